Background: an optimization exercise with open tools, aiming at small area, a short achievable clock period and few clock cycles per item. Do not read the settings as production practice. RTL that was checked went through simulation tests only; none was proved equivalent to the original. Runs are listed by start time; runs that overlapped did not see each other's results, and the first one shown may already differ from the original design. Not every run is shown, and edits may drop behaviour that the tests do not exercise. Function not checked in runs 3 to 7: the RTL went through the layout flow alone. Power is estimated from default activity; no workload was simulated.

===== design/flow/run.sh =====
#!/bin/bash
# synth_recipe.tcl (not shown) runs the flow's synth.tcl, then flattens the netlist and writes it again
# the make line also repeats each setting of config.mk as NAME=value (left out here)
make -C /OpenROAD-flow-scripts/flow DESIGN_CONFIG=/design/flow/config.mk WORK_HOME=/design/flow/orfs CLKGATE_MAP_FILE= SYNTH_SCRIPT=/design/flow/synth_recipe.tcl finish

===== design/flow/config.mk =====
export PLATFORM = sky130hd
export DESIGN_NAME = bounded_deque_with_dump
export DESIGN_NICKNAME = bounded_deque_with_dump
export VERILOG_FILES = /design/flow/design.v
export SDC_FILE = /design/flow/constraint.sdc
export NUM_CORES = 4
export LEC_CHECK = 0
export CAP_MARGIN = 20
export CORE_MARGIN = 2
export CORE_UTILIZATION = 40
export SLEW_MARGIN = 20

===== design/flow/constraint.sdc =====
create_clock -name core_clock -period 5.0 [get_ports {aclk}]
set_input_delay 1.0000 -clock core_clock [delete_from_list [all_inputs] [get_ports {aclk}]]
set_output_delay 1.0000 -clock core_clock [all_outputs]
set_load 0.01 [all_outputs]

===== design/flow/design.v =====
`default_nettype none
package bdq_pkg;
    localparam int OP_W     = 3;
    localparam int STATUS_W = 2;
    localparam int VALUE_W  = 32;
    typedef enum logic [OP_W-1:0] {
        OP_PUSH_FRONT = 3'd0,
        OP_PUSH_BACK  = 3'd1,
        OP_LIST       = 3'd2,
        OP_POP_FRONT  = 3'd3,
        OP_POP_BACK   = 3'd4
    } op_t;
    typedef enum logic [STATUS_W-1:0] {
        STAT_OK    = 2'd0,
        STAT_EMPTY = 2'd1,
        STAT_FULL  = 2'd2
    } status_t;
    typedef enum logic [2:0] {
        ACT_HOLD,
        ACT_PUSH_FRONT,
        ACT_PUSH_BACK,
        ACT_POP_FRONT,
        ACT_POP_BACK,
        ACT_ROTATE
    } act_t;
    typedef enum logic {
        ST_ACCEPT,
        ST_LIST
    } state_t;
endpackage
`default_nettype wire
`default_nettype none
import bdq_pkg::*;
module bdq_cell
#(
    parameter int DEPTH      = 16,
    parameter int DATA_WIDTH = 32,
    parameter int CNT_W      = 5,
    parameter int INDEX      = 0
) (
    input  wire logic                  aclk,
    input  bdq_pkg::act_t                act,
    input  wire logic [CNT_W-1:0]      count,
    input  wire logic [DATA_WIDTH-1:0] wr_value,
    input  wire logic [DATA_WIDTH-1:0] a_left,
    input  wire logic [DATA_WIDTH-1:0] a_right,
    input  wire logic [DATA_WIDTH-1:0] a_head,
    input  wire logic [DATA_WIDTH-1:0] b_left,
    input  wire logic [DATA_WIDTH-1:0] b_right,
    output logic      [DATA_WIDTH-1:0] a_q,
    output logic      [DATA_WIDTH-1:0] b_q
);
    localparam logic [CNT_W-1:0] A_SLOT = CNT_W'(INDEX);
    localparam logic [CNT_W-1:0] A_WRAP = CNT_W'(INDEX + 1);
    localparam logic [CNT_W-1:0] B_SLOT = CNT_W'(DEPTH - 1 - INDEX);
    logic [DATA_WIDTH-1:0] a_reg, a_next;
    logic [DATA_WIDTH-1:0] b_reg, b_next;
    always_comb begin
        a_next = a_reg;
        case (act)
            ACT_PUSH_FRONT: a_next = a_left;
            ACT_PUSH_BACK:  if (count == A_SLOT) a_next = wr_value;
            ACT_POP_FRONT:  a_next = a_right;
            ACT_ROTATE: begin
                if (count == A_WRAP) begin
                    a_next = a_head;
                end else if (count > A_SLOT) begin
                    a_next = a_right;
                end
            end
            default: a_next = a_reg;
        endcase
    end
    always_comb begin
        b_next = b_reg;
        case (act)
            ACT_PUSH_FRONT: if (count == B_SLOT) b_next = wr_value;
            ACT_PUSH_BACK:  b_next = b_right;
            ACT_POP_BACK:   b_next = b_left;
            default:        b_next = b_reg;
        endcase
    end
    always_ff @(posedge aclk) begin
        a_reg <= a_next;
        b_reg <= b_next;
    end
    assign a_q = a_reg;
    assign b_q = b_reg;
endmodule
`default_nettype wire
`default_nettype none
import bdq_pkg::*;
module bdq_ctrl
#(
    parameter int DEPTH      = 16,
    parameter int DATA_WIDTH = 32,
    parameter int CNT_W      = 5
) (
    input  wire logic                  aclk,
    input  wire logic                  aresetn,
    input  wire logic                  s_valid,
    output logic                       s_ready,
    input  wire logic [OP_W-1:0]       s_op,
    input  wire logic [VALUE_W-1:0]    s_value,
    output logic                       m_valid,
    input  wire logic                  m_ready,
    output logic      [STATUS_W-1:0]   m_status,
    output logic      [VALUE_W-1:0]    m_data,
    output logic      [CNT_W-1:0]      m_fill,
    output logic                       m_last,
    input  wire logic [DATA_WIDTH-1:0] a_head,
    input  wire logic [DATA_WIDTH-1:0] b_tail,
    output bdq_pkg::act_t              cell_act,
    output logic      [CNT_W-1:0]      cell_cnt,
    output logic      [DATA_WIDTH-1:0] wr_value
);
    localparam logic [CNT_W-1:0] CNT_FULL = CNT_W'(DEPTH);
    localparam logic [CNT_W-1:0] CNT_ONE  = CNT_W'(1);
    bdq_pkg::state_t             state_reg;
    bdq_pkg::state_t             state_next;
    logic [CNT_W-1:0]   cnt_reg, cnt_next;
    logic [CNT_W-1:0]   rem_reg, rem_next;
    logic               out_valid_reg, out_valid_next;
    bdq_pkg::status_t            out_status_reg;
    logic [VALUE_W-1:0] out_data_reg;
    logic [CNT_W-1:0]   out_fill_reg;
    logic               out_last_reg;
    logic               out_free;
    logic               load;
    bdq_pkg::status_t            res_status;
    logic [VALUE_W-1:0] res_data;
    logic [CNT_W-1:0]   res_fill;
    logic               res_last;
    logic               full;
    logic               empty;
    logic [63:0]        value_ext;
    logic [63:0]        head_ext;
    logic [63:0]        tail_ext;
    assign value_ext = 64'($unsigned(s_value));
    assign wr_value  = value_ext[DATA_WIDTH-1:0];
    assign head_ext  = 64'(a_head);
    assign tail_ext  = 64'(b_tail);
    assign full     = (cnt_reg == CNT_FULL);
    assign empty    = (cnt_reg == '0);
    assign out_free = !out_valid_reg || m_ready;
    assign cell_cnt = cnt_reg;
    always_comb begin
        state_next = state_reg;
        cnt_next   = cnt_reg;
        rem_next   = rem_reg;
        cell_act   = ACT_HOLD;
        load       = 1'b0;
        res_status = STAT_OK;
        res_data   = '0;
        res_fill   = cnt_reg;
        res_last   = 1'b1;
        s_ready    = 1'b0;
        unique case (state_reg)
            ST_ACCEPT: begin
                s_ready = out_free;
                if (s_valid && out_free) begin
                    load = 1'b1;
                    unique case (s_op)
                        OP_PUSH_FRONT, OP_PUSH_BACK: begin
                            if (full) begin
                                res_status = STAT_FULL;
                            end else begin
                                cell_act = (s_op == OP_PUSH_FRONT) ? ACT_PUSH_FRONT
                                                                   : ACT_PUSH_BACK;
                                cnt_next = cnt_reg + CNT_ONE;
                                res_fill = cnt_reg + CNT_ONE;
                            end
                        end
                        OP_LIST: begin
                            if (empty) begin
                                res_status = STAT_EMPTY;
                            end else begin
                                cell_act = ACT_ROTATE;
                                res_data = head_ext[VALUE_W-1:0];
                                res_last = (cnt_reg == CNT_ONE);
                                rem_next = cnt_reg - CNT_ONE;
                                if (cnt_reg != CNT_ONE) begin
                                    state_next = ST_LIST;
                                end
                            end
                        end
                        OP_POP_FRONT, OP_POP_BACK: begin
                            if (empty) begin
                                res_status = STAT_EMPTY;
                            end else if (s_op == OP_POP_FRONT) begin
                                cell_act = ACT_POP_FRONT;
                                res_data = head_ext[VALUE_W-1:0];
                                cnt_next = cnt_reg - CNT_ONE;
                                res_fill = cnt_reg - CNT_ONE;
                            end else begin
                                cell_act = ACT_POP_BACK;
                                res_data = tail_ext[VALUE_W-1:0];
                                cnt_next = cnt_reg - CNT_ONE;
                                res_fill = cnt_reg - CNT_ONE;
                            end
                        end
                        default: begin
                        end
                    endcase
                end
            end
            ST_LIST: begin
                if (out_free) begin
                    load     = 1'b1;
                    cell_act = ACT_ROTATE;
                    res_data = head_ext[VALUE_W-1:0];
                    res_last = (rem_reg == CNT_ONE);
                    rem_next = rem_reg - CNT_ONE;
                    if (rem_reg == CNT_ONE) begin
                        state_next = ST_ACCEPT;
                    end
                end
            end
            default: state_next = ST_ACCEPT;
        endcase
    end
    always_comb begin
        out_valid_next = out_valid_reg;
        if (load) begin
            out_valid_next = 1'b1;
        end else if (m_ready) begin
            out_valid_next = 1'b0;
        end
    end
    always_ff @(posedge aclk) begin
        if (!aresetn) begin
            state_reg     <= ST_ACCEPT;
            cnt_reg       <= '0;
            rem_reg       <= '0;
            out_valid_reg <= 1'b0;
        end else begin
            state_reg     <= state_next;
            cnt_reg       <= cnt_next;
            rem_reg       <= rem_next;
            out_valid_reg <= out_valid_next;
        end
    end
    always_ff @(posedge aclk) begin
        if (load) begin
            out_status_reg <= res_status;
            out_data_reg   <= res_data;
            out_fill_reg   <= res_fill;
            out_last_reg   <= res_last;
        end
    end
    assign m_valid  = out_valid_reg;
    assign m_status = out_status_reg;
    assign m_data   = out_data_reg;
    assign m_fill   = out_fill_reg;
    assign m_last   = out_last_reg;
endmodule
`default_nettype wire
`default_nettype none
import bdq_pkg::*;
module bounded_deque_with_dump
#(
    parameter int DEPTH      = 16,
    parameter int DATA_WIDTH = 32
) (
    input  wire logic                         aclk,
    input  wire logic                         aresetn,
    input  wire logic                         s_valid,
    output logic                              s_ready,
    input  wire logic        [OP_W-1:0]       s_op,
    input  wire logic signed [VALUE_W-1:0]    s_value,
    output logic                              m_valid,
    input  wire logic                         m_ready,
    output logic             [STATUS_W-1:0]   m_status,
    output logic signed      [VALUE_W-1:0]    m_data,
    output logic             [$clog2(DEPTH+1)-1:0] m_fill,
    output logic                              m_last
);
    localparam int CNT_W = $clog2(DEPTH + 1);
    bdq_pkg::act_t               cell_act;
    logic [CNT_W-1:0]      cell_cnt;
    logic [DATA_WIDTH-1:0] wr_value;
    logic [DATA_WIDTH-1:0] a_q      [DEPTH];
    logic [DATA_WIDTH-1:0] b_q      [DEPTH];
    logic [DATA_WIDTH-1:0] a_left_w [DEPTH];
    logic [DATA_WIDTH-1:0] a_right_w[DEPTH];
    logic [DATA_WIDTH-1:0] b_left_w [DEPTH];
    logic [DATA_WIDTH-1:0] b_right_w[DEPTH];
    logic [VALUE_W-1:0]    data_w;
    bdq_ctrl #(
        .DEPTH      (DEPTH),
        .DATA_WIDTH (DATA_WIDTH),
        .CNT_W      (CNT_W)
    ) u_ctrl (
        .aclk     (aclk),
        .aresetn  (aresetn),
        .s_valid  (s_valid),
        .s_ready  (s_ready),
        .s_op     (s_op),
        .s_value  (s_value),
        .m_valid  (m_valid),
        .m_ready  (m_ready),
        .m_status (m_status),
        .m_data   (data_w),
        .m_fill   (m_fill),
        .m_last   (m_last),
        .a_head   (a_q[0]),
        .b_tail   (b_q[DEPTH-1]),
        .cell_act (cell_act),
        .cell_cnt (cell_cnt),
        .wr_value (wr_value)
    );
    assign m_data = data_w;
    for (genvar i = 0; i < DEPTH; i++) begin : g_cell
        if (i == 0) begin : g_first
            assign a_left_w[i] = wr_value;
            assign b_left_w[i] = b_q[i];
        end else begin : g_mid_l
            assign a_left_w[i] = a_q[i-1];
            assign b_left_w[i] = b_q[i-1];
        end
        if (i == DEPTH - 1) begin : g_last
            assign a_right_w[i] = a_q[i];
            assign b_right_w[i] = wr_value;
        end else begin : g_mid_r
            assign a_right_w[i] = a_q[i+1];
            assign b_right_w[i] = b_q[i+1];
        end
        bdq_cell #(
            .DEPTH      (DEPTH),
            .DATA_WIDTH (DATA_WIDTH),
            .CNT_W      (CNT_W),
            .INDEX      (i)
        ) u_cell (
            .aclk     (aclk),
            .act      (cell_act),
            .count    (cell_cnt),
            .wr_value (wr_value),
            .a_left   (a_left_w[i]),
            .a_right  (a_right_w[i]),
            .a_head   (a_q[0]),
            .b_left   (b_left_w[i]),
            .b_right  (b_right_w[i]),
            .a_q      (a_q[i]),
            .b_q      (b_q[i])
        );
    end
endmodule
`default_nettype wire

==> results.py, run 1 <==
metrics = {
    "global_route": {
        "track_usage_pct": 24.3,
        "first_global_vias": 38500,
        "grt_max_degree": 177,
        "overflow": 0,
        "grt_pass1_wl_microns": 261000,
        "antenna_found_initial": 4,
    },
    "logic_synthesis": {
        "yosysWarningCount": 28,
        "synth_area_sq_mm": 0.0550,
        "synth_top_cell_by_area": "edfxtp_1",
        "ys_seq_elements": 1076,
        "ys.flop_type": "edfxtp_1",
        "avgSynthCellArea_sq_um": 12.6,
        "synth_fp_nets": 4412,
        "synth.distinct_cells": 66,
        "ys_async_sr_fraction_pct": 0,
        "synth_top_area_share_pct": 58.0,
        "ys_top_cells_by_count": "edfxtp_1, a221o_1, nand2_1, clkbuf_1, nor2_1",
        "synth_most_common_cell": "edfxtp_1",
        "synth_cells": 4366,
        "yosysSeqAreaShare_pct": 58.5,
        "ys_top_cells_by_area": "edfxtp_1, a221o_1, mux2_2",
        "synth_edf_count": 1064,
    },
    "floorplanning": {
        "core_sq_mm": 0.137,
        "die_h_microns": 375,
        "fp.dieW_microns": 375,
        "ioPinCount": 81,
        "dieArea_sq_mm": 0.141,
        "core.rowCount": 136,
        "initial_core_util_pct": 40.2,
    },
    "clocking": {
        "clkLatencyLatePin_ns": 0.74,
        "htree_levels": 3,
        "clock_path_buffers": 3,
        "post_cts_resized": 0,
        "numCtsBuffers": 110,
        "cts.sinks": 1076,
        "cts_hold_buf": 0,
        "cts_tree": "built",
        "clk_pin_slew_ns": 0.06,
        "cts_setup_buffers": 0,
        "cts_root_buffer": "clkbuf_16",
    },
    "run_status": {
        "status": "complete, no violations",
    },
    "worst_setup_path": {
        "crit_path_max_fanout": 105,
        "worst_path_max_delay_cell": "buf_4",
        "crit_arrival_ns": 4.70,
        "critical_path_class": "register to register",
        "path_delay_family": "buffers and inverters",
        "startpoint_type": "register",
        "critPathBufInv": 3,
        "cp-end-kind": "register",
        "max_stage_delay_ns": 0.64,
        "path_cells": "inv_1 -> ha_1 -> or4b_1 -> nand4_2 -> o211a_4 -> buf_12 -> buf_4 -> nand3_1 -> o21ai_0 -> a221o_1",
        "required_ns": 5.59,
    },
    "power_and_ir_drop": {
        "p_leak_nw": 20.7,
        "vdd_drop_max_v": 0.000294,
        "cellPowerDensity_mw_per_mm2": 336,
        "finalPower_mw": 20.7,
    },
    "sta": {
        "worst_pin_slew_ns": 1.18,
        "fmax_ghz": 0.244,
        "rsz0062_at_grt": "false",
        "hold_violations": 0,
        "maxSlewHeadroom_pct": 21.1,
        "finalCriticalPeriod_ns": 4.10,
        "finalCritPeriodShare_pct": 82.0,
        "drv_slew": 0,
        "fin_skew_ns": 0.0322,
        "setup_violations": 0,
    },
    "place": {
        "dpl_cell_area_sq_mm": 0.0580,
        "numPortBuffers": 80,
        "gp_congestion": 0.811,
        "place_hpwl_microns": 98300,
    },
    "route": {
        "drtIter0Drc": 5805,
        "antenna_left": 0,
        "vias": 41300,
        "drtPass1Iterations": 8,
        "routedWlPerCell_microns": 29.5,
        "routed_wl_microns": 178000,
        "drc": 0,
        "via_per_inst": 6.83,
    },
    "layout": {
        "layout.nets": 4197,
        "area_growth_pct": 12.1,
        "fin_area_sq_mm": 0.0617,
        "final_util_pct": 45.0,
        "final_layout_size_suffix_gt1_share_pct": 14.2,
    },
    "flow_run": {
        "max-cap-violations": 0,
    },
    "hold_path": {
        "hold_path_class": "register to register",
    },
}
[stage by stage]
step / cells / setup slack, ns / setup TNS (ns) / hold WS [ns]
finish: 6042 / 0.898 / 0 / 0.476
global route: 6042 / 0.746 / 0 / 0.507
CTS: 6040 / 1.05 / 0 / 0.479
detailed placement: 5833 / 0.526 / 0 / 0.470
global placement: 5833 / 0.555 / 0 / 0.455
floorplan: 4366 / -0.306 / -133.72 / 0.440
[worst reg2reg max path, cell delays in order, from the launching register on]
cell	delay [ns]
dfxtp_1	0.46
inv_1	0.14
ha_1	0.33
or4b_1	0.53
nand4_2	0.17
o211a_4	0.22
buf_12	0.50
buf_4	0.76
nand3_1	0.50
o21ai_0	0.22
a221o_1	0.14
[power breakdown]
| part | internal, mW | total [mW] | switching (mW) |
|---|---|---|---|
| sequential | 10.3 | 10.5 | 0.224 |
| combinational | 0.684 | 1.68 | 0.996 |
| clock | 4.81 | 8.56 | 3.75 |
| total | 15.8 | 20.7 | 4.97 |
[area by class of cell]
class                           instances  area [sq um]
Clock buffer                          135          2900
Clock inverter                         72           754
Fill cell                           12000         75300
Antenna cell                            2          5.00
Inverter                               42           158
Sequential cell                      1076         32200
Timing Repair Buffer                  208          2470
Tap cell                             1794          2240
Multi-Input combinational cell       2713         21000
[final timing paths]
kind	from	end	slack, ns	cells after the start
max	u_ctrl.cnt_reg[1]	g_cell[3].u_cell.a_reg[15]	0.90	10
min	u_ctrl.rem_reg[4]	u_ctrl.rem_reg[4]	0.48	2
max reg2reg	u_ctrl.cnt_reg[1]	g_cell[3].u_cell.a_reg[15]	0.90	10
min reg2reg	u_ctrl.rem_reg[4]	u_ctrl.rem_reg[4]	0.48	2
[placed cells by master, fill, tap and decap left out, types with 7 or more instances in the layout]
| cell type | netlist | routed |
|---|---|---|
| o21ai_4 | 0 | 15 |
| inv_1 | 42 | 42 |
| a22o_1 | 30 | 29 |
| mux2i_1 | 147 | 147 |
| and3_1 | 35 | 35 |
| nand2_2 | 0 | 8 |
| buf_12 | 0 | 57 |
| nand4_1 | 21 | 21 |
| a22oi_1 | 226 | 225 |
| bufinv_16 | 0 | 13 |
| a31oi_1 | 9 | 8 |
| nor2_1 | 276 | 270 |
| nand2_1 | 375 | 365 |
| a21oi_1 | 92 | 83 |
| a21oi_4 | 1 | 10 |
| edfxtp_1 | 1064 | 1064 |
| a221o_1 | 844 | 844 |
| clkdlybuf4s50_1 | 0 | 80 |
| clkbuf_1 | 352 | 21 |
| nand3_1 | 55 | 54 |
| mux2_2 | 237 | 237 |
| clkbuf_16 | 0 | 111 |
| o21ai_0 | 237 | 223 |
| dfxtp_1 | 12 | 12 |
| clkinv_1 | 0 | 20 |
| buf_4 | 1 | 71 |
| nor2_4 | 1 | 8 |
| and2_1 | 7 | 7 |
| clkinv_2 | 0 | 23 |
| o2111ai_1 | 32 | 32 |
| nor3_1 | 9 | 8 |
[per-layer routing]
layer	global-route usage [%]	share of wire, %
met2	38.1	46
met4	9.43	3.7
met5	0	0
met3	3.44	9.2
met1	34.2	41
[kinds of logic after synthesis]
group	count (synthesis)	synth area share [%]
AO/OA/AOI/OAI	1505	23.1
XOR/XNOR	6	0.0955
adder cells (fa/ha/maj)	7	0.159
buffers and inverters	577	4.40
flip-flops	1076	58.5
multiplexers	385	7.55
AND/OR/NAND/NOR	810	6.25
Testbench counts, summed over its fixed seeds: cycles 11,571, items 8,000.
==> inputs of run 2 (changes only) <==
==> design/flow/design.v (replaced) <==
`default_nettype none
package bdq_pkg;
    localparam int OP_W     = 3;
    localparam int STATUS_W = 2;
    localparam int VALUE_W  = 32;
    localparam logic [OP_W-1:0] OP_PUSH_FRONT = 3'd0;
    localparam logic [OP_W-1:0] OP_PUSH_BACK  = 3'd1;
    localparam logic [OP_W-1:0] OP_LIST       = 3'd2;
    localparam logic [OP_W-1:0] OP_POP_FRONT  = 3'd3;
    localparam logic [OP_W-1:0] OP_POP_BACK   = 3'd4;
    localparam logic [STATUS_W-1:0] STAT_OK    = 2'd0;
    localparam logic [STATUS_W-1:0] STAT_EMPTY = 2'd1;
    localparam logic [STATUS_W-1:0] STAT_FULL  = 2'd2;
endpackage
`default_nettype wire
`default_nettype none
import bdq_pkg::*;
module bounded_deque_with_dump
#(
    parameter int DEPTH      = 16,
    parameter int DATA_WIDTH = 32
) (
    input  wire logic                         aclk,
    input  wire logic                         aresetn,
    input  wire logic                         s_valid,
    output logic                              s_ready,
    input  wire logic        [OP_W-1:0]       s_op,
    input  wire logic signed [VALUE_W-1:0]    s_value,
    output logic                              m_valid,
    input  wire logic                         m_ready,
    output logic             [STATUS_W-1:0]   m_status,
    output logic signed      [VALUE_W-1:0]    m_data,
    output logic             [$clog2(DEPTH+1)-1:0] m_fill,
    output logic                              m_last
);
    localparam int CNT_W = $clog2(DEPTH + 1);
    localparam int PTR_W = $clog2(DEPTH);
    logic [DATA_WIDTH-1:0] mem [DEPTH];
    logic [PTR_W-1:0]      head_q, tail_q;      
    logic [CNT_W-1:0]      cnt_q;
    logic                  empty_q;
    logic                  lst_q;               
    logic [PTR_W-1:0]      lp_q;                
    logic [PTR_W-1:0]      lrem_q;              
    logic                  rdy_q;
    logic                  ov_q;                
    logic [STATUS_W-1:0]   o_st_q;
    logic [VALUE_W-1:0]    o_data_q;
    logic [CNT_W-1:0]      o_fill_q;
    logic                  o_last_q;
    logic                  kv_q;                
    logic [STATUS_W-1:0]   k_st_q;
    logic [CNT_W-1:0]      k_fill_q;
    logic                  k_last_q;
    logic [PTR_W-1:0]      k_addr_q;
    logic                  k_rd_q;
    logic                  acc, fire, take;
    logic                  full;
    logic                  is_push, is_list, is_popf, is_popb, is_pop;
    logic [STATUS_W-1:0]   b_st;
    logic [CNT_W-1:0]      b_fill;
    logic                  b_last;
    logic [PTR_W-1:0]      b_addr;
    logic                  b_rd;
    logic                  we;
    logic [PTR_W-1:0]      waddr;
    assign full    = cnt_q[CNT_W-1];
    assign acc     = s_valid && rdy_q;
    assign fire    = !kv_q && (lst_q || acc);
    assign take    = m_ready || !ov_q;
    assign is_push = (s_op == OP_PUSH_FRONT) || (s_op == OP_PUSH_BACK);
    assign is_list = (s_op == OP_LIST);
    assign is_popf = (s_op == OP_POP_FRONT);
    assign is_popb = (s_op == OP_POP_BACK);
    assign is_pop  = is_popf || is_popb;
    always_comb begin
        b_st   = STAT_OK;
        b_fill = cnt_q;
        b_last = 1'b1;
        b_rd   = 1'b0;
        b_addr = head_q;
        if (lst_q) begin
            b_rd   = 1'b1;
            b_addr = lp_q;
            b_last = (lrem_q == '0);
        end else if (is_push) begin
            if (full) b_st = STAT_FULL;
            else      b_fill = cnt_q + CNT_W'(1);
        end else if (is_list || is_pop) begin
            if (empty_q) begin
                b_st = STAT_EMPTY;
            end else begin
                b_rd = 1'b1;
                if (is_popb) b_addr = tail_q - PTR_W'(1);
                if (is_pop)  b_fill = cnt_q - CNT_W'(1);
                else         b_last = (cnt_q == CNT_W'(1));
            end
        end
    end
    assign we    = acc && !kv_q && !lst_q && is_push && !full;
    assign waddr = s_op[0] ? tail_q : head_q - PTR_W'(1);
    always_ff @(posedge aclk) begin
        for (int i = 0; i < DEPTH; i++) begin
            if (we && waddr == PTR_W'(i)) mem[i] <= s_value;
        end
    end
    logic                  kv_n, lst_n;
    always_comb begin
        kv_n  = !take && (kv_q || fire);
        lst_n = lst_q;
        if (fire) begin
            if (lst_q) begin
                if (lrem_q == '0) lst_n = 1'b0;
            end else if (is_list && !empty_q && cnt_q != CNT_W'(1)) begin
                lst_n = 1'b1;
            end
        end
    end
    always_ff @(posedge aclk) begin
        if (!aresetn) begin
            head_q  <= '0;
            tail_q  <= '0;
            cnt_q   <= '0;
            empty_q <= 1'b1;
            lst_q   <= 1'b0;
            kv_q    <= 1'b0;
            ov_q    <= 1'b0;
            rdy_q   <= 1'b1;
        end else begin
            kv_q  <= kv_n;
            lst_q <= lst_n;
            rdy_q <= !kv_n && !lst_n;
            if (take) ov_q <= kv_q || fire;
            if (fire && !lst_q) begin
                if (is_push && !full) begin
                    cnt_q   <= cnt_q + CNT_W'(1);
                    empty_q <= 1'b0;
                    if (s_op[0]) tail_q <= tail_q + PTR_W'(1);
                    else         head_q <= head_q - PTR_W'(1);
                end
                if (is_pop && !empty_q) begin
                    cnt_q   <= cnt_q - CNT_W'(1);
                    empty_q <= (cnt_q == CNT_W'(1));
                    if (is_popf) head_q <= head_q + PTR_W'(1);
                    else         tail_q <= tail_q - PTR_W'(1);
                end
            end
        end
    end
    always_ff @(posedge aclk) begin
        if (fire) begin
            if (lst_q) begin
                lp_q   <= lp_q + PTR_W'(1);
                lrem_q <= lrem_q - PTR_W'(1);
            end else begin
                lp_q   <= head_q + PTR_W'(1);
                lrem_q <= PTR_W'(cnt_q - CNT_W'(2));
            end
        end
    end
    always_ff @(posedge aclk) begin
        if (!kv_q) begin
            k_st_q   <= b_st;
            k_fill_q <= b_fill;
            k_last_q <= b_last;
            k_addr_q <= b_addr;
            k_rd_q   <= b_rd;
        end
    end
    logic [PTR_W-1:0]      r_addr;
    logic                  r_rd;
    logic [VALUE_W-1:0]    r_data;
    assign r_addr = kv_q ? k_addr_q : b_addr;
    assign r_rd   = kv_q ? k_rd_q   : b_rd;
    assign r_data = r_rd ? mem[r_addr] : '0;
    always_ff @(posedge aclk) begin
        if (take) begin
            o_st_q   <= kv_q ? k_st_q   : b_st;
            o_fill_q <= kv_q ? k_fill_q : b_fill;
            o_last_q <= kv_q ? k_last_q : b_last;
            o_data_q <= r_data;
        end
    end
    assign s_ready  = rdy_q;
    assign m_valid  = ov_q;
    assign m_status = o_st_q;
    assign m_data   = o_data_q;
    assign m_fill   = o_fill_q;
    assign m_last   = o_last_q;
endmodule
`default_nettype wire
==> run 2 against run 1 <==
Cell count shrank 59%. Combinational power shrank 55%. Non-clock buffer count shrank 41. Maximum frequency shrank 2.7%. Wire length shrank 62%. Clock power shrank 46%. Final area shrank 55%. Via count shrank 64%. Clock skew grew 0.0059 ns. Sequential share of layout area grew 11 points. Count of clock-buffer cells in the layout shrank 67. Critical endpoint is now o_data_q[14]. Largest power group unchanged.
==> results.py, run 2 <==
metrics = {
    "layout": {
        "fin_area_sq_mm": 0.0277,
        "top_register": "mem",
        "final-seq-area_sq_mm": 0.0174,
        "largest_reg_flops": 512,
        "final_layout_size_suffix_gt1_share_pct": 14.7,
        "stdcell_count": 2470,
        "fillers": 4944,
        "mostFrequentLayoutCells": "edfxtp_1, nand2_1, clkdlybuf4s50_1, o21ai_0, buf_4",
        "area_growth_pct": 18.4,
        "final_util_pct": 48.0,
        "multi_input_area_sq_mm": 0.00566,
        "layout.nets": 1705,
        "final_common_cell": "edfxtp_1",
    },
    "worst_setup_path": {
        "critical_path_class": "primary input to register",
        "r2r-end": "o_data_q[26]",
        "crit_start": "s_op[1]",
        "cp-endpoint": "o_data_q[14]",
        "crit_path_max_fanout": 15,
        "worst_path_max_delay_cell": "a2111oi_0",
        "ff2ff_path_depth": 9,
        "path_common_cell": "buf_4",
        "r2r_start": "lst_q",
        "crit_arrival_ns": 4.61,
        "cp-end-kind": "register",
        "required_ns": 5.40,
        "startpoint_type": "primary input",
        "path_cells": "clkdlybuf4s50_1 -> nor4b_4 -> mux2_2 -> nor2_4 -> inv_2 -> buf_4 -> nand2_1 -> nor3_1 -> a2111oi_0 -> buf_4 -> a31oi_1",
        "max_stage_delay_ns": 0.60,
        "rrSetupSlack_ns": 1.05,
    },
    "floorplanning": {
        "die_h_microns": 246,
        "core.rowCount": 88,
        "dieArea_sq_mm": 0.0605,
        "fp.dieW_microns": 246,
        "ioPinCount": 81,
        "core_sq_mm": 0.0578,
        "initial_core_util_pct": 40.5,
    },
    "sta": {
        "finalCritPeriodShare_pct": 84.3,
        "fmax_ghz": 0.237,
        "finalCriticalPeriod_ns": 4.22,
        "maxSlewHeadroom_pct": 26.8,
        "hold_violations": 0,
        "setup_violations": 0,
        "tns_ns": 0,
        "fin_skew_ns": 0.0382,
        "worst_pin_slew_ns": 1.09,
        "drv_slew": 0,
        "rsz0062_at_grt": "false",
    },
    "power_and_ir_drop": {
        "vdd_drop_max_v": 0.000278,
        "finalPower_mw": 10.9,
        "p_leak_nw": 9.13,
        "cellPowerDensity_mw_per_mm2": 394,
    },
    "clocking": {
        "cts_tree": "built",
        "cts_hold_buf": 0,
        "clkLatencyLatePin_ns": 0.65,
        "clk_pin_slew_ns": 0.06,
        "numCtsBuffers": 59,
        "cts.sinks": 591,
        "cts_root_buffer": "clkbuf_16",
        "clock_path_buffers": 3,
        "cts_setup_buffers": 0,
        "htree_levels": 2,
        "post_cts_resized": 0,
    },
    "route": {
        "via_per_inst": 5.93,
        "drc": 0,
        "routed_wl_microns": 67500,
        "drtIter0Drc": 1774,
        "antenna_left": 0,
        "vias": 14700,
        "routedWlPerCell_microns": 27.3,
        "drtPass1Iterations": 6,
    },
    "logic_synthesis": {
        "synth.distinct_cells": 77,
        "ys.flop_type": "edfxtp_1",
        "ys_top_cells_by_count": "edfxtp_1, nand2_1, o21ai_0, nand3_1, a21oi_1",
        "ys_seq_elements": 591,
        "synth_top_area_share_pct": 71.8,
        "yosysSeqAreaShare_pct": 74.4,
        "ys_top_cells_by_area": "edfxtp_1, dfxtp_1, mux2i_1",
        "ys_async_sr_fraction_pct": 0,
        "synth_edf_count": 560,
        "synth_area_sq_mm": 0.0234,
        "avgSynthCellArea_sq_um": 15.5,
        "synth_cells": 1513,
        "synth_top_cell_by_area": "edfxtp_1",
        "synth_most_common_cell": "edfxtp_1",
        "yosysWarningCount": 2,
        "synth_fp_nets": 1565,
    },
    "place": {
        "place_hpwl_microns": 40400,
        "dpl_cell_area_sq_mm": 0.0257,
        "gp_congestion": 0.827,
        "numPortBuffers": 80,
        "placed_cells": 2357,
    },
    "hold_path": {
        "hold_path_class": "register to register",
    },
    "flow_run": {
        "max-cap-violations": 0,
    },
    "global_route": {
        "overflow": 0,
        "first_global_vias": 14200,
        "track_usage_pct": 22.2,
        "grt_max_degree": 68,
        "antenna_found_initial": 1,
        "grt_pass1_wl_microns": 97900,
    },
    "run_status": {
        "status": "complete, no violations",
    },
}
[run 2: changes by cell type after synthesis, sizes merged, moves of 194 or more]
cell | previous run | this run
edfxtp | 1064 | 560
clkbuf | 357 | 28
mux2 | 237 | 15
a22oi | 226 | 32
nand2 | 375 | 83
nor2 | 278 | 49
a221o | 844 | 1
[run 2: where the power goes]
part	leakage (nW)	switching, mW	internal, mW	total (mW)
clock	0.972	1.97	2.66	4.63
sequential	5.39	0.0399	5.49	5.53
combinational	2.77	0.493	0.264	0.757
total	9.13	2.51	8.41	10.9
[run 2: metrics by stage]
stage | worst slack (ns) | hold slack [ns]
6_report | 0.784 | 0.466
3_3_place_gp | 0.334 | 0.437
4_1_cts | 0.888 | 0.468
2_1_floorplan | 1.05 | 0.418
3_5_place_dp | 0.228 | 0.456
5_1_grt | 0.605 | 0.495
[run 2: kinds of logic after synthesis]
logic type	Yosys count	share of synthesized area, %
simple gates	320	7.18
mux	63	2.77
compound gates	399	12.1
buf+inv	108	2.15
flops	591	74.4
xor+xnor	19	0.710
fa+ha+maj	13	0.694
[run 2: cell type report]
cell class | instances | share of cell area (%)
antenna | 1 | 0.00902
clock buffer | 68 | 5.45
clock inverter | 44 | 1.88
inverter | 20 | 0.280
multi-input combinational | 814 | 20.4
sequential | 591 | 62.9
tap | 765 | 3.45
timing repair buffer | 167 | 5.65
[run 2: routing by layer]
layer  part of all wire, %  global-route usage [%]
met4                   3.1                    7.29
met2                    47                    35.1
met3                   9.2                    4.63
met5                     0                       0
met1                    41                    30.7
[run 2: critical path, delay by kind of cell]
kind	cells	cell delay (ns)
AOI/OAI and AO/OA	2	0.68
buffers and inverters	4	1.29
muxes	1	0.45
and+or+nand+nor	4	1.17
[run 2: worst min-delay path by stage]
stage	start	endpoint	slack, ns	cells after the start
CTS	k_fill_q[2]	k_fill_q[2]	0.47	2
finish	k_fill_q[2]	k_fill_q[2]	0.47	2
detailed placement	k_fill_q[2]	k_fill_q[2]	0.46	2
floorplan	k_last_q	k_last_q	0.42	2
global route	k_fill_q[2]	k_fill_q[2]	0.49	2
global placement	k_last_q	k_last_q	0.44	2
Testbench counts for the RTL of run 2, summed over its fixed seeds: cycles 11,571, items 8,000.
==> inputs of run 3 (changes only) <==
--- a/design/flow/design.v
+++ b/design/flow/design.v
@@ -63,7 +63,6 @@
     logic [PTR_W-1:0]      b_addr;
     logic                  b_rd;
     logic                  we;
-    logic [PTR_W-1:0]      waddr;
     assign full    = cnt_q[CNT_W-1];
     assign acc     = s_valid && rdy_q;
     assign fire    = !kv_q && (lst_q || acc);
@@ -97,11 +96,11 @@
             end
         end
     end
-    assign we    = acc && !kv_q && !lst_q && is_push && !full;
-    assign waddr = s_op[0] ? tail_q : head_q - PTR_W'(1);
+    assign we = !kv_q && !full;
     always_ff @(posedge aclk) begin
         for (int i = 0; i < DEPTH; i++) begin
-            if (we && waddr == PTR_W'(i)) mem[i] <= s_value;
+            if (we && (tail_q == PTR_W'(i) || head_q == PTR_W'(i + 1)))
+                mem[i] <= s_value;
         end
     end
     logic                  kv_n, lst_n;
--- a/design/flow/config.mk
+++ b/design/flow/config.mk
@@ -5,7 +5,9 @@
 export SDC_FILE = /design/flow/constraint.sdc
 export NUM_CORES = 4
 export LEC_CHECK = 0
+export ABC_CLOCK_PERIOD_IN_PS = 2000
 export CAP_MARGIN = 20
 export CORE_MARGIN = 2
 export CORE_UTILIZATION = 40
+export SETUP_SLACK_MARGIN = 3.0
 export SLEW_MARGIN = 20
==> run 3 against run 2 <==
Highest routed layer is now met5. Largest power group unchanged. First-iteration DRC count increased by 12%. Clock skew increased by 0.0045 ns. Utilization increased by 4.2 points. Worst setup slack improved by 0.90 ns.
==> results.py, run 3 <==
metrics = {
    "power_and_ir_drop": {
        "switching_share_pct": 23.5,
        "switchingPower_mw": 2.63,
        "p_leak_nw": 9.98,
        "cellPowerDensity_mw_per_mm2": 380,
        "vdd_drop_max_v": 0.000285,
        "p_seq_share_pct": 50.2,
        "power_frac_comb_pct": 9.0,
        "clkPwrFrac_pct": 40.8,
        "p_int_mw": 8.58,
    },
    "hold_path": {
        "hold_path_class": "register to register",
    },
    "clocking": {
        "cts_root_buffer": "clkbuf_16",
        "htree_levels": 2,
        "cts_tree": "built",
        "clk_pin_slew_ns": 0.06,
        "clkLatencyLatePin_ns": 0.66,
        "clock_path_buffers": 3,
        "numCtsBuffers": 61,
        "cts.sinks": 591,
    },
    "place": {
        "numPortBuffers": 80,
        "gp_congestion": 0.823,
        "placed_cells": 2280,
        "place_hpwl_microns": 39900,
    },
    "global_route": {
        "overflow": 0,
        "track_usage_pct": 23.8,
        "first_global_vias": 14700,
        "grt_max_degree": 33,
        "antenna_found_initial": 1,
        "grt_pass1_wl_microns": 103000,
    },
    "worst_setup_path": {
        "crit_path_max_fanout": 7,
        "critical_path_class": "primary input to register",
        "cp-end-kind": "register",
        "required_ns": 5.48,
        "crit_arrival_ns": 3.79,
        "startpoint_type": "primary input",
    },
    "floorplanning": {
        "initial_core_util_pct": 40.6,
        "dieArea_sq_mm": 0.0594,
        "ioPinCount": 81,
        "core_sq_mm": 0.0566,
        "core.rowCount": 87,
        "fp.dieW_microns": 244,
        "die_h_microns": 244,
    },
    "layout": {
        "top_register": "mem",
        "layout.nets": 1779,
        "mostFrequentLayoutCells": "edfxtp_1, buf_4, nand2_1, clkbuf_16, a22oi_1",
        "largest_reg_flops": 512,
        "final_common_cell": "edfxtp_1",
        "final_layout_size_suffix_gt1_share_pct": 30.9,
        "area_growth_pct": 28.3,
        "diodes": 0,
        "stdcell_count": 2528,
        "fillers": 4617,
    },
    "logic_synthesis": {
        "synth_edf_count": 560,
        "yosysSeqAreaShare_pct": 75.8,
        "synth.distinct_cells": 77,
        "ys_top_cells_by_count": "edfxtp_1, nand2_1, o21ai_0, a21oi_1, a22oi_1",
        "ys_top_cells_by_area": "edfxtp_1, dfxtp_1, a22oi_1",
        "ys_async_sr_fraction_pct": 0,
        "synth_cells": 1436,
        "synth_top_cell_by_area": "edfxtp_1",
        "ys_seq_elements": 591,
        "avgSynthCellArea_sq_um": 16.0,
        "yosysWarningCount": 2,
        "synth_fp_nets": 1493,
        "synth_most_common_cell": "edfxtp_1",
        "ys.flop_type": "edfxtp_1",
        "synth_top_area_share_pct": 73.1,
        "synth_area_sq_mm": 0.0230,
    },
    "sta": {
        "worst_pin_slew_ns": 0.645,
        "setup_violations": 0,
        "fmax_ghz": 0.302,
        "finalCritPeriodShare_pct": 66.3,
        "drv_slew": 0,
        "finalCriticalPeriod_ns": 3.31,
        "tns_ns": 0,
        "maxSlewHeadroom_pct": 56.9,
        "hold_violations": 0,
        "fin_skew_ns": 0.0427,
        "rsz0062_at_grt": "true",
    },
    "route": {
        "vias": 15300,
        "antenna_left": 0,
        "drc": 0,
        "routedWlPerCell_microns": 29.1,
        "via_per_inst": 6.04,
        "routed_wl_microns": 73500,
        "drtIter0Drc": 1995,
        "drtPass1Iterations": 5,
    },
    "flow_run": {
        "max-cap-violations": 0,
    },
    "run_status": {
        "status": "complete, no violations",
    },
}
[run 3: changes by cell type after synthesis, moves of 11 or more]
| cell | previous run | this run |
|---|---|---|
| nand3_1 | 77 | 35 |
| a22oi_1 | 32 | 65 |
| mux2i_1 | 48 | 18 |
| a222oi_1 | 5 | 20 |
| nand2_1 | 82 | 95 |
| a221oi_1 | 25 | 37 |
| a32o_1 | 14 | 2 |
| a211oi_1 | 20 | 9 |
| o21ai_0 | 78 | 67 |
[run 3: final timing paths]
kind          startpoint      endpoint  slack (ns)  cells past startpoint
max              s_op[1]  o_data_q[12]        1.69                     14
max reg2reg      empty_q  o_data_q[12]        1.75                     13
min          k_fill_q[0]   k_fill_q[0]        0.46                      2
min reg2reg  k_fill_q[0]   k_fill_q[0]        0.46                      2
[run 3: what timing repair did]
action	CTS	global route
endpoints found under the setup margin	637	205
hold buffers	0	0
gates cloned	5	5
resized for setup	344	107
setup buffers	81	44
pin swaps	67	77
[run 3: stage by stage]
| stage | area (sq um) | hold WS, ns | power [mW] | setup slack (ns) | util, % |
|---|---|---|---|---|---|
| after global placement | 25400 | 0.448 | 6.53 | 0.368 | 44.9 |
| after global routing | 29500 | 0.483 | 11.5 | 1.65 | 52.1 |
| final | 29500 | 0.460 | 11.2 | 1.69 | 52.1 |
| after detailed placement | 25400 | 0.459 | 6.54 | 0.324 | 44.9 |
| after floorplan | 23400 | 0.430 | 6.12 | 1.44 | - |
| after CTS | 28600 | 0.466 | 11.1 | 1.75 | 50.6 |
[run 3: critical path: stages]
cell	delay [ns]
buf_8	0.09
or4b_4	0.55
buf_6	0.16
or4_4	0.55
nand2_8	0.14
inv_12	0.05
buf_12	0.14
buf_6	0.12
nor4_4	0.25
buf_6	0.19
clkbuf_16	0.17
a21oi_1	0.06
and3_1	0.19
a21oi_1	0.12
[run 3: final cells by class]
class                   count  area, sq um  share of cell area (%)
clock buffers              71         1560                    5.30
inverters                  19          103                   0.348
repair buffers            299         2940                    9.95
well taps                 756          946                    3.21
clock inverters            42          452                    1.53
flip-flops and latches    591        17500                    59.2
multi-input cells         750         6050                    20.5
[run 3: cell families (layout without fill, tap and decap cells)]
group / Yosys count / after routing / share of synthesized area (%)
xor+xnor: 16 / 16 / 0.609
mux: 33 / 33 / 1.52
simple gates: 277 / 279 / 6.42
flops: 591 / 591 / 75.8
compound gates: 404 / 404 / 12.6
buf+inv: 97 / 431 / 2.08
fa+ha+maj: 18 / 18 / 0.979
[run 3: power by group through the flow]
stage | clock, mW | sequential [mW] | combinational, mW
CTS | 4.61 | 5.63 | 0.904
detailed placement | 0 | 5.73 | 0.805
global route | 4.81 | 5.64 | 1.05
finish | 4.57 | 5.63 | 1.01
floorplan | 0 | 5.73 | 0.393
global placement | 0 | 5.73 | 0.798
[run 3: layer usage]
layer  up-vias  global-route usage, %  share of wire, %
met3       168                   3.88               9.8
met4         2                   8.75               4.0
met1      7794                   32.8                40
met2       913                   38.2                47
li1       6384                      -                 -
met5         -                      0             0.018
==> inputs of run 4 (changes only) <==
--- a/design/flow/config.mk
+++ b/design/flow/config.mk
@@ -9,5 +9,5 @@
 export CAP_MARGIN = 20
 export CORE_MARGIN = 2
 export CORE_UTILIZATION = 40
-export SETUP_SLACK_MARGIN = 3.0
+export SETUP_SLACK_MARGIN = 2.5
 export SLEW_MARGIN = 20
==> run 4 against run 3 <==
Sequential cell count did not move. Area after synthesis unchanged. Sequential power is essentially flat. Combinational power up 12%.
==> results.py, run 4 <==
metrics = {
    "run_status": {
        "status": "complete, no violations",
    },
    "place": {
        "gp_congestion": 0.869,
        "numPortBuffers": 80,
        "dpl_cell_area_sq_mm": 0.0252,
        "place_hpwl_microns": 40300,
    },
    "floorplanning": {
        "ioPinCount": 81,
        "fp.dieW_microns": 244,
        "core_sq_mm": 0.0566,
        "dieArea_sq_mm": 0.0594,
        "initial_core_util_pct": 40.6,
        "core.rowCount": 87,
        "die_h_microns": 244,
    },
    "layout": {
        "diodes": 0,
        "final_common_cell": "edfxtp_1",
        "fin_area_sq_mm": 0.0305,
        "final_layout_size_suffix_gt1_share_pct": 29.1,
        "top_register": "mem",
        "area_growth_pct": 32.7,
        "largest_reg_flops": 512,
        "mostFrequentLayoutCells": "edfxtp_1, buf_4, nand2_1, clkbuf_16, o21ai_0",
        "layout.nets": 1819,
    },
    "route": {
        "antenna_left": 0,
        "routedWlPerCell_microns": 30.7,
        "vias": 15800,
        "drtIter0Drc": 2167,
        "drtPass1Iterations": 7,
        "via_per_inst": 6.15,
        "routed_wl_microns": 78800,
        "drc": 0,
    },
    "sta": {
        "worst_pin_slew_ns": 0.995,
        "drv_slew": 0,
        "setup_violations": 0,
        "finalCritPeriodShare_pct": 65.3,
        "whs_ns": 0.458,
        "rsz0062_at_grt": "true",
        "hold_violations": 0,
        "fin_skew_ns": 0.0342,
        "tns_ns": 0,
        "maxSlewHeadroom_pct": 33.6,
        "finalCriticalPeriod_ns": 3.26,
        "fmax_ghz": 0.306,
    },
    "worst_setup_path": {
        "ff2ff_path_depth": 11,
        "required_ns": 5.35,
        "crit_path_max_fanout": 7,
        "critical_path_class": "primary input to register",
        "r2r_start": "empty_q",
        "cp-end-kind": "register",
        "critPathBufInv": 5,
        "path_delay_family": "compound AO/OA/AOI/OAI gates",
        "startpoint_type": "primary input",
        "path_cells": "buf_6 -> or4b_4 -> buf_12 -> a311oi_4 -> o2bb2ai_4 -> buf_6 -> nor3_4 -> clkbuf_16 -> buf_12 -> a221o_1 -> a221oi_2 -> a31oi_1",
        "max_stage_delay_ns": 0.57,
        "rrSetupSlack_ns": 1.77,
        "crit_arrival_ns": 3.61,
        "r2r-end": "o_data_q[30]",
        "worst_path_max_delay_cell": "or4b_4",
    },
    "hold_path": {
        "hold_path_class": "register to register",
        "hp-start": "k_fill_q[1]",
        "worstHoldEndpoint": "k_fill_q[1]",
        "min_path_cells": 2,
    },
    "global_route": {
        "first_global_vias": 15200,
        "overflow": 0,
        "grt_max_degree": 33,
        "antenna_found_initial": 1,
        "track_usage_pct": 25.7,
        "grt_pass1_wl_microns": 110000,
    },
    "clocking": {
        "numCtsBuffers": 58,
        "clk_pin_slew_ns": 0.06,
        "clock_path_buffers": 3,
        "htree_levels": 2,
        "cts.sinks": 591,
        "cts_root_buffer": "clkbuf_16",
        "clkLatencyLatePin_ns": 0.65,
        "cts_tree": "built",
    },
    "logic_synthesis": {
        "yosysSeqAreaShare_pct": 75.8,
        "synth_area_sq_mm": 0.0230,
        "ys_seq_elements": 591,
        "yosysWarningCount": 2,
        "synth.distinct_cells": 77,
        "synth_top_cell_by_area": "edfxtp_1",
        "ys.flop_type": "edfxtp_1",
        "avgSynthCellArea_sq_um": 16.0,
        "ys_top_cells_by_count": "edfxtp_1, nand2_1, o21ai_0, a21oi_1, a22oi_1",
        "synth_top_area_share_pct": 73.1,
        "ys_async_sr_fraction_pct": 0,
        "synth_cells": 1436,
        "synth_fp_nets": 1493,
        "synth_most_common_cell": "edfxtp_1",
        "synth_edf_count": 560,
        "ys_top_cells_by_area": "edfxtp_1, dfxtp_1, a22oi_1",
    },
    "power_and_ir_drop": {
        "cellPowerDensity_mw_per_mm2": 355,
        "finalPower_mw": 10.8,
        "vdd_drop_max_v": 0.000273,
        "p_leak_nw": 10.5,
    },
    "flow_run": {
        "max-cap-violations": 0,
    },
}
-- run 4: cell counts after synthesis --
No cell type changed its count.
-- run 4: metal layers --
layer  vias up  wire length [microns]  part of all wire [%]  GRT usage [%]
li1       6470                      -                     -              -
met1      8004                  29400                    37           34.4
met2      1058                  36200                    46           40.2
met3       235                   9300                    12           5.55
met4         0                   3950                   5.0           11.8
met5         -                      0                     0              0
-- run 4: timing repair --
action	in CTS	in global routing
cloned	23	2
resized for setup	257	76
hold buffers	0	0
setup buffers	137	28
pin swaps	107	83
endpoints found under the hold margin	0	0
setup endpoints to repair	397	40
-- run 4: logic make-up (layout without fill, tap and decap cells) --
family / after synthesis / count (layout) / synth area share [%]
DFF: 591 / 591 / 75.8
AOI/OAI and AO/OA: 404 / 404 / 12.6
and+or+nand+nor: 277 / 278 / 6.42
xor gates and xnor gates: 16 / 16 / 0.609
adders and majority gates: 18 / 18 / 0.979
muxes: 33 / 33 / 1.52
buffers and inverters: 97 / 468 / 2.08
-- run 4: worst max path at each step --
stage | start | slack, ns | depth (start not counted) | to
detailed placement | s_op[1] | 0.31 | 10 | o_data_q[30]
global route | s_op[0] | 1.65 | 13 | o_data_q[7]
floorplan | s_op[0] | 1.44 | 12 | o_data_q[10]
global placement | s_op[0] | 0.34 | 11 | o_data_q[14]
finish | s_op[0] | 1.74 | 12 | o_data_q[30]
CTS | s_op[1] | 1.80 | 15 | o_data_q[31]
-- run 4: worst reg2reg max path: stages (launching register included) --
cell and delay [ns]:
dfxtp_1 0.37, or4b_4 0.62, buf_12 0.17, a311oi_4 0.34, o2bb2ai_4 0.26, buf_6 0.17
nor3_4 0.05, clkbuf_16 0.18, buf_12 0.16, a221o_1 0.33, a221oi_2 0.18, a31oi_1 0.10
-- run 4: power by group --
part | leakage (nW) | switching (mW) | internal [mW]
clock | 0.845 | 1.87 | 2.21
sequential | 5.48 | 0.0548 | 5.58
combinational | 4.18 | 0.663 | 0.465
total | 10.5 | 2.59 | 8.25
-- run 4: metrics by stage --
step / util, % / setup WS (ns) / std cells
6_report: 53.9 / 1.74 / 2564
5_1_grt: 53.9 / 1.65 / 2564
4_1_cts: 52.6 / 1.80 / 2534
3_5_place_dp: 44.6 / 0.314 / 2268
3_3_place_gp: 44.6 / 0.343 / 2267
2_1_floorplan: - / 1.44 / 1436
-- run 4: layout make-up --
class                           count  area [sq um]
Clock buffer                       78          1550
Timing Repair inverter              1          8.76
Sequential cell                   591         17400
Timing Repair Buffer              342          4090
Clock inverter                     28           178
Inverter                           19           124
Tap cell                          756           946
Multi-Input combinational cell    749          6180
Fill cell                        4421         26100
==> inputs of run 5 (changes only) <==
--- a/design/flow/design.v
+++ b/design/flow/design.v
@@ -43,6 +43,8 @@
     logic [PTR_W-1:0]      lp_q;                
     logic [PTR_W-1:0]      lrem_q;              
     logic                  rdy_q;
+    logic                  rv_q;                
+    logic [OP_W-1:0]       rop_q;
     logic                  ov_q;                
     logic [STATUS_W-1:0]   o_st_q;
     logic [VALUE_W-1:0]    o_data_q;
@@ -50,28 +52,30 @@
     logic                  o_last_q;
     logic                  kv_q;                
     logic [STATUS_W-1:0]   k_st_q;
+    logic [VALUE_W-1:0]    k_data_q;
     logic [CNT_W-1:0]      k_fill_q;
     logic                  k_last_q;
-    logic [PTR_W-1:0]      k_addr_q;
-    logic                  k_rd_q;
-    logic                  acc, fire, take;
+    logic                  acc, fire, fire_r, take;
     logic                  full;
-    logic                  is_push, is_list, is_popf, is_popb, is_pop;
+    logic                  is_push, is_pushf, is_pushb, is_list, is_popf, is_popb, is_pop;
     logic [STATUS_W-1:0]   b_st;
+    logic [VALUE_W-1:0]    b_data;
     logic [CNT_W-1:0]      b_fill;
     logic                  b_last;
     logic [PTR_W-1:0]      b_addr;
     logic                  b_rd;
-    logic                  we;
     assign full    = cnt_q[CNT_W-1];
     assign acc     = s_valid && rdy_q;
-    assign fire    = !kv_q && (lst_q || acc);
+    assign fire_r  = rv_q && !lst_q && !kv_q;
+    assign fire    = !kv_q && (lst_q || rv_q);
     assign take    = m_ready || !ov_q;
-    assign is_push = (s_op == OP_PUSH_FRONT) || (s_op == OP_PUSH_BACK);
-    assign is_list = (s_op == OP_LIST);
-    assign is_popf = (s_op == OP_POP_FRONT);
-    assign is_popb = (s_op == OP_POP_BACK);
-    assign is_pop  = is_popf || is_popb;
+    assign is_pushf = (rop_q == OP_PUSH_FRONT);
+    assign is_pushb = (rop_q == OP_PUSH_BACK);
+    assign is_push  = is_pushf || is_pushb;
+    assign is_list  = (rop_q == OP_LIST);
+    assign is_popf  = (rop_q == OP_POP_FRONT);
+    assign is_popb  = (rop_q == OP_POP_BACK);
+    assign is_pop   = is_popf || is_popb;
     always_comb begin
         b_st   = STAT_OK;
         b_fill = cnt_q;
@@ -96,14 +100,35 @@
             end
         end
     end
-    assign we = !kv_q && !full;
+    assign b_data = b_rd ? mem[b_addr] : '0;
+    logic [PTR_W-1:0]      head_n, tail_n;
+    logic [CNT_W-1:0]      cnt_n;
+    always_comb begin
+        head_n = head_q;
+        tail_n = tail_q;
+        cnt_n  = cnt_q;
+        if (fire_r) begin
+            if (is_push && !full) begin
+                cnt_n = cnt_q + CNT_W'(1);
+                if (is_pushb) tail_n = tail_q + PTR_W'(1);
+                else          head_n = head_q - PTR_W'(1);
+            end
+            if (is_pop && !empty_q) begin
+                cnt_n = cnt_q - CNT_W'(1);
+                if (is_popf) head_n = head_q + PTR_W'(1);
+                else         tail_n = tail_q - PTR_W'(1);
+            end
+        end
+    end
+    logic                  we;
+    assign we = !cnt_n[CNT_W-1] && !(rv_q && (lst_q || kv_q));
     always_ff @(posedge aclk) begin
         for (int i = 0; i < DEPTH; i++) begin
-            if (we && (tail_q == PTR_W'(i) || head_q == PTR_W'(i + 1)))
+            if (we && (tail_n == PTR_W'(i) || head_n == PTR_W'(i + 1)))
                 mem[i] <= s_value;
         end
     end
-    logic                  kv_n, lst_n;
+    logic                  kv_n, lst_n, rv_n;
     always_comb begin
         kv_n  = !take && (kv_q || fire);
         lst_n = lst_q;
@@ -114,6 +139,7 @@
                 lst_n = 1'b1;
             end
         end
+        rv_n = acc || (rv_q && !fire_r);
     end
     always_ff @(posedge aclk) begin
         if (!aresetn) begin
@@ -122,29 +148,24 @@
             cnt_q   <= '0;
             empty_q <= 1'b1;
             lst_q   <= 1'b0;
+            rv_q    <= 1'b0;
             kv_q    <= 1'b0;
             ov_q    <= 1'b0;
             rdy_q   <= 1'b1;
         end else begin
-            kv_q  <= kv_n;
-            lst_q <= lst_n;
-            rdy_q <= !kv_n && !lst_n;
+            head_q  <= head_n;
+            tail_q  <= tail_n;
+            cnt_q   <= cnt_n;
+            empty_q <= (cnt_n == '0);
+            kv_q    <= kv_n;
+            lst_q   <= lst_n;
+            rv_q    <= rv_n;
+            rdy_q   <= !rv_n || (!kv_n && !lst_n);
             if (take) ov_q <= kv_q || fire;
-            if (fire && !lst_q) begin
-                if (is_push && !full) begin
-                    cnt_q   <= cnt_q + CNT_W'(1);
-                    empty_q <= 1'b0;
-                    if (s_op[0]) tail_q <= tail_q + PTR_W'(1);
-                    else         head_q <= head_q - PTR_W'(1);
-                end
-                if (is_pop && !empty_q) begin
-                    cnt_q   <= cnt_q - CNT_W'(1);
-                    empty_q <= (cnt_q == CNT_W'(1));
-                    if (is_popf) head_q <= head_q + PTR_W'(1);
-                    else         tail_q <= tail_q - PTR_W'(1);
-                end
-            end
-        end
+        end
+    end
+    always_ff @(posedge aclk) begin
+        if (acc) rop_q <= s_op;
     end
     always_ff @(posedge aclk) begin
         if (fire) begin
@@ -160,24 +181,17 @@
     always_ff @(posedge aclk) begin
         if (!kv_q) begin
             k_st_q   <= b_st;
+            k_data_q <= b_data;
             k_fill_q <= b_fill;
             k_last_q <= b_last;
-            k_addr_q <= b_addr;
-            k_rd_q   <= b_rd;
-        end
-    end
-    logic [PTR_W-1:0]      r_addr;
-    logic                  r_rd;
-    logic [VALUE_W-1:0]    r_data;
-    assign r_addr = kv_q ? k_addr_q : b_addr;
-    assign r_rd   = kv_q ? k_rd_q   : b_rd;
-    assign r_data = r_rd ? mem[r_addr] : '0;
+        end
+    end
     always_ff @(posedge aclk) begin
         if (take) begin
             o_st_q   <= kv_q ? k_st_q   : b_st;
+            o_data_q <= kv_q ? k_data_q : b_data;
             o_fill_q <= kv_q ? k_fill_q : b_fill;
             o_last_q <= kv_q ? k_last_q : b_last;
-            o_data_q <= r_data;
         end
     end
     assign s_ready  = rdy_q;
--- a/design/flow/config.mk
+++ b/design/flow/config.mk
@@ -9,5 +9,5 @@
 export CAP_MARGIN = 20
 export CORE_MARGIN = 2
 export CORE_UTILIZATION = 40
-export SETUP_SLACK_MARGIN = 2.5
+export SETUP_SLACK_MARGIN = 3.0
 export SLEW_MARGIN = 20
==> run 5 against run 4 <==
Clock power increased by 21%. Global-route usage rose by 4.0 points. Non-clock buffer count grew 140. Cell count increased by 12%. Maximum frequency shrank 1.7%. Clock skew increased by 0.019 ns. Area after synthesis rose by 4.9%. Critical path type is now register to register. Largest cell class unchanged.
==> results.py, run 5 <==
metrics = {
    "worst_setup_path": {
        "critical_path_class": "register to register",
        "max_stage_delay_ns": 0.64,
        "ff2ff_path_depth": 10,
        "crit_path_max_fanout": 11,
        "required_ns": 5.35,
        "r2r_start": "rop_q[0]",
        "crit_arrival_ns": 3.67,
        "path_delay_family": "compound AO/OA/AOI/OAI gates",
        "rrSetupSlack_ns": 1.68,
        "startpoint_type": "register",
        "path_cells": "nor4b_4 -> buf_4 -> nor2_4 -> o31ai_4 -> buf_4 -> nor2_4 -> a32oi_4 -> nand3_2 -> a211oi_2 -> a32oi_2",
        "cp-end-kind": "register",
        "r2r-end": "o_data_q[10]",
        "worst_path_max_delay_cell": "o31ai_4",
        "critPathBufInv": 2,
    },
    "place": {
        "numPortBuffers": 80,
        "gp_congestion": 0.834,
        "dpl_cell_area_sq_mm": 0.0264,
        "post-place-ws_ns": 0.860,
        "place_hpwl_microns": 40300,
    },
    "logic_synthesis": {
        "synth_fa_ha_area_share_pct": 0.674,
        "synth_compound_area_share_pct": 12.2,
        "avgSynthCellArea_sq_um": 15.5,
        "synth_top_cell_by_area": "edfxtp_1",
        "synth_top_area_share_pct": 70.0,
        "synth.area.mux_share_pct": 2.77,
        "synth_most_common_cell": "edfxtp_1",
        "synth_edf_count": 563,
        "ys_async_sr_fraction_pct": 0,
        "synth_comb_area_leader": "compound AO/OA/AOI/OAI gates",
        "yosysSeqAreaShare_pct": 74.9,
        "ys_seq_elements": 622,
        "synth_xor_area_share_pct": 0.726,
        "ys.flop_type": "edfxtp_1",
        "yosysWarningCount": 2,
        "synth_fp_nets": 1613,
        "synth.distinct_cells": 71,
        "synth-simple-area-share_pct": 6.60,
        "ys_top_cells_by_area": "edfxtp_1, dfxtp_1, a22oi_1",
        "ys_top_cells_by_count": "edfxtp_1, nand2_1, nor2_1, a22oi_1, o21ai_0",
        "synth_cells": 1561,
        "synth_area_sq_mm": 0.0241,
    },
    "global_route": {
        "grt_pass1_wl_microns": 131000,
        "overflow": 0,
        "first_global_vias": 17600,
        "grt_max_degree": 57,
        "track_usage_pct": 29.7,
        "antenna_found_initial": 3,
    },
    "sta": {
        "maxSlewHeadroom_pct": 31.6,
        "setup_violations": 0,
        "fmax_ghz": 0.301,
        "rsz0062_at_grt": "true",
        "tns_ns": 0,
        "finalCritPeriodShare_pct": 66.4,
        "worst_pin_slew_ns": 1.03,
        "drv_slew": 0,
        "fin_skew_ns": 0.0535,
        "finalCriticalPeriod_ns": 3.32,
        "hold_violations": 0,
        "setup_slack_ns": 1.68,
    },
    "floorplanning": {
        "initial_core_util_pct": 40.2,
        "fp.dieW_microns": 250,
        "die_h_microns": 250,
        "core_sq_mm": 0.0600,
        "dieArea_sq_mm": 0.0623,
        "core.rowCount": 90,
        "ioPinCount": 81,
    },
    "hold_path": {
        "hold_path_class": "register to register",
        "min_path_cells": 2,
        "worstHoldEndpoint": "k_data_q[14]",
        "hp-start": "k_data_q[14]",
    },
    "clocking": {
        "numCtsBuffers": 60,
        "clock_path_buffers": 3,
        "cts.sinks": 622,
        "cts_root_buffer": "clkbuf_16",
        "htree_levels": 2,
        "cts_tree": "built",
        "clkLatencyLatePin_ns": 0.67,
        "clk_pin_slew_ns": 0.07,
        "cts_hold_buf": 0,
    },
    "route": {
        "drc": 0,
        "drtPass1Iterations": 8,
        "drtIter0Drc": 3079,
        "vias": 18400,
        "via_per_inst": 6.42,
        "routedWlPerCell_microns": 34.7,
        "routed_wl_microns": 99400,
        "antenna_left": 0,
    },
    "layout": {
        "area_growth_pct": 46.8,
        "top_register": "mem",
        "final_util_pct": 59.1,
        "fin_area_sq_mm": 0.0354,
        "largest_reg_flops": 512,
        "layout.nets": 2085,
        "final_layout_size_suffix_gt1_share_pct": 41.4,
        "final_common_cell": "edfxtp_1",
        "mostFrequentLayoutCells": "edfxtp_1, buf_4, nand2_1, buf_12, buf_6",
    },
    "power_and_ir_drop": {
        "finalPower_mw": 13.0,
        "cellPowerDensity_mw_per_mm2": 368,
        "vdd_drop_max_v": 0.000306,
        "p_leak_nw": 12.5,
    },
    "run_status": {
        "status": "complete, no violations",
    },
    "flow_run": {
        "max-cap-violations": 0,
    },
}
[run 5: changes by cell type in the layout (fill, tap and decap cells not counted), sizes merged, moves of 8 or more]
| cell | before | now |
|---|---|---|
| mux2i | 18 | 50 |
| a32oi | 7 | 31 |
| a21oi | 65 | 55 |
| and3 | 16 | 3 |
| bufinv | 1 | 11 |
| a221oi | 38 | 30 |
| dlygate4sd2 | 36 | 0 |
| a22o | 38 | 19 |
| buf | 259 | 434 |
| a31oi | 28 | 14 |
| dfxtp | 31 | 59 |
| nand3 | 35 | 27 |
| nor2 | 57 | 100 |
| nand2 | 99 | 130 |
[run 5: metrics by stage]
step	std cells	hold WS [ns]
after floorplan	1561	0.413
after global routing	2866	0.481
after detailed placement	2402	0.435
after global placement	2401	0.439
after CTS	2794	0.459
final	2868	0.445
[run 5: area by class of cell]
cell class	count	area, sq um
inverter	16	60.1
sequential	622	18100
timing repair buffer	482	6400
tap	782	978
antenna	2	5.00
fill	4190	24600
clock buffer	73	1590
clock inverter	40	524
multi-input combinational	851	7780
[run 5: timing repair]
item                                    in CTS  in global routing
cloned                                      62                  6
endpoints found under the setup margin     660                664
resized for setup                          646                149
pin swaps                                  122                 90
setup buffers                              217                 66
[run 5: worst register-to-register path, stage by stage, from the launching register on]
cell and delay [ns]:
edfxtp_1 0.45, nor4b_4 0.28, buf_4 0.19, nor2_4 0.08, o31ai_4 0.64, buf_4 0.36
nor2_4 0.15, a32oi_4 0.37, nand3_2 0.11, a211oi_2 0.27, a32oi_2 0.15
[run 5: worst max-delay path by stage]
stage	cells after the start	slack (ns)	from	endpoint
2_1_floorplan	11	2.05	rop_q[0]	o_data_q[10]
3_3_place_gp	9	0.93	rop_q[0]	o_data_q[13]
3_5_place_dp	9	0.86	rop_q[0]	o_data_q[13]
4_1_cts	13	1.85	rop_q[1]	o_data_q[0]
5_1_grt	13	1.63	rop_q[0]	k_data_q[20]
6_report	10	1.68	rop_q[0]	o_data_q[10]
[run 5: logic make-up after synthesis]
kind of cell,Yosys count
muxes,65
buffers and inverters,100
AOI/OAI and AO/OA,408
and+or+nand+nor,333
DFF,622
adders and majority gates,13
xor gates and xnor gates,20
[run 5: layer usage]
layer  vias up  GRT usage (%)  part of all wire, %
li1       7239              -                    -
met1      9097           35.9                   33
met2      1569           45.0                   44
met3       497           9.24                   14
met4         4           21.1                  9.0
met5         -           1.54                 0.14
[run 5: power by group]
part | leakage [nW] | internal (mW) | switching (mW)
Sequential | 5.75 | 5.95 | 0.108
Combinational | 5.73 | 0.883 | 1.16
Clock | 1.02 | 2.85 | 2.09
==> inputs of run 6 (changes only) <==
==> design/flow/design.v (replaced) <==
`default_nettype none
package bdq_pkg;
    localparam int OP_W     = 3;
    localparam int STATUS_W = 2;
    localparam int VALUE_W  = 32;
    localparam logic [OP_W-1:0] OP_PUSH_FRONT = 3'd0;
    localparam logic [OP_W-1:0] OP_PUSH_BACK  = 3'd1;
    localparam logic [OP_W-1:0] OP_LIST       = 3'd2;
    localparam logic [OP_W-1:0] OP_POP_FRONT  = 3'd3;
    localparam logic [OP_W-1:0] OP_POP_BACK   = 3'd4;
    localparam logic [STATUS_W-1:0] STAT_OK    = 2'd0;
    localparam logic [STATUS_W-1:0] STAT_EMPTY = 2'd1;
    localparam logic [STATUS_W-1:0] STAT_FULL  = 2'd2;
endpackage
`default_nettype wire
`default_nettype none
import bdq_pkg::*;
module bounded_deque_with_dump
#(
    parameter int DEPTH      = 16,
    parameter int DATA_WIDTH = 32
) (
    input  wire logic                         aclk,
    input  wire logic                         aresetn,
    input  wire logic                         s_valid,
    output logic                              s_ready,
    input  wire logic        [OP_W-1:0]       s_op,
    input  wire logic signed [VALUE_W-1:0]    s_value,
    output logic                              m_valid,
    input  wire logic                         m_ready,
    output logic             [STATUS_W-1:0]   m_status,
    output logic signed      [VALUE_W-1:0]    m_data,
    output logic             [$clog2(DEPTH+1)-1:0] m_fill,
    output logic                              m_last
);
    localparam int CNT_W = $clog2(DEPTH + 1);
    localparam int PTR_W = $clog2(DEPTH);
    logic [DATA_WIDTH-1:0] mem [DEPTH];
    logic [PTR_W-1:0]      head_q, tail_q;      
    logic [CNT_W-1:0]      cnt_q;
    logic                  empty_q;
    logic                  rdy_q;
    logic [DEPTH-1:0]      wen_q;               
    logic                  dv_q;                
    logic [STATUS_W-1:0]   d_st_q;
    logic [CNT_W-1:0]      d_fill_q;
    logic                  d_last_q;
    logic                  d_more_q;            
    logic [PTR_W-1:0]      d_rem_q;             
    logic [DEPTH-1:0]      d_rsel_q;            
    logic                  ov_q;                
    logic [STATUS_W-1:0]   o_st_q;
    logic [VALUE_W-1:0]    o_data_q;
    logic [CNT_W-1:0]      o_fill_q;
    logic                  o_last_q;
    logic                  kv_q;                
    logic [STATUS_W-1:0]   k_st_q;
    logic [VALUE_W-1:0]    k_data_q;
    logic [CNT_W-1:0]      k_fill_q;
    logic                  k_last_q;
    logic                  acc;
    logic                  full;
    logic                  is_push, is_list, is_popf, is_popb, is_pop;
    logic [DEPTH-1:0]      head_oh, tail_oh, back_oh;
    assign acc     = s_valid && rdy_q;
    assign full    = cnt_q[CNT_W-1];
    assign is_push = (s_op == OP_PUSH_FRONT) || (s_op == OP_PUSH_BACK);
    assign is_list = (s_op == OP_LIST);
    assign is_popf = (s_op == OP_POP_FRONT);
    assign is_popb = (s_op == OP_POP_BACK);
    assign is_pop  = is_popf || is_popb;
    always_comb begin
        for (int i = 0; i < DEPTH; i++) begin
            head_oh[i] = (head_q == PTR_W'(i));
            tail_oh[i] = (tail_q == PTR_W'(i));
            back_oh[i] = (tail_q == PTR_W'(i + 1));
        end
    end
    logic [STATUS_W-1:0]   n_st;
    logic [CNT_W-1:0]      n_fill;
    logic                  n_last, n_more;
    logic [PTR_W-1:0]      n_rem;
    logic [DEPTH-1:0]      n_rsel;
    always_comb begin
        n_st   = STAT_OK;
        n_fill = cnt_q;
        n_last = 1'b1;
        n_more = 1'b0;
        n_rem  = PTR_W'(cnt_q - CNT_W'(2));
        n_rsel = '0;
        if (is_push) begin
            if (full) n_st = STAT_FULL;
            else      n_fill = cnt_q + CNT_W'(1);
        end else if (is_list || is_pop) begin
            if (empty_q) begin
                n_st = STAT_EMPTY;
            end else begin
                n_rsel = is_popb ? back_oh : head_oh;
                if (is_pop) begin
                    n_fill = cnt_q - CNT_W'(1);
                end else begin
                    n_last = (cnt_q == CNT_W'(1));
                    n_more = !n_last;
                end
            end
        end
    end
    logic [PTR_W-1:0]      head_n, tail_n;
    logic [CNT_W-1:0]      cnt_n;
    always_comb begin
        head_n = head_q;
        tail_n = tail_q;
        cnt_n  = cnt_q;
        if (acc) begin
            if (is_push && !full) begin
                cnt_n = cnt_q + CNT_W'(1);
                if (s_op[0]) tail_n = tail_q + PTR_W'(1);
                else         head_n = head_q - PTR_W'(1);
            end
            if (is_pop && !empty_q) begin
                cnt_n = cnt_q - CNT_W'(1);
                if (is_popf) head_n = head_q + PTR_W'(1);
                else         tail_n = tail_q - PTR_W'(1);
            end
        end
    end
    logic                  fire, take;
    logic [VALUE_W-1:0]    b_data;
    assign fire = dv_q && !kv_q;
    assign take = m_ready || !ov_q;
    always_comb begin
        b_data = '0;
        for (int i = 0; i < DEPTH; i++) b_data = b_data | (mem[i] & {VALUE_W{d_rsel_q[i]}});
    end
    logic                  kv_n, dv_n, more_n;
    assign kv_n   = !take && (kv_q || fire);
    assign dv_n   = acc || (dv_q && !(fire && !d_more_q));
    assign more_n = acc ? n_more : (fire ? (d_rem_q != '0) : d_more_q);
    always_ff @(posedge aclk) begin
        if (!aresetn) begin
            head_q   <= '0;
            tail_q   <= '0;
            cnt_q    <= '0;
            empty_q  <= 1'b1;
            dv_q     <= 1'b0;
            d_more_q <= 1'b0;
            kv_q     <= 1'b0;
            ov_q     <= 1'b0;
            rdy_q    <= 1'b1;
            wen_q    <= DEPTH'(1) | (DEPTH'(1) << (DEPTH - 1));
        end else begin
            head_q   <= head_n;
            tail_q   <= tail_n;
            cnt_q    <= cnt_n;
            empty_q  <= (cnt_n == '0);
            dv_q     <= dv_n;
            d_more_q <= more_n;
            kv_q     <= kv_n;
            rdy_q    <= !dv_n || (!kv_n && !more_n);
            if (take) ov_q <= kv_q || fire;
            for (int i = 0; i < DEPTH; i++)
                wen_q[i] <= !(kv_n && dv_n) && !cnt_n[CNT_W-1] &&
                            (head_n == PTR_W'(i + 1) || tail_n == PTR_W'(i));
        end
    end
    always_ff @(posedge aclk) begin
        for (int i = 0; i < DEPTH; i++) begin
            if (wen_q[i]) mem[i] <= s_value;
        end
    end
    always_ff @(posedge aclk) begin
        if (acc) begin
            d_st_q   <= n_st;
            d_fill_q <= n_fill;
            d_last_q <= n_last;
            d_rem_q  <= n_rem;
            d_rsel_q <= n_rsel;
        end else if (fire) begin
            d_last_q <= (d_rem_q == '0);
            d_rem_q  <= d_rem_q - PTR_W'(1);
            d_rsel_q <= {d_rsel_q[DEPTH-2:0], d_rsel_q[DEPTH-1]};
        end
    end
    always_ff @(posedge aclk) begin
        if (!kv_q) begin
            k_st_q   <= d_st_q;
            k_data_q <= b_data;
            k_fill_q <= d_fill_q;
            k_last_q <= d_last_q;
        end
    end
    always_ff @(posedge aclk) begin
        if (take) begin
            o_st_q   <= kv_q ? k_st_q   : d_st_q;
            o_data_q <= kv_q ? k_data_q : b_data;
            o_fill_q <= kv_q ? k_fill_q : d_fill_q;
            o_last_q <= kv_q ? k_last_q : d_last_q;
        end
    end
    assign s_ready  = rdy_q;
    assign m_valid  = ov_q;
    assign m_status = o_st_q;
    assign m_data   = o_data_q;
    assign m_fill   = o_fill_q;
    assign m_last   = o_last_q;
endmodule
`default_nettype wire
--- a/design/flow/config.mk
+++ b/design/flow/config.mk
@@ -8,6 +8,6 @@
 export ABC_CLOCK_PERIOD_IN_PS = 2000
 export CAP_MARGIN = 20
 export CORE_MARGIN = 2
-export CORE_UTILIZATION = 40
-export SETUP_SLACK_MARGIN = 3.0
+export CORE_UTILIZATION = 50
+export SETUP_SLACK_MARGIN = 2.8
 export SLEW_MARGIN = 20
==> run 6 against run 5 <==
Global-route usage fell by 4.2 points. Critical path depth fell by 2. Utilization rose by 1.1 points. Worst setup slack improved by 1.0 ns. Sequential cell count rose by 33. Critical endpoint is now wen_q[11]. Largest power group unchanged.
==> results.py, run 6 <==
metrics = {
    "run_status": {
        "status": "complete, no violations",
    },
    "sta": {
        "setup_violations": 0,
        "whs_ns": 0.450,
        "tns_ns": 0,
        "hold_violations": 0,
        "fin_skew_ns": 0.0226,
        "finalCritPeriodShare_pct": 45.8,
        "finalCriticalPeriod_ns": 2.29,
        "maxSlewHeadroom_pct": 26.6,
        "rsz0062_at_grt": "true",
        "worst_pin_slew_ns": 1.10,
        "fmax_ghz": 0.436,
        "drv_slew": 0,
    },
    "layout": {
        "multi_input_area_sq_mm": 0.00516,
        "top_register": "mem",
        "area_growth_pct": 18.7,
        "final_common_cell": "edfxtp_1",
        "final_layout_size_suffix_gt1_share_pct": 20.9,
        "layout.nets": 1656,
        "final-seq-area_sq_mm": 0.0190,
        "largest_reg_flops": 512,
        "fillers": 3563,
        "final_util_pct": 60.1,
        "mostFrequentLayoutCells": "edfxtp_1, a22oi_1, buf_4, clkbuf_16, a22o_1",
    },
    "clocking": {
        "cts_tree": "built",
        "clk_pin_slew_ns": 0.06,
        "cts_root_buffer": "clkbuf_16",
        "clock_path_buffers": 3,
        "numCtsBuffers": 69,
        "htree_levels": 3,
        "clkLatencyLatePin_ns": 0.60,
        "cts.sinks": 655,
        "cts_hold_buf": 0,
    },
    "logic_synthesis": {
        "yosysSeqAreaShare_pct": 78.4,
        "synth_cells": 1433,
        "synth_top_cell_by_area": "edfxtp_1",
        "synth.distinct_cells": 60,
        "synth_most_common_cell": "edfxtp_1",
        "avgSynthCellArea_sq_um": 16.8,
        "synth_fp_nets": 1490,
        "synth_top_area_share_pct": 72.2,
        "ys_async_sr_fraction_pct": 0,
        "synth_area_sq_mm": 0.0241,
        "ys_seq_elements": 655,
        "ys_top_cells_by_area": "edfxtp_1, dfxtp_1, a22oi_1",
        "ys.flop_type": "edfxtp_1",
        "synth_edf_count": 580,
        "yosysWarningCount": 2,
        "ys_top_cells_by_count": "edfxtp_1, a22oi_1, dfxtp_1, a22o_1, a221oi_1",
    },
    "place": {
        "numPortBuffers": 80,
        "gp_congestion": 0.825,
        "place_hpwl_microns": 31500,
    },
    "worst_setup_path": {
        "required_ns": 5.53,
        "r2r_start": "head_q[1]",
        "critPathBufInv": 2,
        "worst_path_max_delay_cell": "or3_4",
        "r2r-end": "wen_q[14]",
        "path_delay_family": "simple AND/OR/NAND/NOR gates",
        "startpoint_type": "primary input",
        "crit_path_max_fanout": 5,
        "critical_path_class": "primary input to register",
        "crit_arrival_ns": 2.82,
        "max_stage_delay_ns": 0.39,
        "path_cells": "buf_12 -> or3_4 -> a211oi_4 -> buf_6 -> mux2i_4 -> and2_4 -> or3b_1 -> a21oi_1",
        "cp-end-kind": "register",
        "rrSetupSlack_ns": 2.83,
        "ff2ff_path_depth": 7,
    },
    "global_route": {
        "grt_pass1_wl_microns": 91500,
        "overflow": 0,
        "track_usage_pct": 25.4,
        "first_global_vias": 13800,
        "antenna_found_initial": 2,
        "grt_max_degree": 66,
    },
    "route": {
        "routedWlPerCell_microns": 28.0,
        "drtIter0Drc": 1544,
        "top_layer": "met5",
        "m1WireLength_microns": 27200,
        "routed_wl_microns": 63600,
        "drc": 0,
        "wl_met3_microns": 4740,
        "routed-wl-met2_microns": 30700,
        "via_per_inst": 6.23,
        "antenna_left": 0,
        "drtPass1Iterations": 5,
        "vias": 14100,
    },
    "floorplanning": {
        "core.rowCount": 80,
        "core_sq_mm": 0.0476,
        "dieArea_sq_mm": 0.0500,
        "ioPinCount": 81,
        "initial_core_util_pct": 50.6,
        "die_h_microns": 224,
        "fp.dieW_microns": 224,
    },
    "power_and_ir_drop": {
        "p_leak_nw": 9.61,
        "cellPowerDensity_mw_per_mm2": 432,
        "vdd_drop_max_v": 0.000271,
    },
    "hold_path": {
        "min_path_cells": 2,
        "hp-start": "k_data_q[12]",
        "worstHoldEndpoint": "k_data_q[12]",
        "hold_path_class": "register to register",
    },
    "flow_run": {
        "max-cap-violations": 0,
    },
}
run 6: cell count changes after synthesis, sizes merged, moves of 36 or more:
cell | before | now
a221oi | 30 | 68
nand2 | 130 | 26
nand4 | 7 | 43
nor2 | 100 | 23
a22o | 19 | 70
o21ai | 73 | 24
mux2i | 50 | 5
a22oi | 68 | 122
run 6: kinds of logic after synthesis:
family,Yosys count,synth area share [%]
compound gates,379,11.8
fa+ha+maj,18,0.933
flops,655,78.4
buf+inv,118,1.90
simple gates,223,5.24
mux,26,1.19
xor+xnor,14,0.508
run 6: worst register-to-register path: cells and delay by family (launching register included):
kind            cells  cell delay [ns]
buf+inv             2             0.30
simple gates        1             0.49
xor+xnor            1             0.24
fa+ha+maj           1             0.33
mux                 1             0.13
flops               1             0.49
compound gates      1             0.13
run 6: layout make-up:
type                       count  area share (%)
tap                          615            2.69
clock buffer                  99            6.89
antenna                        1         0.00874
sequential                   655            66.2
clock inverter                27           0.786
inverter                      34           0.472
multi-input combinational    662            18.0
timing repair buffer         177            4.94
run 6: timing repair:
| action | in CTS | in global routing |
|---|---|---|
| setup buffers | 46 | 10 |
| setup endpoints to repair | 168 | 48 |
| gates resized for setup | 225 | 42 |
| pin swaps | 12 | 7 |
| cloned | 1 | 1 |
run 6: worst max-delay path by stage:
stage | start | end | cells past startpoint
4_1_cts | s_op[0] | wen_q[11] | 8
5_1_grt | s_op[0] | wen_q[11] | 8
3_5_place_dp | s_op[1] | wen_q[7] | 7
3_3_place_gp | s_op[1] | wen_q[11] | 7
6_report | s_op[0] | wen_q[11] | 8
2_1_floorplan | s_op[0] | wen_q[11] | 7
run 6: routing by layer:
metal  track usage, %  vias up
met5                0        -
li1                 -     6173
met4             6.71        2
met2             41.4      600
met3             3.99       80
met1             36.1     7283
run 6: where the power goes:
group          leakage (nW)  switching (mW)  internal (mW)
combinational          2.58           0.737          0.384
sequential             5.95          0.0946           6.22
clock                  1.07            2.04           2.91
run 6: per-stage QoR:
step	total power, mW	setup slack [ns]	instances	instance area (sq um)
6_report	12.4	2.71	2270	28600
5_1_grt	12.8	2.66	2270	28600
4_1_cts	12.4	2.72	2258	28400
3_5_place_dp	7.47	1.11	2085	25800
3_3_place_gp	7.45	1.23	2084	25800
2_1_floorplan	6.97	2.14	1433	24300
==> inputs of run 7 (changes only) <==
--- a/design/flow/config.mk
+++ b/design/flow/config.mk
@@ -9,5 +9,5 @@
 export CAP_MARGIN = 20
 export CORE_MARGIN = 2
 export CORE_UTILIZATION = 50
-export SETUP_SLACK_MARGIN = 2.8
+export SETUP_SLACK_MARGIN = 2.5
 export SLEW_MARGIN = 20
==> run 7 against run 6 <==
Wire length is 0.12% higher. Critical path depth fell by 7. Global-route usage about the same. Final area shrank 1.2%. Clock power down 2%. Highest routed layer unchanged. Die area stayed put. Synthesized cell count did not move. Count of clock-buffer cells in the layout fell by 1. Worst setup slack lost 0.16 ns.
==> results.py, run 7 <==
metrics = {
    "worst_setup_path": {
        "required_ns": 4.00,
        "rrSetupSlack_ns": 2.68,
        "path_cells": "clkdlybuf4s50_1",
        "critical_path_class": "register to primary output",
        "crit_arrival_ns": 1.45,
        "r2r-end": "o_data_q[1]",
        "crit_path_max_fanout": 1,
        "ff2ff_path_depth": 5,
        "path_delay_family": "buffers and inverters",
        "worst_path_max_delay_cell": "clkdlybuf4s50_1",
        "startpoint_type": "register",
        "critPathBufInv": 1,
        "max_stage_delay_ns": 0.54,
        "r2r_start": "d_rsel_q[5]",
        "cp-end-kind": "primary output",
    },
    "floorplanning": {
        "dieArea_sq_mm": 0.0500,
        "die_h_microns": 224,
        "fp.dieW_microns": 224,
        "initial_core_util_pct": 50.6,
        "core_sq_mm": 0.0476,
        "core.rowCount": 80,
        "ioPinCount": 81,
    },
    "route": {
        "routedWlPerCell_microns": 28.4,
        "routed_wl_microns": 63700,
        "vias": 14200,
        "drtIter0Drc": 1519,
        "antenna_left": 0,
        "via_per_inst": 6.34,
        "drc": 0,
        "drtPass1Iterations": 5,
    },
    "sta": {
        "tns_ns": 0,
        "fmax_ghz": 0.407,
        "finalCritPeriodShare_pct": 49.1,
        "setup_slack_ns": 2.55,
        "finalCriticalPeriod_ns": 2.45,
        "drv_slew": 0,
        "worst_pin_slew_ns": 1.16,
        "rsz0062_at_grt": "false",
        "maxSlewHeadroom_pct": 22.8,
        "setup_violations": 0,
        "hold_violations": 0,
        "fin_skew_ns": 0.0160,
    },
    "layout": {
        "mostFrequentLayoutCells": "edfxtp_1, a22oi_1, clkbuf_16, clkdlybuf4s50_1, buf_4",
        "fillers": 3576,
        "top_register": "mem",
        "layout.nets": 1630,
        "final_common_cell": "edfxtp_1",
        "stdcell_count": 2241,
        "area_growth_pct": 17.3,
        "final_layout_size_suffix_gt1_share_pct": 14.5,
        "largest_reg_flops": 512,
    },
    "logic_synthesis": {
        "synth_compound_area_share_pct": 11.8,
        "yosysSeqAreaShare_pct": 78.4,
        "synth.distinct_cells": 60,
        "synth_cells": 1433,
        "yosysWarningCount": 2,
        "ys_top_cells_by_count": "edfxtp_1, a22oi_1, dfxtp_1, a22o_1, a221oi_1",
        "synth_fa_ha_area_share_pct": 0.933,
        "avgSynthCellArea_sq_um": 16.8,
        "synth.area.mux_share_pct": 1.19,
        "synth_fp_nets": 1490,
        "ys_top_cells_by_area": "edfxtp_1, dfxtp_1, a22oi_1",
        "synth-simple-area-share_pct": 5.24,
        "synth_most_common_cell": "edfxtp_1",
        "ys_seq_elements": 655,
        "ys.flop_type": "edfxtp_1",
        "synth_comb_area_leader": "compound AO/OA/AOI/OAI gates",
        "synth_area_sq_mm": 0.0241,
        "synth_top_area_share_pct": 72.2,
        "synth_edf_count": 580,
        "synth_xor_area_share_pct": 0.508,
        "ys_async_sr_fraction_pct": 0,
        "synth_top_cell_by_area": "edfxtp_1",
    },
    "global_route": {
        "antenna_found_initial": 3,
        "grt_pass1_wl_microns": 91900,
        "overflow": 0,
        "first_global_vias": 13800,
        "grt_max_degree": 66,
        "track_usage_pct": 25.4,
    },
    "power_and_ir_drop": {
        "cellPowerDensity_mw_per_mm2": 434,
        "switchingPower_mw": 2.80,
        "p_seq_share_pct": 51.5,
        "p_int_mw": 9.47,
        "vdd_drop_max_v": 0.000245,
        "p_leak_nw": 9.45,
        "power_frac_comb_pct": 8.9,
        "switching_share_pct": 22.8,
        "clkPwrFrac_pct": 39.6,
    },
    "place": {
        "place_hpwl_microns": 31600,
        "placed_cells": 2083,
        "numPortBuffers": 80,
        "post-place-ws_ns": 1.11,
        "gp_congestion": 0.833,
    },
    "clocking": {
        "htree_levels": 3,
        "clock_path_buffers": 3,
        "clk_pin_slew_ns": 0.06,
        "cts_hold_buf": 0,
        "cts_tree": "built",
        "clkLatencyLatePin_ns": 0.58,
        "cts.sinks": 655,
        "numCtsBuffers": 67,
        "cts_root_buffer": "clkbuf_16",
    },
    "hold_path": {
        "min_path_cells": 2,
        "hold_path_class": "register to register",
        "worstHoldEndpoint": "k_data_q[26]",
        "hp-start": "k_data_q[26]",
    },
    "run_status": {
        "status": "complete, no violations",
    },
    "flow_run": {
        "max-cap-violations": 0,
    },
}
## run 7: cell counts after synthesis
No cell type changed its count.
## run 7: final cells by class
class	instances	area (sq um)	area share, %
well taps	615	769	2.72
multi-input cells	660	4890	17.3
flip-flops and latches	655	18900	66.9
repair buffers	155	1440	5.08
diodes	1	2.50	0.00884
inverters	34	131	0.464
clock inverters	23	201	0.712
clock buffers	98	1920	6.79
## run 7: per-stage QoR
step           util (%)  power (mW)  area [sq um]  hold slack (ns)
2_1_floorplan         -        6.97         24200            0.430
3_3_place_gp       54.0        7.45         25700            0.438
3_5_place_dp       54.0        7.46         25700            0.450
4_1_cts            59.1        12.3         28100            0.458
5_1_grt            59.4        12.6         28300            0.474
6_report           59.4        12.3         28300            0.454
## run 7: how the worst max path moves through the flow
stage                  from           to  slack (ns)  cells past startpoint
6_report          o_st_q[1]  m_status[1]        2.55                      1
5_1_grt        o_data_q[20]   m_data[20]        2.51                      1
4_1_cts                ov_q      m_valid        2.50                      1
3_5_place_dp        s_op[1]     wen_q[7]        1.11                      7
3_3_place_gp        s_op[1]    wen_q[11]        1.28                      7
2_1_floorplan       s_op[0]    wen_q[11]        2.14                      7
## run 7: timing repair
item                       4_1_cts  5_1_grt
setup buffers                   20       14
gates resized for setup         32       18
hold endpoints to repair         0        0
setup endpoints to repair       61       27
gates cloned                     2        0
pin swaps                        2        2
## run 7: logic make-up (layout without fill, tap and decap cells)
group,Yosys count,after routing
AND/OR/NAND/NOR,223,223
flip-flops,655,655
adder cells (fa/ha/maj),18,18
other,0,1
XOR/XNOR,14,14
buffers and inverters,118,310
AO/OA/AOI/OAI,379,379
multiplexers,26,26
## run 7: power groups by stage
stage	logic, mW	clock network [mW]	registers, mW
detailed placement	0.956	0	6.51
floorplan	0.502	0	6.46
global route	1.16	5.12	6.34
finish	1.09	4.86	6.32
global placement	0.946	0	6.50
CTS	1.04	4.92	6.35
## run 7: per-layer routing
| metal | wire length [microns] | up-vias | global-route usage, % | part of all wire (%) |
|---|---|---|---|---|
| met4 | 1280 | 4 | 6.88 | 2.0 |
| met5 | 30 | - | 0 | 0.047 |
| met3 | 4570 | 90 | 3.61 | 7.2 |
| met2 | 31100 | 583 | 41.8 | 49 |
| met1 | 26700 | 7424 | 36.0 | 42 |
| li1 | - | 6110 | - | - |
## run 7: worst reg2reg max path, cell delays in order (launching register included)
cell      delay, ns
edfxtp_1       0.61
buf_4          0.40
a221oi_1       0.35
nand3_1        0.14
nor3_1         0.39
a21oi_1        0.11
==> inputs of run 8 (changes only) <==
--- a/design/flow/design.v
+++ b/design/flow/design.v
@@ -58,6 +58,7 @@
     logic [VALUE_W-1:0]    k_data_q;
     logic [CNT_W-1:0]      k_fill_q;
     logic                  k_last_q;
+    logic                  kv_n, dv_n, more_n;
     logic                  acc;
     logic                  full;
     logic                  is_push, is_list, is_popf, is_popb, is_pop;
@@ -124,6 +125,23 @@
             end
         end
     end
+    logic                  take_pf, take_pb, take_qf, take_qb, full_n;
+    logic [DEPTH-1:0]      wen_h, wen_t, wen_n;
+    assign take_pf = acc && (s_op == OP_PUSH_FRONT) && !full;
+    assign take_pb = acc && (s_op == OP_PUSH_BACK)  && !full;
+    assign take_qf = acc && is_popf && !empty_q;
+    assign take_qb = acc && is_popb && !empty_q;
+    assign full_n  = (take_pf || take_pb) ? (cnt_q == CNT_W'(DEPTH - 1))
+                                          : (full && !(take_qf || take_qb));
+    always_comb begin
+        for (int i = 0; i < DEPTH; i++) begin
+            wen_h[i] = take_pf ? head_oh[(i + 2) % DEPTH] :
+                       take_qf ? head_oh[i] : head_oh[(i + 1) % DEPTH];
+            wen_t[i] = take_pb ? tail_oh[(i + DEPTH - 1) % DEPTH] :
+                       take_qb ? tail_oh[(i + 1) % DEPTH] : tail_oh[i];
+        end
+        wen_n = (wen_h | wen_t) & {DEPTH{!(kv_n && dv_n) && !full_n}};
+    end
     logic                  fire, take;
     logic [VALUE_W-1:0]    b_data;
     assign fire = dv_q && !kv_q;
@@ -132,7 +150,6 @@
         b_data = '0;
         for (int i = 0; i < DEPTH; i++) b_data = b_data | (mem[i] & {VALUE_W{d_rsel_q[i]}});
     end
-    logic                  kv_n, dv_n, more_n;
     assign kv_n   = !take && (kv_q || fire);
     assign dv_n   = acc || (dv_q && !(fire && !d_more_q));
     assign more_n = acc ? n_more : (fire ? (d_rem_q != '0) : d_more_q);
@@ -158,9 +175,7 @@
             kv_q     <= kv_n;
             rdy_q    <= !dv_n || (!kv_n && !more_n);
             if (take) ov_q <= kv_q || fire;
-            for (int i = 0; i < DEPTH; i++)
-                wen_q[i] <= !(kv_n && dv_n) && !cnt_n[CNT_W-1] &&
-                            (head_n == PTR_W'(i + 1) || tail_n == PTR_W'(i));
+            wen_q    <= wen_n;
         end
     end
     always_ff @(posedge aclk) begin
--- a/design/flow/config.mk
+++ b/design/flow/config.mk
@@ -9,5 +9,6 @@
 export CAP_MARGIN = 20
 export CORE_MARGIN = 2
 export CORE_UTILIZATION = 50
-export SETUP_SLACK_MARGIN = 2.5
+export CTS_BUF_LIST = sky130_fd_sc_hd__clkbuf_4 sky130_fd_sc_hd__clkbuf_8
+export SETUP_SLACK_MARGIN = 2.9
 export SLEW_MARGIN = 20
==> run 8 against run 7 <==
Sequential share of layout area about the same. Sequential cell count unchanged. Cell count up 1.5%. Via count up 0.83%. Die area up 0.51%. Sequential power down 1%. Critical path depth unchanged. Clock power down 3%. Critical path type unchanged. Largest cell class unchanged.
==> results.py, run 8 <==
metrics = {
    "logic_synthesis": {
        "ys_seq_elements": 655,
        "synth.distinct_cells": 57,
        "ys_top_cells_by_area": "edfxtp_1, dfxtp_1, a22o_1",
        "ys_top_cells_by_count": "edfxtp_1, a22o_1, a221oi_1, clkbuf_1, dfxtp_1",
        "ys.flop_type": "edfxtp_1",
        "yosysWarningCount": 2,
        "avgSynthCellArea_sq_um": 17.2,
        "synth_top_cell_by_area": "edfxtp_1",
        "ys_async_sr_fraction_pct": 0,
        "yosysSeqAreaShare_pct": 78.0,
        "synth_fp_nets": 1471,
        "synth_cells": 1413,
        "synth_most_common_cell": "edfxtp_1",
        "synth_top_area_share_pct": 71.8,
        "synth_area_sq_mm": 0.0243,
        "synth_edf_count": 580,
    },
    "layout": {
        "area_growth_pct": 16.7,
        "fin_area_sq_mm": 0.0283,
        "final_layout_size_suffix_gt1_share_pct": 24.6,
        "layout.nets": 1627,
        "mostFrequentLayoutCells": "edfxtp_1, a22o_1, a221oi_1, clkbuf_8, dfxtp_1",
        "final_common_cell": "edfxtp_1",
        "largest_reg_flops": 512,
        "final_util_pct": 59.2,
        "top_register": "mem",
    },
    "worst_setup_path": {
        "path_cells": "buf_2",
        "critPathBufInv": 1,
        "r2r-end": "o_data_q[3]",
        "path_delay_family": "flip-flops",
        "critical_path_class": "register to primary output",
        "r2r_start": "d_rsel_q[10]",
        "crit_path_max_fanout": 1,
        "cp-end-kind": "primary output",
        "startpoint_type": "register",
        "max_stage_delay_ns": 0.41,
        "crit_arrival_ns": 1.27,
        "ff2ff_path_depth": 5,
        "worst_path_max_delay_cell": "edfxtp_1",
        "cp_num_cells": 1,
        "required_ns": 4.00,
        "cp-endpoint": "m_data[15]",
        "crit_start": "o_data_q[15]",
        "rrSetupSlack_ns": 2.95,
    },
    "power_and_ir_drop": {
        "cellPowerDensity_mw_per_mm2": 422,
        "switching_share_pct": 23.7,
        "p_seq_share_pct": 52.1,
        "vdd_drop_max_v": 0.000179,
        "p_leak_nw": 9.40,
        "finalPower_mw": 12.0,
        "clkPwrFrac_pct": 39.3,
        "switchingPower_mw": 2.84,
        "power_frac_comb_pct": 8.6,
        "p_int_mw": 9.11,
    },
    "sta": {
        "drv_slew": 0,
        "tns_ns": 0,
        "setup_slack_ns": 2.73,
        "finalCriticalPeriod_ns": 2.27,
        "fmax_ghz": 0.441,
        "setup_violations": 0,
        "fin_skew_ns": 0.0412,
        "hold_violations": 0,
        "finalCritPeriodShare_pct": 45.3,
        "rsz0062_at_grt": "true",
        "worst_pin_slew_ns": 1.01,
        "maxSlewHeadroom_pct": 32.7,
    },
    "floorplanning": {
        "die_h_microns": 224,
        "core.rowCount": 80,
        "ioPinCount": 81,
        "dieArea_sq_mm": 0.0503,
        "core_sq_mm": 0.0478,
        "fp.dieW_microns": 224,
        "initial_core_util_pct": 50.7,
    },
    "hold_path": {
        "hold_path_class": "register to register",
    },
    "route": {
        "antenna_left": 0,
        "drtIter0Drc": 1451,
        "routedWlPerCell_microns": 28.9,
        "drtPass1Iterations": 6,
        "via_per_inst": 6.30,
        "vias": 14300,
        "routed_wl_microns": 65700,
        "drc": 0,
    },
    "clocking": {
        "cts.sinks": 655,
        "clk_pin_slew_ns": 0.06,
        "numCtsBuffers": 104,
        "cts_tree": "built",
        "clkLatencyLatePin_ns": 0.72,
        "cts_root_buffer": "clkbuf_8",
        "cts_hold_buf": 0,
        "htree_levels": 3,
        "clock_path_buffers": 3,
    },
    "global_route": {
        "antenna_found_initial": 3,
        "grt_max_degree": 34,
        "overflow": 0,
        "first_global_vias": 14300,
        "track_usage_pct": 26.3,
        "grt_pass1_wl_microns": 94900,
    },
    "place": {
        "place_hpwl_microns": 32100,
        "dpl_cell_area_sq_mm": 0.0259,
        "gp_congestion": 0.851,
        "post-place-ws_ns": 1.25,
        "numPortBuffers": 80,
    },
    "run_status": {
        "status": "complete, no violations",
    },
    "flow_run": {
        "max-cap-violations": 0,
    },
}
run 8: cell count changes after synthesis, moves of 14 or more:
cell | before | now
nand2_1 | 26 | 40
nor2_1 | 23 | 38
clkbuf_1 | 63 | 80
a22o_1 | 70 | 136
nor3_1 | 28 | 8
a21oi_1 | 50 | 20
inv_1 | 34 | 15
mux2_2 | 21 | 43
a221oi_1 | 68 | 130
a22oi_1 | 122 | 2
run 8: worst min path at each step:
stage | startpoint | endpoint | depth (start not counted)
after floorplan | k_fill_q[0] | k_fill_q[0] | 1
after global placement | k_data_q[8] | k_data_q[8] | 1
after detailed placement | k_fill_q[2] | k_fill_q[2] | 1
after CTS | k_fill_q[2] | k_fill_q[2] | 1
after global routing | k_data_q[29] | k_data_q[29] | 1
final | k_fill_q[2] | k_fill_q[2] | 1
run 8: worst register-to-register path, cell delays in order, from the launching register on:
cell and delay [ns]:
edfxtp_1 0.35, buf_4 0.33, a22o_1 0.29, a221oi_1 0.27
nand4_1 0.23, mux2_2 0.33
run 8: layer usage:
layer / vias to the layer above / track usage, % / routed length (microns)
met1: 7497 / 37.4 / 28700
li1: 6181 / - / -
met2: 536 / 42.2 / 31400
met3: 111 / 4.52 / 4130
met5: - / 0 / 33
met4: 4 / 7.61 / 1430
run 8: kinds of logic (layout without fill, tap and decap cells):
kind of cell / count (synthesis) / in the layout / share of synthesized area, %
flip-flops: 655 / 655 / 78.0
XOR/XNOR: 14 / 14 / 0.506
other: 0 / 2 / 0
AND/OR/NAND/NOR: 190 / 194 / 4.14
adder cells (fa/ha/maj): 19 / 19 / 0.980
buffers and inverters: 114 / 354 / 1.83
AO/OA/AOI/OAI: 375 / 375 / 12.4
multiplexers: 46 / 46 / 2.12
run 8: metrics by stage:
| step | std cells | hold WS [ns] |
|---|---|---|
| after floorplan | 1413 | 0.446 |
| after global placement | 2045 | 0.453 |
| after detailed placement | 2045 | 0.461 |
| after CTS | 2260 | 0.475 |
| after global routing | 2273 | 0.483 |
| final | 2274 | 0.469 |
run 8: timing repair:
action,in CTS,in global routing
setup buffers,18,11
resized for setup,218,31
cloned,3,1
pin swaps,3,5
setup endpoints to repair,185,68
run 8: power by group through the flow:
stage          logic (mW)  clock network, mW  registers, mW
2_1_floorplan       0.522                  0           6.35
3_3_place_gp        0.927                  0           6.38
3_5_place_dp        0.935                  0           6.38
4_1_cts              1.00               4.77           6.23
5_1_grt              1.09               5.00           6.24
6_report             1.03               4.70           6.23
run 8: cell type report:
type                            count  area, sq um
Inverter                           16         71.3
Tap cell                          615          769
Clock buffer                      150         1860
Antenna cell                        2         5.00
Fill cell                        3649        19500
Sequential cell                   655        19000
Multi-Input combinational cell    648         5200
Clock inverter                     44          319
Timing Repair Buffer              144         1130
Testbench counts for the RTL of run 8, summed over its fixed seeds: cycles 11,579, items 8,000.
==> inputs of run 9 (changes only) <==
--- a/design/flow/config.mk
+++ b/design/flow/config.mk
@@ -9,6 +9,5 @@
 export CAP_MARGIN = 20
 export CORE_MARGIN = 2
 export CORE_UTILIZATION = 50
-export CTS_BUF_LIST = sky130_fd_sc_hd__clkbuf_4 sky130_fd_sc_hd__clkbuf_8
 export SETUP_SLACK_MARGIN = 2.9
 export SLEW_MARGIN = 20
==> run 9 against run 8 <==
Clock skew is 0.026 ns lower. Clock power barely moved. Hold slack barely moved. Sequential power about the same. Maximum frequency is 5.3% higher. Worst setup slack better by 0.11 ns. Global-route usage is 0.15 points lower. Still clean. Cell count decreased by 3.3%.
==> results.py, run 9 <==
metrics = {
    "worst_setup_path": {
        "critical_path_class": "register to primary output",
        "crit_path_max_fanout": 1,
        "required_ns": 4.00,
        "critPathBufInv": 1,
        "crit_arrival_ns": 1.15,
        "path_cells": "buf_2",
        "startpoint_type": "register",
        "cp-end-kind": "primary output",
        "worst_path_max_delay_cell": "edfxtp_1",
        "path_delay_family": "flip-flops",
        "max_stage_delay_ns": 0.41,
    },
    "layout": {
        "largest_reg_flops": 512,
        "layout.nets": 1591,
        "area_growth_pct": 16.6,
        "mostFrequentLayoutCells": "edfxtp_1, a22o_1, a221oi_1, clkbuf_16, dfxtp_1",
        "fin_area_sq_mm": 0.0283,
        "final_layout_size_suffix_gt1_share_pct": 20.6,
        "multi_input_area_sq_mm": 0.00526,
        "final-seq-area_sq_mm": 0.0190,
        "top_register": "mem",
        "fillers": 3619,
        "final_util_pct": 59.1,
        "final_common_cell": "edfxtp_1",
    },
    "route": {
        "routed_wl_microns": 65700,
        "m1WireLength_microns": 28300,
        "via_per_inst": 6.43,
        "drtPass1Iterations": 5,
        "antenna_left": 0,
        "top_layer": "met5",
        "vias": 14100,
        "wl_met3_microns": 4340,
        "routed-wl-met2_microns": 31300,
        "routedWlPerCell_microns": 29.9,
        "drtIter0Drc": 1610,
        "drc": 0,
    },
    "place": {
        "place_hpwl_microns": 32100,
        "gp_congestion": 0.851,
        "dpl_cell_area_sq_mm": 0.0259,
        "post-place-ws_ns": 1.25,
        "numPortBuffers": 80,
    },
    "clocking": {
        "htree_levels": 3,
        "cts_root_buffer": "clkbuf_16",
        "cts_tree": "built",
        "clock_path_buffers": 3,
        "clk_pin_slew_ns": 0.06,
        "cts.sinks": 655,
        "clkLatencyLatePin_ns": 0.60,
        "numCtsBuffers": 67,
    },
    "power_and_ir_drop": {
        "power_frac_comb_pct": 8.7,
        "clkPwrFrac_pct": 39.2,
        "switchingPower_mw": 2.74,
        "p_seq_share_pct": 52.0,
        "p_int_mw": 9.22,
        "switching_share_pct": 22.9,
        "finalPower_mw": 12.0,
        "vdd_drop_max_v": 0.000236,
        "p_leak_nw": 9.28,
        "cellPowerDensity_mw_per_mm2": 423,
    },
    "logic_synthesis": {
        "synth_top_area_share_pct": 71.8,
        "ys_async_sr_fraction_pct": 0,
        "synth_cells": 1413,
        "yosysSeqAreaShare_pct": 78.0,
        "synth_top_cell_by_area": "edfxtp_1",
        "ys_top_cells_by_count": "edfxtp_1, a22o_1, a221oi_1, clkbuf_1, dfxtp_1",
        "synth.distinct_cells": 57,
        "synth_most_common_cell": "edfxtp_1",
        "synth_fp_nets": 1471,
        "ys_seq_elements": 655,
        "synth_area_sq_mm": 0.0243,
        "avgSynthCellArea_sq_um": 17.2,
        "ys_top_cells_by_area": "edfxtp_1, dfxtp_1, a22o_1",
        "yosysWarningCount": 2,
        "ys.flop_type": "edfxtp_1",
        "synth_edf_count": 580,
    },
    "floorplanning": {
        "ioPinCount": 81,
        "fp.dieW_microns": 224,
        "core.rowCount": 80,
        "initial_core_util_pct": 50.7,
        "die_h_microns": 224,
        "core_sq_mm": 0.0478,
        "dieArea_sq_mm": 0.0503,
    },
    "sta": {
        "fin_skew_ns": 0.0154,
        "fmax_ghz": 0.464,
        "finalCriticalPeriod_ns": 2.15,
        "finalCritPeriodShare_pct": 43.1,
        "tns_ns": 0,
        "hold_violations": 0,
        "rsz0062_at_grt": "true",
        "setup_slack_ns": 2.85,
        "drv_slew": 0,
        "maxSlewHeadroom_pct": 35.1,
        "setup_violations": 0,
        "worst_pin_slew_ns": 0.970,
    },
    "global_route": {
        "grt_max_degree": 34,
        "antenna_found_initial": 3,
        "overflow": 0,
        "first_global_vias": 14000,
        "grt_pass1_wl_microns": 94000,
        "track_usage_pct": 26.2,
    },
    "flow_run": {
        "max-cap-violations": 0,
    },
    "run_status": {
        "status": "complete, no violations",
    },
    "hold_path": {
        "hold_path_class": "register to register",
    },
}
==> run 9: cell counts after synthesis <==
No cell type changed its count.
==> run 9: power groups by stage <==
stage	clock network, mW	logic [mW]	registers, mW
2_1_floorplan	0	0.522	6.35
5_1_grt	4.97	1.11	6.24
4_1_cts	4.77	1.01	6.23
3_3_place_gp	0	0.927	6.38
3_5_place_dp	0	0.935	6.38
6_report	4.70	1.04	6.23
==> run 9: timing repair <==
| action | CTS | global route |
|---|---|---|
| hold buffers | 0 | 0 |
| resized for setup | 226 | 42 |
| pin swaps | 4 | 7 |
| setup buffers | 22 | 6 |
| endpoints found under the hold margin | 0 | 0 |
| gates cloned | 4 | 2 |
| setup endpoints to repair | 188 | 82 |
==> run 9: kinds of logic (layout without fill, tap and decap cells) <==
family | after synthesis | in the layout | synth area share (%)
adders and majority gates | 19 | 19 | 0.980
xor gates and xnor gates | 14 | 14 | 0.506
and+or+nand+nor | 190 | 195 | 4.14
muxes | 46 | 46 | 2.12
DFF | 655 | 655 | 78.0
other | 0 | 1 | 0
buffers and inverters | 114 | 278 | 1.83
AOI/OAI and AO/OA | 375 | 375 | 12.4
==> run 9: final cells by class <==
cell class                 count  share of cell area [%]
sequential                   655                    67.0
clock buffer                  89                    6.57
inverter                      16                   0.252
tap                          615                    2.72
timing repair buffer         144                    4.16
multi-input combinational    649                    18.6
clock inverter                29                   0.659
antenna                        1                 0.00885
==> run 9: metrics by stage <==
stage | std cells | hold slack [ns]
floorplan | 1413 | 0.446
global placement | 2045 | 0.453
detailed placement | 2045 | 0.461
CTS | 2189 | 0.474
global route | 2198 | 0.482
finish | 2198 | 0.469
==> run 9: worst paths after layout <==
kind / slack, ns / cells past startpoint / endpoint / start
worst max-delay path: 2.85 / 1 / m_data[15] / o_data_q[15]
worst max register to register: 2.92 / 6 / o_data_q[17] / d_rsel_q[1]
worst min-delay path: 0.47 / 1 / k_fill_q[2] / k_fill_q[2]
worst min register to register: 0.47 / 1 / k_fill_q[2] / k_fill_q[2]
==> run 9: metal layers <==
layer | GRT usage, % | vias up
li1 | - | 6089
met1 | 37.1 | 7369
met2 | 41.7 | 551
met3 | 4.61 | 118
met4 | 8.08 | 4
met5 | 0 | -
==> inputs of run 10 (changes only) <==
--- a/design/flow/config.mk
+++ b/design/flow/config.mk
@@ -8,6 +8,8 @@
 export ABC_CLOCK_PERIOD_IN_PS = 2000
 export CAP_MARGIN = 20
 export CORE_MARGIN = 2
-export CORE_UTILIZATION = 50
+export CORE_UTILIZATION = 65
+export CTS_CLUSTER_DIAMETER = 60
+export CTS_CLUSTER_SIZE = 25
 export SETUP_SLACK_MARGIN = 2.9
 export SLEW_MARGIN = 20
==> run 10 against run 9 <==
Still clean on timing, DRC and antenna. Total power decreased by 11%. Via count decreased by 0.23%. Combinational power about the same. Die area decreased by 23%. Wire length decreased by 5.8%. Non-clock buffer count increased by 2. Critical path depth unchanged. Highest routed layer unchanged.
==> results.py, run 10 <==
metrics = {
    "global_route": {
        "overflow": 0,
        "first_global_vias": 13900,
        "grt_pass1_wl_microns": 90000,
        "grt_max_degree": 35,
        "track_usage_pct": 32.4,
        "antenna_found_initial": 2,
    },
    "route": {
        "drtPass1Iterations": 5,
        "routed_wl_microns": 61800,
        "vias": 14100,
        "drc": 0,
        "drtIter0Drc": 1489,
        "routedWlPerCell_microns": 30.9,
        "antenna_left": 0,
        "via_per_inst": 7.04,
    },
    "worst_setup_path": {
        "cp-endpoint": "m_data[15]",
        "cp_num_cells": 1,
        "critical_path_class": "register to primary output",
        "startpoint_type": "register",
        "ff2ff_path_depth": 5,
        "crit_start": "o_data_q[15]",
        "path_delay_family": "flip-flops",
        "crit_path_max_fanout": 1,
        "required_ns": 4.00,
        "max_stage_delay_ns": 0.41,
        "r2r-end": "o_data_q[31]",
        "worst_path_max_delay_cell": "edfxtp_1",
        "rrSetupSlack_ns": 2.90,
        "crit_arrival_ns": 1.14,
        "path_cells": "buf_2",
        "critPathBufInv": 1,
        "r2r_start": "d_rsel_q[6]",
        "cp-end-kind": "primary output",
    },
    "clocking": {
        "numCtsBuffers": 38,
        "cts.sinks": 655,
        "cts_hold_buf": 0,
        "clock_path_buffers": 3,
        "cts_root_buffer": "clkbuf_16",
        "clkLatencyLatePin_ns": 0.58,
        "cts_tree": "built",
        "htree_levels": 2,
        "clk_pin_slew_ns": 0.09,
    },
    "logic_synthesis": {
        "ys.flop_type": "edfxtp_1",
        "yosysSeqAreaShare_pct": 78.0,
        "synth_compound_area_share_pct": 12.4,
        "synth_fp_nets": 1471,
        "ys_top_cells_by_area": "edfxtp_1, dfxtp_1, a22o_1",
        "avgSynthCellArea_sq_um": 17.2,
        "synth_top_cell_by_area": "edfxtp_1",
        "synth.area.mux_share_pct": 2.12,
        "ys_async_sr_fraction_pct": 0,
        "synth_top_area_share_pct": 71.8,
        "ys_top_cells_by_count": "edfxtp_1, a22o_1, a221oi_1, clkbuf_1, dfxtp_1",
        "synth_comb_area_leader": "compound AO/OA/AOI/OAI gates",
        "yosysWarningCount": 2,
        "ys_seq_elements": 655,
        "synth_cells": 1413,
        "synth_fa_ha_area_share_pct": 0.980,
        "synth-simple-area-share_pct": 4.14,
        "synth_area_sq_mm": 0.0243,
        "synth_edf_count": 580,
        "synth_most_common_cell": "edfxtp_1",
        "synth_xor_area_share_pct": 0.505,
        "synth.distinct_cells": 57,
    },
    "sta": {
        "worst_pin_slew_ns": 1.17,
        "tns_ns": 0,
        "finalCriticalPeriod_ns": 2.14,
        "fin_skew_ns": 0.0195,
        "hold_violations": 0,
        "drv_slew": 0,
        "fmax_ghz": 0.467,
        "rsz0062_at_grt": "true",
        "finalCritPeriodShare_pct": 42.8,
        "setup_violations": 0,
        "maxSlewHeadroom_pct": 21.7,
        "whs_ns": 0.480,
    },
    "floorplanning": {
        "dieArea_sq_mm": 0.0389,
        "core.rowCount": 70,
        "core_sq_mm": 0.0367,
        "ioPinCount": 81,
        "initial_core_util_pct": 66.1,
        "die_h_microns": 197,
        "fp.dieW_microns": 197,
    },
    "power_and_ir_drop": {
        "p_leak_nw": 8.93,
        "p_int_mw": 8.13,
        "cellPowerDensity_mw_per_mm2": 391,
        "p_seq_share_pct": 58.2,
        "clkPwrFrac_pct": 32.1,
        "switchingPower_mw": 2.56,
        "power_frac_comb_pct": 9.7,
        "vdd_drop_max_v": 0.000349,
        "finalPower_mw": 10.7,
        "switching_share_pct": 23.9,
    },
    "layout": {
        "area_growth_pct": 12.7,
        "fin_area_sq_mm": 0.0273,
        "final_common_cell": "edfxtp_1",
        "final_util_pct": 74.5,
        "top_register": "mem",
        "final_layout_size_suffix_gt1_share_pct": 19.9,
        "mostFrequentLayoutCells": "edfxtp_1, a22o_1, a221oi_1, buf_4, dfxtp_1",
        "largest_reg_flops": 512,
        "layout.nets": 1563,
    },
    "flow_run": {
        "max-cap-violations": 0,
    },
    "place": {
        "place_hpwl_microns": 31500,
        "numPortBuffers": 80,
        "dpl_cell_area_sq_mm": 0.0257,
        "gp_congestion": 0.873,
    },
    "run_status": {
        "status": "complete, no violations",
    },
    "hold_path": {
        "hold_path_class": "register to register",
    },
}
## run 10: cell counts after synthesis
No cell type changed its count.
## run 10: logic make-up after synthesis
| family | count (synthesis) |
|---|---|
| simple gates | 190 |
| compound gates | 375 |
| fa+ha+maj | 19 |
| xor+xnor | 14 |
| buf+inv | 114 |
| flops | 655 |
| mux | 46 |
## run 10: through the flow
step	std cells	setup slack, ns
3_3_place_gp	1894	1.34
4_1_cts	1997	2.83
3_5_place_dp	1894	1.23
5_1_grt	2001	2.80
2_1_floorplan	1413	2.51
6_report	2002	2.86
## run 10: per-layer routing
layer	track usage, %	up-vias	wire [microns]
met5	0	-	16
met4	9.30	2	1460
met3	6.71	111	6320
met2	52.1	857	29900
met1	45.7	7128	24200
li1	-	6000	-
## run 10: area by class of cell
class / instances / area, sq um
diodes: 1 / 2.50
clock buffers: 49 / 1090
clock inverters: 19 / 198
fillers: 2234 / 9350
inverters: 16 / 73.8
multi-input cells: 648 / 5260
flip-flops and latches: 655 / 19000
well taps: 468 / 586
repair buffers: 146 / 1190
## run 10: what timing repair did
item	in CTS	in global routing
setup endpoints to repair	189	77
setup buffers	31	4
resized for setup	227	47
pin swaps	8	13
gates cloned	4	0
## run 10: how the worst min path moves through the flow
| stage | from | to | slack, ns | cells past startpoint |
|---|---|---|---|---|
| 3_5_place_dp | k_fill_q[4] | k_fill_q[4] | 0.46 | 1 |
| 2_1_floorplan | k_fill_q[0] | k_fill_q[0] | 0.45 | 1 |
| 4_1_cts | k_data_q[8] | k_data_q[8] | 0.48 | 1 |
| 5_1_grt | k_data_q[29] | k_data_q[29] | 0.49 | 1 |
| 3_3_place_gp | k_data_q[1] | k_data_q[1] | 0.45 | 1 |
| 6_report | k_data_q[0] | k_data_q[0] | 0.48 | 1 |
## run 10: power groups by stage
stage               registers [mW]  logic (mW)  clock network [mW]
finish                        6.22        1.04                3.44
global route                  6.24        1.10                3.65
CTS                           6.22       0.998                3.47
detailed placement            6.41       0.894                   0
global placement              6.40       0.881                   0
floorplan                     6.35       0.522                   0
==> inputs of run 11 (changes only) <==
--- a/design/flow/design.v
+++ b/design/flow/design.v
@@ -40,7 +40,6 @@
     logic [CNT_W-1:0]      cnt_q;
     logic                  empty_q;
     logic                  rdy_q;
-    logic [DEPTH-1:0]      wen_q;               
     logic                  dv_q;                
     logic [STATUS_W-1:0]   d_st_q;
     logic [CNT_W-1:0]      d_fill_q;
@@ -125,23 +124,6 @@
             end
         end
     end
-    logic                  take_pf, take_pb, take_qf, take_qb, full_n;
-    logic [DEPTH-1:0]      wen_h, wen_t, wen_n;
-    assign take_pf = acc && (s_op == OP_PUSH_FRONT) && !full;
-    assign take_pb = acc && (s_op == OP_PUSH_BACK)  && !full;
-    assign take_qf = acc && is_popf && !empty_q;
-    assign take_qb = acc && is_popb && !empty_q;
-    assign full_n  = (take_pf || take_pb) ? (cnt_q == CNT_W'(DEPTH - 1))
-                                          : (full && !(take_qf || take_qb));
-    always_comb begin
-        for (int i = 0; i < DEPTH; i++) begin
-            wen_h[i] = take_pf ? head_oh[(i + 2) % DEPTH] :
-                       take_qf ? head_oh[i] : head_oh[(i + 1) % DEPTH];
-            wen_t[i] = take_pb ? tail_oh[(i + DEPTH - 1) % DEPTH] :
-                       take_qb ? tail_oh[(i + 1) % DEPTH] : tail_oh[i];
-        end
-        wen_n = (wen_h | wen_t) & {DEPTH{!(kv_n && dv_n) && !full_n}};
-    end
     logic                  fire, take;
     logic [VALUE_W-1:0]    b_data;
     assign fire = dv_q && !kv_q;
@@ -164,7 +146,6 @@
             kv_q     <= 1'b0;
             ov_q     <= 1'b0;
             rdy_q    <= 1'b1;
-            wen_q    <= DEPTH'(1) | (DEPTH'(1) << (DEPTH - 1));
         end else begin
             head_q   <= head_n;
             tail_q   <= tail_n;
@@ -175,12 +156,16 @@
             kv_q     <= kv_n;
             rdy_q    <= !dv_n || (!kv_n && !more_n);
             if (take) ov_q <= kv_q || fire;
-            wen_q    <= wen_n;
-        end
+        end
+    end
+    logic [DEPTH-1:0]      wen;
+    always_comb begin
+        for (int i = 0; i < DEPTH; i++)
+            wen[i] = !(kv_q && dv_q) && !full && (head_oh[(i + 1) % DEPTH] || tail_oh[i]);
     end
     always_ff @(posedge aclk) begin
         for (int i = 0; i < DEPTH; i++) begin
-            if (wen_q[i]) mem[i] <= s_value;
+            if (wen[i]) mem[i] <= s_value;
         end
     end
     always_ff @(posedge aclk) begin
--- a/design/flow/config.mk
+++ b/design/flow/config.mk
@@ -5,7 +5,7 @@
 export SDC_FILE = /design/flow/constraint.sdc
 export NUM_CORES = 4
 export LEC_CHECK = 0
-export ABC_CLOCK_PERIOD_IN_PS = 2000
+export ABC_AREA = 1
 export CAP_MARGIN = 20
 export CORE_MARGIN = 2
 export CORE_UTILIZATION = 65
==> run 11 against run 10 <==
Hold slack worse by 0.028 ns. Count of clock-buffer cells in the layout is 2 higher. Critical endpoint is now m_data[8]. First-iteration DRC count is 12% higher. Still clean on timing, DRC and antenna. Critical path type unchanged. Area after synthesis is 0.89% lower. Sequential cell count is 16 lower. Clock skew is 0.0098 ns higher.
==> results.py, run 11 <==
metrics = {
    "route": {
        "drtIter0Drc": 1661,
        "via_per_inst": 6.29,
        "routed_wl_microns": 62200,
        "drtPass1Iterations": 5,
        "routedWlPerCell_microns": 26.1,
        "vias": 15000,
        "antenna_left": 0,
        "drc": 0,
    },
    "power_and_ir_drop": {
        "switchingPower_mw": 2.58,
        "cellPowerDensity_mw_per_mm2": 388,
        "p_seq_share_pct": 58.1,
        "clkPwrFrac_pct": 32.3,
        "p_leak_nw": 9.55,
        "vdd_drop_max_v": 0.000289,
        "finalPower_mw": 10.5,
        "switching_share_pct": 24.5,
        "p_int_mw": 7.95,
        "power_frac_comb_pct": 9.6,
    },
    "global_route": {
        "grt_max_degree": 43,
        "antenna_found_initial": 3,
        "track_usage_pct": 33.1,
        "overflow": 0,
        "first_global_vias": 14200,
        "grt_pass1_wl_microns": 91100,
    },
    "clocking": {
        "cts.sinks": 639,
        "htree_levels": 2,
        "clkLatencyLatePin_ns": 0.59,
        "cts_tree": "built",
        "cts_root_buffer": "clkbuf_16",
        "cts_hold_buf": 0,
        "numCtsBuffers": 38,
        "clock_path_buffers": 3,
        "clk_pin_slew_ns": 0.09,
    },
    "logic_synthesis": {
        "synth_top_area_share_pct": 72.4,
        "synth_cells": 1765,
        "synth_edf_count": 580,
        "ys_seq_elements": 639,
        "synth.distinct_cells": 40,
        "avgSynthCellArea_sq_um": 13.6,
        "ys_top_cells_by_area": "edfxtp_1, nand2_1, dfxtp_1",
        "synth_fp_nets": 1822,
        "yosysWarningCount": 2,
        "synth_area_sq_mm": 0.0240,
        "ys_async_sr_fraction_pct": 0,
        "yosysSeqAreaShare_pct": 77.4,
        "synth_most_common_cell": "edfxtp_1",
        "synth_top_cell_by_area": "edfxtp_1",
        "ys_top_cells_by_count": "edfxtp_1, nand2_1, nor2_1, a21oi_1, nand3_1",
        "ys.flop_type": "edfxtp_1",
    },
    "floorplanning": {
        "dieArea_sq_mm": 0.0385,
        "core.rowCount": 70,
        "die_h_microns": 196,
        "fp.dieW_microns": 196,
        "ioPinCount": 81,
        "core_sq_mm": 0.0365,
        "initial_core_util_pct": 65.8,
    },
    "worst_setup_path": {
        "cp-end-kind": "primary output",
        "crit_path_max_fanout": 1,
        "critPathBufInv": 1,
        "max_stage_delay_ns": 0.39,
        "path_delay_family": "flip-flops",
        "required_ns": 4.00,
        "path_cells": "buf_2",
        "startpoint_type": "register",
        "worst_path_max_delay_cell": "edfxtp_1",
        "crit_arrival_ns": 1.12,
        "critical_path_class": "register to primary output",
    },
    "sta": {
        "fin_skew_ns": 0.0293,
        "hold_violations": 0,
        "rsz0062_at_grt": "true",
        "finalCriticalPeriod_ns": 2.12,
        "maxSlewHeadroom_pct": 51.7,
        "setup_slack_ns": 2.88,
        "finalCritPeriodShare_pct": 42.4,
        "fmax_ghz": 0.471,
        "drv_slew": 0,
        "worst_pin_slew_ns": 0.724,
        "setup_violations": 0,
        "tns_ns": 0,
    },
    "layout": {
        "area_growth_pct": 13.0,
        "fillers": 2365,
        "top_register": "mem",
        "diodes": 0,
        "layout.nets": 1943,
        "final_common_cell": "edfxtp_1",
        "final_layout_size_suffix_gt1_share_pct": 12.9,
        "mostFrequentLayoutCells": "edfxtp_1, nand2_1, nor2_1, nand3_1, buf_4",
        "largest_reg_flops": 512,
    },
    "place": {
        "numPortBuffers": 80,
        "gp_congestion": 0.911,
        "place_hpwl_microns": 31900,
        "post-place-ws_ns": 1.98,
    },
    "flow_run": {
        "max-cap-violations": 0,
    },
    "hold_path": {
        "hold_path_class": "register to register",
    },
    "run_status": {
        "status": "complete, no violations",
    },
}
==> run 11: cell count changes in the layout (fill, tap and decap cells not counted), sizes merged, moves of 43 or more <==
| cell | previous run | this run |
|---|---|---|
| nand3 | 25 | 68 |
| a221oi | 131 | 49 |
| nor2 | 40 | 99 |
| a21oi | 22 | 83 |
| nand2 | 42 | 531 |
| a22o | 136 | 23 |
| mux2 | 43 | 0 |
==> run 11: timing repair <==
item	in CTS	in global routing
cloned	3	0
pin swaps	12	2
resized for setup	180	17
endpoints found under the setup margin	383	276
setup buffers	38	7
==> run 11: final timing paths <==
kind	endpoint	cells past startpoint	start	slack (ns)
worst max register to register	mem[9][4]	5	tail_q[1]	2.95
worst min-delay path	k_fill_q[0]	2	k_fill_q[0]	0.45
worst max-delay path	m_data[8]	1	o_data_q[8]	2.88
worst min register to register	k_fill_q[0]	2	k_fill_q[0]	0.45
==> run 11: per-stage QoR <==
| step | std cells | area [sq um] | hold WS [ns] | utilization (%) |
|---|---|---|---|---|
| floorplan | 1765 | 24200 | 0.414 | - |
| global placement | 2265 | 25600 | 0.428 | 70.0 |
| detailed placement | 2266 | 25600 | 0.432 | 70.1 |
| CTS | 2377 | 27000 | 0.454 | 74.0 |
| global route | 2384 | 27200 | 0.479 | 74.4 |
| finish | 2384 | 27200 | 0.452 | 74.4 |
==> run 11: layout make-up <==
type | instances | area, sq um | area share [%]
Clock inverter | 19 | 196 | 0.723
Clock buffer | 51 | 1070 | 3.95
Inverter | 44 | 171 | 0.631
Timing Repair Buffer | 164 | 1360 | 5.01
Multi-Input combinational cell | 999 | 5170 | 19.0
Tap cell | 468 | 586 | 2.16
Sequential cell | 639 | 18600 | 68.5
==> run 11: kinds of logic after synthesis <==
| group | synth area share [%] |
|---|---|
| buffers and inverters | 2.20 |
| xor gates and xnor gates | 0.291 |
| AOI/OAI and AO/OA | 6.00 |
| adders and majority gates | 0.937 |
| and+or+nand+nor | 13.2 |
| DFF | 77.4 |
==> run 11: power by group through the flow <==
stage | Sequential [mW] | Combinational [mW] | Clock [mW]
after global placement | 6.31 | 0.844 | 0
after detailed placement | 6.31 | 0.870 | 0
final | 6.12 | 1.02 | 3.40
after CTS | 6.13 | 0.976 | 3.43
after floorplan | 6.22 | 0.517 | 0
after global routing | 6.13 | 1.09 | 3.59
==> run 11: per-layer routing <==
metal | GRT usage, % | share of wire (%)
met1 | 48.5 | 39
met2 | 51.7 | 47
met3 | 6.22 | 11
met4 | 9.51 | 2.5
met5 | 2.17 | 0.22
Testbench counts for the RTL of run 11, summed over its fixed seeds: cycles 11,579, items 8,000.
==> inputs of run 12 (changes only) <==
--- a/design/flow/config.mk
+++ b/design/flow/config.mk
@@ -5,7 +5,7 @@
 export SDC_FILE = /design/flow/constraint.sdc
 export NUM_CORES = 4
 export LEC_CHECK = 0
-export ABC_AREA = 1
+export ABC_CLOCK_PERIOD_IN_PS = 2000
 export CAP_MARGIN = 20
 export CORE_MARGIN = 2
 export CORE_UTILIZATION = 65
==> run 12 against run 11 <==
Still clean on timing, DRC and antenna. Maximum frequency fell by 1.9%. Clock power is essentially flat. Sequential cell count is the same. Final area shrank 2.4%. Sequential share of layout area increased by 1.7 points. Die area down 2.4%. Critical endpoint is now m_data[17]. Largest power group unchanged.
==> results.py, run 12 <==
metrics = {
    "run_status": {
        "status": "complete, no violations",
    },
    "layout": {
        "layout.nets": 1468,
        "area_growth_pct": 13.1,
        "stdcell_count": 1902,
        "top_register": "mem",
        "fin_area_sq_mm": 0.0265,
        "largest_reg_flops": 512,
        "final-seq-area_sq_mm": 0.0186,
        "multi_input_area_sq_mm": 0.00469,
        "final_layout_size_suffix_gt1_share_pct": 18.3,
        "final_common_cell": "edfxtp_1",
        "mostFrequentLayoutCells": "edfxtp_1, a22o_1, a221oi_1, dfxtp_1, buf_4",
        "fillers": 2179,
    },
    "power_and_ir_drop": {
        "clkPwrFrac_pct": 32.1,
        "p_seq_share_pct": 58.5,
        "p_int_mw": 8.03,
        "cellPowerDensity_mw_per_mm2": 396,
        "finalPower_mw": 10.5,
        "switching_share_pct": 23.5,
        "p_leak_nw": 8.58,
        "vdd_drop_max_v": 0.000341,
        "power_frac_comb_pct": 9.4,
        "switchingPower_mw": 2.46,
    },
    "route": {
        "drc": 0,
        "via_per_inst": 6.91,
        "antenna_left": 0,
        "vias": 13100,
        "routed_wl_microns": 56600,
        "routedWlPerCell_microns": 29.8,
        "drtPass1Iterations": 5,
        "drtIter0Drc": 1656,
    },
    "place": {
        "dpl_cell_area_sq_mm": 0.0250,
        "place_hpwl_microns": 28700,
        "placed_cells": 1797,
        "numPortBuffers": 80,
        "gp_congestion": 0.901,
    },
    "sta": {
        "fmax_ghz": 0.462,
        "worst_pin_slew_ns": 0.830,
        "hold_violations": 0,
        "rsz0062_at_grt": "true",
        "finalCritPeriodShare_pct": 43.3,
        "finalCriticalPeriod_ns": 2.16,
        "drv_slew": 0,
        "tns_ns": 0,
        "maxSlewHeadroom_pct": 44.7,
        "setup_violations": 0,
        "fin_skew_ns": 0.0191,
    },
    "clocking": {
        "clk_pin_slew_ns": 0.09,
        "clock_path_buffers": 3,
        "clkLatencyLatePin_ns": 0.56,
        "htree_levels": 2,
        "cts.sinks": 639,
        "numCtsBuffers": 37,
        "cts_root_buffer": "clkbuf_16",
        "cts_tree": "built",
    },
    "floorplanning": {
        "dieArea_sq_mm": 0.0376,
        "core_sq_mm": 0.0356,
        "fp.dieW_microns": 194,
        "initial_core_util_pct": 65.9,
        "core.rowCount": 69,
        "die_h_microns": 194,
        "ioPinCount": 81,
    },
    "worst_setup_path": {
        "crit_path_max_fanout": 1,
        "startpoint_type": "register",
        "critPathBufInv": 1,
        "worst_path_max_delay_cell": "edfxtp_1",
        "max_stage_delay_ns": 0.43,
        "crit_arrival_ns": 1.16,
        "cp-end-kind": "primary output",
        "required_ns": 4.00,
        "path_delay_family": "flip-flops",
        "critical_path_class": "register to primary output",
        "path_cells": "buf_2",
    },
    "logic_synthesis": {
        "ys_top_cells_by_count": "edfxtp_1, a22o_1, a221oi_1, clkbuf_1, dfxtp_1",
        "synth_top_cell_by_area": "edfxtp_1",
        "yosysWarningCount": 2,
        "ys_seq_elements": 639,
        "ys.flop_type": "edfxtp_1",
        "ys_top_cells_by_area": "edfxtp_1, a22o_1, dfxtp_1",
        "synth_most_common_cell": "edfxtp_1",
        "synth.distinct_cells": 49,
        "synth_area_sq_mm": 0.0234,
        "avgSynthCellArea_sq_um": 17.9,
        "synth_fp_nets": 1364,
        "synth_cells": 1307,
        "synth_top_area_share_pct": 74.3,
        "ys_async_sr_fraction_pct": 0,
        "yosysSeqAreaShare_pct": 79.3,
        "synth_edf_count": 580,
    },
    "hold_path": {
        "hold_path_class": "register to register",
    },
    "global_route": {
        "overflow": 0,
        "grt_pass1_wl_microns": 83300,
        "antenna_found_initial": 1,
        "grt_max_degree": 44,
        "first_global_vias": 12900,
        "track_usage_pct": 30.4,
    },
    "flow_run": {
        "max-cap-violations": 0,
    },
}
run 12: cell count changes after synthesis, moves of 40 or more:
cell      previous run  this run
a21oi_1             79        28
a221oi_1            49       129
a22o_1              23       144
mux2_2               0        40
nand2_1            519        37
nand3_1             66        22
nor2_1              90        27
run 12: power by group through the flow:
stage / Combinational, mW / Clock, mW / Sequential, mW
6_report: 0.982 / 3.37 / 6.14
3_5_place_dp: 0.908 / 0 / 6.30
5_1_grt: 1.04 / 3.60 / 6.16
3_3_place_gp: 0.900 / 0 / 6.29
2_1_floorplan: 0.532 / 0 / 6.24
4_1_cts: 0.955 / 3.42 / 6.14
run 12: logic make-up after synthesis:
kind of cell	after synthesis	share of synthesized area [%]
AO/OA/AOI/OAI	335	11.8
XOR/XNOR	17	0.635
adder cells (fa/ha/maj)	18	0.961
buffers and inverters	102	1.72
flip-flops	639	79.3
multiplexers	46	2.18
AND/OR/NAND/NOR	150	3.37
run 12: metrics by stage:
stage,hold WS [ns],setup slack (ns),utilization [%]
after floorplan,0.446,2.74,-
after global placement,0.452,1.58,70.2
after detailed placement,0.460,1.57,70.2
after CTS,0.482,2.83,74.0
after global routing,0.490,2.81,74.5
final,0.476,2.84,74.5
run 12: worst paths after layout:
check | startpoint | end | slack, ns | cells past startpoint
max | o_data_q[17] | m_data[17] | 2.84 | 1
min | k_data_q[22] | k_data_q[22] | 0.48 | 1
min reg2reg | k_data_q[22] | k_data_q[22] | 0.48 | 1
max reg2reg | d_rsel_q[0] | o_data_q[31] | 2.96 | 5
run 12: routing by layer:
layer | vias to the layer above | GRT usage [%] | wire length [microns]
met5 | - | 0 | 0
met4 | 0 | 7.91 | 1370
met3 | 97 | 4.28 | 5680
met2 | 735 | 48.4 | 27100
met1 | 6708 | 45.2 | 22500
li1 | 5608 | - | -
run 12: repair_timing:
| action | 4_1_cts | 5_1_grt |
|---|---|---|
| setup buffers | 25 | 11 |
| hold buffers | 0 | 0 |
| pin swaps | 8 | 3 |
| endpoints found under the setup margin | 653 | 325 |
| endpoints found under the hold margin | 0 | 0 |
| gates resized for setup | 202 | 33 |
run 12: area by class of cell:
cell class,count,share of cell area [%]
sequential,639,70.2
multi-input combinational,566,17.7
timing repair buffer,153,4.88
clock buffer,48,4.00
tap,461,2.18
clock inverter,20,0.812
inverter,14,0.241
antenna,1,0.00944
==> inputs of run 13 (changes only) <==
--- a/design/flow/config.mk
+++ b/design/flow/config.mk
@@ -8,8 +8,8 @@
 export ABC_CLOCK_PERIOD_IN_PS = 2000
 export CAP_MARGIN = 20
 export CORE_MARGIN = 2
-export CORE_UTILIZATION = 65
-export CTS_CLUSTER_DIAMETER = 60
-export CTS_CLUSTER_SIZE = 25
-export SETUP_SLACK_MARGIN = 2.9
+export CORE_UTILIZATION = 70
+export CTS_CLUSTER_DIAMETER = 50
+export CTS_CLUSTER_SIZE = 32
+export SETUP_SLACK_MARGIN = 2.95
 export SLEW_MARGIN = 20
==> run 13 against run 12 <==
Still clean on timing, DRC and antenna. Area after synthesis unchanged. Total power increased by 3.9%. Utilization is 6.5 points higher. Largest power group unchanged.
==> results.py, run 13 <==
metrics = {
    "power_and_ir_drop": {
        "cellPowerDensity_mw_per_mm2": 404,
        "vdd_drop_max_v": 0.000326,
        "p_leak_nw": 8.80,
    },
    "logic_synthesis": {
        "synth_fp_nets": 1364,
        "synth_area_sq_mm": 0.0234,
        "synth.distinct_cells": 49,
        "yosysSeqAreaShare_pct": 79.3,
        "ys_async_sr_fraction_pct": 0,
        "ys.flop_type": "edfxtp_1",
        "synth_top_cell_by_area": "edfxtp_1",
        "ys_top_cells_by_count": "edfxtp_1, a22o_1, a221oi_1, clkbuf_1, dfxtp_1",
        "synth_top_area_share_pct": 74.3,
        "yosysWarningCount": 2,
        "ys_top_cells_by_area": "edfxtp_1, a22o_1, dfxtp_1",
        "synth_edf_count": 580,
        "synth_cells": 1307,
        "synth_most_common_cell": "edfxtp_1",
        "avgSynthCellArea_sq_um": 17.9,
        "ys_seq_elements": 639,
    },
    "sta": {
        "finalCriticalPeriod_ns": 2.19,
        "tns_ns": 0,
        "drv_slew": 0,
        "worst_pin_slew_ns": 0.854,
        "fin_skew_ns": 0.0364,
        "whs_ns": 0.472,
        "fmax_ghz": 0.458,
        "setup_violations": 0,
        "hold_violations": 0,
        "maxSlewHeadroom_pct": 43.0,
        "rsz0062_at_grt": "true",
        "finalCritPeriodShare_pct": 43.7,
    },
    "run_status": {
        "status": "complete, no violations",
    },
    "floorplanning": {
        "fp.dieW_microns": 187,
        "core_sq_mm": 0.0333,
        "die_h_microns": 187,
        "core.rowCount": 67,
        "ioPinCount": 81,
        "dieArea_sq_mm": 0.0350,
        "initial_core_util_pct": 70.4,
    },
    "global_route": {
        "overflow": 0,
        "track_usage_pct": 33.4,
        "antenna_found_initial": 1,
        "grt_pass1_wl_microns": 84500,
        "first_global_vias": 13200,
        "grt_max_degree": 44,
    },
    "route": {
        "drtPass1Iterations": 6,
        "routedWlPerCell_microns": 30.4,
        "via_per_inst": 7.04,
        "vias": 13500,
        "drtIter0Drc": 1771,
        "routed_wl_microns": 58300,
        "antenna_left": 0,
        "drc": 0,
    },
    "place": {
        "place_hpwl_microns": 28800,
        "numPortBuffers": 80,
        "gp_congestion": 0.906,
    },
    "hold_path": {
        "hold_path_class": "register to register",
    },
    "layout": {
        "fillers": 1691,
        "top_register": "mem",
        "multi_input_area_sq_mm": 0.00484,
        "layout.nets": 1489,
        "largest_reg_flops": 512,
        "area_growth_pct": 15.1,
        "final-seq-area_sq_mm": 0.0186,
        "final_common_cell": "edfxtp_1",
        "mostFrequentLayoutCells": "edfxtp_1, a22o_1, a221oi_1, buf_4, dfxtp_1",
        "final_layout_size_suffix_gt1_share_pct": 21.0,
    },
    "clocking": {
        "numCtsBuffers": 43,
        "clkLatencyLatePin_ns": 0.57,
        "cts_tree": "built",
        "clock_path_buffers": 3,
        "clk_pin_slew_ns": 0.08,
        "cts.sinks": 639,
        "htree_levels": 2,
        "cts_root_buffer": "clkbuf_16",
    },
    "flow_run": {
        "max-cap-violations": 0,
    },
    "worst_setup_path": {
        "crit_path_max_fanout": 1,
        "startpoint_type": "register",
        "critPathBufInv": 1,
        "worst_path_max_delay_cell": "edfxtp_1",
        "critical_path_class": "register to primary output",
        "required_ns": 4.00,
        "crit_arrival_ns": 1.19,
        "cp-end-kind": "primary output",
        "path_delay_family": "flip-flops",
        "path_cells": "buf_2",
        "max_stage_delay_ns": 0.45,
    },
}
==> run 13: per-stage QoR <==
step	power, mW	cells	area, sq um	utilization, %	setup WS, ns
3_5_place_dp	7.21	1782	25000	75.0	1.57
2_1_floorplan	6.78	1307	23700	-	2.73
6_report	10.9	1914	27000	81.0	2.81
5_1_grt	11.2	1913	27000	81.0	2.79
3_3_place_gp	7.17	1781	24900	75.0	1.68
4_1_cts	10.9	1910	26800	80.6	2.79
==> run 13: layout make-up <==
class | instances | share of cell area (%)
flip-flops and latches | 639 | 69.0
repair buffers | 164 | 5.07
clock buffers | 48 | 4.22
inverters | 14 | 0.255
well taps | 448 | 2.08
diodes | 1 | 0.00928
multi-input cells | 570 | 17.9
clock inverters | 30 | 1.44
==> run 13: final timing paths <==
check,to,start,slack (ns),cells after the start
worst min-delay path,k_fill_q[3],k_fill_q[3],0.47,1
worst max register to register,o_data_q[25],d_rsel_q[10],2.98,5
worst min register to register,k_fill_q[3],k_fill_q[3],0.47,1
worst max-delay path,m_data[17],o_data_q[17],2.81,1
==> run 13: cell families after synthesis <==
group / Yosys count / synth area share [%]
flops: 639 / 79.3
simple gates: 150 / 3.37
buf+inv: 102 / 1.72
fa+ha+maj: 18 / 0.961
xor+xnor: 17 / 0.635
mux: 46 / 2.18
compound gates: 335 / 11.8
==> run 13: power breakdown <==
| group | total, mW | internal [mW] | switching [mW] |
|---|---|---|---|
| Sequential | 6.14 | 6.06 | 0.0843 |
| Combinational | 1.01 | 0.356 | 0.651 |
| Clock | 3.75 | 1.89 | 1.86 |
==> run 13: what timing repair did <==
| action | 4_1_cts | 5_1_grt |
|---|---|---|
| gates cloned | 3 | 1 |
| setup buffers | 47 | 2 |
| hold buffers | 0 | 0 |
| endpoints found under the setup margin | 679 | 357 |
| pin swaps | 6 | 7 |
| gates resized for setup | 209 | 38 |
==> run 13: layer usage <==
metal / wire length [microns] / part of all wire (%) / track usage, % / vias up
li1: - / - / - / 5659
met1: 21300 / 37 / 47.1 / 6814
met2: 29200 / 50 / 55.0 / 891
met3: 6470 / 11 / 5.48 / 103
met4: 1360 / 2.3 / 10.0 / 0
met5: 0 / 0 / 0 / -
==> inputs of run 14 (changes only) <==
--- a/design/flow/config.mk
+++ b/design/flow/config.mk
@@ -8,8 +8,8 @@
 export ABC_CLOCK_PERIOD_IN_PS = 2000
 export CAP_MARGIN = 20
 export CORE_MARGIN = 2
-export CORE_UTILIZATION = 70
-export CTS_CLUSTER_DIAMETER = 50
-export CTS_CLUSTER_SIZE = 32
-export SETUP_SLACK_MARGIN = 2.95
+export CORE_UTILIZATION = 65
+export CTS_CLUSTER_DIAMETER = 45
+export CTS_CLUSTER_SIZE = 20
+export SETUP_SLACK_MARGIN = 2.9
 export SLEW_MARGIN = 20
==> run 14 against run 13 <==
Still clean on timing, DRC and antenna. Clock power rose by 13%. Sequential cell count is the same. Non-clock buffer count fell by 14. Total power increased by 4.0%. Synthesized cell count did not move.
==> results.py, run 14 <==
metrics = {
    "run_status": {
        "status": "complete, no violations",
    },
    "sta": {
        "worst_pin_slew_ns": 0.805,
        "maxSlewHeadroom_pct": 46.4,
        "finalCritPeriodShare_pct": 44.0,
        "rsz0062_at_grt": "true",
        "tns_ns": 0,
        "fmax_ghz": 0.455,
        "fin_skew_ns": 0.0349,
        "setup_violations": 0,
        "finalCriticalPeriod_ns": 2.20,
        "hold_violations": 0,
        "drv_slew": 0,
    },
    "logic_synthesis": {
        "ys.flop_type": "edfxtp_1",
        "synth_cells": 1307,
        "yosysSeqAreaShare_pct": 79.3,
        "synth_edf_count": 580,
        "synth.distinct_cells": 49,
        "ys_seq_elements": 639,
        "ys_async_sr_fraction_pct": 0,
        "synth_top_area_share_pct": 74.3,
        "avgSynthCellArea_sq_um": 17.9,
        "yosysWarningCount": 2,
        "synth_area_sq_mm": 0.0234,
        "synth_top_cell_by_area": "edfxtp_1",
        "ys_top_cells_by_count": "edfxtp_1, a22o_1, a221oi_1, clkbuf_1, dfxtp_1",
        "ys_top_cells_by_area": "edfxtp_1, a22o_1, dfxtp_1",
        "synth_most_common_cell": "edfxtp_1",
        "synth_fp_nets": 1364,
    },
    "power_and_ir_drop": {
        "cellPowerDensity_mw_per_mm2": 421,
        "finalPower_mw": 11.3,
        "p_leak_nw": 8.80,
        "vdd_drop_max_v": 0.000414,
    },
    "worst_setup_path": {
        "cp-end-kind": "primary output",
        "worst_path_max_delay_cell": "edfxtp_1",
        "startpoint_type": "register",
        "path_cells": "buf_2",
        "max_stage_delay_ns": 0.44,
        "crit_path_max_fanout": 1,
        "critical_path_class": "register to primary output",
        "path_delay_family": "flip-flops",
        "rrSetupSlack_ns": 2.92,
        "required_ns": 4.00,
        "crit_arrival_ns": 1.20,
        "critPathBufInv": 1,
    },
    "global_route": {
        "overflow": 0,
        "antenna_found_initial": 1,
        "grt_max_degree": 44,
        "first_global_vias": 12900,
        "track_usage_pct": 30.7,
        "grt_pass1_wl_microns": 83700,
    },
    "route": {
        "routedWlPerCell_microns": 29.7,
        "via_per_inst": 6.89,
        "drtIter0Drc": 1558,
        "antenna_left": 0,
        "drc": 0,
        "routed_wl_microns": 57100,
        "vias": 13300,
        "drtPass1Iterations": 5,
    },
    "clocking": {
        "clock_path_buffers": 3,
        "cts_tree": "built",
        "clkLatencyLatePin_ns": 0.61,
        "cts_hold_buf": 0,
        "htree_levels": 2,
        "clk_pin_slew_ns": 0.08,
        "numCtsBuffers": 52,
        "cts.sinks": 639,
        "cts_root_buffer": "clkbuf_16",
    },
    "place": {
        "place_hpwl_microns": 28700,
        "numPortBuffers": 80,
        "gp_congestion": 0.901,
    },
    "flow_run": {
        "max-cap-violations": 0,
    },
    "layout": {
        "mostFrequentLayoutCells": "edfxtp_1, a22o_1, a221oi_1, dfxtp_1, clkbuf_16",
        "top_register": "mem",
        "layout.nets": 1480,
        "final_util_pct": 75.8,
        "largest_reg_flops": 512,
        "final_common_cell": "edfxtp_1",
        "final_layout_size_suffix_gt1_share_pct": 19.6,
        "area_growth_pct": 15.0,
    },
    "floorplanning": {
        "fp.dieW_microns": 194,
        "initial_core_util_pct": 65.9,
        "core.rowCount": 69,
        "dieArea_sq_mm": 0.0376,
        "die_h_microns": 194,
        "core_sq_mm": 0.0356,
        "ioPinCount": 81,
    },
    "hold_path": {
        "hold_path_class": "register to register",
    },
}
==> run 14: cell counts after synthesis <==
Identical to the previous run, type by type.
==> run 14: per-layer routing <==
| layer | part of all wire, % | track usage, % | up-vias |
|---|---|---|---|
| li1 | - | - | 5651 |
| met1 | 40 | 44.5 | 6796 |
| met2 | 47 | 48.2 | 694 |
| met3 | 9.6 | 6.07 | 127 |
| met4 | 2.9 | 9.37 | 0 |
| met5 | 0 | 0 | - |
==> run 14: path summary, 6_finish.rpt <==
path           startpoint           end  cells past startpoint
max          o_data_q[17]    m_data[17]                      1
min          k_data_q[19]  k_data_q[19]                      1
max reg2reg  d_rsel_q[12]  o_data_q[31]                      5
min reg2reg  k_data_q[19]  k_data_q[19]                      1
==> run 14: kinds of logic after synthesis <==
| logic type | count (synthesis) | synth area share (%) |
|---|---|---|
| compound gates | 335 | 11.8 |
| xor+xnor | 17 | 0.635 |
| fa+ha+maj | 18 | 0.961 |
| buf+inv | 102 | 1.72 |
| flops | 639 | 79.3 |
| mux | 46 | 2.18 |
| simple gates | 150 | 3.37 |
==> run 14: layout make-up <==
cell class / instances / area [sq um]
sequential: 639 / 18600
fill: 2139 / 8620
multi-input combinational: 566 / 4690
clock buffer: 58 / 1370
timing repair buffer: 150 / 1210
tap: 461 / 577
clock inverter: 36 / 432
inverter: 14 / 61.3
antenna: 1 / 2.50
==> run 14: power breakdown <==
group,internal [mW],switching [mW],total (mW)
Sequential,6.06,0.0794,6.14
Clock,2.22,1.99,4.22
Combinational,0.345,0.636,0.981
==> run 14: stage by stage <==
step	instance area [sq um]	cells	setup slack, ns	hold WS [ns]
6_report	27000	1925	2.80	0.474
5_1_grt	27000	1925	2.79	0.487
4_1_cts	26800	1915	2.79	0.477
3_5_place_dp	25000	1797	1.57	0.460
3_3_place_gp	25000	1797	1.58	0.452
2_1_floorplan	23700	1307	2.74	0.446
==> run 14: what timing repair did <==
item,in CTS,in global routing
pin swaps,9,3
setup buffers,24,9
resized for setup,200,25
setup endpoints to repair,652,402
==> inputs of run 15 (changes only) <==
--- a/design/flow/config.mk
+++ b/design/flow/config.mk
@@ -9,7 +9,7 @@
 export CAP_MARGIN = 20
 export CORE_MARGIN = 2
 export CORE_UTILIZATION = 65
-export CTS_CLUSTER_DIAMETER = 45
-export CTS_CLUSTER_SIZE = 20
-export SETUP_SLACK_MARGIN = 2.9
+export CTS_CLUSTER_DIAMETER = 60
+export CTS_CLUSTER_SIZE = 25
+export SETUP_SLACK_MARGIN = 3.05
 export SLEW_MARGIN = 20
==> run 15 against run 14 <==
Utilization up 1.8 points. Cell count up 1.1%. Global-route usage up 1.9 points. Total power down 4.3%. First-iteration DRC count up 29%. Final area up 2.4%. Wire length up 9.2%. Clock skew down 0.012 ns. Critical path depth unchanged. Hold slack about the same. Combinational power up 16%. Largest cell class unchanged. Highest routed layer is now met5.
==> results.py, run 15 <==
metrics = {
    "run_status": {
        "status": "complete, no violations",
    },
    "sta": {
        "worst_pin_slew_ns": 0.602,
        "setup_violations": 0,
        "rsz0062_at_grt": "true",
        "finalCritPeriodShare_pct": 43.8,
        "maxSlewHeadroom_pct": 59.7,
        "finalCriticalPeriod_ns": 2.19,
        "drv_slew": 0,
        "setup_slack_ns": 2.81,
        "fin_skew_ns": 0.0231,
        "fmax_ghz": 0.456,
        "tns_ns": 0,
        "hold_violations": 0,
    },
    "clocking": {
        "htree_levels": 2,
        "cts.sinks": 639,
        "clock_path_buffers": 3,
        "clk_pin_slew_ns": 0.08,
        "numCtsBuffers": 37,
        "cts_hold_buf": 0,
        "cts_tree": "built",
        "clkLatencyLatePin_ns": 0.59,
        "cts_root_buffer": "clkbuf_16",
    },
    "floorplanning": {
        "core_sq_mm": 0.0356,
        "ioPinCount": 81,
        "core.rowCount": 69,
        "initial_core_util_pct": 65.9,
        "die_h_microns": 194,
        "fp.dieW_microns": 194,
        "dieArea_sq_mm": 0.0376,
    },
    "place": {
        "place_hpwl_microns": 29600,
        "numPortBuffers": 80,
        "gp_congestion": 0.854,
        "post-place-ws_ns": 1.49,
    },
    "worst_setup_path": {
        "crit_arrival_ns": 1.19,
        "max_stage_delay_ns": 0.44,
        "worst_path_max_delay_cell": "edfxtp_1",
        "required_ns": 4.00,
        "path_cells": "buf_2",
        "startpoint_type": "register",
        "critPathBufInv": 1,
        "r2r-end": "o_data_q[26]",
        "critical_path_class": "register to primary output",
        "r2r_start": "d_rsel_q[3]",
        "crit_path_max_fanout": 1,
        "ff2ff_path_depth": 5,
        "cp-end-kind": "primary output",
        "rrSetupSlack_ns": 3.03,
        "path_delay_family": "flip-flops",
    },
    "layout": {
        "mostFrequentLayoutCells": "edfxtp_1, a22o_1, a221oi_1, buf_4, dfxtp_1",
        "largest_reg_flops": 512,
        "fillers": 1991,
        "area_growth_pct": 17.7,
        "final_layout_size_suffix_gt1_share_pct": 24.6,
        "top_register": "mem",
        "layout.nets": 1512,
        "final_common_cell": "edfxtp_1",
        "final-seq-area_sq_mm": 0.0186,
        "multi_input_area_sq_mm": 0.00516,
        "final_util_pct": 77.6,
    },
    "global_route": {
        "track_usage_pct": 32.5,
        "grt_max_degree": 44,
        "use_met1_pct": 47.3,
        "overflow": 0,
        "use_met3_pct": 6.17,
        "antenna_found_initial": 3,
        "first_global_vias": 13200,
        "use_met2_pct": 51.1,
        "grt_pass1_wl_microns": 88100,
        "top_usage_layer": "met2",
    },
    "logic_synthesis": {
        "ys_async_sr_fraction_pct": 0,
        "synth_fp_nets": 1364,
        "yosysSeqAreaShare_pct": 79.3,
        "ys.flop_type": "edfxtp_1",
        "ys_top_cells_by_area": "edfxtp_1, a22o_1, dfxtp_1",
        "synth_top_area_share_pct": 74.3,
        "ys_top_cells_by_count": "edfxtp_1, a22o_1, a221oi_1, clkbuf_1, dfxtp_1",
        "yosysWarningCount": 2,
        "synth_edf_count": 580,
        "synth_area_sq_mm": 0.0234,
        "synth.distinct_cells": 49,
        "synth_most_common_cell": "edfxtp_1",
        "avgSynthCellArea_sq_um": 17.9,
        "ys_seq_elements": 639,
        "synth_top_cell_by_area": "edfxtp_1",
        "synth_cells": 1307,
    },
    "hold_path": {
        "min_path_cells": 1,
        "hp-start": "k_fill_q[2]",
        "hold_path_class": "register to register",
        "worstHoldEndpoint": "k_fill_q[2]",
    },
    "route": {
        "drtIter0Drc": 2009,
        "routed_wl_microns": 62400,
        "drc": 0,
        "routedWlPerCell_microns": 32.1,
        "vias": 13800,
        "drtPass1Iterations": 6,
        "antenna_left": 0,
        "via_per_inst": 7.07,
    },
    "power_and_ir_drop": {
        "vdd_drop_max_v": 0.000404,
        "p_leak_nw": 9.00,
        "cellPowerDensity_mw_per_mm2": 393,
    },
    "flow_run": {
        "max-cap-violations": 0,
    },
}
==> run 15: changes by cell type in the layout (fill, tap and decap cells not counted), moves of 5 or more <==
cell | previous run | this run
a221oi_1 | 128 | 95
a221oi_2 | 1 | 34
buf_12 | 1 | 16
buf_4 | 46 | 60
clkbuf_16 | 53 | 45
buf_8 | 1 | 8
dfxtp_2 | 1 | 7
inv_8 | 7 | 1
clkinv_8 | 7 | 2
dfxtp_1 | 56 | 51
ha_1 | 18 | 13
==> run 15: repair_timing <==
| action | 4_1_cts | 5_1_grt |
|---|---|---|
| pin swaps | 6 | 14 |
| setup buffers | 47 | 19 |
| endpoints found under the setup margin | 685 | 529 |
| gates resized for setup | 248 | 100 |
| cloned | 6 | 10 |
==> run 15: per-stage QoR <==
stage | std cells | hold slack, ns | area (sq um) | total power, mW
after floorplan | 1307 | 0.446 | 23700 | 6.78
after global placement | 1795 | 0.451 | 25000 | 7.18
after detailed placement | 1795 | 0.458 | 25000 | 7.21
after CTS | 1916 | 0.478 | 26800 | 10.7
after global routing | 1945 | 0.491 | 27600 | 11.1
final | 1947 | 0.474 | 27600 | 10.8
==> run 15: report_power, final <==
group,switching (mW),internal [mW]
combinational,0.710,0.429
clock,1.78,1.78
sequential,0.0873,6.06
==> run 15: per-layer routing <==
| metal | wire [microns] | vias up | part of all wire (%) |
|---|---|---|---|
| met5 | 19 | - | 0.030 |
| met4 | 1890 | 2 | 3.0 |
| met3 | 7070 | 130 | 11 |
| met2 | 29700 | 873 | 48 |
| met1 | 23700 | 7035 | 38 |
| li1 | - | 5717 | - |
==> run 15: kinds of logic after synthesis <==
logic type,count (synthesis),synth area share (%)
buf+inv,102,1.72
xor+xnor,17,0.635
compound gates,335,11.8
mux,46,2.18
simple gates,150,3.37
fa+ha+maj,18,0.961
flops,639,79.3
==> run 15: how the worst max path moves through the flow <==
| stage | start | to | slack, ns | cells past startpoint |
|---|---|---|---|---|
| final | o_data_q[17] | m_data[17] | 2.81 | 1 |
| after global routing | o_data_q[31] | m_data[31] | 2.75 | 1 |
| after CTS | o_data_q[31] | m_data[31] | 2.79 | 1 |
| after detailed placement | s_op[1] | empty_q | 1.49 | 6 |
| after global placement | s_op[1] | empty_q | 1.54 | 6 |
| after floorplan | s_op[1] | empty_q | 2.74 | 7 |
==> run 15: layout make-up <==
type,instances,share of cell area [%]
clock inverter,23,1.18
clock buffer,45,3.69
multi-input combinational,575,18.7
inverter,14,0.249
sequential,639,67.4
timing repair buffer,188,6.65
tap,461,2.09
antenna,2,0.0181
==> inputs of run 16 (changes only) <==
--- a/design/flow/config.mk
+++ b/design/flow/config.mk
@@ -8,8 +8,9 @@
 export ABC_CLOCK_PERIOD_IN_PS = 2000
 export CAP_MARGIN = 20
 export CORE_MARGIN = 2
-export CORE_UTILIZATION = 65
+export CORE_UTILIZATION = 60
 export CTS_CLUSTER_DIAMETER = 60
 export CTS_CLUSTER_SIZE = 25
-export SETUP_SLACK_MARGIN = 3.05
+export PLACE_DENSITY_LB_ADDON = 0.1
+export SETUP_SLACK_MARGIN = 2.85
 export SLEW_MARGIN = 20
==> run 16 against run 15 <==
Via count decreased by 4.2%. Final area decreased by 3.1%. Clock skew increased by 0.00059 ns. Cell count increased by 1.2%. Largest cell class unchanged. Critical path type unchanged. Sequential cell count unchanged. Maximum frequency decreased by 0.50%. Sequential share of layout area increased by 2.2 points. Worst setup slack got worse by 0.011 ns. Register-to-register slack got worse by 0.19 ns. Critical endpoint unchanged. Die area increased by 8.2%. Highest routed layer unchanged. Synthesized cell count unchanged.
==> results.py, run 16 <==
metrics = {
    "run_status": {
        "status": "complete, no violations",
    },
    "logic_synthesis": {
        "synth.distinct_cells": 49,
        "ys_seq_elements": 639,
        "synth_edf_count": 580,
        "ys_async_sr_fraction_pct": 0,
        "synth_cells": 1307,
        "ys.flop_type": "edfxtp_1",
        "ys_top_cells_by_count": "edfxtp_1, a22o_1, a221oi_1, clkbuf_1, dfxtp_1",
        "synth_fp_nets": 1364,
        "synth_top_cell_by_area": "edfxtp_1",
        "synth_most_common_cell": "edfxtp_1",
        "yosysSeqAreaShare_pct": 79.3,
        "synth_area_sq_mm": 0.0234,
        "avgSynthCellArea_sq_um": 17.9,
        "synth_top_area_share_pct": 74.3,
        "ys_top_cells_by_area": "edfxtp_1, a22o_1, dfxtp_1",
        "yosysWarningCount": 2,
    },
    "sta": {
        "setup_violations": 0,
        "maxSlewHeadroom_pct": 46.9,
        "drv_slew": 0,
        "finalCritPeriodShare_pct": 44.1,
        "fin_skew_ns": 0.0236,
        "hold_violations": 0,
        "tns_ns": 0,
        "worst_pin_slew_ns": 0.796,
        "setup_slack_ns": 2.80,
        "rsz0062_at_grt": "true",
        "fmax_ghz": 0.454,
        "finalCriticalPeriod_ns": 2.20,
    },
    "hold_path": {
        "worstHoldEndpoint": "k_data_q[7]",
        "min_path_cells": 1,
        "hp-start": "k_data_q[7]",
        "hold_path_class": "register to register",
    },
    "route": {
        "routed_wl_microns": 58600,
        "drc": 0,
        "drtPass1Iterations": 5,
        "routedWlPerCell_microns": 29.7,
        "vias": 13200,
        "drtIter0Drc": 1441,
        "via_per_inst": 6.69,
        "antenna_left": 0,
    },
    "power_and_ir_drop": {
        "vdd_drop_max_v": 0.000245,
        "p_leak_nw": 8.66,
        "finalPower_mw": 10.7,
        "cellPowerDensity_mw_per_mm2": 398,
    },
    "floorplanning": {
        "ioPinCount": 81,
        "initial_core_util_pct": 60.7,
        "core_sq_mm": 0.0386,
        "core.rowCount": 72,
        "dieArea_sq_mm": 0.0407,
        "fp.dieW_microns": 202,
        "die_h_microns": 202,
    },
    "layout": {
        "largest_reg_flops": 512,
        "area_growth_pct": 14.0,
        "layout.nets": 1480,
        "final_layout_size_suffix_gt1_share_pct": 19.1,
        "final_common_cell": "edfxtp_1",
        "top_register": "mem",
        "mostFrequentLayoutCells": "edfxtp_1, a22o_1, a221oi_1, buf_4, dfxtp_1",
    },
    "clocking": {
        "cts_root_buffer": "clkbuf_16",
        "cts_tree": "built",
        "clk_pin_slew_ns": 0.09,
        "htree_levels": 2,
        "cts.sinks": 639,
        "numCtsBuffers": 38,
        "clock_path_buffers": 3,
        "clkLatencyLatePin_ns": 0.58,
    },
    "worst_setup_path": {
        "ff2ff_path_depth": 4,
        "rrSetupSlack_ns": 2.84,
        "r2r_start": "tail_q[3]",
        "startpoint_type": "register",
        "r2r-end": "mem[11][26]",
        "max_stage_delay_ns": 0.46,
        "critical_path_class": "register to primary output",
        "cp-end-kind": "primary output",
        "required_ns": 4.00,
        "crit_arrival_ns": 1.20,
        "crit_path_max_fanout": 1,
        "worst_path_max_delay_cell": "edfxtp_1",
        "path_delay_family": "flip-flops",
        "path_cells": "buf_6",
        "critPathBufInv": 1,
    },
    "global_route": {
        "overflow": 0,
        "grt_pass1_wl_microns": 85700,
        "track_usage_pct": 29.2,
        "antenna_found_initial": 2,
        "first_global_vias": 13000,
        "grt_max_degree": 44,
    },
    "place": {
        "place_hpwl_microns": 29100,
        "gp_congestion": 0.885,
        "numPortBuffers": 80,
        "post-place-ws_ns": 1.61,
    },
    "flow_run": {
        "max-cap-violations": 0,
    },
}
run 16: cell count changes in the layout (fill, tap and decap cells not counted), sizes merged:
| cell | previous run | this run |
|---|---|---|
| buf | 146 | 122 |
| bufinv | 5 | 2 |
| inv | 19 | 22 |
| nand2b | 4 | 1 |
| clkinvlp | 2 | 0 |
| and4bb | 2 | 1 |
| clkbuf | 52 | 51 |
| clkdlybuf4s50 | 34 | 35 |
| clkinv | 11 | 10 |
| diode | 2 | 1 |
| nand2 | 38 | 37 |
run 16: timing repair:
| action | in CTS | in global routing |
|---|---|---|
| pin swaps | 14 | 3 |
| gates resized for setup | 191 | 25 |
| endpoints found under the setup margin | 576 | 276 |
| hold buffers | 0 | 0 |
| cloned | 4 | 0 |
| setup buffers | 38 | 5 |
run 16: per-layer routing:
layer / vias to the layer above / global-route usage, % / wire [microns]
li1: 5631 / - / -
met1: 6741 / 41.0 / 22700
met2: 687 / 47.1 / 28200
met3: 119 / 5.30 / 5830
met4: 2 / 9.56 / 1840
met5: - / 0 / 11
run 16: cell families after synthesis:
group	share of synthesized area (%)
AO/OA/AOI/OAI	11.8
XOR/XNOR	0.635
adder cells (fa/ha/maj)	0.961
buffers and inverters	1.72
flip-flops	79.3
multiplexers	2.18
AND/OR/NAND/NOR	3.37
run 16: worst max-delay path by stage:
stage | depth (start not counted) | start | endpoint | slack [ns]
floorplan | 5 | cnt_q[4] | mem[0][0] | 2.56
detailed placement | 6 | s_op[1] | empty_q | 1.61
finish | 1 | o_data_q[17] | m_data[17] | 2.80
global placement | 6 | s_op[1] | empty_q | 1.69
global route | 1 | o_data_q[17] | m_data[17] | 2.77
CTS | 1 | o_data_q[17] | m_data[17] | 2.79
run 16: power by group:
| group | switching [mW] | internal, mW | total (mW) |
|---|---|---|---|
| logic | 0.639 | 0.350 | 0.988 |
| registers | 0.0785 | 6.06 | 6.14 |
| clock network | 1.81 | 1.71 | 3.53 |
| total | 2.53 | 8.12 | 10.7 |
run 16: final cells by class:
type | count | area [sq um]
tap | 518 | 648
sequential | 639 | 18600
clock inverter | 20 | 260
inverter | 14 | 57.6
timing repair buffer | 160 | 1320
fill | 2460 | 11900
multi-input combinational | 570 | 4760
antenna | 1 | 2.50
clock buffer | 49 | 1080
run 16: through the flow:
step / hold slack, ns / utilization [%] / std cells / instance area [sq um]
after CTS: 0.479 / 68.9 / 1965 / 26600
after global placement: 0.451 / 64.8 / 1854 / 25000
after detailed placement: 0.458 / 64.8 / 1854 / 25000
final: 0.476 / 69.2 / 1971 / 26700
after global routing: 0.489 / 69.2 / 1970 / 26700
after floorplan: 0.446 / - / 1307 / 23600
==> inputs of run 17 (changes only) <==
==> design/flow/flow/run.sh (new file) <==
#!/bin/bash
set -euo pipefail
cp config.mk flow_cfg.mk
cat >> flow_cfg.mk <<'EOF'
export CTS_ARGS = -sink_clustering_enable -repair_clock_nets -sink_clustering_size 25 -sink_clustering_max_diameter 60 -dont_use_dummy_load
export BUFFER_PORTS_ARGS = -buffer_cell sky130_fd_sc_hd__buf_2
EOF
sed "s|DESIGN_CONFIG=[^ ]*|DESIGN_CONFIG=$PWD/flow_cfg.mk|" standard.sh > flow_standard.sh
grep -q "DESIGN_CONFIG=$PWD/flow_cfg.mk" flow_standard.sh
bash flow_standard.sh > orfs_make.log 2>&1
==> design/flow/standard.sh (new file) <==
#!/bin/bash
# synth_recipe.tcl (not shown) runs the flow's synth.tcl, then flattens the netlist and writes it again
# the make line also repeats each setting of config.mk as NAME=value (left out here)
make -C /OpenROAD-flow-scripts/flow DESIGN_CONFIG=/design/flow/config.mk WORK_HOME=/design/flow/orfs CLKGATE_MAP_FILE= SYNTH_SCRIPT=/design/flow/synth_recipe.tcl "${@:-finish}"
--- a/design/flow/config.mk
+++ b/design/flow/config.mk
@@ -8,9 +8,8 @@
 export ABC_CLOCK_PERIOD_IN_PS = 2000
 export CAP_MARGIN = 20
 export CORE_MARGIN = 2
-export CORE_UTILIZATION = 60
+export CORE_UTILIZATION = 65
 export CTS_CLUSTER_DIAMETER = 60
 export CTS_CLUSTER_SIZE = 25
-export PLACE_DENSITY_LB_ADDON = 0.1
-export SETUP_SLACK_MARGIN = 2.85
+export SETUP_SLACK_MARGIN = 2.9
 export SLEW_MARGIN = 20
removed: design/flow/run.sh
==> run 17 against run 16 <==
Hold slack got worse by 0.0049 ns. Total power decreased by 6.8%. Synthesized cell count unchanged. Maximum frequency increased by 3.0%. Final area decreased by 3.0%. Critical path type unchanged. Critical endpoint is now m_data[1]. Highest routed layer is now met4.
==> results.py, run 17 <==
metrics = {
    "logic_synthesis": {
        "synth.distinct_cells": 49,
        "yosysSeqAreaShare_pct": 79.3,
        "ys_seq_elements": 639,
        "synth_top_area_share_pct": 74.3,
        "yosysWarningCount": 2,
        "synth_cells": 1307,
        "synth_fp_nets": 1364,
        "ys_top_cells_by_count": "edfxtp_1, a22o_1, a221oi_1, clkbuf_1, dfxtp_1",
        "synth_top_cell_by_area": "edfxtp_1",
        "avgSynthCellArea_sq_um": 17.9,
        "ys_async_sr_fraction_pct": 0,
        "ys_top_cells_by_area": "edfxtp_1, a22o_1, dfxtp_1",
        "synth_edf_count": 580,
        "ys.flop_type": "edfxtp_1",
        "synth_area_sq_mm": 0.0234,
        "synth_most_common_cell": "edfxtp_1",
    },
    "worst_setup_path": {
        "critPathBufInv": 1,
        "crit_path_max_fanout": 1,
        "path_delay_family": "flip-flops",
        "critical_path_class": "register to primary output",
        "startpoint_type": "register",
        "cp-end-kind": "primary output",
        "path_cells": "buf_2",
        "worst_path_max_delay_cell": "edfxtp_1",
        "max_stage_delay_ns": 0.45,
        "crit_arrival_ns": 1.14,
        "required_ns": 4.00,
    },
    "global_route": {
        "overflow": 0,
        "antenna_found_initial": 2,
        "track_usage_pct": 30.9,
        "first_global_vias": 12800,
        "grt_pass1_wl_microns": 84000,
        "grt_max_degree": 44,
    },
    "sta": {
        "fmax_ghz": 0.467,
        "maxSlewHeadroom_pct": 45.0,
        "setup_slack_ns": 2.86,
        "finalCritPeriodShare_pct": 42.8,
        "drv_slew": 0,
        "hold_violations": 0,
        "tns_ns": 0,
        "worst_pin_slew_ns": 0.824,
        "fin_skew_ns": 0.0615,
        "whs_ns": 0.471,
        "setup_violations": 0,
        "finalCriticalPeriod_ns": 2.14,
        "rsz0062_at_grt": "true",
    },
    "place": {
        "place_hpwl_microns": 29000,
        "gp_congestion": 0.840,
        "post-place-ws_ns": 1.92,
        "dpl_cell_area_sq_mm": 0.0245,
        "numPortBuffers": 80,
    },
    "layout": {
        "area_growth_pct": 10.7,
        "final_layout_size_suffix_gt1_share_pct": 19.3,
        "layout.nets": 1462,
        "final_common_cell": "edfxtp_1",
        "mostFrequentLayoutCells": "edfxtp_1, a22o_1, a221oi_1, buf_2, dfxtp_1",
        "largest_reg_flops": 512,
        "fillers": 2162,
        "top_register": "mem",
        "fin_area_sq_mm": 0.0259,
    },
    "clocking": {
        "clkLatencyLatePin_ns": 0.54,
        "numCtsBuffers": 36,
        "htree_levels": 2,
        "cts_root_buffer": "clkbuf_16",
        "cts_hold_buf": 0,
        "clock_path_buffers": 3,
        "clk_pin_slew_ns": 0.09,
        "cts_tree": "built",
        "cts.sinks": 639,
    },
    "floorplanning": {
        "die_h_microns": 194,
        "core.rowCount": 69,
        "ioPinCount": 81,
        "initial_core_util_pct": 65.9,
        "core_sq_mm": 0.0356,
        "dieArea_sq_mm": 0.0376,
        "fp.dieW_microns": 194,
    },
    "hold_path": {
        "hold_path_class": "register to register",
    },
    "power_and_ir_drop": {
        "vdd_drop_max_v": 0.000287,
        "p_leak_nw": 8.36,
        "finalPower_mw": 9.92,
        "cellPowerDensity_mw_per_mm2": 383,
    },
    "route": {
        "routed_wl_microns": 57800,
        "drtIter0Drc": 1677,
        "via_per_inst": 6.96,
        "routedWlPerCell_microns": 31.0,
        "drtPass1Iterations": 5,
        "antenna_left": 0,
        "drc": 0,
        "vias": 13000,
    },
    "run_status": {
        "status": "complete, no violations",
    },
    "flow_run": {
        "max-cap-violations": 0,
    },
}
[run 17: logic make-up (layout without fill, tap and decap cells)]
| kind of cell | Yosys count | count (layout) | synth area share [%] |
|---|---|---|---|
| DFF | 639 | 639 | 79.3 |
| AOI/OAI and AO/OA | 335 | 338 | 11.8 |
| and+or+nand+nor | 150 | 151 | 3.37 |
| buffers and inverters | 102 | 194 | 1.72 |
| muxes | 46 | 46 | 2.18 |
| adders and majority gates | 18 | 18 | 0.961 |
| xor gates and xnor gates | 17 | 17 | 0.635 |
| other | 0 | 3 | 0 |
[run 17: path summary, 6_finish.rpt]
path,start,endpoint,slack [ns],depth (start not counted)
worst max-delay path,o_data_q[1],m_data[1],2.86,1
worst min-delay path,k_data_q[7],k_data_q[7],0.47,1
worst max register to register,tail_q[0],mem[0][3],2.95,5
worst min register to register,k_data_q[7],k_data_q[7],0.47,1
[run 17: per-stage QoR]
step                std cells  utilization (%)
detailed placement       1796             69.0
finish                   1867             72.9
floorplan                1307                -
global placement         1796             69.0
CTS                      1861             72.6
global route             1866             72.9
[run 17: layout make-up]
cell class	count	area, sq um	area share, %
Clock buffer	36	901	3.47
Inverter	14	57.6	0.222
Timing Repair Buffer	144	1020	3.95
Tap cell	461	577	2.22
Sequential cell	639	18600	71.7
Multi-Input combinational cell	570	4770	18.4
Antenna cell	3	7.51	0.0289
[run 17: metal layers]
metal | share of wire, % | track usage, %
met5 | 0 | 0
met4 | 2.7 | 8.92
met3 | 11 | 6.63
met2 | 48 | 49.3
met1 | 38 | 44.1
[run 17: report_power, final]
| group | total [mW] | switching (mW) | internal (mW) |
|---|---|---|---|
| logic | 0.981 | 0.647 | 0.334 |
| clock network | 2.80 | 1.51 | 1.29 |
| registers | 6.14 | 0.0834 | 6.06 |
| total | 9.92 | 2.24 | 7.68 |
[run 17: timing repair]
action,4_1_cts,5_1_grt
setup buffers,25,3
pin swaps,6,0
gates resized for setup,31,30
endpoints found under the setup margin,600,313
hold endpoints to repair,0,0
gates cloned,4,0
==> inputs of run 18 (changes only) <==
--- a/design/flow/config.mk
+++ b/design/flow/config.mk
@@ -8,7 +8,7 @@
 export ABC_CLOCK_PERIOD_IN_PS = 2000
 export CAP_MARGIN = 20
 export CORE_MARGIN = 2
-export CORE_UTILIZATION = 65
+export CORE_UTILIZATION = 72
 export CTS_CLUSTER_DIAMETER = 60
 export CTS_CLUSTER_SIZE = 25
 export SETUP_SLACK_MARGIN = 2.9
==> run 18 against run 17 <==
Still clean. Sequential power is essentially flat. Register-to-register slack lost 0.03 ns. Critical path depth is the same. Global-route usage grew 3.3 points. Final area is essentially flat. Total power grew 0.43%. Cell count shrank 0.80%. Hold slack lost 0.0078 ns. Clock power grew 2%. Utilization grew 7.4 points. Sequential cell count is the same. Combinational power shrank 0.8%. Critical endpoint is now m_data[17].
==> results.py, run 18 <==
metrics = {
    "worst_setup_path": {
        "max_stage_delay_ns": 0.46,
        "path_delay_family": "flip-flops",
        "critical_path_class": "register to primary output",
        "startpoint_type": "register",
        "cp-end-kind": "primary output",
        "crit_arrival_ns": 1.18,
        "critPathBufInv": 1,
        "crit_path_max_fanout": 1,
        "path_cells": "buf_2",
        "worst_path_max_delay_cell": "edfxtp_1",
        "required_ns": 4.00,
    },
    "global_route": {
        "antenna_found_initial": 2,
        "top_usage_layer": "met2",
        "overflow": 0,
        "track_usage_pct": 34.2,
        "use_met2_pct": 56.2,
        "grt_max_degree": 44,
        "use_met3_pct": 6.36,
        "grt_pass1_wl_microns": 82600,
        "use_met1_pct": 47.9,
        "first_global_vias": 13100,
    },
    "layout": {
        "final_layout_size_suffix_gt1_share_pct": 19.2,
        "layout.nets": 1467,
        "top_register": "mem",
        "fin_area_sq_mm": 0.0259,
        "final-seq-area_sq_mm": 0.0186,
        "final_common_cell": "edfxtp_1",
        "largest_reg_flops": 512,
        "multi_input_area_sq_mm": 0.00474,
        "stdcell_count": 1852,
        "mostFrequentLayoutCells": "edfxtp_1, a22o_1, a221oi_1, buf_2, dfxtp_1",
        "final_util_pct": 80.3,
        "fillers": 1686,
        "area_growth_pct": 10.6,
    },
    "sta": {
        "rsz0062_at_grt": "true",
        "fin_skew_ns": 0.0508,
        "worst_pin_slew_ns": 0.805,
        "maxSlewHeadroom_pct": 46.3,
        "finalCritPeriodShare_pct": 43.7,
        "hold_violations": 0,
        "tns_ns": 0,
        "setup_violations": 0,
        "finalCriticalPeriod_ns": 2.18,
        "drv_slew": 0,
        "whs_ns": 0.463,
        "fmax_ghz": 0.458,
        "setup_slack_ns": 2.82,
    },
    "logic_synthesis": {
        "yosysWarningCount": 2,
        "ys_seq_elements": 639,
        "synth_comb_area_leader": "compound AO/OA/AOI/OAI gates",
        "yosysSeqAreaShare_pct": 79.3,
        "synth_top_cell_by_area": "edfxtp_1",
        "synth_xor_area_share_pct": 0.635,
        "synth_top_area_share_pct": 74.3,
        "avgSynthCellArea_sq_um": 17.9,
        "synth_area_sq_mm": 0.0234,
        "synth_fa_ha_area_share_pct": 0.961,
        "synth.area.mux_share_pct": 2.18,
        "synth_compound_area_share_pct": 11.8,
        "synth-simple-area-share_pct": 3.37,
        "synth.distinct_cells": 49,
        "synth_most_common_cell": "edfxtp_1",
        "synth_fp_nets": 1364,
        "synth_edf_count": 580,
        "ys_top_cells_by_count": "edfxtp_1, a22o_1, a221oi_1, clkbuf_1, dfxtp_1",
        "ys_async_sr_fraction_pct": 0,
        "ys.flop_type": "edfxtp_1",
        "synth_cells": 1307,
        "ys_top_cells_by_area": "edfxtp_1, a22o_1, dfxtp_1",
    },
    "place": {
        "gp_congestion": 0.903,
        "place_hpwl_microns": 28800,
        "placed_cells": 1778,
        "dpl_cell_area_sq_mm": 0.0246,
        "post-place-ws_ns": 1.81,
        "numPortBuffers": 80,
    },
    "power_and_ir_drop": {
        "finalPower_mw": 9.97,
        "cellPowerDensity_mw_per_mm2": 384,
        "p_leak_nw": 8.40,
        "vdd_drop_max_v": 0.000304,
    },
    "clocking": {
        "cts_root_buffer": "clkbuf_16",
        "cts.sinks": 639,
        "clkLatencyLatePin_ns": 0.55,
        "clk_pin_slew_ns": 0.09,
        "htree_levels": 2,
        "cts_hold_buf": 0,
        "clock_path_buffers": 3,
        "numCtsBuffers": 37,
        "cts_tree": "built",
    },
    "route": {
        "drtPass1Iterations": 6,
        "vias": 13400,
        "routed_wl_microns": 56700,
        "via_per_inst": 7.21,
        "drc": 0,
        "drtIter0Drc": 1973,
        "antenna_left": 0,
        "routedWlPerCell_microns": 30.6,
    },
    "floorplanning": {
        "dieArea_sq_mm": 0.0340,
        "die_h_microns": 184,
        "ioPinCount": 81,
        "core.rowCount": 66,
        "initial_core_util_pct": 72.6,
        "fp.dieW_microns": 184,
        "core_sq_mm": 0.0323,
    },
    "run_status": {
        "status": "complete, no violations",
    },
    "hold_path": {
        "hold_path_class": "register to register",
    },
    "flow_run": {
        "max-cap-violations": 0,
    },
}
[run 18: layout make-up]
type,instances,share of cell area (%)
timing repair buffer,148,4.02
antenna,2,0.0193
clock buffer,37,3.57
inverter,14,0.222
multi-input combinational,570,18.3
sequential,639,71.7
tap,442,2.13
[run 18: power breakdown]
group          switching, mW  total, mW  internal (mW)
Clock                   1.53       2.85           1.32
Sequential            0.0816       6.14           6.06
Combinational          0.642      0.973          0.331
Total                   2.25       9.97           7.71
[run 18: routing by layer]
layer | vias up | wire (microns)
met4 | 2 | 1300
met1 | 6710 | 20400
li1 | 5577 | -
met3 | 121 | 7080
met5 | - | 11
met2 | 951 | 27900
[run 18: timing repair]
action	4_1_cts	5_1_grt
resized for setup	15	23
setup buffers	27	4
pin swaps	11	3
endpoints found under the setup margin	474	197
gates cloned	4	0
[run 18: kinds of logic after synthesis]
group,count (synthesis)
flip-flops,639
AO/OA/AOI/OAI,335
AND/OR/NAND/NOR,150
XOR/XNOR,17
multiplexers,46
buffers and inverters,102
adder cells (fa/ha/maj),18
[run 18: final timing paths]
kind	cells after the start	to	slack [ns]	start
setup reg to reg	4	o_data_q[1]	2.92	d_rsel_q[7]
hold / removal	1	k_st_q[0]	0.46	d_st_q[0]
hold reg to reg	1	k_st_q[0]	0.46	d_st_q[0]
setup / recovery	1	m_data[17]	2.82	o_data_q[17]
==> inputs of run 19 (changes only) <==
--- a/design/flow/config.mk
+++ b/design/flow/config.mk
@@ -8,8 +8,8 @@
 export ABC_CLOCK_PERIOD_IN_PS = 2000
 export CAP_MARGIN = 20
 export CORE_MARGIN = 2
-export CORE_UTILIZATION = 72
+export CORE_UTILIZATION = 65
 export CTS_CLUSTER_DIAMETER = 60
 export CTS_CLUSTER_SIZE = 25
-export SETUP_SLACK_MARGIN = 2.9
+export SETUP_SLACK_MARGIN = 3.0
 export SLEW_MARGIN = 20
==> run 19 against run 18 <==
First-iteration DRC count decreased by 16%. Combinational power increased by 7%. Maximum frequency grew 0.22%. Total power up 0.69%. Synthesized cell count did not move. Highest routed layer unchanged. Sequential power barely moved. Critical path depth stayed put. Register-to-register slack gained 0.04 ns.
==> results.py, run 19 <==
metrics = {
    "clocking": {
        "numCtsBuffers": 37,
        "clk_pin_slew_ns": 0.09,
        "cts_hold_buf": 0,
        "cts_root_buffer": "clkbuf_16",
        "cts.sinks": 639,
        "cts_tree": "built",
        "clock_path_buffers": 3,
        "htree_levels": 2,
        "clkLatencyLatePin_ns": 0.56,
    },
    "worst_setup_path": {
        "critical_path_class": "register to primary output",
        "startpoint_type": "register",
        "critPathBufInv": 1,
        "path_delay_family": "flip-flops",
        "cp-end-kind": "primary output",
        "required_ns": 4.00,
        "rrSetupSlack_ns": 2.96,
        "worst_path_max_delay_cell": "edfxtp_1",
        "max_stage_delay_ns": 0.45,
        "crit_path_max_fanout": 1,
        "r2r_start": "d_rsel_q[4]",
        "cp_num_cells": 1,
        "cp-endpoint": "m_data[17]",
        "r2r-end": "o_data_q[28]",
        "crit_start": "o_data_q[17]",
        "ff2ff_path_depth": 6,
        "crit_arrival_ns": 1.18,
        "path_cells": "buf_2",
    },
    "route": {
        "drc": 0,
        "drtPass1Iterations": 5,
        "via_per_inst": 6.97,
        "drtIter0Drc": 1665,
        "antenna_left": 0,
        "routed_wl_microns": 58500,
        "routedWlPerCell_microns": 30.7,
        "vias": 13300,
    },
    "place": {
        "place_hpwl_microns": 29400,
        "gp_congestion": 0.879,
        "post-place-ws_ns": 1.96,
        "numPortBuffers": 80,
        "placed_cells": 1797,
    },
    "layout": {
        "final_layout_size_suffix_gt1_share_pct": 23.3,
        "fillers": 2107,
        "final-seq-area_sq_mm": 0.0186,
        "layout.nets": 1499,
        "mostFrequentLayoutCells": "edfxtp_1, a22o_1, a221oi_1, buf_2, buf_4",
        "final_common_cell": "edfxtp_1",
        "area_growth_pct": 13.6,
        "top_register": "mem",
        "stdcell_count": 1902,
        "largest_reg_flops": 512,
        "multi_input_area_sq_mm": 0.00496,
    },
    "floorplanning": {
        "ioPinCount": 81,
        "initial_core_util_pct": 65.9,
        "die_h_microns": 194,
        "core.rowCount": 69,
        "core_sq_mm": 0.0356,
        "dieArea_sq_mm": 0.0376,
        "fp.dieW_microns": 194,
    },
    "sta": {
        "maxSlewHeadroom_pct": 48.4,
        "setup_slack_ns": 2.82,
        "tns_ns": 0,
        "drv_slew": 0,
        "hold_violations": 0,
        "rsz0062_at_grt": "true",
        "finalCritPeriodShare_pct": 43.6,
        "fmax_ghz": 0.459,
        "setup_violations": 0,
        "finalCriticalPeriod_ns": 2.18,
        "fin_skew_ns": 0.0542,
        "whs_ns": 0.476,
        "worst_pin_slew_ns": 0.774,
    },
    "logic_synthesis": {
        "synth_top_area_share_pct": 74.3,
        "ys_seq_elements": 639,
        "synth_most_common_cell": "edfxtp_1",
        "synth_fp_nets": 1364,
        "ys_top_cells_by_count": "edfxtp_1, a22o_1, a221oi_1, clkbuf_1, dfxtp_1",
        "synth_area_sq_mm": 0.0234,
        "avgSynthCellArea_sq_um": 17.9,
        "ys_async_sr_fraction_pct": 0,
        "synth.distinct_cells": 49,
        "ys_top_cells_by_area": "edfxtp_1, a22o_1, dfxtp_1",
        "synth_edf_count": 580,
        "synth_top_cell_by_area": "edfxtp_1",
        "ys.flop_type": "edfxtp_1",
        "synth_cells": 1307,
        "yosysWarningCount": 2,
        "yosysSeqAreaShare_pct": 79.3,
    },
    "power_and_ir_drop": {
        "finalPower_mw": 10.0,
        "vdd_drop_max_v": 0.000311,
        "p_leak_nw": 8.68,
        "cellPowerDensity_mw_per_mm2": 377,
    },
    "flow_run": {
        "max-cap-violations": 0,
    },
    "run_status": {
        "status": "complete, no violations",
    },
    "global_route": {
        "track_usage_pct": 30.9,
        "grt_pass1_wl_microns": 84700,
        "first_global_vias": 13000,
        "grt_max_degree": 44,
        "overflow": 0,
        "antenna_found_initial": 2,
    },
    "hold_path": {
        "min_path_cells": 1,
        "hold_path_class": "register to register",
    },
}
==> run 19: cell counts after synthesis <==
No cell type changed its count.
==> run 19: logic make-up after synthesis <==
| family | count (synthesis) | share of synthesized area [%] |
|---|---|---|
| DFF | 639 | 79.3 |
| AOI/OAI and AO/OA | 335 | 11.8 |
| and+or+nand+nor | 150 | 3.37 |
| buffers and inverters | 102 | 1.72 |
| muxes | 46 | 2.18 |
| adders and majority gates | 18 | 0.961 |
| xor gates and xnor gates | 17 | 0.635 |
==> run 19: worst min-delay path by stage <==
stage                             from      endpoint  slack [ns]
after CTS                  k_fill_q[1]   k_fill_q[1]        0.48
after detailed placement  k_data_q[26]  k_data_q[26]        0.46
after global placement     k_data_q[7]   k_data_q[7]        0.45
after global routing       k_fill_q[3]   k_fill_q[3]        0.49
after floorplan            k_data_q[0]   k_data_q[0]        0.45
final                      k_fill_q[3]   k_fill_q[3]        0.48
==> run 19: per-layer routing <==
layer / vias up / routed length, microns / GRT usage, % / part of all wire (%)
li1: 5636 / - / - / -
met1: 6721 / 22700 / 44.9 / 39
met2: 803 / 28100 / 49.1 / 48
met3: 100 / 6400 / 5.83 / 11
met4: 2 / 1300 / 8.14 / 2.2
met5: - / 13 / 0 / 0.022
==> run 19: layout make-up <==
| class | count | share of cell area, % |
|---|---|---|
| antenna | 1 | 0.00940 |
| clock buffer | 37 | 3.48 |
| inverter | 14 | 0.230 |
| multi-input combinational | 572 | 18.6 |
| sequential | 639 | 69.9 |
| tap | 461 | 2.17 |
| timing repair buffer | 178 | 5.61 |
==> run 19: per-stage QoR <==
stage | area [sq um] | util (%)
floorplan | 23700 | -
global placement | 24500 | 69.0
detailed placement | 24600 | 69.2
CTS | 26200 | 73.8
global route | 26600 | 74.8
finish | 26600 | 74.9
==> run 19: repair_timing <==
| action | CTS | global route |
|---|---|---|
| endpoints found under the setup margin | 663 | 438 |
| resized for setup | 41 | 61 |
| pin swaps | 9 | 10 |
| setup buffers | 52 | 6 |
| gates cloned | 6 | 3 |
| endpoints found under the hold margin | 0 | 0 |
==> run 19: power by group <==
part           internal, mW  switching [mW]  leakage (nW)
combinational         0.380           0.660          2.41
sequential             6.06          0.0801          5.82
clock                  1.32            1.54         0.456
total                  7.76            2.28          8.68
==> inputs of run 20 (changes only) <==
--- a/design/flow/config.mk
+++ b/design/flow/config.mk
@@ -5,11 +5,11 @@
 export SDC_FILE = /design/flow/constraint.sdc
 export NUM_CORES = 4
 export LEC_CHECK = 0
-export ABC_CLOCK_PERIOD_IN_PS = 2000
+export ABC_CLOCK_PERIOD_IN_PS = 3000
 export CAP_MARGIN = 20
 export CORE_MARGIN = 2
 export CORE_UTILIZATION = 65
 export CTS_CLUSTER_DIAMETER = 60
 export CTS_CLUSTER_SIZE = 25
-export SETUP_SLACK_MARGIN = 3.0
+export SETUP_SLACK_MARGIN = 2.9
 export SLEW_MARGIN = 20
==> run 20 against run 19 <==
Clock power decreased by 2%. Final area decreased by 2.6%. Sequential power about the same. Worst setup slack improved by 0.038 ns. Clock skew increased by 0.0072 ns. First-iteration DRC count increased by 0.72%. Critical path depth unchanged. Count of clock-buffer cells in the layout decreased by 1. Highest routed layer is now met4. Non-clock buffer count decreased by 34. Total power decreased by 1.1%. Die area unchanged. Register-to-register slack about the same.
==> results.py, run 20 <==
metrics = {
    "run_status": {
        "status": "complete, no violations",
    },
    "logic_synthesis": {
        "synth_fa_ha_area_share_pct": 0.961,
        "synth_cells": 1307,
        "synth_comb_area_leader": "compound AO/OA/AOI/OAI gates",
        "synth_top_area_share_pct": 74.3,
        "ys_async_sr_fraction_pct": 0,
        "synth_edf_count": 580,
        "avgSynthCellArea_sq_um": 17.9,
        "synth_compound_area_share_pct": 11.8,
        "yosysWarningCount": 2,
        "ys_top_cells_by_area": "edfxtp_1, a22o_1, dfxtp_1",
        "synth.distinct_cells": 49,
        "synth_fp_nets": 1364,
        "ys_seq_elements": 639,
        "ys_top_cells_by_count": "edfxtp_1, a22o_1, a221oi_1, clkbuf_1, dfxtp_1",
        "synth.area.mux_share_pct": 2.18,
        "synth_xor_area_share_pct": 0.635,
        "synth_top_cell_by_area": "edfxtp_1",
        "synth-simple-area-share_pct": 3.37,
        "ys.flop_type": "edfxtp_1",
        "yosysSeqAreaShare_pct": 79.3,
        "synth_area_sq_mm": 0.0234,
        "synth_most_common_cell": "edfxtp_1",
    },
    "sta": {
        "fin_skew_ns": 0.0615,
        "hold_violations": 0,
        "setup_slack_ns": 2.86,
        "rsz0062_at_grt": "true",
        "finalCriticalPeriod_ns": 2.14,
        "fmax_ghz": 0.467,
        "setup_violations": 0,
        "worst_pin_slew_ns": 0.824,
        "tns_ns": 0,
        "maxSlewHeadroom_pct": 45.0,
        "drv_slew": 0,
        "finalCritPeriodShare_pct": 42.8,
    },
    "layout": {
        "final_util_pct": 72.9,
        "fin_area_sq_mm": 0.0259,
        "largest_reg_flops": 512,
        "layout.nets": 1462,
        "fillers": 2162,
        "top_register": "mem",
        "area_growth_pct": 10.7,
        "final_common_cell": "edfxtp_1",
        "mostFrequentLayoutCells": "edfxtp_1, a22o_1, a221oi_1, buf_2, dfxtp_1",
        "final_layout_size_suffix_gt1_share_pct": 19.3,
    },
    "clocking": {
        "clk_pin_slew_ns": 0.09,
        "clkLatencyLatePin_ns": 0.54,
        "clock_path_buffers": 3,
        "htree_levels": 2,
        "cts_hold_buf": 0,
        "cts_root_buffer": "clkbuf_16",
        "cts_tree": "built",
        "numCtsBuffers": 36,
        "cts.sinks": 639,
    },
    "power_and_ir_drop": {
        "p_leak_nw": 8.36,
        "clkPwrFrac_pct": 28.2,
        "p_seq_share_pct": 61.9,
        "power_frac_comb_pct": 9.9,
        "vdd_drop_max_v": 0.000287,
        "cellPowerDensity_mw_per_mm2": 383,
        "finalPower_mw": 9.92,
        "p_int_mw": 7.68,
        "switchingPower_mw": 2.24,
        "switching_share_pct": 22.6,
    },
    "worst_setup_path": {
        "cp_num_cells": 1,
        "max_stage_delay_ns": 0.45,
        "cp-end-kind": "primary output",
        "r2r-end": "mem[0][3]",
        "critical_path_class": "register to primary output",
        "cp-endpoint": "m_data[1]",
        "crit_arrival_ns": 1.14,
        "rrSetupSlack_ns": 2.95,
        "worst_path_max_delay_cell": "edfxtp_1",
        "required_ns": 4.00,
        "critPathBufInv": 1,
        "r2r_start": "tail_q[0]",
        "ff2ff_path_depth": 5,
        "startpoint_type": "register",
        "path_delay_family": "flip-flops",
        "crit_path_max_fanout": 1,
        "path_cells": "buf_2",
        "crit_start": "o_data_q[1]",
    },
    "floorplanning": {
        "dieArea_sq_mm": 0.0376,
        "core.rowCount": 69,
        "core_sq_mm": 0.0356,
        "ioPinCount": 81,
        "die_h_microns": 194,
        "fp.dieW_microns": 194,
        "initial_core_util_pct": 65.9,
    },
    "route": {
        "wl_met3_microns": 6420,
        "routed-wl-met2_microns": 27700,
        "via_per_inst": 6.96,
        "m1WireLength_microns": 22100,
        "routedWlPerCell_microns": 31.0,
        "antenna_left": 0,
        "vias": 13000,
        "routed_wl_microns": 57800,
        "drc": 0,
        "top_layer": "met4",
        "drtPass1Iterations": 5,
        "drtIter0Drc": 1677,
    },
    "place": {
        "gp_congestion": 0.840,
        "dpl_cell_area_sq_mm": 0.0245,
        "numPortBuffers": 80,
        "post-place-ws_ns": 1.92,
        "place_hpwl_microns": 29000,
    },
    "hold_path": {
        "hold_path_class": "register to register",
    },
    "global_route": {
        "overflow": 0,
        "first_global_vias": 12800,
        "grt_max_degree": 44,
        "antenna_found_initial": 2,
        "grt_pass1_wl_microns": 84000,
        "track_usage_pct": 30.9,
    },
    "flow_run": {
        "max-cap-violations": 0,
    },
}
-- run 20: per-layer routing --
| layer | global-route usage [%] | vias to the layer above |
|---|---|---|
| met3 | 6.63 | 108 |
| met2 | 49.3 | 753 |
| met4 | 8.92 | 0 |
| li1 | - | 5559 |
| met5 | 0 | - |
| met1 | 44.1 | 6568 |
-- run 20: power by group through the flow --
| stage | clock network [mW] | logic, mW | registers (mW) |
|---|---|---|---|
| after floorplan | 0 | 0.532 | 6.24 |
| after global placement | 0 | 0.859 | 6.29 |
| after detailed placement | 0 | 0.871 | 6.30 |
| after CTS | 2.83 | 0.958 | 6.14 |
| after global routing | 3.02 | 1.04 | 6.16 |
| final | 2.80 | 0.981 | 6.14 |
-- run 20: area by class of cell --
type / count / area, sq um / area share (%)
flip-flops and latches: 639 / 18600 / 71.7
multi-input cells: 570 / 4770 / 18.4
repair buffers: 144 / 1020 / 3.95
clock buffers: 36 / 901 / 3.47
well taps: 461 / 577 / 2.22
inverters: 14 / 57.6 / 0.222
diodes: 3 / 7.51 / 0.0289
-- run 20: timing repair --
item,4_1_cts,5_1_grt
endpoints found under the setup margin,600,313
cloned,4,0
setup buffers,25,3
pin swaps,6,0
gates resized for setup,31,30
-- run 20: cells by family after synthesis --
family	Yosys count
and+or+nand+nor	150
muxes	46
adders and majority gates	18
xor gates and xnor gates	17
DFF	639
AOI/OAI and AO/OA	335
buffers and inverters	102
-- run 20: per-stage QoR --
stage / std cells / hold slack, ns
after floorplan: 1307 / 0.446
after global placement: 1796 / 0.452
after detailed placement: 1796 / 0.458
after CTS: 1861 / 0.475
after global routing: 1866 / 0.499
final: 1867 / 0.471
-- run 20: worst min path at each step --
stage	startpoint	slack, ns	cells past startpoint	end
floorplan	k_data_q[0]	0.45	1	k_data_q[0]
global placement	k_data_q[15]	0.45	1	k_data_q[15]
detailed placement	k_data_q[7]	0.46	1	k_data_q[7]
CTS	k_data_q[7]	0.48	1	k_data_q[7]
global route	k_data_q[26]	0.50	1	k_data_q[26]
finish	k_data_q[7]	0.47	1	k_data_q[7]
==> inputs of run 21 (changes only) <==
--- a/design/flow/config.mk
+++ b/design/flow/config.mk
@@ -5,7 +5,7 @@
 export SDC_FILE = /design/flow/constraint.sdc
 export NUM_CORES = 4
 export LEC_CHECK = 0
-export ABC_CLOCK_PERIOD_IN_PS = 3000
+export ABC_CLOCK_PERIOD_IN_PS = 1500
 export CAP_MARGIN = 20
 export CORE_MARGIN = 2
 export CORE_UTILIZATION = 65
==> run 21 against run 20 <==
Worst setup slack is the same. Area after synthesis is the same. Combinational power is essentially flat. First-iteration DRC count is the same. Via count is the same. Hold slack is the same. Largest cell class unchanged.
==> results.py, run 21 <==
metrics = {
    "sta": {
        "drv_slew": 0,
        "hold_violations": 0,
        "finalCritPeriodShare_pct": 42.8,
        "finalCriticalPeriod_ns": 2.14,
        "fmax_ghz": 0.467,
        "worst_pin_slew_ns": 0.824,
        "fin_skew_ns": 0.0615,
        "rsz0062_at_grt": "true",
        "tns_ns": 0,
        "whs_ns": 0.471,
        "maxSlewHeadroom_pct": 45.0,
        "setup_violations": 0,
    },
    "flow_run": {
        "max-cap-violations": 0,
    },
    "layout": {
        "final_layout_size_suffix_gt1_share_pct": 19.3,
        "mostFrequentLayoutCells": "edfxtp_1, a22o_1, a221oi_1, buf_2, dfxtp_1",
        "largest_reg_flops": 512,
        "area_growth_pct": 10.7,
        "final_common_cell": "edfxtp_1",
        "layout.nets": 1462,
        "top_register": "mem",
    },
    "logic_synthesis": {
        "yosysSeqAreaShare_pct": 79.3,
        "synth.distinct_cells": 49,
        "ys.flop_type": "edfxtp_1",
        "yosysWarningCount": 2,
        "synth_fp_nets": 1364,
        "synth_area_sq_mm": 0.0234,
        "ys_async_sr_fraction_pct": 0,
        "ys_top_cells_by_count": "edfxtp_1, a22o_1, a221oi_1, clkbuf_1, dfxtp_1",
        "synth_cells": 1307,
        "avgSynthCellArea_sq_um": 17.9,
        "synth_top_area_share_pct": 74.3,
        "ys_seq_elements": 639,
        "synth_most_common_cell": "edfxtp_1",
        "synth_top_cell_by_area": "edfxtp_1",
        "synth_edf_count": 580,
        "ys_top_cells_by_area": "edfxtp_1, a22o_1, dfxtp_1",
    },
    "worst_setup_path": {
        "cp-end-kind": "primary output",
        "required_ns": 4.00,
        "worst_path_max_delay_cell": "edfxtp_1",
        "path_delay_family": "flip-flops",
        "crit_arrival_ns": 1.14,
        "critPathBufInv": 1,
        "startpoint_type": "register",
        "max_stage_delay_ns": 0.45,
        "path_cells": "buf_2",
        "critical_path_class": "register to primary output",
        "crit_path_max_fanout": 1,
    },
    "hold_path": {
        "hold_path_class": "register to register",
    },
    "clocking": {
        "clkLatencyLatePin_ns": 0.54,
        "cts_hold_buf": 0,
        "numCtsBuffers": 36,
        "cts_tree": "built",
        "clock_path_buffers": 3,
        "cts_root_buffer": "clkbuf_16",
        "cts.sinks": 639,
        "clk_pin_slew_ns": 0.09,
        "htree_levels": 2,
    },
    "route": {
        "vias": 13000,
        "via_per_inst": 6.96,
        "routed_wl_microns": 57800,
        "drc": 0,
        "routedWlPerCell_microns": 31.0,
        "drtPass1Iterations": 5,
        "antenna_left": 0,
        "drtIter0Drc": 1677,
    },
    "floorplanning": {
        "die_h_microns": 194,
        "dieArea_sq_mm": 0.0376,
        "core.rowCount": 69,
        "initial_core_util_pct": 65.9,
        "core_sq_mm": 0.0356,
        "ioPinCount": 81,
        "fp.dieW_microns": 194,
    },
    "global_route": {
        "antenna_found_initial": 2,
        "use_met2_pct": 49.3,
        "overflow": 0,
        "grt_max_degree": 44,
        "top_usage_layer": "met2",
        "first_global_vias": 12800,
        "use_met1_pct": 44.1,
        "track_usage_pct": 30.9,
        "grt_pass1_wl_microns": 84000,
        "use_met3_pct": 6.63,
    },
    "power_and_ir_drop": {
        "switchingPower_mw": 2.24,
        "p_leak_nw": 8.36,
        "clkPwrFrac_pct": 28.2,
        "p_int_mw": 7.68,
        "switching_share_pct": 22.6,
        "power_frac_comb_pct": 9.9,
        "cellPowerDensity_mw_per_mm2": 383,
        "vdd_drop_max_v": 0.000287,
        "p_seq_share_pct": 61.9,
    },
    "place": {
        "gp_congestion": 0.840,
        "place_hpwl_microns": 29000,
        "numPortBuffers": 80,
    },
    "run_status": {
        "status": "complete, no violations",
    },
}
==> run 21: cell counts in the layout (fill, tap and decap cells not counted) <==
No cell type changed its count.
==> run 21: layer usage <==
| layer | vias up | share of wire (%) |
|---|---|---|
| met4 | 0 | 2.7 |
| met1 | 6568 | 38 |
| li1 | 5559 | - |
| met2 | 753 | 48 |
| met5 | - | 0 |
| met3 | 108 | 11 |
==> run 21: final timing paths <==
kind	endpoint	from	slack [ns]	cells past startpoint
min reg2reg	k_data_q[7]	k_data_q[7]	0.47	1
max	m_data[1]	o_data_q[1]	2.86	1
min	k_data_q[7]	k_data_q[7]	0.47	1
max reg2reg	mem[0][3]	tail_q[0]	2.95	5
==> run 21: what timing repair did <==
item                                    CTS  global route
pin swaps                                 6             0
gates cloned                              4             0
endpoints found under the setup margin  600           313
resized for setup                        31            30
setup buffers                            25             3
==> run 21: kinds of logic after synthesis <==
| logic type | Yosys count | share of synthesized area (%) |
|---|---|---|
| adder cells (fa/ha/maj) | 18 | 0.961 |
| flip-flops | 639 | 79.3 |
| AND/OR/NAND/NOR | 150 | 3.37 |
| buffers and inverters | 102 | 1.72 |
| XOR/XNOR | 17 | 0.635 |
| AO/OA/AOI/OAI | 335 | 11.8 |
| multiplexers | 46 | 2.18 |
==> run 21: final cells by class <==
class	instances	area [sq um]
Clock buffer	36	901
Inverter	14	57.6
Fill cell	2162	9630
Tap cell	461	577
Timing Repair Buffer	144	1020
Multi-Input combinational cell	570	4770
Sequential cell	639	18600
Antenna cell	3	7.51
==> run 21: stage by stage <==
stage	cells	power (mW)	cell area (sq um)	util (%)	setup WS (ns)
2_1_floorplan	1307	6.77	23700	-	2.74
3_3_place_gp	1796	7.14	24500	69.0	1.97
3_5_place_dp	1796	7.17	24500	69.0	1.92
4_1_cts	1861	9.93	25800	72.6	2.84
5_1_grt	1866	10.2	25900	72.9	2.83
6_report	1867	9.92	25900	72.9	2.86
==> run 21: power groups by stage <==
stage / Sequential [mW] / Combinational [mW] / Clock (mW)
final: 6.14 / 0.981 / 2.80
after detailed placement: 6.30 / 0.871 / 0
after floorplan: 6.24 / 0.532 / 0
after global placement: 6.29 / 0.859 / 0
after CTS: 6.14 / 0.958 / 2.83
after global routing: 6.16 / 1.04 / 3.02
==> inputs of run 22 (changes only) <==
==> design/flow/flow/run.sh (replaced) <==
#!/bin/bash
set -euo pipefail
cp config.mk flow_cfg.mk
cat >> flow_cfg.mk <<'EOF'
export CTS_ARGS = -sink_clustering_enable -repair_clock_nets -sink_clustering_size 20 -sink_clustering_max_diameter 50 -dont_use_dummy_load
export BUFFER_PORTS_ARGS = -buffer_cell sky130_fd_sc_hd__buf_2
EOF
sed "s|DESIGN_CONFIG=[^ ]*|DESIGN_CONFIG=$PWD/flow_cfg.mk|" standard.sh > flow_standard.sh
grep -q "DESIGN_CONFIG=$PWD/flow_cfg.mk" flow_standard.sh
bash flow_standard.sh > orfs_make.log 2>&1
==> design/flow/config.mk (replaced) <==
export PLATFORM = sky130hd
export DESIGN_NAME = bounded_deque_with_dump
export DESIGN_NICKNAME = bounded_deque_with_dump
export VERILOG_FILES = /design/flow/design.v
export SDC_FILE = /design/flow/constraint.sdc
export NUM_CORES = 4
export LEC_CHECK = 0
export ABC_CLOCK_PERIOD_IN_PS = 2000
export CAP_MARGIN = 20
export CORE_MARGIN = 2
export CORE_UTILIZATION = 65
export CTS_CLUSTER_DIAMETER = 50
export CTS_CLUSTER_SIZE = 20
export SETUP_SLACK_MARGIN = 2.9
export SLEW_MARGIN = 20
==> run 22 against run 21 <==
Still clean. Final area is 0.70% higher. Clock power up 14%. Area after synthesis unchanged. Utilization is 0.51 points higher. Critical path type is now register to register. Critical endpoint is now mem[10][11].
==> results.py, run 22 <==
metrics = {
    "logic_synthesis": {
        "synth_fp_nets": 1364,
        "synth_top_area_share_pct": 74.3,
        "ys.flop_type": "edfxtp_1",
        "synth_edf_count": 580,
        "synth_most_common_cell": "edfxtp_1",
        "synth_cells": 1307,
        "ys_async_sr_fraction_pct": 0,
        "synth.distinct_cells": 49,
        "synth_area_sq_mm": 0.0234,
        "avgSynthCellArea_sq_um": 17.9,
        "ys_top_cells_by_count": "edfxtp_1, a22o_1, a221oi_1, clkbuf_1, dfxtp_1",
        "ys_seq_elements": 639,
        "yosysWarningCount": 2,
        "ys_top_cells_by_area": "edfxtp_1, a22o_1, dfxtp_1",
        "yosysSeqAreaShare_pct": 79.3,
        "synth_top_cell_by_area": "edfxtp_1",
    },
    "run_status": {
        "status": "complete, no violations",
    },
    "worst_setup_path": {
        "max_stage_delay_ns": 0.49,
        "required_ns": 5.23,
        "crit_path_max_fanout": 13,
        "critical_path_class": "register to register",
        "cp-end-kind": "register",
        "crit_arrival_ns": 2.40,
        "ff2ff_path_depth": 4,
        "startpoint_type": "register",
        "path_cells": "nor2b_2 -> nand2_1 -> a21oi_4 -> buf_4",
        "worst_path_max_delay_cell": "dfxtp_1",
    },
    "clocking": {
        "numCtsBuffers": 45,
        "cts_root_buffer": "clkbuf_16",
        "clock_path_buffers": 3,
        "clkLatencyLatePin_ns": 0.58,
        "cts.sinks": 639,
        "htree_levels": 2,
        "cts_tree": "built",
        "clk_pin_slew_ns": 0.07,
        "cts_hold_buf": 0,
    },
    "layout": {
        "area_growth_pct": 11.4,
        "mostFrequentLayoutCells": "edfxtp_1, a22o_1, a221oi_1, buf_2, dfxtp_1",
        "top_register": "mem",
        "final_layout_size_suffix_gt1_share_pct": 19.7,
        "largest_reg_flops": 512,
        "final_util_pct": 73.4,
        "layout.nets": 1472,
        "final_common_cell": "edfxtp_1",
    },
    "power_and_ir_drop": {
        "p_leak_nw": 8.46,
        "cellPowerDensity_mw_per_mm2": 395,
        "vdd_drop_max_v": 0.000305,
    },
    "floorplanning": {
        "core_sq_mm": 0.0356,
        "initial_core_util_pct": 65.9,
        "fp.dieW_microns": 194,
        "dieArea_sq_mm": 0.0376,
        "die_h_microns": 194,
        "core.rowCount": 69,
        "ioPinCount": 81,
    },
    "place": {
        "numPortBuffers": 80,
        "place_hpwl_microns": 29000,
        "gp_congestion": 0.840,
    },
    "sta": {
        "maxSlewHeadroom_pct": 44.6,
        "rsz0062_at_grt": "true",
        "fmax_ghz": 0.462,
        "drv_slew": 0,
        "setup_violations": 0,
        "finalCriticalPeriod_ns": 2.17,
        "worst_pin_slew_ns": 0.831,
        "hold_violations": 0,
        "finalCritPeriodShare_pct": 43.3,
        "tns_ns": 0,
        "fin_skew_ns": 0.0595,
    },
    "global_route": {
        "overflow": 0,
        "grt_max_degree": 44,
        "antenna_found_initial": 2,
        "grt_pass1_wl_microns": 84300,
        "track_usage_pct": 31.1,
        "first_global_vias": 12900,
    },
    "route": {
        "drtPass1Iterations": 5,
        "drtIter0Drc": 1702,
        "drc": 0,
        "routedWlPerCell_microns": 31.2,
        "routed_wl_microns": 58500,
        "antenna_left": 0,
        "vias": 13200,
        "via_per_inst": 7.03,
    },
    "flow_run": {
        "max-cap-violations": 0,
    },
    "hold_path": {
        "min_path_cells": 1,
        "hold_path_class": "register to register",
    },
}
run 22: cell counts after synthesis:
Identical to the previous run, type by type.
run 22: path summary, 6_finish.rpt:
path	endpoint	from	slack, ns
max reg2reg	mem[10][11]	tail_q[3]	2.83
min	k_data_q[7]	k_data_q[7]	0.47
min reg2reg	k_data_q[7]	k_data_q[7]	0.47
max	mem[10][11]	tail_q[3]	2.83
run 22: per-stage QoR:
stage	setup slack, ns	total power [mW]	std cells	hold slack (ns)	cell area, sq um
3_5_place_dp	1.92	7.17	1796	0.458	24500
3_3_place_gp	1.97	7.14	1796	0.452	24500
5_1_grt	2.81	10.6	1875	0.496	26100
4_1_cts	2.83	10.3	1867	0.475	26000
2_1_floorplan	2.74	6.77	1307	0.446	23700
6_report	2.83	10.3	1875	0.473	26100
run 22: critical path, delay by kind of cell (launching register included):
family / cells / cell delay, ns
AND/OR/NAND/NOR: 2 / 0.71
AO/OA/AOI/OAI: 1 / 0.35
buffers and inverters: 1 / 0.32
flip-flops: 1 / 0.49
run 22: metal layers:
metal | up-vias | part of all wire [%] | global-route usage [%] | wire length (microns)
li1 | 5579 | - | - | -
met1 | 6700 | 39 | 44.6 | 22600
met2 | 797 | 48 | 49.4 | 27900
met3 | 110 | 11 | 6.70 | 6420
met4 | 2 | 2.6 | 8.75 | 1520
met5 | - | 0.015 | 0 | 9
run 22: timing repair:
item                       4_1_cts  5_1_grt
cloned                           4        0
pin swaps                        6        2
setup buffers                   22        7
gates resized for setup         31       17
setup endpoints to repair      602      384
run 22: power by group:
| part | leakage [nW] | switching [mW] | total, mW | internal, mW |
|---|---|---|---|---|
| clock | 0.555 | 1.61 | 3.19 | 1.59 |
| combinational | 2.10 | 0.648 | 0.976 | 0.328 |
| sequential | 5.81 | 0.0862 | 6.15 | 6.06 |
run 22: cells by family after synthesis:
family	Yosys count	share of synthesized area, %
XOR/XNOR	17	0.635
multiplexers	46	2.18
adder cells (fa/ha/maj)	18	0.961
flip-flops	639	79.3
AND/OR/NAND/NOR	150	3.37
AO/OA/AOI/OAI	335	11.8
buffers and inverters	102	1.72
run 22: final cells by class:
type / instances / area (sq um)
Antenna cell: 1 / 2.50
Clock buffer: 45 / 1130
Fill cell: 2131 / 9450
Inverter: 14 / 57.6
Multi-Input combinational cell: 570 / 4750
Sequential cell: 639 / 18600
Tap cell: 461 / 577
Timing Repair Buffer: 145 / 998
==> inputs of run 23 (changes only) <==
==> design/flow/flow/run.sh (replaced) <==
#!/bin/bash
set -euo pipefail
cp config.mk flow_cfg.mk
cat >> flow_cfg.mk <<'EOF'
export CTS_ARGS = -sink_clustering_enable -repair_clock_nets -sink_clustering_size 25 -sink_clustering_max_diameter 60 -dont_use_dummy_load
export BUFFER_PORTS_ARGS = -buffer_cell sky130_fd_sc_hd__buf_2
EOF
sed "s|DESIGN_CONFIG=[^ ]*|DESIGN_CONFIG=$PWD/flow_cfg.mk|" standard.sh > flow_standard.sh
grep -q "DESIGN_CONFIG=$PWD/flow_cfg.mk" flow_standard.sh
bash flow_standard.sh > orfs_make.log 2>&1
--- a/design/flow/config.mk
+++ b/design/flow/config.mk
@@ -9,7 +9,8 @@
 export CAP_MARGIN = 20
 export CORE_MARGIN = 2
 export CORE_UTILIZATION = 65
-export CTS_CLUSTER_DIAMETER = 50
-export CTS_CLUSTER_SIZE = 20
+export CTS_CLUSTER_DIAMETER = 60
+export CTS_CLUSTER_SIZE = 25
+export GPL_TIMING_DRIVEN = 0
 export SETUP_SLACK_MARGIN = 2.9
 export SLEW_MARGIN = 20
==> run 23 against run 22 <==
Still clean on timing, DRC and antenna. Area after synthesis unchanged. Sequential power about the same. Sequential cell count stayed put. Non-clock buffer count rose by 91. Largest cell class unchanged.
==> results.py, run 23 <==
metrics = {
    "flow_run": {
        "max-cap-violations": 0,
    },
    "route": {
        "drc": 0,
        "drtIter0Drc": 1685,
        "antenna_left": 0,
        "drtPass1Iterations": 6,
        "vias": 13600,
        "routedWlPerCell_microns": 32.1,
        "via_per_inst": 6.99,
        "routed_wl_microns": 62700,
    },
    "sta": {
        "whs_ns": 0.471,
        "tns_ns": 0,
        "finalCritPeriodShare_pct": 43.7,
        "hold_violations": 0,
        "finalCriticalPeriod_ns": 2.19,
        "drv_slew": 0,
        "rsz0062_at_grt": "true",
        "fin_skew_ns": 0.0529,
        "fmax_ghz": 0.458,
        "setup_violations": 0,
        "worst_pin_slew_ns": 0.763,
        "maxSlewHeadroom_pct": 49.1,
    },
    "clocking": {
        "clk_pin_slew_ns": 0.08,
        "numCtsBuffers": 36,
        "clkLatencyLatePin_ns": 0.56,
        "cts_tree": "built",
        "cts.sinks": 639,
        "htree_levels": 2,
        "cts_hold_buf": 0,
        "clock_path_buffers": 3,
        "cts_root_buffer": "clkbuf_16",
    },
    "logic_synthesis": {
        "ys_top_cells_by_area": "edfxtp_1, a22o_1, dfxtp_1",
        "avgSynthCellArea_sq_um": 17.9,
        "ys_top_cells_by_count": "edfxtp_1, a22o_1, a221oi_1, clkbuf_1, dfxtp_1",
        "yosysWarningCount": 2,
        "synth_cells": 1307,
        "synth_area_sq_mm": 0.0234,
        "yosysSeqAreaShare_pct": 79.3,
        "synth_most_common_cell": "edfxtp_1",
        "synth_top_area_share_pct": 74.3,
        "synth_edf_count": 580,
        "ys.flop_type": "edfxtp_1",
        "ys_async_sr_fraction_pct": 0,
        "ys_seq_elements": 639,
        "synth_fp_nets": 1364,
        "synth_top_cell_by_area": "edfxtp_1",
        "synth.distinct_cells": 49,
    },
    "floorplanning": {
        "initial_core_util_pct": 65.9,
        "fp.dieW_microns": 194,
        "core_sq_mm": 0.0356,
        "core.rowCount": 69,
        "ioPinCount": 81,
        "die_h_microns": 194,
        "dieArea_sq_mm": 0.0376,
    },
    "layout": {
        "final_util_pct": 77.4,
        "final_layout_size_suffix_gt1_share_pct": 24.7,
        "largest_reg_flops": 512,
        "layout.nets": 1550,
        "fin_area_sq_mm": 0.0275,
        "final_common_cell": "edfxtp_1",
        "diodes": 0,
        "top_register": "mem",
        "area_growth_pct": 17.5,
        "mostFrequentLayoutCells": "edfxtp_1, a22o_1, a221oi_1, buf_2, dfxtp_1",
    },
    "place": {
        "numPortBuffers": 78,
        "place_hpwl_microns": 39800,
        "dpl_cell_area_sq_mm": 0.0255,
        "gp_congestion": 0.878,
    },
    "run_status": {
        "status": "complete, no violations",
    },
    "worst_setup_path": {
        "crit_start": "d_rsel_q[7]",
        "startpoint_type": "register",
        "cp-end-kind": "register",
        "r2r_start": "d_rsel_q[7]",
        "critical_path_class": "register to register",
        "crit_arrival_ns": 2.48,
        "crit_path_max_fanout": 10,
        "required_ns": 5.29,
    },
    "power_and_ir_drop": {
        "vdd_drop_max_v": 0.000340,
        "cellPowerDensity_mw_per_mm2": 369,
        "p_leak_nw": 9.15,
        "finalPower_mw": 10.2,
    },
    "hold_path": {
        "hp-start": "k_data_q[19]",
        "hold_path_class": "register to register",
    },
    "global_route": {
        "first_global_vias": 13500,
        "overflow": 0,
        "antenna_found_initial": 2,
        "grt_max_degree": 43,
        "track_usage_pct": 33.7,
        "grt_pass1_wl_microns": 90700,
    },
}
## run 23: cell types whose count changed in the layout (fill, tap and decap cells not counted), sizes merged
cell	previous run	this run
clkbuf	47	99
buf	143	173
nor3	11	10
a21oi	32	29
diode	1	0
## run 23: worst max-delay path, stage by stage (launching register included)
cell	delay, ns
edfxtp_1	0.36
clkbuf_1	0.26
clkbuf_8	0.29
a221oi_1	0.34
nand4_1	0.32
mux2_4	0.37
## run 23: stage by stage
step	worst slack, ns	instances
floorplan	2.74	1307
global placement	1.88	1846
detailed placement	1.95	1879
CTS	2.82	1945
global route	2.79	1952
finish	2.81	1952
## run 23: worst paths after layout
kind	endpoint	slack (ns)	cells past startpoint
setup / recovery	o_data_q[1]	2.81	5
hold / removal	k_data_q[19]	0.47	1
setup reg to reg	o_data_q[1]	2.81	5
hold reg to reg	k_data_q[19]	0.47	1
## run 23: layout make-up
cell class | count | area, sq um
sequential | 639 | 18600
tap | 461 | 577
fill | 1995 | 8020
inverter | 14 | 57.6
timing repair buffer | 148 | 1640
buffer | 88 | 858
clock buffer | 36 | 901
multi-input combinational | 566 | 4910
## run 23: cells by family (layout without fill, tap and decap cells)
group / after synthesis / count (layout) / synth area share (%)
xor gates and xnor gates: 17 / 17 / 0.635
AOI/OAI and AO/OA: 335 / 335 / 11.8
muxes: 46 / 46 / 2.18
DFF: 639 / 639 / 79.3
buffers and inverters: 102 / 286 / 1.72
and+or+nand+nor: 150 / 150 / 3.37
adders and majority gates: 18 / 18 / 0.961
## run 23: repair_timing
item | 4_1_cts | 5_1_grt
setup buffers | 30 | 7
pin swaps | 14 | 13
gates resized for setup | 166 | 61
endpoints found under the setup margin | 574 | 199
## run 23: power breakdown
| group | switching (mW) | total, mW | internal [mW] | leakage [nW] |
|---|---|---|---|---|
| combinational | 0.752 | 1.23 | 0.474 | 2.89 |
| sequential | 0.0716 | 6.13 | 6.06 | 5.81 |
| clock | 1.53 | 2.82 | 1.29 | 0.444 |
## run 23: layer usage
metal  vias to the layer above  global-route usage (%)  wire length, microns
met1                      6909                    47.3                 23700
li1                       5745                       -                     -
met2                       846                    53.9                 29900
met4                         4                    10.5                  2180
met5                         -                       0                    27
met3                       143                    7.31                  6930
==> inputs of run 24 (changes only) <==
==> design/flow/flow/run.sh (replaced) <==
#!/bin/bash
set -euo pipefail
cp config.mk flow_cfg.mk
cat >> flow_cfg.mk <<'EOF'
export CTS_ARGS = -sink_clustering_enable -repair_clock_nets -sink_clustering_size 16 -sink_clustering_max_diameter 50 -dont_use_dummy_load -sink_clustering_buffer sky130_fd_sc_hd__clkbuf_8
export BUFFER_PORTS_ARGS = -buffer_cell sky130_fd_sc_hd__buf_2
EOF
sed "s|DESIGN_CONFIG=[^ ]*|DESIGN_CONFIG=$PWD/flow_cfg.mk|" standard.sh > flow_standard.sh
grep -q "DESIGN_CONFIG=$PWD/flow_cfg.mk" flow_standard.sh
bash flow_standard.sh > orfs_make.log 2>&1
--- a/design/flow/config.mk
+++ b/design/flow/config.mk
@@ -9,8 +9,7 @@
 export CAP_MARGIN = 20
 export CORE_MARGIN = 2
 export CORE_UTILIZATION = 65
-export CTS_CLUSTER_DIAMETER = 60
-export CTS_CLUSTER_SIZE = 25
-export GPL_TIMING_DRIVEN = 0
+export CTS_CLUSTER_DIAMETER = 50
+export CTS_CLUSTER_SIZE = 16
 export SETUP_SLACK_MARGIN = 2.9
 export SLEW_MARGIN = 20
==> run 24 against run 23 <==
Sequential share of layout area is 4.5 points higher. Sequential cell count unchanged. Clock skew fell by 0.0046 ns. First-iteration DRC count is 4.7% lower. Critical path depth fell by 4. Final area decreased by 6.3%. Maximum frequency increased by 0.91%. Synthesized cell count stayed put. Area after synthesis unchanged.
==> results.py, run 24 <==
metrics = {
    "place": {
        "place_hpwl_microns": 29000,
        "numPortBuffers": 80,
        "gp_congestion": 0.840,
        "placed_cells": 1796,
    },
    "logic_synthesis": {
        "synth_edf_count": 580,
        "yosysWarningCount": 2,
        "yosysSeqAreaShare_pct": 79.3,
        "ys_top_cells_by_area": "edfxtp_1, a22o_1, dfxtp_1",
        "synth_top_area_share_pct": 74.3,
        "synth.distinct_cells": 49,
        "synth_most_common_cell": "edfxtp_1",
        "ys_async_sr_fraction_pct": 0,
        "synth_fp_nets": 1364,
        "synth_cells": 1307,
        "synth_area_sq_mm": 0.0234,
        "ys.flop_type": "edfxtp_1",
        "ys_seq_elements": 639,
        "ys_top_cells_by_count": "edfxtp_1, a22o_1, a221oi_1, clkbuf_1, dfxtp_1",
        "synth_top_cell_by_area": "edfxtp_1",
        "avgSynthCellArea_sq_um": 17.9,
    },
    "worst_setup_path": {
        "critPathBufInv": 1,
        "required_ns": 4.00,
        "max_stage_delay_ns": 0.46,
        "path_cells": "buf_2",
        "startpoint_type": "register",
        "r2r_start": "tail_q[2]",
        "cp-end-kind": "primary output",
        "rrSetupSlack_ns": 2.87,
        "critical_path_class": "register to primary output",
        "worst_path_max_delay_cell": "edfxtp_1",
        "crit_path_max_fanout": 1,
        "ff2ff_path_depth": 4,
        "path_delay_family": "flip-flops",
        "crit_arrival_ns": 1.17,
        "r2r-end": "mem[0][14]",
    },
    "layout": {
        "multi_input_area_sq_mm": 0.00479,
        "final_layout_size_suffix_gt1_share_pct": 20.5,
        "final-seq-area_sq_mm": 0.0186,
        "largest_reg_flops": 512,
        "area_growth_pct": 10.2,
        "final_util_pct": 72.6,
        "layout.nets": 1479,
        "fillers": 2174,
        "top_register": "mem",
        "mostFrequentLayoutCells": "edfxtp_1, a22o_1, a221oi_1, buf_2, dfxtp_1",
        "final_common_cell": "edfxtp_1",
        "stdcell_count": 1884,
    },
    "run_status": {
        "status": "complete, no violations",
    },
    "global_route": {
        "overflow": 0,
        "grt_max_degree": 44,
        "first_global_vias": 13000,
        "grt_pass1_wl_microns": 83500,
        "antenna_found_initial": 5,
        "track_usage_pct": 30.8,
    },
    "route": {
        "routed_wl_microns": 57600,
        "drtPass1Iterations": 5,
        "antenna_left": 0,
        "via_per_inst": 6.97,
        "drtIter0Drc": 1605,
        "drc": 0,
        "routedWlPerCell_microns": 30.6,
        "vias": 13100,
    },
    "power_and_ir_drop": {
        "vdd_drop_max_v": 0.000293,
        "p_leak_nw": 8.32,
        "cellPowerDensity_mw_per_mm2": 372,
    },
    "sta": {
        "finalCritPeriodShare_pct": 43.3,
        "drv_slew": 0,
        "fmax_ghz": 0.462,
        "tns_ns": 0,
        "fin_skew_ns": 0.0483,
        "maxSlewHeadroom_pct": 45.5,
        "worst_pin_slew_ns": 0.818,
        "setup_violations": 0,
        "rsz0062_at_grt": "true",
        "finalCriticalPeriod_ns": 2.17,
        "hold_violations": 0,
    },
    "floorplanning": {
        "core.rowCount": 69,
        "initial_core_util_pct": 65.9,
        "fp.dieW_microns": 194,
        "dieArea_sq_mm": 0.0376,
        "ioPinCount": 81,
        "core_sq_mm": 0.0356,
        "die_h_microns": 194,
    },
    "hold_path": {
        "worstHoldEndpoint": "k_data_q[5]",
        "min_path_cells": 1,
        "hold_path_class": "register to register",
        "hp-start": "k_data_q[5]",
    },
    "clocking": {
        "clock_path_buffers": 3,
        "clkLatencyLatePin_ns": 0.55,
        "cts.sinks": 639,
        "clk_pin_slew_ns": 0.08,
        "cts_hold_buf": 0,
        "cts_root_buffer": "clkbuf_16",
        "cts_tree": "built",
        "htree_levels": 2,
        "numCtsBuffers": 50,
    },
    "flow_run": {
        "max-cap-violations": 0,
    },
}
-- run 24: cell counts after synthesis --
No cell type changed its count.
-- run 24: timing repair --
| action | CTS | global route |
|---|---|---|
| setup endpoints to repair | 598 | 358 |
| pin swaps | 7 | 1 |
| gates resized for setup | 31 | 28 |
| setup buffers | 24 | 7 |
| cloned | 4 | 0 |
-- run 24: power by group --
part / leakage (nW) / switching (mW) / internal, mW
clock network: 0.385 / 1.50 / 0.991
logic: 2.12 / 0.643 / 0.332
registers: 5.81 / 0.0872 / 6.06
-- run 24: area by class of cell --
type                       instances  share of cell area, %
antenna                            3                 0.0291
clock buffer                      50                   2.88
inverter                          14                  0.223
multi-input combinational        570                   18.6
sequential                       639                   72.0
tap                              461                   2.23
timing repair buffer             147                   4.04
-- run 24: worst reg2reg max path, cell delays in order (launching register included) --
cell,delay (ns)
dfxtp_1,0.44
nor2_1,0.43
nand2_1,0.22
a21oi_4,0.36
buf_8,0.36
-- run 24: metrics by stage --
stage	hold WS, ns	setup WS [ns]	total power [mW]	area (sq um)
6_report	0.475	2.83	9.61	25800
3_3_place_gp	0.452	1.97	7.14	24500
4_1_cts	0.477	2.84	9.62	25700
3_5_place_dp	0.458	1.92	7.17	24500
5_1_grt	0.499	2.80	9.91	25800
2_1_floorplan	0.446	2.74	6.77	23700
-- run 24: kinds of logic after synthesis --
| kind of cell | Yosys count | share of synthesized area (%) |
|---|---|---|
| AO/OA/AOI/OAI | 335 | 11.8 |
| XOR/XNOR | 17 | 0.635 |
| adder cells (fa/ha/maj) | 18 | 0.961 |
| buffers and inverters | 102 | 1.72 |
| flip-flops | 639 | 79.3 |
| multiplexers | 46 | 2.18 |
| AND/OR/NAND/NOR | 150 | 3.37 |
-- run 24: per-layer routing --
metal / GRT usage [%] / up-vias / routed length [microns]
li1: - / 5579 / -
met1: 43.8 / 6695 / 22700
met2: 49.1 / 753 / 27500
met3: 6.42 / 107 / 5790
met4: 8.78 / 4 / 1500
met5: 0 / - / 25
-- run 24: worst max path at each step --
stage	startpoint	to	slack, ns	cells past startpoint
floorplan	s_op[1]	empty_q	2.74	7
finish	o_data_q[1]	m_data[1]	2.83	1
global placement	s_op[2]	d_rsel_q[6]	1.97	6
CTS	o_data_q[1]	m_data[1]	2.84	1
detailed placement	s_op[2]	d_rsel_q[14]	1.92	6
global route	tail_q[2]	mem[0][28]	2.80	4

-- afterwards: timing with drivers on the ports --
In the flow no input, the clock included, has a driving cell. The finished layouts below were timed again as built, in two steps. Step 1 (the two cells are an assumption about what drives the block):
set clk [get_ports {aclk}]
set_driving_cell -lib_cell sky130_fd_sc_hd__clkbuf_16 $clk
set_driving_cell -lib_cell sky130_fd_sc_hd__buf_2 [delete_from_list [all_inputs] $clk]
Step 2 moves the port delays by t, midway between the first and last clock arrival at a register: inputs arrive t later, outputs are due t later. That takes back most of the time a late clock gives input paths. Three values: no drivers, after step 1, after step 2; two values: the first two.
run	shift t [ns]	setup WS [ns]	worst setup path after step 2	slew at the worst register clock pin (ns)	worst data-port slew with drivers (ns)
run 1	0.802	0.898 / 0.898 / 0.282	input to register	0.07 / 0.07	0.19
run 2	0.692	0.784 / 0.816 / 0.125	input to register	0.07 / 0.07	0.08
run 3	0.688	1.686 / 1.695 / 1.007	input to register	0.07 / 0.07	0.07
run 4	0.694	1.737 / 1.757 / 1.064	input to register	0.07 / 0.07	0.08
run 5	0.700	1.682 / 1.682 / 1.682	register to register	0.07 / 0.07	0.12
run 6	0.650	2.709 / 2.719 / 2.069	input to register	0.06 / 0.06	0.09
run 7	0.637	2.545 / 2.486 / 1.949	input to register	0.06 / 0.06	0.08
run 8	0.751	2.733 / 2.677 / 2.232	input to register	0.07 / 0.07	0.10
run 9	0.643	2.846 / 2.790 / 2.295	input to register	0.06 / 0.06	0.12
run 10	0.625	2.859 / 2.806 / 2.294	input to register	0.10 / 0.10	0.09
run 11	0.639	2.878 / 2.818 / 2.368	input to register	0.10 / 0.10	0.08
run 12	0.609	2.837 / 2.782 / 2.354	input to register	0.09 / 0.09	0.10
run 13	0.599	2.815 / 2.763 / 2.352	input to register	0.09 / 0.09	0.09
run 14	0.647	2.800 / 2.744 / 2.380	input to register	0.08 / 0.08	0.09
run 15	0.629	2.808 / 2.754 / 2.329	input to register	0.10 / 0.10	0.08
run 16	0.633	2.797 / 2.739 / 2.351	input to register	0.10 / 0.10	0.10
run 17	0.563	2.860 / 2.805 / 2.444	input to register	0.09 / 0.09	0.10
run 18	0.581	2.817 / 2.763 / 2.417	input to register	0.10 / 0.10	0.08
run 19	0.589	2.822 / 2.769 / 2.485	input to register	0.09 / 0.09	0.10
run 20	0.563	2.860 / 2.805 / 2.444	input to register	0.09 / 0.09	0.10
run 21	0.563	2.860 / 2.805 / 2.444	input to register	0.09 / 0.09	0.10
run 22	0.602	2.835 / 2.785 / 2.406	input to register	0.08 / 0.08	0.08
run 23	0.583	2.814 / 2.814 / 2.465	input to register	0.09 / 0.09	0.07
run 24	0.578	2.834 / 2.779 / 2.380	input to register	0.10 / 0.10	0.08
After both steps setup and hold are still met in every run listed. The setup slack of run 3, which loses most, moves by +0.009 ns with the drivers and by -0.679 ns with both steps.
